This design comes from an exercise in tuning for small area, a short achievable clock period and few clock cycles per item on the open sky130 flow, not from production work. RTL that was checked went through simulation tests only; none was proved equivalent to the original. Runs are listed by start time; runs that overlapped did not see each other's results, and the first one shown may already differ from the original design. The series may have gaps, and a smaller design here may also do less where the tests do not look. For runs 3, 6 and 16, only the layout was checked, not whether the RTL still works.

<file path="flow/design.v">
package muldiv_pkg;
  localparam int unsigned XLEN = 32;
  localparam logic [2:0] S_IDLE  = 3'd0;   
  localparam logic [2:0] S_MUL   = 3'd1;   
  localparam logic [2:0] S_DNORM = 3'd2;   
  localparam logic [2:0] S_DIV   = 3'd3;   
  localparam logic [2:0] S_DFIX  = 3'd4;   
endpackage
module div_step (
  input  logic [32:0] r,
  input  logic [33:0] x,
  input  logic        cin,
  input  logic        rneg,
  output logic [32:0] r_out,
  output logic        q
);
  logic [33:0] sum;
  assign sum   = {r[32], r} + x + {33'd0, cin};
  assign q     = rneg ? (sum[33] | (sum == 34'd0)) : ~sum[33];
  assign r_out = q ? sum[32:0] : r;
endmodule
import muldiv_pkg::*;
module muldiv_ctrl (
  input  logic            clk,
  input  logic            resetn,
  input  logic            op_valid,
  input  logic [1:0]      mult,
  input  logic [1:0]      div,
  input  logic [1:0]      mfhl,
  input  logic [1:0]      mthl,
  input  logic [XLEN-1:0] src_a,
  input  logic [XLEN-1:0] src_b,
  input  logic            flush,
  output logic            stall,
  output logic            busy,
  output logic [XLEN-1:0] hi,
  output logic [XLEN-1:0] lo,
  output logic [XLEN-1:0] mf_data
);
  logic [2:0]  state;
  logic [4:0]  cnt, lim;
  logic [32:0] R;         
  logic [31:0] Q;         
  logic [33:0] X;         
  logic        dsub;      
  logic        rneg;      
  logic        qneg;      
  logic        msgn;      
  logic [1:0]  mlen;      
  logic any_op, accept;
  assign any_op  = |{mult, div, mfhl, mthl};
  assign busy    = (state != S_IDLE);
  assign stall   = op_valid & any_op & busy & ~flush;
  assign accept  = op_valid & ~busy & ~flush;
  assign mf_data = mfhl[1] ? hi : lo;
  function automatic [1:0] blen;
    input [31:0] x;
    input        sg;
    begin
      if (sg && x[31])
        blen = (&x[31:7])  ? 2'd0 :
               (&x[31:15]) ? 2'd1 :
               (&x[31:23]) ? 2'd2 : 2'd3;
      else
        blen = (~|x[31:8])  ? 2'd0 :
               (~|x[31:16]) ? 2'd1 :
               (~|x[31:24]) ? 2'd2 : 2'd3;
    end
  endfunction
  function automatic [5:0] bitlen;
    input [31:0] x;
    integer i;
    begin
      bitlen = 6'd0;
      for (i = 0; i < 32; i = i + 1)
        if (x[i]) bitlen = 6'(i + 1);
    end
  endfunction
  logic        msg, dsg, sa, sb;
  logic [1:0]  la, lb;
  logic        swap;
  logic [31:0] m_op, x_op;
  logic [31:0] a_mag, b_mag;    
  logic [31:0] a_smear;
  logic        div_zero_q;
  logic [5:0]  na, nb;
  logic [5:0]  shd;
  assign msg = mult[0];
  assign dsg = div[0];
  assign la  = blen(src_a, msg);
  assign lb  = blen(src_b, msg);
  assign swap = (la < lb);
  assign m_op = swap ? src_a : src_b;
  assign x_op = swap ? src_b : src_a;
  assign sa = dsg & src_a[31];
  assign sb = dsg & src_b[31];
  assign a_mag = sa ? {~src_a[30:0], 1'b1} : src_a;
  assign b_mag = sb ? (~src_b | 32'd1) : src_b;
  always_comb begin
    a_smear = a_mag;
    a_smear = a_smear | (a_smear >> 1);
    a_smear = a_smear | (a_smear >> 2);
    a_smear = a_smear | (a_smear >> 4);
    a_smear = a_smear | (a_smear >> 8);
    a_smear = a_smear | (a_smear >> 16);
  end
  assign div_zero_q = |(b_mag & ~a_smear);
  assign na  = bitlen(a_mag);
  assign nb  = bitlen(b_mag);
  assign shd = na - nb;
  logic        m_last, neg3;
  logic [36:0] xe, r0, r1, r2, r3, msum;
  logic [32:0] m_rn;
  logic [31:0] m_qn;
  logic [64:0] m_p;
  logic [31:0] m_hi, m_lo;
  assign m_last = (cnt == lim);
  assign neg3   = msgn & m_last;
  assign xe     = {{3{X[33]}}, X};
  assign r0     = Q[0] ? xe : 37'd0;
  assign r1     = Q[1] ? {xe[35:0], 1'b0} : 37'd0;
  assign r2     = Q[2] ? {xe[34:0], 2'b0} : 37'd0;
  assign r3     = Q[3] ? ({xe[33:0], 3'b0} ^ {37{neg3}}) : 37'd0;
  assign msum   = {{4{R[32]}}, R} + r0 + r1 + r2 + r3 + {36'd0, Q[3] & neg3};
  assign m_rn   = msum[36:4];
  assign m_qn   = {msum[3:0], Q[31:4]};
  assign m_p    = {m_rn, m_qn};
  always_comb begin
    case (mlen)
      2'd3:    {m_hi, m_lo} = m_p[63:0];
      2'd2:    {m_hi, m_lo} = {{7{m_p[64]}},  m_p[64:8]};
      2'd1:    {m_hi, m_lo} = {{15{m_p[64]}}, m_p[64:16]};
      default: {m_hi, m_lo} = {{23{m_p[64]}}, m_p[64:24]};
    endcase
  end
  logic [32:0] d_rn;
  logic        d_q;
  logic [31:0] d_qn;
  logic [33:0] x_norm;
  div_step u_div_step (
    .r    (R),
    .x    (X),
    .cin  (dsub),
    .rneg (rneg),
    .r_out(d_rn),
    .q    (d_q)
  );
  assign d_qn   = {Q[30:0], d_q};
  assign x_norm = (X << lim) ^ {34{dsub}};
  always_ff @(posedge clk or negedge resetn) begin
    if (!resetn) begin
      state <= S_IDLE;
      hi    <= '0;
      lo    <= '0;
    end else begin
      if (flush) begin
        state <= S_IDLE;
      end else begin
        case (state)
          S_IDLE: if (accept) begin
            if (mthl[1]) hi <= src_a;
            if (mthl[0]) lo <= src_a;
            if (|mult) state <= S_MUL;
            if ((|div) && (src_b != 32'd0)) begin
              if (div_zero_q) begin
                hi <= src_a;
                lo <= 32'd0;
              end else begin
                state <= S_DNORM;
              end
            end
          end
          S_MUL: if (m_last) begin
            hi    <= m_hi;
            lo    <= m_lo;
            state <= S_IDLE;
          end
          S_DNORM: state <= S_DIV;
          S_DIV: if (cnt == lim) begin
            if (qneg) begin
              state <= S_DFIX;
            end else begin
              hi    <= d_rn[31:0];
              lo    <= d_qn;
              state <= S_IDLE;
            end
          end
          S_DFIX: begin
            hi    <= R[31:0];
            lo    <= -Q;
            state <= S_IDLE;
          end
          default: state <= S_IDLE;
        endcase
      end
    end
  end
  always_ff @(posedge clk) begin
    if (state == S_IDLE) begin
      cnt <= 5'd0;
      if (|mult) begin
        R    <= 33'd0;
        Q    <= m_op;
        X    <= {{2{msg & x_op[31]}}, x_op};
        msgn <= msg & m_op[31];
        mlen <= swap ? la : lb;
        lim  <= {(swap ? la : lb), 1'b1};
      end else begin
        R    <= {sa, src_a};
        Q    <= 32'd0;
        X    <= {{2{sb}}, src_b};
        dsub <= (sa == sb);
        rneg <= sa;
        qneg <= sa ^ sb;
        lim  <= shd[4:0];
      end
    end else if (state == S_MUL) begin
      cnt <= cnt + 5'd1;
      R   <= m_rn;
      Q   <= m_qn;
    end else if (state == S_DNORM) begin
      X   <= x_norm;
    end else if (state == S_DIV) begin
      cnt <= cnt + 5'd1;
      R   <= d_rn;
      Q   <= d_qn;
      X   <= {X[33], X[33:1]};
    end
  end
endmodule
</file>
<file path="flow/run.sh">
#!/bin/bash
# synth_recipe.tcl (not shown) runs the flow's synth.tcl, then flattens the netlist and writes it again
# the make line also repeats each setting of config.mk as NAME=value (left out here)
make -C /OpenROAD-flow-scripts/flow DESIGN_CONFIG=/design/flow/config.mk WORK_HOME=/design/flow/orfs CLKGATE_MAP_FILE= SYNTH_SCRIPT=/design/flow/synth_recipe.tcl finish
</file>
<file path="flow/config.mk">
export PLATFORM = sky130hd
export DESIGN_NAME = muldiv_ctrl
export DESIGN_NICKNAME = muldiv_ctrl
export VERILOG_FILES = /design/flow/design.v
export SDC_FILE = /design/flow/constraint.sdc
export NUM_CORES = 4
export LEC_CHECK = 0
export CAP_MARGIN = 20
export CORE_MARGIN = 2
export CORE_UTILIZATION = 40
export SLEW_MARGIN = 20
</file>
<file path="flow/constraint.sdc">
create_clock -name core_clock -period 10.0 [get_ports {clk}]
set_input_delay 2.0000 -clock core_clock [delete_from_list [all_inputs] [get_ports {clk}]]
set_output_delay 2.0000 -clock core_clock [all_outputs]
set_load 0.01 [all_outputs]
</file>
==> results of run 1 <==
[final cells by class]
| class | instances | share of cell area |
|---|---|---|
| clock inverters | 12 | 0.00540 |
| repair buffers | 231 | 0.0770 |
| clock buffers | 20 | 0.0154 |
| inverters | 74 | 0.00982 |
| well taps | 846 | 0.0374 |
| flip-flops and latches | 182 | 0.180 |
| multi-input cells | 2757 | 0.675 |
[metal layers]
metal | GRT usage | vias to the layer above | share of wire
met5 | 0 | - | 0
met4 | 0.186 | 0 | 0.061
met3 | 0.0797 | 376 | 0.11
met2 | 0.504 | 1770 | 0.43
met1 | 0.456 | 13053 | 0.40
li1 | - | 12063 | -
[tightest hold or removal path, stage by stage, from the launching register on]
cell      delay (ns)
edfxtp_1        0.35
nand2_1         0.05
nor2_1          0.07
[registers in the layout (all words and copies together) (netlist names)]
register  count
R            33
X            34
cnt           5
lo           32
dsub          1
state         3
msgn          1
lim           5
mlen          2
qneg          1
Q            32
hi           32
rneg          1
[synthesized netlist by cell type (60+ instances only)]
cell type,n,area share
nand2_1,375,0.055
o21ai_0,291,0.057
a21oi_1,277,0.054
nor2_1,267,0.039
clkbuf_1,250,0.037
mux2i_1,121,0.047
and2_1,120,0.029
edfxtp_1,110,0.13
fa_1,107,0.084
xnor2_1,95,0.033
ha_1,76,0.037
xor2_1,70,0.024
nor3_1,68,0.013
dfrtp_1,67,0.066
inv_1,67,0.0098
o22ai_1,67,0.016
nand3_1,60,0.012
[kinds of logic after synthesis]
kind of cell               Yosys count  share of synthesized area
DFF                                182                      0.199
buffers and inverters              369                     0.0560
xor gates and xnor gates           166                     0.0572
muxes                              185                     0.0822
AOI/OAI and AO/OA                 1125                      0.279
adders and majority gates          183                      0.121
and+or+nand+nor                   1098                      0.206
[path summary, 6_finish.rpt]
check                                  from                   end  slack (ns)  cells after the start
max in group asynchronous            resetn  state[1]$_DFFE_PN0P_        7.70                      1
min in group asynchronous            resetn    lo[16]$_DFFE_PN0P_        1.65                      1
min                          qneg$_DFFE_PP_  state[2]$_DFFE_PN0P_        0.51                      2
min reg2reg                  qneg$_DFFE_PP_  state[2]$_DFFE_PN0P_        0.51                      2
max reg2reg                lim[1]$_DFFE_PP_     hi[4]$_DFFE_PN0P_        2.97                     23
max                        lim[1]$_DFFE_PP_     hi[4]$_DFFE_PN0P_        2.97                     23
[through the flow]
step / cells / worst slack (ns)
global route: 4122 / 2.46
global placement: 4089 / 2.77
floorplan: 3308 / 4.07
finish: 4122 / 2.97
CTS: 4121 / 2.98
detailed placement: 4089 / 2.77
==> run_results.csv, run 1 <==
group,metric,value,unit
run_status,status,"timing/DRC/antenna clean",
synthesis,yosys_warnings,1,
finish,nFillCells,6433,
placement,place.gp.congestion,1.02,
floorplan,die_area,0.0659,mm²
global_routing,grt_pass1_vias,25159,
synthesis,synth_fp_nets,3567,
floorplan,initial_core_util,0.405,
synthesis,ys_ff_latch,182,
clock_network,cts_made_buffers,17,
critical_path,critPathArrivalTime,7.37,ns
critical_path,worst-path-buf-inv,2,
timing,maxSlewViolCount,0,
detailed_routing,avgViaCountPerCell,6.61,
floorplan,die_w,257,µm
clock_network,hold_buffers,0,
clock_network,cts_tree,"built",
clock_network,post_cts_buffers,0,
floorplan,io-pin-count,174,
critical_path,start_kind,"flip-flop",
run,max_cap_viol_count,0,
detailed_routing,num_vias,27262,
critical_path,max_stage_delay,0.69,ns
synthesis,synthesis.instances,3308,
detailed_routing,wire_per_inst,28.0,µm
placement,hpwlAfterDp,85400,µm
finish,finalCoreUtilization,0.448,
synthesis,synth.distinct_cells,94,
finish,multi_input_area,0.0191,mm²
clock_network,clk_path_buf_depth,2,
timing,skew,0.0128,ns
clock_network,h-tree-depth,4,
critical_path,crit_type,"reg -> reg",
critical_path,critPathMaxFanout,43,
synthesis,synth_area_per_cell,7.72,µm²
hold_path,min_path_type,"reg -> reg",
global_routing,antenna_found_initial,1,
critical_path,endpoint_kind,"flip-flop",
global_routing,grt_max_degree,75,
clock_network,cts_resized,0,
timing,setup_tns,0,ns
floorplan,die_height,257,µm
detailed_routing,drt_iter0_drc,4036,
global_routing,gr-usage-all-layers,0.340,
timing,max_freq,142,MHz
placement,placed_cell_area,0.0277,mm²
floorplan,core_area,0.0631,mm²
timing,tightest_slew,1.18,ns
finish,seqCellArea,0.00508,mm²
finish,layout_commonest_cell,"nand2_1",
critical_path,cp_data_required_time,10.34,ns
synthesis,syn-cell-area,0.0255,mm²
timing,period_share,0.703,
finish,drive_above_1_share,0.0614,
clock_network,clkTransAtPathRegs,0.07,ns
finish,area_growth,10.8,%
detailed_routing,first_pass_iters,6,
finish,final_cell_area,0.0283,mm²
timing,relSlewSlack,0.208,
critical_path,crit_slowest_cell,"xor2_1",
synthesis,yosysSeqAreaShare,0.199,
synthesis,synth_edf_count,110,
clock_network,ctsRootBufferMaster,"clkbuf_16",
detailed_routing,drc,0,
global_routing,grt_first_pass_wirelength,169000,µm
finish,finalNetCount,3522,
finish,layout_common_cells,"373 x nand2_1, 291 x o21ai_0, 274 x a21oi_1",
global_routing,overflow,0,
detailed_routing,postRouteWirelength,116000,µm
synthesis,ys.flop_type,"edfxtp_1",
placement,port_buffers,173,
timing,period_minus_slack,7.03,ns
synthesis,async_reset_ff_frac,0.368,
clock_network,insertion_delay,0.49,ns
clock_network,numClockSinks,182,
timing,holdWs,0.507,ns
critical_path,worstPathCellList,"buf_4 > xor2_1 > nor3_1 > nand2_2 > buf_4 > nor2_1 > a21o_1 > fa_1 > fa_1 > ha_1 > fa_1 > a21o_1 > nand3_1 > a2111o_1 > a21oi_1 > a21oi_1 > nand2b_1 > a21oi_1 > xor2_1 > nand2_1 > o31a_1 > o31ai_1 > a41oi_1",
timing,finalHoldViolations,0,
floorplan,fp-row-count,92,
critical_path,cp_top_family,"compound AO/OA/AOI/OAI gates",
timing,final-setup-viol-count,0,
timing,grt_setup_unrepaired,"no",
detailed_routing,ant_nets,0,
finish,n_antenna_cell,0,
Testbench counts, summed over its fixed seeds: cycles 13,461, items 4,800.
Power of run 1 is not shown: default switching activity piles up to over one toggle a cycle in this logic, so the estimate is an artifact.
==> inputs of run 2 (changes only) <==
--- a/flow/design.v
+++ b/flow/design.v
@@ -10,13 +10,18 @@
   input  logic [32:0] r,
   input  logic [33:0] x,
   input  logic        cin,
+  input  logic [36:0] sum,
   input  logic        rneg,
   output logic [32:0] r_out,
   output logic        q
 );
-  logic [33:0] sum;
-  assign sum   = {r[32], r} + x + {33'd0, cin};
-  assign q     = rneg ? (sum[33] | (sum == 34'd0)) : ~sum[33];
+  logic [33:0] ra, t, g;
+  logic        zero;
+  assign ra   = {r[32], r};
+  assign t    = ra ^ x;
+  assign g    = {ra[32:0] | x[32:0], cin};
+  assign zero = (t == g);
+  assign q     = rneg ? (sum[36] | zero) : ~sum[36];
   assign r_out = q ? sum[32:0] : r;
 endmodule
 import muldiv_pkg::*;
@@ -108,20 +113,24 @@
   assign na  = bitlen(a_mag);
   assign nb  = bitlen(b_mag);
   assign shd = na - nb;
-  logic        m_last, neg3;
+  logic        m_last, neg3, in_div, cin;
+  logic [3:0]  nib;
   logic [36:0] xe, r0, r1, r2, r3, msum;
   logic [32:0] m_rn;
   logic [31:0] m_qn;
   logic [64:0] m_p;
   logic [31:0] m_hi, m_lo;
   assign m_last = (cnt == lim);
-  assign neg3   = msgn & m_last;
+  assign in_div = (state == S_DIV);
+  assign neg3   = msgn & m_last & ~in_div;
+  assign nib    = in_div ? 4'b0001 : Q[3:0];
+  assign cin    = in_div ? dsub : (Q[3] & neg3);
   assign xe     = {{3{X[33]}}, X};
-  assign r0     = Q[0] ? xe : 37'd0;
-  assign r1     = Q[1] ? {xe[35:0], 1'b0} : 37'd0;
-  assign r2     = Q[2] ? {xe[34:0], 2'b0} : 37'd0;
-  assign r3     = Q[3] ? ({xe[33:0], 3'b0} ^ {37{neg3}}) : 37'd0;
-  assign msum   = {{4{R[32]}}, R} + r0 + r1 + r2 + r3 + {36'd0, Q[3] & neg3};
+  assign r0     = nib[0] ? xe : 37'd0;
+  assign r1     = nib[1] ? {xe[35:0], 1'b0} : 37'd0;
+  assign r2     = nib[2] ? {xe[34:0], 2'b0} : 37'd0;
+  assign r3     = nib[3] ? ({xe[33:0], 3'b0} ^ {37{neg3}}) : 37'd0;
+  assign msum   = {{4{R[32]}}, R} + r0 + r1 + r2 + r3 + {36'd0, cin};
   assign m_rn   = msum[36:4];
   assign m_qn   = {msum[3:0], Q[31:4]};
   assign m_p    = {m_rn, m_qn};
@@ -141,6 +150,7 @@
     .r    (R),
     .x    (X),
     .cin  (dsub),
+    .sum  (msum),
     .rneg (rneg),
     .r_out(d_rn),
     .q    (d_q)
--- a/flow/config.mk
+++ b/flow/config.mk
@@ -5,7 +5,9 @@
 export SDC_FILE = /design/flow/constraint.sdc
 export NUM_CORES = 4
 export LEC_CHECK = 0
+export ABC_CLOCK_PERIOD_IN_PS = 4500
 export CAP_MARGIN = 20
 export CORE_MARGIN = 2
 export CORE_UTILIZATION = 40
+export SETUP_SLACK_MARGIN = 5
 export SLEW_MARGIN = 20
==> run_results.csv, run 2 <==
group,metric,value,unit
run_status,status,"timing/DRC/antenna clean",
placement,pre_cts_slack,2.71,ns
finish,reg_top3,"X x34, R x33",
detailed_routing,avgViaCountPerCell,6.90,
floorplan,core_area,0.0604,mm²
synthesis,synth_area_leaders,"edfxtp_1 14%, fa_1 8.7%, dfrtp_1 6.9%",
clock_network,cts_tree,"built",
finish,largest_reg_flops,34,
timing,max_freq,170,MHz
detailed_routing,first_pass_iters,8,
floorplan,initial_core_util,0.405,
floorplan,fp-row-count,90,
synthesis,synth_fp_nets,3279,
finish,area_growth,35.3,%
global_routing,grt_first_pass_wirelength,179000,µm
timing,period_share,0.587,
timing,skew,0.0108,ns
timing,tightest_slew,1.23,ns
detailed_routing,drc,0,
synthesis,synth.distinct_cells,94,
hold_path,min_path_type,"reg -> reg",
critical_path,crit_type,"reg -> reg",
critical_path,critPathMaxFanout,6,
global_routing,overflow,0,
finish,layout_commonest_cell,"nand2_1",
synthesis,synth_top_area_frac,0.135,
clock_network,numClockSinks,182,
finish,finalNetCount,3509,
critical_path,critPathArrivalTime,6.12,ns
critical_path,cp_data_required_time,10.26,ns
detailed_routing,ant_nets,0,
timing,maxSlewViolCount,0,
global_routing,grt_max_degree,68,
critical_path,endpoint_kind,"flip-flop",
placement,port_buffers,173,
run,max_cap_viol_count,0,
timing,finalHoldViolations,0,
finish,nFillCells,5363,
detailed_routing,drt_iter0_drc,4119,
clock_network,h-tree-depth,4,
synthesis,ys.flop_type,"edfxtp_1",
clock_network,ctsRootBufferMaster,"clkbuf_16",
finish,drive_above_1_share,0.279,
detailed_routing,wire_per_inst,31.3,µm
finish,seqCellArea,0.00508,mm²
floorplan,die_area,0.0631,mm²
floorplan,die_w,251,µm
detailed_routing,num_vias,27912,
synthesis,syn-cell-area,0.0244,mm²
synthesis,yosysSeqAreaShare,0.208,
critical_path,start_kind,"flip-flop",
timing,grt_setup_unrepaired,"yes",
synthesis,synth_edf_count,110,
synthesis,yosysMostFrequentCell,"o21ai_0",
critical_path,path_common_cell,"fa_1",
synthesis,synth_top_cell_by_area,"edfxtp_1",
finish,largest_register,"X",
synthesis,synthesis.instances,3020,
timing,period_minus_slack,5.87,ns
finish,multi_input_area,0.0205,mm²
floorplan,die_height,251,µm
synthesis,async_reset_ff_frac,0.368,
synthesis,synth_common_cells,"248 x o21ai_0, 247 x nand2_1, 246 x a21oi_1, 241 x nor2_1, 224 x clkbuf_1",
synthesis,ys_ff_latch,182,
clock_network,clkTransAtPathRegs,0.07,ns
timing,setup_tns,0,ns
global_routing,antenna_found_initial,7,
finish,layout_common_cells,"234 x nand2_1, 211 x nor2_1, 199 x o21ai_0",
detailed_routing,postRouteWirelength,127000,µm
timing,relSlewSlack,0.177,
global_routing,grt_pass1_vias,26241,
critical_path,crit_slowest_cell,"fa_1",
critical_path,worstPathCellList,"clkinvlp_4 > nor2_4 > buf_6 > buf_8 > nor3_4 > fa_1 > fa_1 > fa_1 > ha_2 > inv_2 > fa_2 > nor2b_4 > o31a_1 > o221a_4 > o2111ai_4 > nand4_4 > buf_6 > mux2i_4 > nand2_2 > o21ai_4 > buf_4 > buf_12 > o21ai_2 > a221o_1",
placement,hpwlAfterDp,84300,µm
synthesis,yosys_warnings,1,
timing,final-setup-viol-count,0,
floorplan,io-pin-count,174,
timing,setup_ws,4.13,ns
global_routing,gr-usage-all-layers,0.385,
clock_network,clk_path_buf_depth,2,
clock_network,cts_made_buffers,17,
critical_path,max_stage_delay,0.54,ns
synthesis,synth_area_per_cell,8.09,µm²
placement,place.gp.congestion,0.980,
clock_network,insertion_delay,0.51,ns
==> run 2: cell types whose count changed in the layout (fill, tap and decap cells not counted), sizes merged, moves of 28 or more <==
cell / change
buf: +272
nand2: -127
and2: -102
clkdlybuf4s50: -97
inv: +66
o21ai: -49
and3: +43
a21oi: -31
dlygate4sd2: +28
==> run 2: metal layers <==
metal | routed length, µm | vias to the layer above | track usage | part of all wire
met5 | 60 | - | 0 | 0.00047
met4 | 9180 | 4 | 0.223 | 0.072
met3 | 16000 | 496 | 0.0923 | 0.13
li1 | - | 11625 | - | -
met1 | 47500 | 13669 | 0.509 | 0.37
met2 | 53900 | 2118 | 0.576 | 0.43
==> run 2: kinds of logic (layout without fill, tap and decap cells) <==
group                    after synthesis  after routing  synth area share
AO/OA/AOI/OAI                        969            972             0.253
AND/OR/NAND/NOR                      880            882             0.173
buffers and inverters                424            662            0.0688
multiplexers                         207            207             0.108
adder cells (fa/ha/maj)              183            183             0.126
flip-flops                           182            182             0.208
XOR/XNOR                             175            175            0.0637
other                                  0              1                 0
==> run 2: stage by stage <==
step           instances  hold WS (ns)  area, µm²  utilization
2_1_floorplan       3020         0.486      25300            -
3_3_place_gp        3754         0.507      27200        0.450
3_5_place_dp        3755         0.505      27200        0.451
4_1_cts             3959         0.523      31600        0.523
5_1_grt             4045         0.555      33000        0.548
6_report            4046         0.521      33100        0.548
==> run 2: area by class of cell <==
class / instances / share of cell area
clock buffer: 19 / 0.0144
multi-input combinational: 2419 / 0.622
timing repair buffer: 493 / 0.161
inverter: 137 / 0.0162
antenna: 1 / 0.0000757
tap: 782 / 0.0296
clock inverter: 13 / 0.00375
sequential: 182 / 0.154
==> run 2: critical path, delay by kind of cell, from the launching register on <==
family / cells / cell delay, ns
buffers and inverters: 7 / 0.93
AOI/OAI and AO/OA: 6 / 1.24
muxes: 1 / 0.26
and+or+nand+nor: 5 / 0.67
adders and majority gates: 5 / 2.08
DFF: 1 / 0.42
==> run 2: path summary, 6_finish.rpt <==
check / start / cells after the start / slack, ns / endpoint
worst max-delay path: state[1]$_DFFE_PN0P_ / 24 / 4.13 / R[31]$_DFFE_PP_
worst min-delay path: lo[3]$_DFFE_PN0P_ / 2 / 0.52 / lo[3]$_DFFE_PN0P_
worst max register to register: state[1]$_DFFE_PN0P_ / 24 / 4.13 / R[31]$_DFFE_PP_
worst min register to register: lo[3]$_DFFE_PN0P_ / 2 / 0.52 / lo[3]$_DFFE_PN0P_
max in group asynchronous: resetn / 1 / 7.63 / state[1]$_DFFE_PN0P_
min in group asynchronous: resetn / 1 / 1.65 / lo[8]$_DFFE_PN0P_
==> run 2: what timing repair did <==
action,4_1_cts,5_1_grt
gates resized for setup,594,227
pin swaps,161,150
hold buffers,0,0
setup endpoints to repair,206,133
cloned,26,2
setup buffers,146,83
Testbench counts for the RTL of run 2, summed over its fixed seeds: cycles 13,461, items 4,800.
Power of run 2 is left out for the same reason.
==> inputs of run 3 (changes only) <==
==> flow/design.v (replaced) <==
package muldiv_pkg;
  localparam int unsigned XLEN = 32;
endpackage
module div_step (
  input  logic [36:0] a,
  input  logic [36:0] b,
  input  logic        cin,
  input  logic        sum_neg,    
  input  logic        rneg,       
  output logic        q
);
  logic zero;
  assign zero = ((a ^ b) == {a[35:0] | b[35:0], cin});
  assign q    = rneg ? (sum_neg | zero) : ~sum_neg;
endmodule
import muldiv_pkg::*;
module muldiv_ctrl (
  input  logic            clk,
  input  logic            resetn,
  input  logic            op_valid,
  input  logic [1:0]      mult,
  input  logic [1:0]      div,
  input  logic [1:0]      mfhl,
  input  logic [1:0]      mthl,
  input  logic [XLEN-1:0] src_a,
  input  logic [XLEN-1:0] src_b,
  input  logic            flush,
  output logic            stall,
  output logic            busy,
  output logic [XLEN-1:0] hi,
  output logic [XLEN-1:0] lo,
  output logic [XLEN-1:0] mf_data
);
  logic        busy_q, st_mul, st_dnorm, st_div, st_dfix;
  logic [4:0]  cnt;       
  logic        lastq;     
  logic [32:0] R;         
  logic [31:0] Q;         
  logic [33:0] X;         
  logic        dsub;      
  logic        rneg;      
  logic        qneg;      
  logic        msgn;      
  logic [1:0]  mlen;      
  logic any_op;
  assign any_op  = |{mult, div, mfhl, mthl};
  assign busy    = busy_q;
  assign stall   = op_valid & any_op & busy_q & ~flush;
  assign mf_data = mfhl[1] ? hi : lo;
  function automatic [1:0] blen;
    input [31:0] x;
    input        sg;
    begin
      if (sg && x[31])
        blen = (&x[31:7])  ? 2'd0 :
               (&x[31:15]) ? 2'd1 :
               (&x[31:23]) ? 2'd2 : 2'd3;
      else
        blen = (~|x[31:8])  ? 2'd0 :
               (~|x[31:16]) ? 2'd1 :
               (~|x[31:24]) ? 2'd2 : 2'd3;
    end
  endfunction
  function automatic [5:0] bitlen;
    input [31:0] x;
    reg [15:0] v16;
    reg [7:0]  v8;
    reg [3:0]  v4;
    reg [1:0]  v2;
    reg        z16, z8, z4, z2, z1;
    begin
      z16 = ~|x[31:16];  v16 = z16 ? x[15:0]  : x[31:16];
      z8  = ~|v16[15:8]; v8  = z8  ? v16[7:0] : v16[15:8];
      z4  = ~|v8[7:4];   v4  = z4  ? v8[3:0]  : v8[7:4];
      z2  = ~|v4[3:2];   v2  = z2  ? v4[1:0]  : v4[3:2];
      z1  = ~v2[1];
      bitlen = (z1 & ~v2[0]) ? 6'd0 : (6'd32 - {1'b0, z16, z8, z4, z2, z1});
    end
  endfunction
  function automatic [31:0] mag_up;
    input [31:0] x;
    input        neg;
    begin
      mag_up = neg ? {~x[30:0], 1'b1} : x;
    end
  endfunction
  function automatic [31:0] mag_dn;
    input [31:0] x;
    input        neg;
    begin
      mag_dn = neg ? (~x | 32'd1) : x;
    end
  endfunction
  logic        msg, dsg, sa, sb;
  logic [1:0]  la, lb;
  logic        swap;
  logic [31:0] m_op, x_op;
  logic [31:0] a_mag, b_mag, a_smear;
  logic        div_zero_q;
  assign msg  = mult[0];
  assign dsg  = div[0];
  assign la   = blen(src_a, msg);
  assign lb   = blen(src_b, msg);
  assign swap = (la < lb);
  assign m_op = swap ? src_a : src_b;
  assign x_op = swap ? src_b : src_a;
  assign sa    = dsg & src_a[31];
  assign sb    = dsg & src_b[31];
  assign a_mag = mag_up(src_a, sa);
  assign b_mag = mag_dn(src_b, sb);
  always_comb begin
    a_smear = a_mag;
    a_smear = a_smear | (a_smear >> 1);
    a_smear = a_smear | (a_smear >> 2);
    a_smear = a_smear | (a_smear >> 4);
    a_smear = a_smear | (a_smear >> 8);
    a_smear = a_smear | (a_smear >> 16);
  end
  assign div_zero_q = |(b_mag & ~a_smear);
  logic        m_last, neg3, cin;
  logic [36:0] re, xe, r0, r1, r2, r3;
  logic [36:0] s1, c1, s2, c2, s3, c3;
  logic [37:0] msumw;
  logic [36:0] msum;
  assign m_last = lastq;
  assign neg3   = msgn & m_last;
  assign cin    = st_div ? dsub : (Q[3] & neg3);
  assign re     = {{4{R[32]}}, R};
  assign xe     = {{3{X[33]}}, X};
  assign r0     = (Q[0] | st_div) ? xe : 37'd0;
  assign r1     = (Q[1] & ~st_div) ? {xe[35:0], 1'b0} : 37'd0;
  assign r2     = (Q[2] & ~st_div) ? {xe[34:0], 2'b0} : 37'd0;
  assign r3     = (Q[3] & ~st_div) ? ({xe[33:0], 3'b0} ^ {37{neg3}}) : 37'd0;
  assign s1 = r1 ^ r2 ^ r3;
  assign c1 = {(r1[35:0] & r2[35:0]) | (r1[35:0] & r3[35:0]) | (r2[35:0] & r3[35:0]), 1'b0};
  assign s2 = s1 ^ c1 ^ r0;
  assign c2 = {(s1[35:0] & c1[35:0]) | (s1[35:0] & r0[35:0]) | (c1[35:0] & r0[35:0]), 1'b0};
  assign s3 = s2 ^ c2 ^ re;
  assign c3 = {(s2[35:0] & c2[35:0]) | (s2[35:0] & re[35:0]) | (c2[35:0] & re[35:0]), 1'b0};
  assign msumw = {s3, 1'b1} + {c3, cin};
  assign msum  = msumw[37:1];
  logic [32:0] m_rn;
  logic [31:0] m_qn;
  logic [64:0] m_p;
  logic [31:0] m_hi, m_lo;
  assign m_rn = msum[36:4];
  assign m_qn = {msum[3:0], Q[31:4]};
  assign m_p  = {m_rn, m_qn};
  always_comb begin
    case (mlen)
      2'd3:    {m_hi, m_lo} = m_p[63:0];
      2'd2:    {m_hi, m_lo} = {{7{m_p[64]}},  m_p[64:8]};
      2'd1:    {m_hi, m_lo} = {{15{m_p[64]}}, m_p[64:16]};
      default: {m_hi, m_lo} = {{23{m_p[64]}}, m_p[64:24]};
    endcase
  end
  logic        d_q;
  logic [32:0] d_rn;
  logic [31:0] d_qn;
  logic [5:0]  na, nb, shd;
  logic [33:0] x_norm;
  div_step u_div_step (.a(re), .b(xe), .cin(dsub), .sum_neg(msum[36]), .rneg(rneg), .q(d_q));
  assign d_rn = d_q ? msum[32:0] : R;
  assign d_qn = {Q[30:0], d_q};
  assign na     = bitlen(mag_up(R[31:0], rneg));
  assign nb     = bitlen(mag_dn(X[31:0], X[33]));
  assign shd    = na - nb;
  assign x_norm = (X << shd[4:0]) ^ {34{dsub}};
  always_ff @(posedge clk or negedge resetn) begin
    if (!resetn) begin
      busy_q   <= 1'b0;
      st_mul   <= 1'b0;
      st_dnorm <= 1'b0;
      st_div   <= 1'b0;
      st_dfix  <= 1'b0;
      hi       <= '0;
      lo       <= '0;
    end else if (flush) begin
      busy_q   <= 1'b0;
      st_mul   <= 1'b0;
      st_dnorm <= 1'b0;
      st_div   <= 1'b0;
      st_dfix  <= 1'b0;
    end else if (!busy_q) begin
      if (op_valid) begin
        if (mthl[1]) hi <= src_a;
        if (mthl[0]) lo <= src_a;
        if (|mult) begin
          busy_q <= 1'b1;
          st_mul <= 1'b1;
        end
        if ((|div) && (src_b != 32'd0)) begin
          if (div_zero_q) begin
            hi <= src_a;
            lo <= 32'd0;
          end else begin
            busy_q   <= 1'b1;
            st_dnorm <= 1'b1;
          end
        end
      end
    end else begin
      if (st_mul && m_last) begin
        hi     <= m_hi;
        lo     <= m_lo;
        busy_q <= 1'b0;
        st_mul <= 1'b0;
      end
      if (st_dnorm) begin
        st_dnorm <= 1'b0;
        st_div   <= 1'b1;
      end
      if (st_div && m_last) begin
        st_div <= 1'b0;
        if (qneg) begin
          st_dfix <= 1'b1;
        end else begin
          hi     <= d_rn[31:0];
          lo     <= d_qn;
          busy_q <= 1'b0;
        end
      end
      if (st_dfix) begin
        hi      <= R[31:0];
        lo      <= -Q;
        busy_q  <= 1'b0;
        st_dfix <= 1'b0;
      end
    end
  end
  always_ff @(posedge clk) begin
    if (!busy_q) begin
      if (|mult) begin
        R    <= 33'd0;
        Q    <= m_op;
        X    <= {{2{msg & x_op[31]}}, x_op};
        msgn <= msg & m_op[31];
        mlen <= swap ? la : lb;
        cnt  <= {3'd0, (swap ? la : lb), 1'b1};
        lastq <= 1'b0;
      end else begin
        R    <= {sa, src_a};
        Q    <= 32'd0;
        X    <= {{2{sb}}, src_b};
        dsub <= (sa == sb);
        rneg <= sa;
        qneg <= sa ^ sb;
      end
    end else if (st_mul) begin
      cnt <= cnt - 5'd1;
      lastq <= (cnt == 5'd1);
      R   <= m_rn;
      Q   <= m_qn;
    end else if (st_dnorm) begin
      X   <= x_norm;
      cnt <= shd[4:0];
      lastq <= (shd[4:0] == 5'd0);
    end else if (st_div) begin
      cnt <= cnt - 5'd1;
      lastq <= (cnt == 5'd1);
      R   <= d_rn;
      Q   <= d_qn;
      X   <= {X[33], X[33:1]};
    end
  end
endmodule
--- a/flow/config.mk
+++ b/flow/config.mk
@@ -5,9 +5,9 @@
 export SDC_FILE = /design/flow/constraint.sdc
 export NUM_CORES = 4
 export LEC_CHECK = 0
-export ABC_CLOCK_PERIOD_IN_PS = 4500
+export ABC_CLOCK_PERIOD_IN_PS = 5000
 export CAP_MARGIN = 20
 export CORE_MARGIN = 2
 export CORE_UTILIZATION = 40
-export SETUP_SLACK_MARGIN = 5
+export SETUP_SLACK_MARGIN = 4
 export SLEW_MARGIN = 20
==> run_results.csv, run 3 <==
group,metric,value,unit
placement,hpwlAfterDp,93600,µm
floorplan,die_area,0.0682,mm²
synthesis,yosys_warnings,1,
timing,setup_tns,0,ns
synthesis,yosysSeqAreaShare,0.191,
global_routing,overflow,0,
synthesis,synth.distinct_cells,97,
floorplan,die_w,261,µm
global_routing,gr-usage-met3,0.100,
timing,final-setup-viol-count,0,
hold_path,min_path_type,"reg -> reg",
timing,period_share,0.635,
synthesis,async_reset_ff_frac,0.383,
placement,place.gp.congestion,1.03,
floorplan,io-pin-count,174,
synthesis,synth_area_leaders,"edfxtp_1 13%, fa_1 7.9%, mux2i_1 6.7%",
timing,maxSlewViolCount,0,
run,max_cap_viol_count,0,
global_routing,grt_pass1_vias,28168,
synthesis,syn-cell-area,0.0264,mm²
detailed_routing,avgViaCountPerCell,6.94,
critical_path,max_stage_delay,0.70,ns
detailed_routing,num_vias,30840,
clock_network,ctsRootBufferMaster,"clkbuf_16",
critical_path,critPathMaxFanout,7,
finish,layout_commonest_cell,"nand2_1",
critical_path,crit_type,"reg -> reg",
critical_path,start_kind,"flip-flop",
clock_network,clk_path_buf_depth,2,
detailed_routing,ant_nets,0,
timing,max_freq,157,MHz
finish,finalNetCount,3828,
global_routing,use_met1,0.513,
detailed_routing,first_pass_iters,8,
floorplan,initial_core_util,0.403,
finish,layout_common_cells,"420 x nand2_1, 249 x buf_4, 195 x nor2_1",
finish,reg_top3,"X x34, R x33",
finish,area_growth,27.2,%
clock_network,cts_made_buffers,17,
global_routing,gr-usage-all-layers,0.389,
synthesis,yosysMostFrequentCell,"nand2_1",
finish,largest_register,"X",
detailed_routing,postRouteWirelength,139000,µm
clock_network,hold_buffers,0,
finish,final_cell_area,0.0336,mm²
clock_network,clkTransAtPathRegs,0.10,ns
synthesis,synth_fp_nets,3642,
floorplan,die_height,261,µm
timing,holdWs,0.542,ns
timing,relSlewSlack,0.170,
clock_network,cts_tree,"built",
global_routing,grt.busiest_layer,"met2",
critical_path,crit_slowest_cell,"fa_2",
finish,drive_above_1_share,0.218,
run_status,status,"timing/DRC/antenna clean",
critical_path,critPathArrivalTime,6.68,ns
timing,tightest_slew,1.23,ns
critical_path,worst-path-buf-inv,7,
synthesis,synth_edf_count,111,
timing,skew,0.0243,ns
timing,finalHoldViolations,0,
clock_network,insertion_delay,0.50,ns
critical_path,cp_top_family,"multiplexers",
floorplan,core_area,0.0656,mm²
floorplan,fp-row-count,94,
finish,largest_reg_flops,34,
clock_network,numClockSinks,180,
detailed_routing,drc,0,
global_routing,antenna_found_initial,3,
placement,placed_cell_area,0.0288,mm²
clock_network,h-tree-depth,4,
detailed_routing,wire_per_inst,31.4,µm
synthesis,synth_top_area_frac,0.126,
global_routing,grt_max_degree,74,
timing,period_minus_slack,6.35,ns
synthesis,synth_common_cells,"438 x nand2_1, 270 x clkbuf_1, 219 x nor2_1, 216 x a21oi_1, 210 x o21ai_0",
synthesis,ys_ff_latch,180,
placement,port_buffers,173,
critical_path,path_common_cell,"buf_4",
global_routing,grt_first_pass_wirelength,195000,µm
critical_path,endpoint_kind,"flip-flop",
global_routing,gr-usage-met2,0.549,
synthesis,ys.flop_type,"edfxtp_1",
synthesis,synthesis.instances,3377,
timing,grt_setup_unrepaired,"yes",
detailed_routing,drt_iter0_drc,4863,
synthesis,synth_top_cell_by_area,"edfxtp_1",
synthesis,synth_area_per_cell,7.83,µm²
critical_path,cp_data_required_time,10.33,ns
## run 3: cell count changes in the layout (fill, tap and decap cells not counted), sizes merged, moves of 31 or more
cell	change
and3	-31
clkdlybuf4s50	+96
inv	+54
mux2i	+66
nand2	+191
nand3	+34
o211ai	+47
o21ai	-53
xor2	-41
## run 3: path summary, 6_finish.rpt
| path | start | to | slack, ns | cells after the start |
|---|---|---|---|---|
| min in group asynchronous | resetn | lo[15]$_DFFE_PN0P_ | 1.72 | 1 |
| max | X[33]$_DFFE_PP_ | X[17]$_DFFE_PP_ | 3.65 | 26 |
| min reg2reg | lo[13]$_DFFE_PN0P_ | lo[13]$_DFFE_PN0P_ | 0.54 | 2 |
| max reg2reg | X[33]$_DFFE_PP_ | X[17]$_DFFE_PP_ | 3.65 | 26 |
| min | lo[13]$_DFFE_PN0P_ | lo[13]$_DFFE_PN0P_ | 0.54 | 2 |
| max in group asynchronous | resetn | st_div$_DFFE_PN0P_ | 7.49 | 1 |
## run 3: cells by family (layout without fill, tap and decap cells)
group                    after synthesis  count (layout)  share of synthesized area
other                                  0               3                          0
adder cells (fa/ha/maj)              189             189                      0.119
AND/OR/NAND/NOR                     1051            1055                      0.182
flip-flops                           180             180                      0.191
buffers and inverters                516             710                     0.0751
XOR/XNOR                             152             153                     0.0503
multiplexers                         278             278                      0.125
AO/OA/AOI/OAI                       1011            1011                      0.257
## run 3: routing by layer
layer  vias to the layer above  wire, µm
met1                     14659     50700
met4                         6     12700
met2                      2674     56800
li1                      12779         -
met3                       722     19100
met5                         -        44
## run 3: area by class of cell
cell class | count | area, µm²
Antenna cell | 3 | 7.51
Clock buffer | 20 | 447
Clock inverter | 12 | 120
Fill cell | 6268 | 32000
Inverter | 192 | 734
Multi-Input combinational cell | 2686 | 21500
Sequential cell | 180 | 5070
Tap cell | 864 | 1080
Timing Repair Buffer | 485 | 4700
Timing Repair inverter | 1 | 7.51
## run 3: repair_timing
| item | 4_1_cts | 5_1_grt |
|---|---|---|
| setup endpoints to repair | 140 | 131 |
| setup buffers | 146 | 71 |
| gates cloned | 12 | 8 |
| resized for setup | 156 | 316 |
| pin swaps | 47 | 111 |
## run 3: metrics by stage
step | setup WS (ns) | cells | utilization
after detailed placement | 2.16 | 4171 | 0.439
after CTS | 3.92 | 4361 | 0.480
final | 3.65 | 4443 | 0.512
after global placement | 2.30 | 4171 | 0.439
after global routing | 3.52 | 4440 | 0.512
after floorplan | 4.01 | 3377 | -
## run 3: worst register-to-register path, delay by kind of cell, from the launching register on
kind / cells / cell delay [ns]
buffers and inverters: 7 / 0.95
flip-flops: 1 / 0.43
multiplexers: 6 / 1.71
AO/OA/AOI/OAI: 5 / 0.73
AND/OR/NAND/NOR: 6 / 1.48
adder cells (fa/ha/maj): 2 / 0.88
Power of run 3 is left out for the same reason.
==> inputs of run 4 (changes only) <==
==> flow/design.v: back to that of run 2 <==
==> run_results.csv, run 4 <==
group,metric,value,unit
detailed_routing,drc,0,
critical_path,cp_data_required_time,10.23,ns
clock_network,clk_path_buf_depth,2,
synthesis,synth.distinct_cells,94,
timing,skew,0.0239,ns
floorplan,die_height,251,µm
synthesis,yosysSeqAreaShare,0.208,
floorplan,initial_core_util,0.405,
synthesis,yosys_warnings,1,
timing,grt_setup_unrepaired,"yes",
detailed_routing,num_vias,26490,
global_routing,grt_first_pass_wirelength,177000,µm
synthesis,synth_fp_nets,3279,
synthesis,async_reset_ff_frac,0.368,
floorplan,die_area,0.0631,mm²
finish,multi_input_area,0.0185,mm²
synthesis,synth_common_cells,"248 x o21ai_0, 247 x nand2_1, 246 x a21oi_1, 241 x nor2_1, 224 x clkbuf_1",
critical_path,critPathArrivalTime,6.25,ns
critical_path,cp-startpoint,"src_a[25]",
critical_path,reg2reg_depth,22,
critical_path,cp_top_family,"buffers and inverters",
timing,period_share,0.601,
timing,relSlewSlack,0.208,
timing,finalHoldViolations,0,
timing,tightest_slew,1.18,ns
clock_network,clkTransAtPathRegs,0.08,ns
clock_network,numClockSinks,182,
synthesis,synthesis.instances,3020,
finish,seqCellArea,0.00508,mm²
timing,period_minus_slack,6.01,ns
global_routing,gr-usage-all-layers,0.382,
synthesis,syn-cell-area,0.0244,mm²
floorplan,io-pin-count,174,
critical_path,worst-path-stages,11,
hold_path,min_path_type,"reg -> reg",
critical_path,r2r-start,"Q[1]$_DFFE_PP_",
critical_path,crit_type,"in -> reg",
detailed_routing,postRouteWirelength,124000,µm
run,max_cap_viol_count,0,
detailed_routing,avgViaCountPerCell,6.85,
global_routing,overflow,0,
run_status,status,"timing/DRC/antenna clean",
critical_path,critPathMaxFanout,65,
finish,nFillCells,5834,
detailed_routing,ant_nets,0,
placement,port_buffers,173,
global_routing,grt_max_degree,68,
detailed_routing,drt_iter0_drc,3636,
critical_path,start_kind,"input port",
finish,drive_above_1_share,0.146,
synthesis,yosysMostFrequentCell,"o21ai_0",
placement,place.gp.congestion,1.00,
critical_path,r2r_slack,4.01,ns
global_routing,antenna_found_initial,6,
critical_path,worst-path-buf-inv,3,
synthesis,ys_ff_latch,182,
finish,largest_reg_flops,34,
timing,maxSlewViolCount,0,
critical_path,worstPathCellList,"clkdlybuf4s50_1 > nand2_1 > nor3_1 > a21oi_1 > ha_1 > a21oi_4 > buf_6 > nor2_2 > buf_4 > mux2i_1 > o221ai_1",
synthesis,synth_top_area_frac,0.135,
detailed_routing,first_pass_iters,9,
synthesis,synth_area_per_cell,8.09,µm²
finish,layout_commonest_cell,"nand2_1",
clock_network,h-tree-depth,4,
clock_network,cts_tree,"built",
critical_path,crit_end,"X[7]$_DFFE_PP_",
global_routing,grt_pass1_vias,25011,
critical_path,r2r_end,"hi[26]$_DFFE_PN0P_",
floorplan,die_w,251,µm
finish,finalNetCount,3325,
critical_path,crit_slowest_cell,"clkdlybuf4s50_1",
clock_network,insertion_delay,0.52,ns
clock_network,ctsRootBufferMaster,"clkbuf_16",
timing,final-setup-viol-count,0,
timing,max_freq,166,MHz
floorplan,fp-row-count,90,
timing,setup_tns,0,ns
finish,layout_common_cells,"243 x nand2_1, 241 x o21ai_0, 233 x a21oi_1",
synthesis,ys.flop_type,"edfxtp_1",
synthesis,synth_area_leaders,"edfxtp_1 14%, fa_1 8.7%, dfrtp_1 6.9%",
critical_path,endpoint_kind,"flip-flop",
detailed_routing,wire_per_inst,32.0,µm
placement,hpwlAfterDp,88300,µm
synthesis,synth_top_cell_by_area,"edfxtp_1",
critical_path,max_stage_delay,1.14,ns
floorplan,core_area,0.0604,mm²
finish,area_growth,18.9,%
clock_network,cts_made_buffers,17,
finish,reg_top3,"X x34, R x33",
synthesis,synth_edf_count,110,
finish,largest_register,"X",
clock_network,hold_buffers,0,
## run 4: cell types whose count changed after synthesis, sizes merged, moves of 34 or more
cell	before	now
mux2i	177	111
xor2	41	83
o21ai	214	267
nand2	439	248
inv	191	133
clkbuf	271	227
o211ai	71	23
nand3	83	49
## run 4: worst min path at each step
stage | from | slack [ns] | depth (start not counted) | endpoint
3_5_place_dp | lo[10]$_DFFE_PN0P_ | 0.51 | 2 | lo[10]$_DFFE_PN0P_
5_1_grt | lo[21]$_DFFE_PN0P_ | 0.56 | 2 | lo[21]$_DFFE_PN0P_
3_3_place_gp | lo[10]$_DFFE_PN0P_ | 0.49 | 2 | lo[10]$_DFFE_PN0P_
2_1_floorplan | cnt[1]$_SDFFE_PP0P_ | 0.49 | 2 | cnt[1]$_SDFFE_PP0P_
4_1_cts | lo[10]$_DFFE_PN0P_ | 0.53 | 2 | lo[10]$_DFFE_PN0P_
6_report | lo[10]$_DFFE_PN0P_ | 0.52 | 2 | lo[10]$_DFFE_PN0P_
## run 4: metrics by stage
stage | setup slack (ns) | utilization | hold slack [ns] | instance area [µm²] | std cells
2_1_floorplan | 4.00 | - | 0.486 | 24400 | 3020
3_3_place_gp | 2.71 | 0.440 | 0.491 | 26600 | 3758
3_5_place_dp | 2.62 | 0.440 | 0.509 | 26600 | 3758
4_1_cts | 4.00 | 0.468 | 0.528 | 28300 | 3840
5_1_grt | 3.82 | 0.481 | 0.556 | 29000 | 3862
6_report | 3.99 | 0.481 | 0.524 | 29000 | 3867
## run 4: logic make-up (layout without fill, tap and decap cells)
logic type / Yosys count / count (layout) / share of synthesized area
adders and majority gates: 183 / 183 / 0.126
muxes: 207 / 207 / 0.108
other: 0 / 6 / 0
and+or+nand+nor: 880 / 882 / 0.173
xor gates and xnor gates: 175 / 175 / 0.0637
DFF: 182 / 182 / 0.208
AOI/OAI and AO/OA: 969 / 969 / 0.253
buffers and inverters: 424 / 481 / 0.0688
## run 4: worst reg2reg max path, cell delays in order, from the launching register on
cell and delay [ns]:
edfxtp_1 0.49, clkinv_2 0.16, buf_8 0.21, nor3_2 0.28, fa_1 0.47, fa_1 0.53
fa_1 0.43, ha_2 0.21, inv_2 0.06, fa_2 0.21, nor2b_2 0.05, o31a_1 0.30
buf_6 0.14, o221a_4 0.28, o2111ai_4 0.22, nand4_4 0.22, mux2_4 0.44, o21ai_4 0.19
o21ai_4 0.11, buf_12 0.17, clkbuf_16 0.18, a311o_1 0.38, a31oi_1 0.19
## run 4: metal layers
metal / vias up / part of all wire / global-route usage
met1: 13024 / 0.40 / 0.509
met2: 1818 / 0.43 / 0.570
met3: 407 / 0.11 / 0.0898
met4: 4 / 0.069 / 0.210
li1: 11237 / - / -
met5: - / 0.00024 / 0.00618
## run 4: repair_timing
item | CTS | global route
gates resized for setup | 117 | 115
setup buffers | 42 | 15
setup endpoints to repair | 127 | 113
pin swaps | 24 | 44
cloned | 8 | 6
## run 4: area by class of cell
type	count	share of cell area
Inverter	137	0.0180
Clock inverter	13	0.00414
Timing Repair Buffer	312	0.115
Multi-Input combinational cell	2416	0.637
Tap cell	782	0.0337
Clock buffer	19	0.0164
Antenna cell	6	0.000517
Sequential cell	182	0.175
Testbench counts for the RTL of run 4, summed over its fixed seeds: cycles 13,461, items 4,800.
Power of run 4 is left out for the same reason.
==> inputs of run 5 (changes only) <==
--- a/flow/config.mk
+++ b/flow/config.mk
@@ -5,7 +5,7 @@
 export SDC_FILE = /design/flow/constraint.sdc
 export NUM_CORES = 4
 export LEC_CHECK = 0
-export ABC_CLOCK_PERIOD_IN_PS = 5000
+export ABC_AREA = 1
 export CAP_MARGIN = 20
 export CORE_MARGIN = 2
 export CORE_UTILIZATION = 40
==> run_results.csv, run 5 <==
group,metric,value,unit
run_status,status,"timing/DRC/antenna clean",
global_routing,grt_first_pass_wirelength,172000,µm
placement,place.gp.congestion,1.02,
timing,maxSlewViolCount,0,
timing,tightest_slew,1.20,ns
synthesis,syn-cell-area,0.0232,mm²
detailed_routing,ant_nets,0,
detailed_routing,num_vias,26924,
critical_path,r2r_end,"hi[15]$_DFFE_PN0P_",
synthesis,synth_top_area_frac,0.142,
timing,period_share,0.595,
finish,largest_reg_flops,34,
clock_network,cts_made_buffers,17,
critical_path,crit_slowest_cell,"fa_1",
run,max_cap_viol_count,0,
critical_path,start_kind,"flip-flop",
floorplan,fp-row-count,88,
synthesis,async_reset_ff_frac,0.368,
timing,skew,0.0219,ns
global_routing,gr-usage-all-layers,0.391,
critical_path,crit_type,"reg -> reg",
placement,placed_cell_area,0.0255,mm²
detailed_routing,avgViaCountPerCell,6.25,
placement,hpwlAfterDp,88200,µm
critical_path,max_stage_delay,0.54,ns
finish,final_cell_area,0.0277,mm²
critical_path,cp_data_required_time,10.40,ns
timing,grt_setup_unrepaired,"yes",
synthesis,yosysMostFrequentCell,"nand2_1",
finish,finalNetCount,3785,
synthesis,ys.flop_type,"edfxtp_1",
hold_path,hold_start,"cnt[3]$_SDFFE_PP0P_",
timing,finalHoldViolations,0,
floorplan,die_w,245,µm
finish,finalCoreUtilization,0.481,
clock_network,numClockSinks,182,
detailed_routing,wire_per_inst,28.0,µm
floorplan,die_area,0.0600,mm²
detailed_routing,drc,0,
critical_path,endpoint_kind,"flip-flop",
detailed_routing,drt_iter0_drc,3830,
hold_path,min_path_type,"reg -> reg",
placement,port_buffers,173,
critical_path,critPathMaxFanout,6,
finish,nFillCells,5837,
timing,final-setup-viol-count,0,
synthesis,ys_ff_latch,182,
floorplan,core_area,0.0576,mm²
synthesis,synth_top_cell_by_area,"edfxtp_1",
synthesis,synth.distinct_cells,59,
global_routing,grt_max_degree,68,
clock_network,insertion_delay,0.51,ns
critical_path,path_common_cell,"nand2_1",
global_routing,grt_pass1_vias,24811,
synthesis,synth_common_cells,"677 x nand2_1, 464 x o21ai_0, 342 x nor2_1, 340 x inv_1, 235 x a21oi_1",
timing,max_freq,168,MHz
synthesis,synth_area_leaders,"edfxtp_1 14%, nand2_1 11%, o21ai_0 10%",
synthesis,synthesis.instances,3435,
global_routing,overflow,0,
floorplan,die_height,245,µm
finish,reg_top3,"X x34, R x33",
synthesis,yosys_warnings,1,
clock_network,h-tree-depth,4,
critical_path,critPathArrivalTime,6.36,ns
global_routing,antenna_found_initial,4,
floorplan,io-pin-count,174,
synthesis,synth_area_per_cell,6.76,µm²
timing,setup_tns,0,ns
floorplan,initial_core_util,0.403,
hold_path,hold-path-endpoint,"cnt[3]$_SDFFE_PP0P_",
finish,largest_register,"X",
detailed_routing,postRouteWirelength,121000,µm
critical_path,reg2reg_depth,32,
critical_path,r2r-start,"state[2]$_DFFE_PN0P_",
synthesis,synth_edf_count,110,
hold_path,min_path_cells,2,
detailed_routing,first_pass_iters,8,
synthesis,synth_fp_nets,3694,
finish,area_growth,19.2,%
finish,drive_above_1_share,0.0966,
clock_network,cts_tree,"built",
finish,layout_commonest_cell,"nand2_1",
timing,relSlewSlack,0.195,
critical_path,r2r_slack,4.05,ns
clock_network,clk_path_buf_depth,2,
synthesis,yosysSeqAreaShare,0.219,
timing,period_minus_slack,5.95,ns
finish,layout_common_cells,"658 x nand2_1, 432 x o21ai_0, 328 x nor2_1",
clock_network,clkTransAtPathRegs,0.08,ns
clock_network,ctsRootBufferMaster,"clkbuf_16",
==> run 5: worst max-delay path by stage <==
stage | from | endpoint | slack [ns] | cells after the start
2_1_floorplan | state[2]$_DFFE_PN0P_ | R[29]$_DFFE_PP_ | 4.02 | 28
3_3_place_gp | src_a[31] | lim[4]$_SDFFCE_PN0P_ | 2.60 | 43
3_5_place_dp | src_a[31] | lim[4]$_SDFFCE_PN0P_ | 2.65 | 43
4_1_cts | src_b[31] | lim[4]$_SDFFCE_PN0P_ | 4.01 | 44
5_1_grt | src_b[31] | lim[4]$_SDFFCE_PN0P_ | 3.87 | 43
6_report | state[2]$_DFFE_PN0P_ | hi[15]$_DFFE_PN0P_ | 4.05 | 32
==> run 5: metrics by stage <==
stage	hold slack (ns)	std cells	setup slack, ns
final	0.506	4306	4.05
after detailed placement	0.495	4217	2.65
after floorplan	0.473	3435	4.02
after global routing	0.569	4304	3.87
after global placement	0.495	4217	2.60
after CTS	0.506	4267	4.01
==> run 5: routing by layer <==
layer,wire [µm],vias to the layer above,global-route usage,part of all wire
met5,11,-,0,0.000091
met2,50200,1856,0.566,0.42
met1,47600,12667,0.517,0.39
met4,8470,2,0.234,0.070
li1,-,12015,-,-
met3,14400,384,0.110,0.12
==> run 5: repair_timing <==
item	CTS	global route
gates cloned	4	10
hold buffers	0	0
endpoints found under the setup margin	135	136
setup buffers	14	27
resized for setup	99	165
pin swaps	11	48
==> run 5: cell type report <==
class | count | area (µm²) | area share
multi-input combinational | 2657 | 16700 | 0.604
sequential | 182 | 5080 | 0.184
timing repair buffer | 274 | 2800 | 0.101
inverter | 392 | 1530 | 0.0554
tap | 765 | 957 | 0.0346
clock buffer | 19 | 433 | 0.0156
clock inverter | 13 | 139 | 0.00502
timing repair inverter | 2 | 12.5 | 0.000452
antenna | 2 | 5.00 | 0.000181
==> run 5: cell families (layout without fill, tap and decap cells) <==
family / Yosys count / count (layout) / synth area share
mux: 28 / 28 / 0.0121
fa+ha+maj: 183 / 183 / 0.133
xor+xnor: 105 / 105 / 0.0396
compound gates: 1091 / 1091 / 0.275
buf+inv: 600 / 700 / 0.101
other cells: 0 / 2 / 0
simple gates: 1246 / 1250 / 0.221
flops: 182 / 182 / 0.219
==> run 5: worst max-delay path, delay by kind of cell (launching register included) <==
kind	cells	cell delay, ns
AOI/OAI and AO/OA	5	0.99
adders and majority gates	4	1.80
buffers and inverters	6	0.73
DFF	1	0.45
and+or+nand+nor	17	1.86
Power of run 5 is left out for the same reason.
==> inputs of run 6 (changes only) <==
--- a/flow/design.v
+++ b/flow/design.v
@@ -1,10 +1,9 @@
 package muldiv_pkg;
   localparam int unsigned XLEN = 32;
-  localparam logic [2:0] S_IDLE  = 3'd0;   
-  localparam logic [2:0] S_MUL   = 3'd1;   
-  localparam logic [2:0] S_DNORM = 3'd2;   
-  localparam logic [2:0] S_DIV   = 3'd3;   
-  localparam logic [2:0] S_DFIX  = 3'd4;   
+  localparam int unsigned P_MUL   = 0;   
+  localparam int unsigned P_DNORM = 1;   
+  localparam int unsigned P_DIV   = 2;   
+  localparam int unsigned P_DFIX  = 3;   
 endpackage
 module div_step (
   input  logic [32:0] r,
@@ -42,7 +41,8 @@
   output logic [XLEN-1:0] lo,
   output logic [XLEN-1:0] mf_data
 );
-  logic [2:0]  state;
+  logic [3:0]  phase;     
+  logic        busy_q;
   logic [4:0]  cnt, lim;
   logic [32:0] R;         
   logic [31:0] Q;         
@@ -52,11 +52,10 @@
   logic        qneg;      
   logic        msgn;      
   logic [1:0]  mlen;      
-  logic any_op, accept;
+  logic any_op;
   assign any_op  = |{mult, div, mfhl, mthl};
-  assign busy    = (state != S_IDLE);
-  assign stall   = op_valid & any_op & busy & ~flush;
-  assign accept  = op_valid & ~busy & ~flush;
+  assign busy    = busy_q;
+  assign stall   = op_valid & any_op & busy_q & ~flush;
   assign mf_data = mfhl[1] ? hi : lo;
   function automatic [1:0] blen;
     input [31:0] x;
@@ -121,7 +120,7 @@
   logic [64:0] m_p;
   logic [31:0] m_hi, m_lo;
   assign m_last = (cnt == lim);
-  assign in_div = (state == S_DIV);
+  assign in_div = phase[P_DIV];
   assign neg3   = msgn & m_last & ~in_div;
   assign nib    = in_div ? 4'b0001 : Q[3:0];
   assign cin    = in_div ? dsub : (Q[3] & neg3);
@@ -159,54 +158,62 @@
   assign x_norm = (X << lim) ^ {34{dsub}};
   always_ff @(posedge clk or negedge resetn) begin
     if (!resetn) begin
-      state <= S_IDLE;
-      hi    <= '0;
-      lo    <= '0;
+      phase  <= 4'd0;
+      busy_q <= 1'b0;
+      hi     <= '0;
+      lo     <= '0;
+    end else if (flush) begin
+      phase  <= 4'd0;
+      busy_q <= 1'b0;
+    end else if (!busy_q) begin
+      if (op_valid) begin
+        if (mthl[1]) hi <= src_a;
+        if (mthl[0]) lo <= src_a;
+        if (|mult) begin
+          phase[P_MUL] <= 1'b1;
+          busy_q       <= 1'b1;
+        end
+        if ((|div) && (src_b != 32'd0)) begin
+          if (div_zero_q) begin
+            hi <= src_a;
+            lo <= 32'd0;
+          end else begin
+            phase[P_DNORM] <= 1'b1;
+            busy_q         <= 1'b1;
+          end
+        end
+      end
     end else begin
-      if (flush) begin
-        state <= S_IDLE;
-      end else begin
-        case (state)
-          S_IDLE: if (accept) begin
-            if (mthl[1]) hi <= src_a;
-            if (mthl[0]) lo <= src_a;
-            if (|mult) state <= S_MUL;
-            if ((|div) && (src_b != 32'd0)) begin
-              if (div_zero_q) begin
-                hi <= src_a;
-                lo <= 32'd0;
-              end else begin
-                state <= S_DNORM;
-              end
-            end
-          end
-          S_MUL: if (m_last) begin
-            hi    <= m_hi;
-            lo    <= m_lo;
-            state <= S_IDLE;
-          end
-          S_DNORM: state <= S_DIV;
-          S_DIV: if (cnt == lim) begin
-            if (qneg) begin
-              state <= S_DFIX;
-            end else begin
-              hi    <= d_rn[31:0];
-              lo    <= d_qn;
-              state <= S_IDLE;
-            end
-          end
-          S_DFIX: begin
-            hi    <= R[31:0];
-            lo    <= -Q;
-            state <= S_IDLE;
-          end
-          default: state <= S_IDLE;
-        endcase
+      if (phase[P_MUL] && m_last) begin
+        hi           <= m_hi;
+        lo           <= m_lo;
+        phase[P_MUL] <= 1'b0;
+        busy_q       <= 1'b0;
+      end
+      if (phase[P_DNORM]) begin
+        phase[P_DNORM] <= 1'b0;
+        phase[P_DIV]   <= 1'b1;
+      end
+      if (phase[P_DIV] && (cnt == lim)) begin
+        phase[P_DIV] <= 1'b0;
+        if (qneg) begin
+          phase[P_DFIX] <= 1'b1;
+        end else begin
+          hi     <= d_rn[31:0];
+          lo     <= d_qn;
+          busy_q <= 1'b0;
+        end
+      end
+      if (phase[P_DFIX]) begin
+        hi            <= R[31:0];
+        lo            <= -Q;
+        phase[P_DFIX] <= 1'b0;
+        busy_q        <= 1'b0;
       end
     end
   end
   always_ff @(posedge clk) begin
-    if (state == S_IDLE) begin
+    if (!busy_q) begin
       cnt <= 5'd0;
       if (|mult) begin
         R    <= 33'd0;
@@ -224,13 +231,13 @@
         qneg <= sa ^ sb;
         lim  <= shd[4:0];
       end
-    end else if (state == S_MUL) begin
+    end else if (phase[P_MUL]) begin
       cnt <= cnt + 5'd1;
       R   <= m_rn;
       Q   <= m_qn;
-    end else if (state == S_DNORM) begin
+    end else if (phase[P_DNORM]) begin
       X   <= x_norm;
-    end else if (state == S_DIV) begin
+    end else if (phase[P_DIV]) begin
       cnt <= cnt + 5'd1;
       R   <= d_rn;
       Q   <= d_qn;
--- a/flow/config.mk
+++ b/flow/config.mk
@@ -5,7 +5,6 @@
 export SDC_FILE = /design/flow/constraint.sdc
 export NUM_CORES = 4
 export LEC_CHECK = 0
-export ABC_AREA = 1
 export CAP_MARGIN = 20
 export CORE_MARGIN = 2
 export CORE_UTILIZATION = 40
==> run_results.csv, run 6 <==
group,metric,value,unit
floorplan,core_area,0.0641,mm²
timing,final-setup-viol-count,0,
synthesis,synth_comb_area_leader,"compound AO/OA/AOI/OAI gates",
finish,area_growth,16.9,%
global_routing,antenna_found_initial,4,
timing,max_freq,161,MHz
global_routing,grt_max_degree,75,
clock_network,cts_made_buffers,17,
synthesis,synth_area_leaders,"edfxtp_1 13%, fa_1 8.2%, dfrtp_1 6.7%",
finish,drive_above_1_share,0.133,
finish,layout_common_cells,"294 x nand2_1, 224 x nor2_1, 183 x o21ai_0",
finish,finalNetCount,3445,
synthesis,synth.distinct_cells,93,
timing,tightest_slew,1.39,ns
floorplan,die_height,258,µm
detailed_routing,top_layer,"met5",
timing,period_minus_slack,6.21,ns
detailed_routing,postRouteWirelength,130000,µm
critical_path,crit_type,"in -> reg",
detailed_routing,wl_met3,17300,µm
finish,nFillCells,6188,
placement,port_buffers,173,
timing,maxSlewViolCount,0,
critical_path,endpoint_kind,"flip-flop",
detailed_routing,wl_met2,54700,µm
run,max_cap_viol_count,0,
timing,setup_tns,0,ns
synthesis,synth_top_cell_by_area,"edfxtp_1",
synthesis,synth_top_area_frac,0.128,
timing,skew,0.0198,ns
critical_path,critPathMaxFanout,13,
synthesis,ys.flop_type,"edfxtp_1",
synthesis,synth-simple-area-share,0.193,
critical_path,critPathArrivalTime,6.60,ns
detailed_routing,num_vias,28311,
synthesis,yosys_warnings,1,
run_status,status,"timing/DRC/antenna clean",
finish,largest_register,"X",
synthesis,synthesis.instances,3166,
synthesis,synth_edf_count,110,
global_routing,gr-usage-all-layers,0.381,
global_routing,grt_pass1_vias,26900,
clock_network,ctsRootBufferMaster,"clkbuf_16",
critical_path,start_kind,"input port",
floorplan,fp-row-count,93,
synthesis,synth_mux_area_frac,0.128,
detailed_routing,wire_per_inst,32.2,µm
synthesis,ys_ff_latch,184,
timing,period_share,0.621,
finish,reg_top3,"X x34, R x33",
timing,holdWs,0.553,ns
timing,relSlewSlack,0.0683,
finish,final_cell_area,0.0301,mm²
clock_network,clk_path_buf_depth,2,
clock_network,h-tree-depth,4,
placement,placed_cell_area,0.0279,mm²
clock_network,numClockSinks,184,
placement,hpwlAfterDp,91200,µm
placement,place.gp.congestion,1.03,
finish,layout_commonest_cell,"nand2_1",
hold_path,min_path_type,"reg -> reg",
synthesis,synth_area_per_cell,8.14,µm²
floorplan,die_area,0.0665,mm²
critical_path,cp_data_required_time,10.39,ns
clock_network,clkTransAtPathRegs,0.08,ns
detailed_routing,first_pass_iters,8,
floorplan,die_w,258,µm
timing,finalHoldViolations,0,
detailed_routing,drt_iter0_drc,3969,
synthesis,synth_common_cells,"300 x nand2_1, 237 x clkbuf_1, 237 x nor2_1, 193 x a21oi_1, 191 x o21ai_0",
detailed_routing,wl_met1,48500,µm
global_routing,overflow,0,
finish,largest_reg_flops,34,
timing,grt_setup_unrepaired,"yes",
floorplan,initial_core_util,0.402,
synthesis,synth_xor_xnor_area_share,0.0604,
synthesis,yosysMostFrequentCell,"nand2_1",
detailed_routing,drc,0,
synthesis,synth_compound_area_frac,0.231,
detailed_routing,ant_nets,0,
clock_network,insertion_delay,0.51,ns
clock_network,cts_tree,"built",
synthesis,async_reset_ff_frac,0.375,
synthesis,syn-cell-area,0.0258,mm²
floorplan,io-pin-count,174,
detailed_routing,avgViaCountPerCell,6.98,
synthesis,synth_fa_ha_area_frac,0.120,
synthesis,synth_fp_nets,3425,
global_routing,grt_first_pass_wirelength,187000,µm
synthesis,yosysSeqAreaShare,0.199,
run 6: changes by cell type in the layout (fill, tap and decap cells not counted), moves of 87 or more:
cell | previous run | this run
mux2i_1 | 28 | 154
nor2_1 | 328 | 224
o221ai_1 | 112 | 10
nand2_1 | 658 | 294
o21ai_1 | 94 | 7
o21ai_0 | 432 | 183
inv_1 | 327 | 114
run 6: timing repair:
item | 4_1_cts | 5_1_grt
pin swaps | 22 | 30
setup buffers | 41 | 23
gates resized for setup | 85 | 111
endpoints found under the hold margin | 0 | 0
hold buffers | 0 | 0
endpoints found under the setup margin | 95 | 80
gates cloned | 10 | 2
run 6: path summary, 6_finish.rpt:
check	startpoint	end	slack, ns	cells after the start
worst max-delay path	src_a[18]	hi[24]$_DFFE_PN0P_	3.79	12
worst min-delay path	lo[16]$_DFFE_PN0P_	lo[16]$_DFFE_PN0P_	0.55	2
worst max register to register	Q[3]$_DFFE_PP_	hi[7]$_DFFE_PN0P_	3.85	24
worst min register to register	lo[16]$_DFFE_PN0P_	lo[16]$_DFFE_PN0P_	0.55	2
max in group asynchronous	resetn	hi[22]$_DFFE_PN0P_	7.83	3
min in group asynchronous	resetn	lo[1]$_DFFE_PN0P_	1.28	1
run 6: per-layer routing:
layer,global-route usage,vias to the layer above
met5,0,-
met2,0.558,2333
met3,0.103,519
met1,0.497,13753
met4,0.241,4
li1,-,11702
run 6: layout make-up:
cell class,instances,area (µm²),area share
Antenna cell,1,2.50,0.0000831
Clock inverter,13,113,0.00374
Inverter,126,488,0.0162
Sequential cell,184,5140,0.171
Tap cell,855,1070,0.0355
Multi-Input combinational cell,2540,19500,0.648
Clock buffer,19,443,0.0147
Timing Repair Buffer,317,3340,0.111
run 6: cells by family after synthesis:
kind of cell             count (synthesis)
AO/OA/AOI/OAI                          892
XOR/XNOR                               176
adder cells (fa/ha/maj)                183
buffers and inverters                  442
flip-flops                             184
multiplexers                           270
AND/OR/NAND/NOR                       1019
run 6: critical path: stages:
cell             delay (ns)
clkdlybuf4s50_1        0.99
and4_1                 0.57
a2bb2oi_1              0.17
a221oi_1               0.41
mux2i_1                0.14
o211ai_1               0.17
and4b_1                0.34
a21oi_2                0.10
buf_4                  0.23
nor2_1                 0.69
o22ai_1                0.41
a211o_1                0.36
run 6: per-stage QoR:
| step | cells | setup WS, ns | utilization |
|---|---|---|---|
| finish | 4055 | 3.79 | 0.470 |
| global route | 4054 | 3.76 | 0.470 |
| detailed placement | 3945 | 2.46 | 0.435 |
| global placement | 3945 | 2.52 | 0.434 |
| CTS | 4028 | 3.98 | 0.458 |
| floorplan | 3166 | 4.02 | - |
Power of run 6 is not shown: the default activity estimate is doubtful for this run.
==> inputs of run 7 (changes only) <==
==> flow/design.v: back to that of run 2 <==
--- a/flow/config.mk
+++ b/flow/config.mk
@@ -5,8 +5,9 @@
 export SDC_FILE = /design/flow/constraint.sdc
 export NUM_CORES = 4
 export LEC_CHECK = 0
+export ABC_AREA = 1
 export CAP_MARGIN = 20
 export CORE_MARGIN = 2
 export CORE_UTILIZATION = 40
-export SETUP_SLACK_MARGIN = 4
+export SETUP_SLACK_MARGIN = 4.5
 export SLEW_MARGIN = 20
==> run_results.csv, run 7 <==
group,metric,value,unit
finish,largest_register,"X",
clock_network,cts_tree,"built",
global_routing,overflow,0,
floorplan,fp-row-count,88,
finish,layout_commonest_cell,"nand2_1",
detailed_routing,first_pass_iters,6,
clock_network,numClockSinks,182,
critical_path,crit_type,"reg -> reg",
timing,relSlewSlack,0.246,
floorplan,die_area,0.0600,mm²
clock_network,insertion_delay,0.50,ns
clock_network,ctsRootBufferMaster,"clkbuf_16",
global_routing,antenna_found_initial,1,
finish,reg_top3,"X x34, R x33",
placement,hpwlAfterDp,88100,µm
clock_network,cts_made_buffers,17,
synthesis,synth_top_area_frac,0.142,
floorplan,io-pin-count,174,
clock_network,clk_path_buf_depth,2,
global_routing,gr-usage-all-layers,0.403,
placement,port_buffers,173,
clock_network,h-tree-depth,4,
detailed_routing,avgViaCountPerCell,6.39,
critical_path,cp_data_required_time,10.39,ns
synthesis,yosys_warnings,1,
critical_path,crit_slowest_cell,"fa_1",
synthesis,synth_area_leaders,"edfxtp_1 14%, nand2_1 11%, o21ai_0 10%",
critical_path,endpoint_kind,"flip-flop",
synthesis,yosysMostFrequentCell,"nand2_1",
timing,final-setup-viol-count,0,
synthesis,synth_fp_nets,3694,
finish,nFillCells,5660,
synthesis,yosysSeqAreaShare,0.219,
detailed_routing,wire_per_inst,28.6,µm
floorplan,die_height,245,µm
finish,finalNetCount,3889,
critical_path,critPathMaxFanout,8,
timing,maxSlewViolCount,0,
timing,period_minus_slack,5.59,ns
critical_path,worst-path-buf-inv,6,
finish,drive_above_1_share,0.164,
synthesis,ys_ff_latch,182,
detailed_routing,drc,0,
detailed_routing,num_vias,28160,
clock_network,clkTransAtPathRegs,0.08,ns
global_routing,grt_max_degree,78,
timing,tightest_slew,1.13,ns
finish,area_growth,29.2,%
timing,skew,0.0204,ns
hold_path,min_path_type,"reg -> reg",
global_routing,grt_first_pass_wirelength,177000,µm
synthesis,synth_area_per_cell,6.76,µm²
global_routing,grt_pass1_vias,25252,
run_status,status,"timing/DRC/antenna clean",
synthesis,async_reset_ff_frac,0.368,
floorplan,die_w,245,µm
synthesis,synth_edf_count,110,
finish,final_cell_area,0.0300,mm²
finish,layout_common_cells,"632 x nand2_1, 412 x o21ai_0, 312 x nor2_1",
synthesis,synth_top_cell_by_area,"edfxtp_1",
timing,max_freq,179,MHz
placement,placed_cell_area,0.0255,mm²
timing,setup_tns,0,ns
synthesis,synth_common_cells,"677 x nand2_1, 464 x o21ai_0, 342 x nor2_1, 340 x inv_1, 235 x a21oi_1",
run,max_cap_viol_count,0,
detailed_routing,postRouteWirelength,126000,µm
timing,grt_setup_unrepaired,"yes",
detailed_routing,ant_nets,0,
floorplan,core_area,0.0576,mm²
detailed_routing,drt_iter0_drc,4188,
critical_path,critPathArrivalTime,5.98,ns
critical_path,cp_top_family,"adder cells",
synthesis,ys.flop_type,"edfxtp_1",
synthesis,syn-cell-area,0.0232,mm²
finish,largest_reg_flops,34,
critical_path,max_stage_delay,0.54,ns
floorplan,initial_core_util,0.403,
critical_path,start_kind,"flip-flop",
synthesis,synth.distinct_cells,59,
timing,period_share,0.559,
timing,finalHoldViolations,0,
synthesis,synthesis.instances,3435,
placement,place.gp.congestion,1.02,
run 7: worst paths after layout:
check / cells after the start / from / slack, ns / to
max in group asynchronous: 1 / resetn / 7.63 / state[1]$_DFFE_PN0P_
worst min register to register: 2 / qneg$_DFFE_PP_ / 0.52 / state[2]$_DFFE_PN0P_
worst max-delay path: 27 / state[2]$_DFFE_PN0P_ / 4.41 / hi[15]$_DFFE_PN0P_
min in group asynchronous: 1 / resetn / 1.64 / hi[16]$_DFFE_PN0P_
worst min-delay path: 2 / qneg$_DFFE_PP_ / 0.52 / state[2]$_DFFE_PN0P_
worst max register to register: 27 / state[2]$_DFFE_PN0P_ / 4.41 / hi[15]$_DFFE_PN0P_
run 7: metal layers:
layer,GRT usage,wire length [µm]
met5,0,0
met4,0.260,9450
met3,0.103,15500
met2,0.580,52600
met1,0.535,48800
run 7: metrics by stage:
step                hold WS [ns]  std cells  utilization  setup WS [ns]
floorplan                  0.473       3435            -           4.47
global placement           0.490       4219        0.443           2.62
detailed placement         0.491       4220        0.444           2.64
CTS                        0.514       4310        0.481           4.46
global route               0.548       4408        0.521           4.26
finish                     0.519       4409        0.521           4.41
run 7: logic make-up after synthesis:
family | share of synthesized area
and+or+nand+nor | 0.221
AOI/OAI and AO/OA | 0.275
buffers and inverters | 0.101
muxes | 0.0121
DFF | 0.219
xor gates and xnor gates | 0.0396
adders and majority gates | 0.133
run 7: worst register-to-register path, stage by stage, from the launching register on:
cell and delay, ns:
dfrtp_2 0.42, nor2_4 0.12, clkinv_4 0.08, nor2_4 0.13
buf_6 0.14, nor2_4 0.05, buf_12 0.15, clkbuf_16 0.18
nor2_1 0.13, fa_1 0.46, fa_1 0.47, fa_1 0.54
ha_4 0.22, a21o_1 0.22, a21oi_2 0.15, nand2_1 0.08
nand2_1 0.08, nand3_2 0.13, nand3_1 0.13, nand3_2 0.11
buf_4 0.16, xor2_1 0.15, inv_1 0.37, o22ai_1 0.17
o31ai_2 0.28, o221ai_2 0.17, o21ai_1 0.15, nand2_1 0.07
run 7: what timing repair did:
action                                  4_1_cts  5_1_grt
endpoints found under the setup margin      173      131
pin swaps                                    30      118
gates resized for setup                     236      351
gates cloned                                 17       12
hold endpoints to repair                      0        0
hold buffers                                  0        0
setup buffers                                41       86
run 7: cell type report:
type	instances	area (µm²)	area share
Timing Repair inverter	3	27.5	0.000918
Timing Repair Buffer	367	3910	0.130
Tap cell	765	957	0.0319
Sequential cell	182	5080	0.169
Clock inverter	10	81.3	0.00271
Multi-Input combinational cell	2667	17800	0.595
Inverter	392	1610	0.0536
Antenna cell	1	2.50	0.0000834
Clock buffer	22	485	0.0162
Testbench counts for the RTL of run 7, summed over its fixed seeds: cycles 13,461, items 4,800.
Power of run 7 is not shown: default switching activity piles up to over one toggle a cycle in this logic, so the estimate is an artifact.
==> inputs of run 8 (changes only) <==
--- a/flow/config.mk
+++ b/flow/config.mk
@@ -9,5 +9,6 @@
 export CAP_MARGIN = 20
 export CORE_MARGIN = 2
 export CORE_UTILIZATION = 40
-export SETUP_SLACK_MARGIN = 4.5
+export SETUP_SLACK_MARGIN = 4
 export SLEW_MARGIN = 20
+export TNS_END_PERCENT = 10
==> run_results.csv, run 8 <==
group,metric,value,unit
run_status,status,"timing/DRC/antenna clean",
detailed_routing,postRouteWirelength,121000,µm
detailed_routing,drt_iter0_drc,4219,
finish,largest_reg_flops,34,
clock_network,ctsRootBufferMaster,"clkbuf_16",
critical_path,critPathMaxFanout,8,
placement,dpl.cell_count,4217,
finish,drive_above_1_share,0.0941,
timing,finalHoldViolations,0,
clock_network,cts_made_buffers,17,
finish,largest_register,"X",
synthesis,ys_ff_latch,182,
timing,setup_tns,0,ns
timing,max_freq,165,MHz
timing,grt_setup_unrepaired,"yes",
global_routing,grt_first_pass_wirelength,172000,µm
global_routing,gr-usage-all-layers,0.390,
synthesis,synth.distinct_cells,59,
detailed_routing,ant_nets,0,
clock_network,cts_tree,"built",
timing,relSlewSlack,0.203,
timing,period_minus_slack,6.06,ns
synthesis,synth_area_per_cell,6.76,µm²
timing,maxSlewViolCount,0,
timing,period_share,0.606,
synthesis,synth_top_cell_by_area,"edfxtp_1",
critical_path,start_kind,"flip-flop",
synthesis,synth_fp_nets,3694,
synthesis,synth_common_cells,"677 x nand2_1, 464 x o21ai_0, 342 x nor2_1, 340 x inv_1, 235 x a21oi_1",
finish,instances_no_fill,4296,
synthesis,syn-cell-area,0.0232,mm²
detailed_routing,wire_per_inst,28.1,µm
floorplan,io-pin-count,174,
synthesis,synth_edf_count,110,
global_routing,grt_max_degree,70,
critical_path,cp_top_family,"adder cells",
synthesis,synth_top_area_frac,0.142,
synthesis,yosysMostFrequentCell,"nand2_1",
detailed_routing,num_vias,26954,
synthesis,ys.flop_type,"edfxtp_1",
timing,skew,0.0273,ns
finish,nFillCells,5875,
critical_path,endpoint_kind,"flip-flop",
floorplan,initial_core_util,0.403,
finish,reg_top3,"X x34, R x33",
clock_network,clk_path_buf_depth,2,
floorplan,fp-row-count,88,
detailed_routing,drc,0,
detailed_routing,avgViaCountPerCell,6.27,
finish,layout_commonest_cell,"nand2_1",
floorplan,die_height,245,µm
run,max_cap_viol_count,0,
critical_path,crit_slowest_cell,"fa_1",
timing,tightest_slew,1.19,ns
finish,seqCellArea,0.00508,mm²
global_routing,antenna_found_initial,4,
timing,final-setup-viol-count,0,
floorplan,die_w,245,µm
hold_path,min_path_type,"reg -> reg",
detailed_routing,first_pass_iters,8,
synthesis,yosysSeqAreaShare,0.219,
floorplan,die_area,0.0600,mm²
placement,place.gp.congestion,1.02,
critical_path,cp_data_required_time,10.40,ns
critical_path,path_common_cell,"fa_1",
critical_path,crit_type,"reg -> reg",
placement,port_buffers,173,
clock_network,h-tree-depth,4,
finish,finalNetCount,3776,
clock_network,insertion_delay,0.52,ns
clock_network,numClockSinks,182,
placement,hpwlAfterDp,88200,µm
floorplan,core_area,0.0576,mm²
finish,multi_input_area,0.0167,mm²
critical_path,max_stage_delay,0.55,ns
global_routing,overflow,0,
finish,area_growth,18.2,%
synthesis,async_reset_ff_frac,0.368,
global_routing,grt_pass1_vias,24728,
clock_network,clkTransAtPathRegs,0.08,ns
synthesis,synth_area_leaders,"edfxtp_1 14%, nand2_1 11%, o21ai_0 10%",
synthesis,synthesis.instances,3435,
finish,layout_common_cells,"655 x nand2_1, 438 x o21ai_0, 328 x nor2_1",
critical_path,worst-path-buf-inv,6,
synthesis,yosys_warnings,1,
critical_path,critPathArrivalTime,6.46,ns
==> run 8: changes by cell type in the layout (fill, tap and decap cells not counted), sizes merged, moves of 6 or more <==
cell / before / now
buf: 192 / 94
clkbuf: 33 / 23
inv: 360 / 366
nand2: 695 / 686
clkdlybuf4s50: 138 / 162
dlymetal6s2s: 14 / 5
==> run 8: metal layers <==
metal / global-route usage / up-vias / routed length [µm]
met3: 0.110 / 394 / 15200
met5: 0 / - / 0
met4: 0.233 / 0 / 8660
met2: 0.565 / 1923 / 50200
met1: 0.515 / 12638 / 46600
li1: - / 11999 / -
==> run 8: logic make-up after synthesis <==
family,after synthesis,synth area share
AND/OR/NAND/NOR,1246,0.221
AO/OA/AOI/OAI,1091,0.275
buffers and inverters,600,0.101
adder cells (fa/ha/maj),183,0.133
flip-flops,182,0.219
XOR/XNOR,105,0.0396
multiplexers,28,0.0121
==> run 8: path summary, 6_finish.rpt <==
| path | from | end | slack (ns) | depth (start not counted) |
|---|---|---|---|---|
| worst min-delay path | cnt[3]$_SDFFE_PP0P_ | cnt[3]$_SDFFE_PP0P_ | 0.51 | 2 |
| max in group asynchronous | resetn | state[1]$_DFFE_PN0P_ | 7.66 | 1 |
| worst min register to register | cnt[3]$_SDFFE_PP0P_ | cnt[3]$_SDFFE_PP0P_ | 0.51 | 2 |
| min in group asynchronous | resetn | hi[21]$_DFFE_PN0P_ | 1.64 | 1 |
| worst max register to register | state[2]$_DFFE_PN0P_ | hi[15]$_DFFE_PN0P_ | 3.94 | 30 |
| worst max-delay path | state[2]$_DFFE_PN0P_ | hi[15]$_DFFE_PN0P_ | 3.94 | 30 |
==> run 8: cell type report <==
class	count	area share
flip-flops and latches	182	0.185
repair buffers	265	0.0961
clock buffers	19	0.0158
diodes	1	0.0000911
well taps	765	0.0349
repair inverters	2	0.000456
clock inverters	13	0.00506
inverters	392	0.0552
multi-input cells	2657	0.607
==> run 8: per-stage QoR <==
step | util | area [µm²] | hold WS, ns | worst slack [ns]
2_1_floorplan | - | 23200 | 0.473 | 4.02
3_3_place_gp | 0.442 | 25500 | 0.495 | 2.60
3_5_place_dp | 0.442 | 25500 | 0.495 | 2.65
4_1_cts | 0.460 | 26500 | 0.506 | 3.90
5_1_grt | 0.477 | 27500 | 0.569 | 3.81
6_report | 0.477 | 27500 | 0.508 | 3.94
==> run 8: tightest hold or removal path, stage by stage, from the launching register on <==
cell	delay, ns
dfxtp_1	0.34
inv_1	0.07
a21oi_1	0.05
==> run 8: timing repair <==
item	4_1_cts	5_1_grt
setup buffers	10	27
gates cloned	3	6
hold buffers	0	0
gates resized for setup	79	165
endpoints found under the setup margin	135	138
pin swaps	10	38
Power of run 8 is left out for the same reason.
==> inputs of run 9 (changes only) <==
==> flow/flow/run.sh (new file) <==
#!/bin/bash
# Layout: the standard flow (standard.sh), with two resizer settings changed:
# MATCH_CELL_FOOTPRINT=0 lets sizing pick any drive strength of a cell, and the
# port buffers are plain buffers (buf_2) instead of delay cells.  Every port
# still gets its buffer.  The full make output goes to standard_flow.log.
set -euo pipefail
bash standard.sh MATCH_CELL_FOOTPRINT=0 "BUFFER_PORTS_ARGS=-buffer_cell sky130_fd_sc_hd__buf_2" finish > standard_flow.log 2>&1
==> flow/standard.sh (new file) <==
#!/bin/bash
# synth_recipe.tcl (not shown) runs the flow's synth.tcl, then flattens the netlist and writes it again
# the make line also repeats each setting of config.mk as NAME=value (left out here)
make -C /OpenROAD-flow-scripts/flow DESIGN_CONFIG=/design/flow/config.mk WORK_HOME=/design/flow/orfs CLKGATE_MAP_FILE= SYNTH_SCRIPT=/design/flow/synth_recipe.tcl "${@:-finish}"
--- a/flow/config.mk
+++ b/flow/config.mk
@@ -9,6 +9,5 @@
 export CAP_MARGIN = 20
 export CORE_MARGIN = 2
 export CORE_UTILIZATION = 40
-export SETUP_SLACK_MARGIN = 4
+export SETUP_SLACK_MARGIN = 5
 export SLEW_MARGIN = 20
-export TNS_END_PERCENT = 10
removed: flow/run.sh
==> run_results.csv, run 9 <==
group,metric,value,unit
synthesis,synth_edf_count,110,
detailed_routing,num_vias,28945,
synthesis,async_reset_ff_frac,0.368,
global_routing,grt_pass1_vias,26343,
finish,finalNetCount,3959,
finish,layout_commonest_cell,"nand2_1",
clock_network,hold_buffers,0,
floorplan,die_height,245,µm
synthesis,ys.flop_type,"edfxtp_1",
synthesis,yosysMostFrequentCell,"nand2_1",
detailed_routing,postRouteWirelength,132000,µm
floorplan,fp-row-count,88,
synthesis,yosysSeqAreaShare,0.219,
finish,largest_reg_flops,34,
global_routing,grt_first_pass_wirelength,184000,µm
detailed_routing,avgViaCountPerCell,6.46,
critical_path,cp_data_required_time,10.47,ns
global_routing,antenna_found_initial,8,
global_routing,overflow,0,
timing,maxSlewViolCount,0,
synthesis,synth_area_per_cell,6.76,µm²
synthesis,syn-cell-area,0.0232,mm²
clock_network,clkTransAtPathRegs,0.08,ns
timing,period_share,0.561,
clock_network,h-tree-depth,4,
synthesis,ys_ff_latch,182,
timing,grt_setup_unrepaired,"yes",
critical_path,critPathMaxFanout,9,
synthesis,synth_area_leaders,"edfxtp_1 14%, nand2_1 11%, o21ai_0 10%",
timing,relSlewSlack,0.0790,
placement,place.gp.congestion,1.03,
finish,largest_register,"X",
finish,instances_no_fill,4478,
finish,reg_top3,"X x34, R x33",
timing,final-setup-viol-count,0,
finish,layout_common_cells,"596 x nand2_1, 383 x o21ai_0, 300 x inv_1",
hold_path,min_path_type,"reg -> reg",
run_status,status,"timing/DRC/antenna clean",
floorplan,initial_core_util,0.403,
synthesis,yosys_warnings,1,
critical_path,worst-path-buf-inv,6,
synthesis,synth_common_cells,"677 x nand2_1, 464 x o21ai_0, 342 x nor2_1, 340 x inv_1, 235 x a21oi_1",
synthesis,synth.distinct_cells,59,
detailed_routing,first_pass_iters,9,
timing,skew,0.0220,ns
critical_path,cp_top_family,"adder cells",
detailed_routing,drt_iter0_drc,4561,
timing,period_minus_slack,5.61,ns
finish,drive_above_1_share,0.266,
clock_network,ctsRootBufferMaster,"clkbuf_16",
clock_network,numClockSinks,182,
timing,setup_tns,0,ns
placement,hpwlAfterDp,87200,µm
detailed_routing,ant_nets,0,
critical_path,crit_slowest_cell,"fa_1",
critical_path,critPathArrivalTime,6.08,ns
detailed_routing,drc,0,
clock_network,insertion_delay,0.53,ns
clock_network,cts_made_buffers,17,
floorplan,io-pin-count,174,
floorplan,die_area,0.0600,mm²
placement,dpl.cell_count,4205,
run,max_cap_viol_count,0,
floorplan,core_area,0.0576,mm²
critical_path,endpoint_kind,"flip-flop",
synthesis,synth_top_cell_by_area,"edfxtp_1",
finish,area_growth,34.6,%
timing,finalHoldViolations,0,
floorplan,die_w,245,µm
detailed_routing,wire_per_inst,29.4,µm
critical_path,start_kind,"flip-flop",
timing,max_freq,178,MHz
placement,port_buffers,173,
clock_network,cts_tree,"built",
synthesis,synthesis.instances,3435,
synthesis,synth_fp_nets,3694,
synthesis,synth_top_area_frac,0.142,
clock_network,clk_path_buf_depth,2,
global_routing,grt_max_degree,78,
critical_path,max_stage_delay,0.59,ns
critical_path,crit_type,"reg -> reg",
global_routing,gr-usage-all-layers,0.419,
finish,n_antenna_cell,0,
timing,tightest_slew,1.38,ns
[run 9: path summary, 6_finish.rpt]
check / start / endpoint / slack (ns) / cells past startpoint
min: qneg$_DFFE_PP_ / state[2]$_DFFE_PN0P_ / 0.51 / 2
min in group asynchronous: resetn / hi[28]$_DFFE_PN0P_ / 1.63 / 1
max in group asynchronous: resetn / state[1]$_DFFE_PN0P_ / 7.64 / 1
min reg2reg: qneg$_DFFE_PP_ / state[2]$_DFFE_PN0P_ / 0.51 / 2
max: state[0]$_DFFE_PN0P_ / hi[27]$_DFFE_PN0P_ / 4.39 / 27
max reg2reg: state[0]$_DFFE_PN0P_ / hi[27]$_DFFE_PN0P_ / 4.39 / 27
[run 9: repair_timing]
item	in CTS	in global routing
setup endpoints to repair	169	143
pin swaps	158	182
resized for setup	486	299
setup buffers	124	76
cloned	32	8
hold endpoints to repair	0	0
[run 9: logic make-up (layout without fill, tap and decap cells)]
kind of cell | after synthesis | after routing | share of synthesized area
AO/OA/AOI/OAI | 1091 | 1091 | 0.275
multiplexers | 28 | 28 | 0.0121
XOR/XNOR | 105 | 105 | 0.0396
flip-flops | 182 | 182 | 0.219
adder cells (fa/ha/maj) | 183 | 183 | 0.133
buffers and inverters | 600 | 867 | 0.101
AND/OR/NAND/NOR | 1246 | 1257 | 0.221
[run 9: stage by stage]
stage	setup WS, ns	utilization	hold slack (ns)	cell area, µm²
2_1_floorplan	4.70	-	0.473	23700
5_1_grt	4.22	0.543	0.540	31300
4_1_cts	4.54	0.507	0.513	29200
6_report	4.39	0.543	0.514	31300
3_5_place_dp	3.31	0.432	0.491	24900
3_3_place_gp	3.26	0.432	0.494	24900
[run 9: final cells by class]
type	instances	area (µm²)
well taps	765	957
inverters	392	1620
clock buffers	18	439
multi-input cells	2664	19000
fillers	5431	26300
repair buffers	437	3940
clock inverters	14	136
flip-flops and latches	182	5080
repair inverters	6	55.1
[run 9: worst reg2reg max path: cells and delay by family (launching register included)]
kind / cells / cell delay (ns)
adder cells (fa/ha/maj): 4 / 1.83
AO/OA/AOI/OAI: 7 / 1.26
AND/OR/NAND/NOR: 9 / 0.94
buffers and inverters: 6 / 0.73
XOR/XNOR: 1 / 0.46
flip-flops: 1 / 0.37
[run 9: metal layers]
layer | GRT usage | up-vias | wire (µm) | part of all wire
met4 | 0.281 | 16 | 11400 | 0.087
met5 | 0 | - | 119 | 0.00090
li1 | - | 12404 | - | -
met2 | 0.594 | 2242 | 53600 | 0.41
met1 | 0.534 | 13655 | 47800 | 0.36
met3 | 0.147 | 628 | 18700 | 0.14
Power of run 9 is left out for the same reason.
==> inputs of run 10 (changes only) <==
--- a/flow/config.mk
+++ b/flow/config.mk
@@ -9,5 +9,5 @@
 export CAP_MARGIN = 20
 export CORE_MARGIN = 2
 export CORE_UTILIZATION = 40
-export SETUP_SLACK_MARGIN = 5
+export SETUP_SLACK_MARGIN = 4
 export SLEW_MARGIN = 20
==> run_results.csv, run 10 <==
group,metric,value,unit
run_status,status,"timing/DRC/antenna clean",
global_routing,antenna_found_initial,2,
timing,setup_ws,4.10,ns
timing,period_minus_slack,5.90,ns
clock_network,numClockSinks,182,
detailed_routing,num_vias,27049,
synthesis,yosysMostFrequentCell,"nand2_1",
synthesis,ys_ff_latch,182,
synthesis,synth_top_cell_by_area,"edfxtp_1",
placement,pre_cts_slack,2.56,ns
floorplan,io-pin-count,174,
placement,dpl.cell_count,4211,
clock_network,clkTransAtPathRegs,0.09,ns
floorplan,die_height,245,µm
critical_path,crit_type,"reg -> reg",
critical_path,critPathMaxFanout,6,
finish,largest_reg_flops,34,
timing,max_freq,170,MHz
finish,layout_commonest_cell,"nand2_1",
finish,finalCoreUtilization,0.460,
floorplan,die_w,245,µm
critical_path,start_kind,"flip-flop",
hold_path,min_path_cells,2,
clock_network,h-tree-depth,4,
global_routing,grt_max_degree,87,
floorplan,initial_core_util,0.403,
placement,port_buffers,173,
clock_network,insertion_delay,0.52,ns
global_routing,grt_first_pass_wirelength,171000,µm
run,max_cap_viol_count,0,
synthesis,synth_common_cells,"677 x nand2_1, 464 x o21ai_0, 342 x nor2_1, 340 x inv_1, 235 x a21oi_1",
detailed_routing,ant_nets,0,
clock_network,ctsRootBufferMaster,"clkbuf_16",
finish,instances_no_fill,4294,
synthesis,ys.flop_type,"edfxtp_1",
synthesis,synth.distinct_cells,59,
critical_path,reg2reg_depth,22,
floorplan,die_area,0.0600,mm²
finish,reg_top3,"X x34, R x33",
global_routing,grt_pass1_vias,24639,
timing,skew,0.0247,ns
floorplan,core_area,0.0576,mm²
timing,period_share,0.590,
synthesis,syn-cell-area,0.0232,mm²
timing,grt_setup_unrepaired,"yes",
timing,finalHoldViolations,0,
finish,drive_above_1_share,0.136,
synthesis,synth_area_per_cell,6.76,µm²
detailed_routing,drt_iter0_drc,4234,
critical_path,r2r_slack,4.10,ns
critical_path,endpoint_kind,"flip-flop",
hold_path,min_path_type,"reg -> reg",
finish,layout_common_cells,"662 x nand2_1, 437 x o21ai_0, 332 x inv_1",
global_routing,overflow,0,
timing,maxSlewViolCount,0,
synthesis,synthesis.instances,3435,
synthesis,yosys_warnings,1,
clock_network,cts_tree,"built",
detailed_routing,wire_per_inst,28.1,µm
floorplan,fp-row-count,88,
finish,nFillCells,6148,
synthesis,synth_top_area_frac,0.142,
detailed_routing,postRouteWirelength,121000,µm
synthesis,synth_edf_count,110,
clock_network,cts_made_buffers,17,
global_routing,gr-usage-all-layers,0.390,
timing,relSlewSlack,0.259,
finish,area_growth,14.2,%
synthesis,synth_area_leaders,"edfxtp_1 14%, nand2_1 11%, o21ai_0 10%",
synthesis,yosysSeqAreaShare,0.219,
clock_network,clk_path_buf_depth,2,
timing,tightest_slew,1.11,ns
detailed_routing,first_pass_iters,6,
timing,final-setup-viol-count,0,
synthesis,async_reset_ff_frac,0.368,
detailed_routing,drc,0,
finish,largest_register,"X",
critical_path,critPathArrivalTime,6.27,ns
detailed_routing,avgViaCountPerCell,6.30,
synthesis,synth_fp_nets,3694,
critical_path,cp_data_required_time,10.38,ns
placement,place.gp.congestion,1.05,
placement,hpwlAfterDp,87700,µm
finish,finalNetCount,3774,
timing,setup_tns,0,ns
-- run 10: cell type report --
cell class,count,area (µm²),share of cell area
Antenna cell,1,2.50,0.0000944
Clock buffer,18,429,0.0162
Clock inverter,14,151,0.00571
Inverter,392,1500,0.0566
Multi-Input combinational cell,2654,16500,0.623
Sequential cell,182,5080,0.192
Tap cell,765,957,0.0361
Timing Repair Buffer,267,1860,0.0700
Timing Repair inverter,1,7.51,0.000283
-- run 10: critical path, cell delays in order, from the launching register on --
cell	delay [ns]
dfrtp_2	0.48
nor2_4	0.17
inv_4	0.05
nor2_2	0.09
buf_6	0.14
clkinvlp_4	0.15
nand2_8	0.18
clkbuf_16	0.19
nor2_1	0.06
fa_1	0.54
fa_1	0.43
fa_1	0.50
ha_2	0.31
a21oi_2	0.20
o21ai_0	0.14
a21oi_2	0.22
o21ai_2	0.13
xnor2_1	0.54
inv_1	0.29
o21ai_0	0.37
o221ai_1	0.27
a211oi_1	0.24
a21oi_1	0.07
-- run 10: cell families after synthesis --
group	synth area share
AND/OR/NAND/NOR	0.221
AO/OA/AOI/OAI	0.275
buffers and inverters	0.101
adder cells (fa/ha/maj)	0.133
flip-flops	0.219
XOR/XNOR	0.0396
multiplexers	0.0121
-- run 10: repair_timing --
| action | in CTS | in global routing |
|---|---|---|
| endpoints found under the hold margin | 0 | 0 |
| gates resized for setup | 68 | 134 |
| cloned | 3 | 9 |
| pin swaps | 9 | 37 |
| setup endpoints to repair | 91 | 84 |
| hold buffers | 0 | 0 |
| setup buffers | 9 | 29 |
-- run 10: metal layers --
| metal | track usage | up-vias | routed length [µm] |
|---|---|---|---|
| met1 | 0.512 | 12778 | 46800 |
| met5 | 0 | - | 32 |
| li1 | - | 11998 | - |
| met3 | 0.104 | 410 | 14400 |
| met2 | 0.573 | 1859 | 50800 |
| met4 | 0.236 | 4 | 8720 |
-- run 10: final timing paths --
| check | from | endpoint |
|---|---|---|
| max | state[2]$_DFFE_PN0P_ | lo[16]$_DFFE_PN0P_ |
| min | qneg$_DFFE_PP_ | state[2]$_DFFE_PN0P_ |
| max reg2reg | state[2]$_DFFE_PN0P_ | lo[16]$_DFFE_PN0P_ |
| min reg2reg | qneg$_DFFE_PP_ | state[2]$_DFFE_PN0P_ |
| max in group asynchronous | resetn | state[1]$_DFFE_PN0P_ |
| min in group asynchronous | resetn | hi[26]$_DFFE_PN0P_ |
-- run 10: stage by stage --
step	instance area (µm²)	hold slack, ns
after floorplan	23200	0.473
after global placement	24600	0.493
after detailed placement	24600	0.492
after CTS	25600	0.509
after global routing	26500	0.547
final	26500	0.513
Power of run 10 is left out for the same reason.
==> inputs of run 11 (changes only) <==
--- a/flow/design.v
+++ b/flow/design.v
@@ -43,7 +43,7 @@
   output logic [XLEN-1:0] mf_data
 );
   logic [2:0]  state;
-  logic [4:0]  cnt, lim;
+  logic [4:0]  cnt;       
   logic [32:0] R;         
   logic [31:0] Q;         
   logic [33:0] X;         
@@ -120,7 +120,7 @@
   logic [31:0] m_qn;
   logic [64:0] m_p;
   logic [31:0] m_hi, m_lo;
-  assign m_last = (cnt == lim);
+  assign m_last = (cnt == 5'd0);
   assign in_div = (state == S_DIV);
   assign neg3   = msgn & m_last & ~in_div;
   assign nib    = in_div ? 4'b0001 : Q[3:0];
@@ -156,7 +156,7 @@
     .q    (d_q)
   );
   assign d_qn   = {Q[30:0], d_q};
-  assign x_norm = (X << lim) ^ {34{dsub}};
+  assign x_norm = (X << cnt) ^ {34{dsub}};
   always_ff @(posedge clk or negedge resetn) begin
     if (!resetn) begin
       state <= S_IDLE;
@@ -186,7 +186,7 @@
             state <= S_IDLE;
           end
           S_DNORM: state <= S_DIV;
-          S_DIV: if (cnt == lim) begin
+          S_DIV: if (m_last) begin
             if (qneg) begin
               state <= S_DFIX;
             end else begin
@@ -207,14 +207,13 @@
   end
   always_ff @(posedge clk) begin
     if (state == S_IDLE) begin
-      cnt <= 5'd0;
       if (|mult) begin
         R    <= 33'd0;
         Q    <= m_op;
         X    <= {{2{msg & x_op[31]}}, x_op};
         msgn <= msg & m_op[31];
         mlen <= swap ? la : lb;
-        lim  <= {(swap ? la : lb), 1'b1};
+        cnt  <= {(swap ? la : lb), 1'b1};
       end else begin
         R    <= {sa, src_a};
         Q    <= 32'd0;
@@ -222,16 +221,16 @@
         dsub <= (sa == sb);
         rneg <= sa;
         qneg <= sa ^ sb;
-        lim  <= shd[4:0];
+        cnt  <= shd[4:0];
       end
     end else if (state == S_MUL) begin
-      cnt <= cnt + 5'd1;
+      cnt <= cnt - 5'd1;
       R   <= m_rn;
       Q   <= m_qn;
     end else if (state == S_DNORM) begin
       X   <= x_norm;
     end else if (state == S_DIV) begin
-      cnt <= cnt + 5'd1;
+      cnt <= cnt - 5'd1;
       R   <= d_rn;
       Q   <= d_qn;
       X   <= {X[33], X[33:1]};
--- a/flow/config.mk
+++ b/flow/config.mk
@@ -9,5 +9,5 @@
 export CAP_MARGIN = 20
 export CORE_MARGIN = 2
 export CORE_UTILIZATION = 40
-export SETUP_SLACK_MARGIN = 4
+export SETUP_SLACK_MARGIN = 3.5
 export SLEW_MARGIN = 20
==> run_results.csv, run 11 <==
group,metric,value,unit
floorplan,io-pin-count,174,
timing,maxSlewViolCount,0,
floorplan,core_area,0.0566,mm²
clock_network,cts_made_buffers,17,
synthesis,async_reset_ff_frac,0.379,
run_status,status,"timing/DRC/antenna clean",
clock_network,clk_path_buf_depth,2,
detailed_routing,postRouteWirelength,118000,µm
finish,drive_above_1_share,0.0995,
synthesis,synth_fp_nets,3697,
clock_network,hold_buffers,0,
finish,reg_top3,"X x34, R x33",
finish,nFillCells,6118,
critical_path,critPathArrivalTime,6.76,ns
critical_path,cp_top_family,"adder cells",
synthesis,ys.flop_type,"edfxtp_1",
global_routing,grt_max_degree,76,
placement,place.gp.congestion,1.04,
finish,largest_register,"X",
clock_network,insertion_delay,0.51,ns
global_routing,grt_first_pass_wirelength,170000,µm
global_routing,overflow,0,
critical_path,path_common_cell,"nand2_1",
global_routing,antenna_found_initial,2,
finish,seqCellArea,0.00498,mm²
finish,layout_common_cells,"730 x nand2_1, 453 x o21ai_0, 359 x inv_1",
critical_path,critPathMaxFanout,12,
floorplan,die_w,244,µm
detailed_routing,drt_iter0_drc,3833,
synthesis,ys_ff_latch,177,
finish,area_growth,11.2,%
synthesis,synthesis.instances,3438,
critical_path,cp_data_required_time,10.36,ns
global_routing,gr-usage-all-layers,0.389,
synthesis,synth_area_per_cell,6.70,µm²
floorplan,die_area,0.0595,mm²
floorplan,fp-row-count,87,
hold_path,min_path_type,"reg -> reg",
timing,finalHoldViolations,0,
run,max_cap_viol_count,0,
critical_path,crit_type,"reg -> reg",
synthesis,synth_top_cell_by_area,"edfxtp_1",
synthesis,syn-cell-area,0.0230,mm²
clock_network,ctsRootBufferMaster,"clkbuf_16",
critical_path,max_stage_delay,0.60,ns
detailed_routing,ant_nets,0,
detailed_routing,wire_per_inst,27.7,µm
clock_network,numClockSinks,177,
detailed_routing,first_pass_iters,7,
hold_path,min_path_cells,2,
critical_path,endpoint_kind,"flip-flop",
placement,port_buffers,173,
critical_path,worst-path-stages,30,
detailed_routing,num_vias,26503,
timing,period_share,0.639,
timing,relSlewSlack,0.342,
detailed_routing,avgViaCountPerCell,6.20,
placement,hpwlAfterDp,88200,µm
synthesis,yosys_warnings,1,
timing,grt_setup_unrepaired,"no",
floorplan,die_height,244,µm
synthesis,synth_common_cells,"736 x nand2_1, 458 x o21ai_0, 364 x inv_1, 340 x nor2_1, 219 x a21oi_1",
critical_path,crit_slowest_cell,"o21ai_0",
finish,finalNetCount,3762,
clock_network,clkTransAtPathRegs,0.08,ns
finish,multi_input_area,0.0160,mm²
synthesis,synth_top_area_frac,0.144,
timing,tightest_slew,0.984,ns
timing,setup_tns,0,ns
synthesis,synth.distinct_cells,60,
synthesis,yosysSeqAreaShare,0.216,
synthesis,synth_area_leaders,"edfxtp_1 14%, nand2_1 12%, o21ai_0 10%",
timing,final-setup-viol-count,0,
synthesis,synth_edf_count,110,
timing,max_freq,156,MHz
detailed_routing,drc,0,
critical_path,start_kind,"flip-flop",
timing,skew,0.0244,ns
global_routing,grt_pass1_vias,24631,
critical_path,worst-path-buf-inv,5,
critical_path,reg2reg_depth,30,
floorplan,initial_core_util,0.407,
synthesis,yosysMostFrequentCell,"nand2_1",
timing,period_minus_slack,6.39,ns
clock_network,cts_tree,"built",
clock_network,h-tree-depth,4,
finish,largest_reg_flops,34,
finish,layout_commonest_cell,"nand2_1",
-- run 11: changes by cell type after synthesis, moves of 16 or more --
cell | before | now
o221ai_1 | 118 | 81
a21oi_1 | 235 | 219
a31oi_1 | 9 | 25
nand2_1 | 677 | 736
inv_1 | 340 | 364
-- run 11: path summary, 6_finish.rpt --
check	slack (ns)	to	start
max in group asynchronous	7.69	state[0]$_DFFE_PN0P_	resetn
max reg2reg	3.61	lo[18]$_DFFE_PN0P_	state[0]$_DFFE_PN0P_
min reg2reg	0.52	lo[16]$_DFFE_PN0P_	lo[16]$_DFFE_PN0P_
max	3.61	lo[18]$_DFFE_PN0P_	state[0]$_DFFE_PN0P_
min in group asynchronous	1.65	hi[30]$_DFFE_PN0P_	resetn
min	0.52	lo[16]$_DFFE_PN0P_	lo[16]$_DFFE_PN0P_
-- run 11: timing repair --
action	in CTS	in global routing
setup endpoints to repair	86	77
endpoints found under the hold margin	0	0
cloned	4	3
setup buffers	6	14
pin swaps	3	8
resized for setup	20	34
-- run 11: through the flow --
step / instance area (µm²) / utilization / instances / hold WS, ns / setup slack [ns]
after CTS: 25200 / 0.445 / 4252 / 0.520 / 3.49
after detailed placement: 24400 / 0.430 / 4210 / 0.502 / 2.47
final: 25600 / 0.452 / 4277 / 0.520 / 3.61
after global placement: 24400 / 0.430 / 4210 / 0.490 / 2.65
after global routing: 25600 / 0.452 / 4272 / 0.549 / 3.47
after floorplan: 23000 / - / 3438 / 0.504 / 3.78
-- run 11: cell type report --
cell class / count / area share
inverters: 408 / 0.0602
well taps: 756 / 0.0369
diodes: 5 / 0.000489
clock buffers: 24 / 0.0226
multi-input cells: 2662 / 0.623
clock inverters: 8 / 0.00357
flip-flops and latches: 177 / 0.195
repair buffers: 236 / 0.0585
repair inverters: 1 / 0.000195
-- run 11: per-layer routing --
metal,share of wire,global-route usage,vias up
li1,-,-,11879
met4,0.069,0.235,0
met1,0.40,0.523,12594
met3,0.11,0.0813,327
met2,0.42,0.570,1703
met5,0,0,-
-- run 11: logic make-up after synthesis --
group           count (synthesis)  synth area share
simple gates                 1283             0.228
compound gates               1051             0.265
buf+inv                       603             0.102
fa+ha+maj                     183             0.134
flops                         177             0.216
xor+xnor                      113            0.0430
mux                            28            0.0122
-- run 11: worst register-to-register path: cells and delay by family, from the launching register on --
family / cells / cell delay, ns
fa+ha+maj: 5 / 2.14
simple gates: 14 / 1.45
compound gates: 5 / 1.36
buf+inv: 5 / 0.61
flops: 1 / 0.45
xor+xnor: 1 / 0.26
Testbench counts for the RTL of run 11, summed over its fixed seeds: cycles 13,461, items 4,800.
Power of run 11 is left out for the same reason.
==> inputs of run 12 (changes only) <==
--- a/flow/config.mk
+++ b/flow/config.mk
@@ -9,5 +9,5 @@
 export CAP_MARGIN = 20
 export CORE_MARGIN = 2
 export CORE_UTILIZATION = 40
-export SETUP_SLACK_MARGIN = 3.5
+export SETUP_SLACK_MARGIN = 4
 export SLEW_MARGIN = 20
==> run_results.csv, run 12 <==
group,metric,value,unit
floorplan,die_area,0.0595,mm²
timing,holdWs,0.521,ns
synthesis,yosysMostFrequentCell,"nand2_1",
synthesis,synth.distinct_cells,60,
clock_network,numClockSinks,177,
detailed_routing,postRouteWirelength,122000,µm
timing,period_share,0.585,
detailed_routing,wl_met1,48600,µm
clock_network,clkTransAtPathRegs,0.08,ns
floorplan,die_height,244,µm
detailed_routing,num_vias,26880,
clock_network,cts_made_buffers,17,
clock_network,insertion_delay,0.52,ns
synthesis,synth_area_leaders,"edfxtp_1 14%, nand2_1 12%, o21ai_0 10%",
clock_network,cts_tree,"built",
finish,layout_common_cells,"717 x nand2_1, 428 x o21ai_0, 350 x inv_1",
critical_path,path_common_cell,"nand2_1",
synthesis,ys_ff_latch,177,
synthesis,synth_fa_ha_area_frac,0.134,
clock_network,h-tree-depth,4,
detailed_routing,wl_met3,13600,µm
placement,place.gp.congestion,1.02,
run,max_cap_viol_count,0,
critical_path,endpoint_kind,"flip-flop",
detailed_routing,wl_met2,50900,µm
detailed_routing,drc,0,
critical_path,critPathArrivalTime,6.26,ns
finish,largest_register,"X",
timing,grt_setup_unrepaired,"yes",
synthesis,synth_top_cell_by_area,"edfxtp_1",
global_routing,grt_first_pass_wirelength,172000,µm
synthesis,yosys_warnings,1,
placement,hpwlAfterDp,88600,µm
synthesis,synth_edf_count,110,
detailed_routing,avgViaCountPerCell,6.23,
timing,maxSlewViolCount,0,
floorplan,initial_core_util,0.407,
clock_network,ctsRootBufferMaster,"clkbuf_16",
synthesis,synth_comb_area_leader,"compound AO/OA/AOI/OAI gates",
timing,finalHoldViolations,0,
synthesis,synth_area_per_cell,6.70,µm²
synthesis,synth_compound_area_frac,0.265,
placement,port_buffers,173,
detailed_routing,ant_nets,0,
critical_path,worst-path-buf-inv,6,
timing,setup_tns,0,ns
timing,tightest_slew,1.19,ns
global_routing,antenna_found_initial,5,
critical_path,cp_data_required_time,10.40,ns
detailed_routing,first_pass_iters,6,
critical_path,crit_type,"reg -> reg",
synthesis,synth_mux_area_frac,0.0122,
floorplan,fp-row-count,87,
synthesis,yosysSeqAreaShare,0.216,
synthesis,synth_xor_xnor_area_share,0.0430,
critical_path,crit_slowest_cell,"fa_1",
critical_path,cp_top_family,"adder cells",
critical_path,max_stage_delay,0.60,ns
global_routing,gr-usage-all-layers,0.395,
floorplan,die_w,244,µm
clock_network,clk_path_buf_depth,2,
global_routing,grt_pass1_vias,24627,
synthesis,syn-cell-area,0.0230,mm²
timing,period_minus_slack,5.85,ns
global_routing,grt_max_degree,76,
clock_network,hold_buffers,0,
finish,nFillCells,6085,
synthesis,synth_top_area_frac,0.144,
finish,finalNetCount,3798,
placement,placed_cell_area,0.0244,mm²
floorplan,core_area,0.0566,mm²
synthesis,synth_common_cells,"736 x nand2_1, 458 x o21ai_0, 364 x inv_1, 340 x nor2_1, 219 x a21oi_1",
run_status,status,"timing/DRC/antenna clean",
hold_path,min_path_type,"reg -> reg",
timing,skew,0.0211,ns
finish,layout_commonest_cell,"nand2_1",
finish,area_growth,15.0,%
detailed_routing,top_layer,"met5",
global_routing,overflow,0,
synthesis,synth-simple-area-share,0.228,
floorplan,io-pin-count,174,
synthesis,ys.flop_type,"edfxtp_1",
detailed_routing,wire_per_inst,28.2,µm
synthesis,async_reset_ff_frac,0.379,
finish,final_cell_area,0.0265,mm²
synthesis,synth_fp_nets,3697,
critical_path,critPathMaxFanout,7,
critical_path,start_kind,"flip-flop",
finish,largest_reg_flops,34,
synthesis,synthesis.instances,3438,
timing,max_freq,171,MHz
finish,reg_top3,"X x34, R x33",
detailed_routing,drt_iter0_drc,3925,
timing,relSlewSlack,0.204,
finish,drive_above_1_share,0.133,
timing,final-setup-viol-count,0,
## run 12: cell count changes in the layout (fill, tap and decap cells not counted), moves of 8 or more
cell     before  now
buf_4        51   80
o21ai_0     453  428
o21ai_1      76   95
ha_1         75   58
a21oi_1     215  202
nand2_1     730  717
a21oi_2       3   14
ha_4          0   10
inv_1       359  350
inv_2        10   18
nor2_1      331  323
xor2_1       89   81
## run 12: final timing paths
kind / cells after the start / end / start / slack [ns]
worst min register to register: 2 / lo[12]$_DFFE_PN0P_ / lo[12]$_DFFE_PN0P_ / 0.52
worst max register to register: 35 / hi[10]$_DFFE_PN0P_ / state[2]$_DFFE_PN0P_ / 4.15
worst min-delay path: 2 / lo[12]$_DFFE_PN0P_ / lo[12]$_DFFE_PN0P_ / 0.52
min in group asynchronous: 1 / hi[28]$_DFFE_PN0P_ / resetn / 1.62
worst max-delay path: 35 / hi[10]$_DFFE_PN0P_ / state[2]$_DFFE_PN0P_ / 4.15
max in group asynchronous: 1 / state[2]$_DFFE_PN0P_ / resetn / 7.61
## run 12: worst min-delay path, stage by stage (launching register included)
cell and delay [ns]:
dfrtp_1 0.37, nand2_1 0.05, o21ai_0 0.06
## run 12: area by class of cell
type                       count  area [µm²]  area share
antenna                        4        10.0    0.000378
clock buffer                  19         454      0.0172
clock inverter                13         135     0.00510
inverter                     408        1550      0.0586
multi-input combinational   2662       16500       0.624
sequential                   177        4980       0.188
tap                          756         946      0.0357
timing repair buffer         270        1840      0.0697
timing repair inverter         3        23.8    0.000898
## run 12: metal layers
metal	track usage	vias to the layer above
li1	-	11954
met2	0.573	1792
met3	0.0824	356
met5	0	-
met1	0.542	12774
met4	0.225	4
## run 12: cells by family after synthesis
logic type / count (synthesis)
AO/OA/AOI/OAI: 1051
XOR/XNOR: 113
adder cells (fa/ha/maj): 183
buffers and inverters: 603
flip-flops: 177
multiplexers: 28
AND/OR/NAND/NOR: 1283
## run 12: repair_timing
item                                    CTS  global route
resized for setup                        71           150
pin swaps                                11            37
endpoints found under the setup margin   90           124
gates cloned                              8             6
setup buffers                            19            33
## run 12: metrics by stage
stage	util	setup WS [ns]	cells
2_1_floorplan	-	4.02	3438
3_3_place_gp	0.430	2.68	4209
3_5_place_dp	0.430	2.71	4209
4_1_cts	0.451	3.96	4268
5_1_grt	0.468	3.93	4309
6_report	0.468	4.15	4312
Power of run 12 is left out for the same reason.
==> inputs of run 13 (changes only) <==
==> flow/flow/run.sh (replaced) <==
#!/bin/bash
# Layout: the standard flow (standard.sh), with two resizer settings changed:
# MATCH_CELL_FOOTPRINT=0 lets sizing pick any drive strength of a cell, and the
# port buffers are plain buffers (buf_1) instead of delay cells.  Every port
# still gets its buffer.  The full make output goes to standard_flow.log.
set -euo pipefail
bash standard.sh MATCH_CELL_FOOTPRINT=0 "BUFFER_PORTS_ARGS=-buffer_cell sky130_fd_sc_hd__buf_1" finish > standard_flow.log 2>&1
--- a/flow/config.mk
+++ b/flow/config.mk
@@ -9,5 +9,5 @@
 export CAP_MARGIN = 20
 export CORE_MARGIN = 2
 export CORE_UTILIZATION = 40
-export SETUP_SLACK_MARGIN = 4
+export SETUP_SLACK_MARGIN = 4.25
 export SLEW_MARGIN = 20
==> run_results.csv, run 13 <==
group,metric,value,unit
global_routing,overflow,0,
synthesis,yosys_warnings,1,
synthesis,synth_common_cells,"736 x nand2_1, 458 x o21ai_0, 364 x inv_1, 340 x nor2_1, 219 x a21oi_1",
timing,maxSlewViolCount,0,
finish,largest_reg_flops,34,
floorplan,fp-row-count,87,
timing,relSlewSlack,0.237,
placement,port_buffers,173,
detailed_routing,num_vias,26969,
global_routing,antenna_found_initial,1,
synthesis,synth.distinct_cells,60,
floorplan,io-pin-count,174,
clock_network,ctsRootBufferMaster,"clkbuf_16",
critical_path,endpoint_kind,"flip-flop",
timing,tightest_slew,1.14,ns
timing,final-setup-viol-count,0,
global_routing,grt_first_pass_wirelength,167000,µm
detailed_routing,wire_per_inst,27.1,µm
finish,final_cell_area,0.0275,mm²
placement,hpwlAfterDp,86200,µm
critical_path,start_kind,"flip-flop",
critical_path,critPathArrivalTime,6.12,ns
timing,finalHoldViolations,0,
clock_network,insertion_delay,0.51,ns
clock_network,h-tree-depth,4,
finish,area_growth,19.4,%
clock_network,cts_tree,"built",
synthesis,yosysMostFrequentCell,"nand2_1",
placement,placed_cell_area,0.0243,mm²
finish,layout_common_cells,"699 x nand2_1, 405 x o21ai_0, 342 x inv_1",
floorplan,die_height,244,µm
run,max_cap_viol_count,0,
synthesis,synth_edf_count,110,
global_routing,gr-usage-all-layers,0.383,
timing,max_freq,174,MHz
clock_network,cts_made_buffers,17,
finish,instances_no_fill,4359,
timing,period_minus_slack,5.74,ns
clock_network,clkTransAtPathRegs,0.08,ns
finish,layout_commonest_cell,"nand2_1",
detailed_routing,drt_iter0_drc,3667,
finish,finalNetCount,3847,
synthesis,synth_fp_nets,3697,
synthesis,synth_area_leaders,"edfxtp_1 14%, nand2_1 12%, o21ai_0 10%",
floorplan,die_w,244,µm
detailed_routing,drc,0,
synthesis,synthesis.instances,3438,
global_routing,grt_pass1_vias,24275,
floorplan,core_area,0.0566,mm²
hold_path,min_path_type,"reg -> reg",
floorplan,initial_core_util,0.407,
timing,skew,0.0127,ns
finish,largest_register,"X",
timing,period_share,0.574,
finish,reg_top3,"X x34, R x33",
synthesis,ys_ff_latch,177,
detailed_routing,avgViaCountPerCell,6.19,
timing,grt_setup_unrepaired,"yes",
critical_path,cp_data_required_time,10.38,ns
finish,drive_above_1_share,0.127,
synthesis,async_reset_ff_frac,0.379,
detailed_routing,ant_nets,0,
detailed_routing,postRouteWirelength,118000,µm
global_routing,grt_max_degree,75,
critical_path,crit_type,"reg -> reg",
synthesis,synth_area_per_cell,6.70,µm²
placement,place.gp.congestion,1.05,
run_status,status,"timing/DRC/antenna clean",
clock_network,hold_buffers,0,
synthesis,synth_top_area_frac,0.144,
clock_network,clk_path_buf_depth,2,
synthesis,synth_top_cell_by_area,"edfxtp_1",
synthesis,syn-cell-area,0.0230,mm²
synthesis,yosysSeqAreaShare,0.216,
timing,setup_tns,0,ns
critical_path,critPathMaxFanout,17,
clock_network,numClockSinks,177,
placement,dpl.cell_count,4225,
detailed_routing,first_pass_iters,6,
synthesis,ys.flop_type,"edfxtp_1",
floorplan,die_area,0.0595,mm²
-- run 13: critical path, stage by stage (launching register included) --
cell and delay [ns]:
dfrtp_2 0.43, nor2_4 0.16, inv_4 0.05, nor2_4 0.22, clkinv_8 0.11, nand2_8 0.10
clkbuf_16 0.21, nor2_1 0.07, fa_1 0.53, fa_1 0.43, fa_1 0.49, ha_4 0.32
nand2_1 0.09, nor2_2 0.13, nand4_1 0.17, nor2_2 0.21, nor2_2 0.07, buf_4 0.16
o21ai_2 0.22, xor2_2 0.18, o21ai_0 0.53, o221ai_1 0.43, a21oi_1 0.23, o21ai_1 0.08
-- run 13: cell type report --
| cell class | count | area [µm²] |
|---|---|---|
| Clock buffer | 19 | 475 |
| Timing Repair inverter | 1 | 8.76 |
| Tap cell | 756 | 946 |
| Fill cell | 5924 | 29100 |
| Multi-Input combinational cell | 2664 | 17200 |
| Clock inverter | 13 | 130 |
| Antenna cell | 2 | 5.00 |
| Timing Repair Buffer | 319 | 2210 |
| Sequential cell | 177 | 4980 |
| Inverter | 408 | 1560 |
-- run 13: final timing paths --
path / startpoint / cells after the start / endpoint / slack (ns)
min reg2reg: lo[12]$_DFFE_PN0P_ / 2 / lo[12]$_DFFE_PN0P_ / 0.52
min: lo[12]$_DFFE_PN0P_ / 2 / lo[12]$_DFFE_PN0P_ / 0.52
max: state[2]$_DFFE_PN0P_ / 23 / lo[17]$_DFFE_PN0P_ / 4.26
max reg2reg: state[2]$_DFFE_PN0P_ / 23 / lo[17]$_DFFE_PN0P_ / 4.26
max in group asynchronous: resetn / 2 / state[0]$_DFFE_PN0P_ / 7.52
min in group asynchronous: resetn / 2 / hi[28]$_DFFE_PN0P_ / 1.71
-- run 13: routing by layer --
layer / track usage / wire length, µm / vias to the layer above
met1: 0.514 / 46400 / 12810
met3: 0.0891 / 13700 / 339
met5: 0 / 0 / -
li1: - / - / 12066
met2: 0.557 / 49400 / 1754
met4: 0.235 / 8700 / 0
-- run 13: what timing repair did --
| item | CTS | global route |
|---|---|---|
| endpoints found under the setup margin | 112 | 110 |
| resized for setup | 153 | 242 |
| pin swaps | 29 | 100 |
| setup buffers | 37 | 43 |
| gates cloned | 11 | 7 |
-- run 13: kinds of logic after synthesis --
logic type | count (synthesis) | synth area share
multiplexers | 28 | 0.0122
buffers and inverters | 603 | 0.102
XOR/XNOR | 113 | 0.0430
adder cells (fa/ha/maj) | 183 | 0.134
AND/OR/NAND/NOR | 1283 | 0.228
AO/OA/AOI/OAI | 1051 | 0.265
flip-flops | 177 | 0.216
-- run 13: per-stage QoR --
step,hold slack [ns],utilization,setup WS (ns)
after floorplan,0.504,-,4.29
after global placement,0.500,0.429,2.73
after detailed placement,0.502,0.429,2.66
after CTS,0.523,0.460,4.22
after global routing,0.576,0.485,4.03
final,0.516,0.486,4.26
Power of run 13 is left out for the same reason.
==> inputs of run 14 (changes only) <==
==> flow/flow/run.sh (replaced) <==
#!/bin/bash
# Layout: the standard flow (standard.sh), with two resizer settings changed:
# MATCH_CELL_FOOTPRINT=0 lets sizing pick any drive strength of a cell, and the
# port buffers are plain buffers (buf_2) instead of delay cells.  Every port
# still gets its buffer.  The full make output goes to standard_flow.log.
set -euo pipefail
bash standard.sh MATCH_CELL_FOOTPRINT=0 "BUFFER_PORTS_ARGS=-buffer_cell sky130_fd_sc_hd__buf_2" finish > standard_flow.log 2>&1
--- a/flow/config.mk
+++ b/flow/config.mk
@@ -8,6 +8,6 @@
 export ABC_AREA = 1
 export CAP_MARGIN = 20
 export CORE_MARGIN = 2
-export CORE_UTILIZATION = 40
-export SETUP_SLACK_MARGIN = 4.25
+export CORE_UTILIZATION = 50
+export SETUP_SLACK_MARGIN = 4
 export SLEW_MARGIN = 20
==> run_results.csv, run 14 <==
group,metric,value,unit
run_status,status,"timing/DRC/antenna clean",
hold_path,min_path_type,"reg -> reg",
critical_path,critPathMaxFanout,14,
critical_path,endpoint_kind,"flip-flop",
floorplan,die_w,219,µm
timing,max_freq,165,MHz
placement,port_buffers,173,
timing,period_share,0.606,
clock_network,hold_buffers,0,
critical_path,max_stage_delay,0.54,ns
clock_network,clkTransAtPathRegs,0.09,ns
floorplan,fp-row-count,78,
critical_path,start_kind,"flip-flop",
synthesis,synth_top_area_frac,0.144,
finish,final_cell_area,0.0264,mm²
synthesis,synth_edf_count,110,
clock_network,ctsRootBufferMaster,"clkbuf_16",
clock_network,numClockSinks,177,
run,max_cap_viol_count,0,
placement,place.gp.congestion,1.09,
critical_path,crit_end,"lo[25]$_DFFE_PN0P_",
clock_network,cts_tree,"built",
synthesis,yosysSeqAreaShare,0.216,
global_routing,grt_max_degree,75,
timing,skew,0.0148,ns
synthesis,syn-cell-area,0.0230,mm²
placement,hpwlAfterDp,88100,µm
timing,finalHoldViolations,0,
synthesis,synth_fp_nets,3697,
critical_path,cp_data_required_time,10.37,ns
timing,grt_setup_unrepaired,"yes",
global_routing,overflow,0,
critical_path,r2r_slack,3.94,ns
finish,area_growth,14.9,%
floorplan,die_area,0.0478,mm²
floorplan,io-pin-count,174,
synthesis,synth_area_leaders,"edfxtp_1 14%, nand2_1 12%, o21ai_0 10%",
critical_path,crit_type,"reg -> reg",
clock_network,insertion_delay,0.51,ns
synthesis,synth_area_per_cell,6.70,µm²
critical_path,reg2reg_depth,27,
synthesis,synth_common_cells,"736 x nand2_1, 458 x o21ai_0, 364 x inv_1, 340 x nor2_1, 219 x a21oi_1",
synthesis,async_reset_ff_frac,0.379,
finish,instances_no_fill,4157,
critical_path,r2r-start,"state[2]$_DFFE_PN0P_",
finish,seqCellArea,0.00498,mm²
timing,relSlewSlack,0.263,
clock_network,clk_path_buf_depth,2,
synthesis,yosysMostFrequentCell,"nand2_1",
critical_path,critPathArrivalTime,6.43,ns
detailed_routing,avgViaCountPerCell,6.70,
timing,maxSlewViolCount,0,
critical_path,r2r_end,"lo[25]$_DFFE_PN0P_",
global_routing,grt_pass1_vias,25628,
global_routing,antenna_found_initial,4,
timing,setup_ws,3.94,ns
floorplan,core_area,0.0454,mm²
finish,layout_common_cells,"716 x nand2_1, 436 x o21ai_0, 350 x inv_1",
critical_path,path_common_cell,"fa_1",
timing,setup_tns,0,ns
detailed_routing,drt_iter0_drc,4818,
timing,tightest_slew,1.10,ns
detailed_routing,ant_nets,0,
synthesis,synth_top_cell_by_area,"edfxtp_1",
critical_path,cp-startpoint,"state[2]$_DFFE_PN0P_",
finish,multi_input_area,0.0167,mm²
clock_network,h-tree-depth,4,
synthesis,ys_ff_latch,177,
global_routing,gr-usage-all-layers,0.486,
finish,drive_above_1_share,0.136,
timing,final-setup-viol-count,0,
finish,finalNetCount,3798,
synthesis,synthesis.instances,3438,
timing,period_minus_slack,6.06,ns
synthesis,synth.distinct_cells,60,
synthesis,yosys_warnings,1,
placement,pre_cts_slack,2.47,ns
detailed_routing,num_vias,27836,
placement,placed_cell_area,0.0242,mm²
synthesis,ys.flop_type,"edfxtp_1",
global_routing,grt_first_pass_wirelength,170000,µm
finish,layout_commonest_cell,"nand2_1",
detailed_routing,first_pass_iters,10,
floorplan,die_height,219,µm
floorplan,initial_core_util,0.507,
clock_network,cts_made_buffers,17,
placement,dpl.cell_count,4054,
detailed_routing,postRouteWirelength,119000,µm
finish,reg_top3,"X x34, R x33",
detailed_routing,drc,0,
finish,largest_register,"X",
critical_path,crit_slowest_cell,"fa_1",
detailed_routing,wire_per_inst,28.7,µm
finish,nFillCells,4447,
finish,largest_reg_flops,34,
[run 14: cell count changes in the layout (fill, tap and decap cells not counted), moves of 8 or more]
cell and change:
buf_2 +169, buf_1 -159, o21ai_0 +31, buf_4 -30, nand2_1 +17, o21ai_2 -15
o21ai_1 -12, buf_6 -10, inv_2 -10, nand2_2 -10, clkbuf_2 -9, a21oi_1 +8
inv_1 +8
[run 14: per-layer routing]
layer  part of all wire  global-route usage  vias to the layer above
met5            0.00029                   0                        -
met1               0.36               0.602                    12978
met4              0.080               0.305                        6
li1                   -                   -                    11965
met2               0.41               0.709                     2315
met3               0.15               0.187                      572
[run 14: worst max-delay path: cells and delay by family, from the launching register on]
kind	cells	cell delay [ns]
AO/OA/AOI/OAI	7	1.40
XOR/XNOR	1	0.21
adder cells (fa/ha/maj)	4	1.79
buffers and inverters	5	0.66
flip-flops	1	0.43
AND/OR/NAND/NOR	10	1.42
[run 14: worst min-delay path by stage]
stage | start | depth (start not counted) | end | slack [ns]
3_3_place_gp | lo[9]$_DFFE_PN0P_ | 2 | lo[9]$_DFFE_PN0P_ | 0.49
4_1_cts | lo[4]$_DFFE_PN0P_ | 2 | lo[4]$_DFFE_PN0P_ | 0.52
6_report | lo[4]$_DFFE_PN0P_ | 2 | lo[4]$_DFFE_PN0P_ | 0.52
3_5_place_dp | lo[4]$_DFFE_PN0P_ | 2 | lo[4]$_DFFE_PN0P_ | 0.50
2_1_floorplan | qneg$_DFFE_PP_ | 2 | state[2]$_DFFE_PN0P_ | 0.50
5_1_grt | lo[16]$_DFFE_PN0P_ | 2 | lo[16]$_DFFE_PN0P_ | 0.55
[run 14: area by class of cell]
class / count / share of cell area
multi-input combinational: 2663 / 0.631
inverter: 408 / 0.0590
tap: 600 / 0.0284
clock inverter: 15 / 0.00610
timing repair inverter: 2 / 0.000615
timing repair buffer: 270 / 0.0700
sequential: 177 / 0.188
clock buffer: 17 / 0.0161
antenna: 5 / 0.000473
[run 14: what timing repair did]
action | 4_1_cts | 5_1_grt
pin swaps | 19 | 46
setup buffers | 21 | 31
gates resized for setup | 82 | 148
setup endpoints to repair | 103 | 110
gates cloned | 4 | 9
[run 14: logic make-up (layout without fill, tap and decap cells)]
kind of cell	count (synthesis)	in the layout	share of synthesized area
simple gates	1283	1285	0.228
compound gates	1051	1054	0.265
xor+xnor	113	113	0.0430
mux	28	28	0.0122
buf+inv	603	712	0.102
other cells	0	5	0
fa+ha+maj	183	183	0.134
flops	177	177	0.216
[run 14: through the flow]
step           utilization  hold slack [ns]
2_1_floorplan            -            0.504
3_3_place_gp         0.532            0.492
3_5_place_dp         0.533            0.498
4_1_cts              0.558            0.519
5_1_grt              0.582            0.549
6_report             0.583            0.520
Power of run 14 is left out for the same reason.
==> inputs of run 15 (changes only) <==
--- a/flow/design.v
+++ b/flow/design.v
@@ -187,17 +187,11 @@
           end
           S_DNORM: state <= S_DIV;
           S_DIV: if (m_last) begin
-            if (qneg) begin
-              state <= S_DFIX;
-            end else begin
-              hi    <= d_rn[31:0];
-              lo    <= d_qn;
-              state <= S_IDLE;
-            end
+            state <= S_DFIX;
           end
           S_DFIX: begin
             hi    <= R[31:0];
-            lo    <= -Q;
+            lo    <= qneg ? -Q : Q;
             state <= S_IDLE;
           end
           default: state <= S_IDLE;
--- a/flow/config.mk
+++ b/flow/config.mk
@@ -8,6 +8,6 @@
 export ABC_AREA = 1
 export CAP_MARGIN = 20
 export CORE_MARGIN = 2
-export CORE_UTILIZATION = 50
+export CORE_UTILIZATION = 40
 export SETUP_SLACK_MARGIN = 4
 export SLEW_MARGIN = 20
==> run_results.csv, run 15 <==
group,metric,value,unit
run_status,status,"timing/DRC/antenna clean",
finish,drive_above_1_share,0.133,
detailed_routing,first_pass_iters,6,
synthesis,yosysSeqAreaShare,0.226,
floorplan,io-pin-count,174,
timing,period_minus_slack,5.77,ns
synthesis,synthesis.instances,3076,
clock_network,numClockSinks,177,
synthesis,synth_area_per_cell,7.16,µm²
critical_path,critPathArrivalTime,6.19,ns
floorplan,die_height,239,µm
timing,tightest_slew,1.09,ns
critical_path,crit_type,"reg -> reg",
finish,nFillCells,5617,
detailed_routing,avgViaCountPerCell,6.40,
clock_network,clkTransAtPathRegs,0.09,ns
synthesis,yosysMostFrequentCell,"nand2_1",
timing,skew,0.0204,ns
finish,layout_common_cells,"533 x nand2_1, 323 x o21ai_0, 309 x inv_1",
detailed_routing,ant_nets,0,
placement,pre_cts_slack,2.65,ns
floorplan,die_area,0.0569,mm²
clock_network,h-tree-depth,4,
floorplan,die_w,239,µm
synthesis,async_reset_ff_frac,0.379,
timing,max_freq,173,MHz
floorplan,initial_core_util,0.407,
synthesis,ys_ff_latch,177,
critical_path,critPathMaxFanout,5,
clock_network,cts_tree,"built",
run,max_cap_viol_count,0,
finish,layout_commonest_cell,"nand2_1",
finish,largest_register,"X",
synthesis,synth_top_area_frac,0.150,
synthesis,synth.distinct_cells,67,
finish,finalNetCount,3428,
finish,largest_reg_flops,34,
clock_network,hold_buffers,0,
synthesis,synth_edf_count,110,
synthesis,yosys_warnings,1,
critical_path,cp_data_required_time,10.42,ns
timing,relSlewSlack,0.269,
timing,setup_ws,4.23,ns
synthesis,synth_area_leaders,"edfxtp_1 15%, fa_1 9.6%, nand2_1 9.3%",
synthesis,synth_fp_nets,3335,
clock_network,ctsRootBufferMaster,"clkbuf_16",
synthesis,syn-cell-area,0.0220,mm²
global_routing,overflow,0,
critical_path,max_stage_delay,0.69,ns
global_routing,antenna_found_initial,4,
critical_path,path_common_cell,"nand2_1",
timing,period_share,0.577,
finish,reg_top3,"X x34, R x33",
global_routing,grt_pass1_vias,23229,
floorplan,fp-row-count,85,
global_routing,grt_first_pass_wirelength,159000,µm
timing,final-setup-viol-count,0,
global_routing,grt_max_degree,70,
critical_path,endpoint_kind,"flip-flop",
timing,setup_tns,0,ns
clock_network,clk_path_buf_depth,2,
global_routing,gr-usage-all-layers,0.383,
timing,finalHoldViolations,0,
clock_network,cts_made_buffers,17,
placement,hpwlAfterDp,84300,µm
floorplan,core_area,0.0541,mm²
placement,port_buffers,173,
finish,area_growth,12.1,%
timing,maxSlewViolCount,0,
detailed_routing,postRouteWirelength,111000,µm
synthesis,synth_top_cell_by_area,"edfxtp_1",
detailed_routing,drc,0,
detailed_routing,wire_per_inst,28.6,µm
critical_path,start_kind,"flip-flop",
timing,grt_setup_unrepaired,"no",
synthesis,ys.flop_type,"edfxtp_1",
clock_network,insertion_delay,0.50,ns
hold_path,min_path_type,"reg -> reg",
detailed_routing,num_vias,24816,
critical_path,crit_slowest_cell,"xor2_1",
finish,multi_input_area,0.0152,mm²
detailed_routing,drt_iter0_drc,3375,
placement,place.gp.congestion,0.999,
synthesis,synth_common_cells,"547 x nand2_1, 329 x o21ai_0, 315 x inv_1, 314 x nor2_1, 233 x a21oi_1",
finish,seqCellArea,0.00498,mm²
-- run 15: cell type report --
class / instances / share of cell area
diodes: 2 / 0.000203
inverters: 364 / 0.0557
clock buffers: 18 / 0.0174
multi-input cells: 2357 / 0.618
clock inverters: 14 / 0.00654
repair buffers: 251 / 0.0650
flip-flops and latches: 177 / 0.202
well taps: 696 / 0.0353
repair inverters: 1 / 0.000203
-- run 15: timing repair --
action | 4_1_cts | 5_1_grt
hold endpoints to repair | 0 | 0
endpoints found under the setup margin | 111 | 94
pin swaps | 11 | 22
gates resized for setup | 38 | 46
gates cloned | 7 | 2
setup buffers | 23 | 17
-- run 15: cells by family after synthesis --
family	count (synthesis)	synth area share
AO/OA/AOI/OAI	990	0.281
multiplexers	26	0.0118
buffers and inverters	546	0.0994
AND/OR/NAND/NOR	1040	0.196
flip-flops	177	0.226
XOR/XNOR	114	0.0457
adder cells (fa/ha/maj)	183	0.140
-- run 15: per-stage QoR --
step	hold WS (ns)	util	std cells	cell area (µm²)
after floorplan	0.536	-	3076	22100
after global placement	0.585	0.429	3796	23200
after detailed placement	0.586	0.429	3796	23200
after CTS	0.594	0.449	3858	24300
after global routing	0.616	0.456	3878	24700
final	0.598	0.456	3880	24700
-- run 15: critical path: cells and delay by family (launching register included) --
kind | cells | cell delay (ns)
buffers and inverters | 6 | 0.80
AND/OR/NAND/NOR | 16 | 1.41
flip-flops | 1 | 0.40
XOR/XNOR | 1 | 0.69
AO/OA/AOI/OAI | 3 | 0.64
adder cells (fa/ha/maj) | 4 | 1.76
-- run 15: routing by layer --
metal | share of wire | track usage | vias to the layer above
li1 | - | - | 10942
met1 | 0.40 | 0.503 | 11994
met2 | 0.43 | 0.567 | 1534
met3 | 0.11 | 0.0985 | 344
met4 | 0.067 | 0.228 | 2
met5 | 0.00013 | 0 | -
-- run 15: worst paths after layout --
| kind | from | endpoint | slack [ns] | cells after the start |
|---|---|---|---|---|
| hold reg to reg | lo[17]$_DFFE_PN0P_ | lo[17]$_DFFE_PN0P_ | 0.60 | 2 |
| min in group asynchronous | resetn | hi[20]$_DFFE_PN0P_ | 1.51 | 2 |
| setup reg to reg | state[0]$_DFFE_PN0P_ | lo[27]$_DFFE_PN0P_ | 4.23 | 30 |
| hold / removal | lo[17]$_DFFE_PN0P_ | lo[17]$_DFFE_PN0P_ | 0.60 | 2 |
| max in group asynchronous | resetn | hi[1]$_DFFE_PN0P_ | 7.88 | 3 |
| setup / recovery | state[0]$_DFFE_PN0P_ | lo[27]$_DFFE_PN0P_ | 4.23 | 30 |
Testbench counts for the RTL of run 15, summed over its fixed seeds: cycles 13,744, items 4,800.
Power of run 15 is left out for the same reason.
==> inputs of run 16 (changes only) <==
--- a/flow/design.v
+++ b/flow/design.v
@@ -172,12 +172,7 @@
             if (mthl[0]) lo <= src_a;
             if (|mult) state <= S_MUL;
             if ((|div) && (src_b != 32'd0)) begin
-              if (div_zero_q) begin
-                hi <= src_a;
-                lo <= 32'd0;
-              end else begin
-                state <= S_DNORM;
-              end
+              state <= div_zero_q ? S_DFIX : S_DNORM;
             end
           end
           S_MUL: if (m_last) begin
==> run_results.csv, run 16 <==
group,metric,value,unit
synthesis,synth.distinct_cells,64,
detailed_routing,drt_iter0_drc,3160,
synthesis,yosys_warnings,1,
critical_path,endpoint_kind,"flip-flop",
global_routing,grt_max_degree,68,
finish,largest_register,"X",
floorplan,io-pin-count,174,
placement,hpwlAfterDp,83800,µm
finish,layout_common_cells,"478 x nand2_1, 374 x o21ai_0, 334 x inv_1",
global_routing,antenna_found_initial,2,
clock_network,numClockSinks,177,
clock_network,hold_buffers,0,
synthesis,yosysMostFrequentCell,"nand2_1",
detailed_routing,avgViaCountPerCell,6.31,
placement,dpl.cell_count,3746,
placement,place.gp.congestion,1.01,
timing,setup_ws,3.95,ns
finish,instances_no_fill,3815,
finish,finalNetCount,3370,
timing,tightest_slew,1.12,ns
finish,reg_top3,"X x34, R x33",
synthesis,synth_fp_nets,3265,
floorplan,die_w,236,µm
global_routing,gr-usage-all-layers,0.381,
finish,layout_commonest_cell,"nand2_1",
timing,grt_setup_unrepaired,"yes",
synthesis,ys.flop_type,"edfxtp_1",
critical_path,r2r_slack,4.08,ns
clock_network,cts_tree,"built",
finish,area_growth,12.9,%
synthesis,synthesis.instances,3006,
critical_path,cp_data_required_time,10.18,ns
clock_network,ctsRootBufferMaster,"clkbuf_16",
floorplan,die_height,236,µm
critical_path,start_kind,"input port",
detailed_routing,postRouteWirelength,109000,µm
synthesis,synth_common_cells,"487 x nand2_1, 387 x o21ai_0, 339 x inv_1, 303 x nor2_1, 198 x a21oi_1",
finish,nFillCells,5512,
timing,setup_tns,0,ns
run_status,status,"timing/DRC/antenna clean",
synthesis,synth_area_leaders,"edfxtp_1 15%, fa_1 9.9%, o21ai_0 9.0%",
detailed_routing,ant_nets,0,
finish,multi_input_area,0.0148,mm²
critical_path,critPathArrivalTime,6.23,ns
clock_network,cts_made_buffers,17,
hold_path,min_path_type,"reg -> reg",
synthesis,ys_ff_latch,177,
detailed_routing,wire_per_inst,28.6,µm
detailed_routing,drc,0,
detailed_routing,num_vias,24070,
floorplan,die_area,0.0555,mm²
run,max_cap_viol_count,0,
timing,period_share,0.605,
placement,pre_cts_slack,2.79,ns
finish,largest_reg_flops,34,
clock_network,clk_path_buf_depth,2,
global_routing,grt_first_pass_wirelength,156000,µm
timing,period_minus_slack,6.05,ns
timing,final-setup-viol-count,0,
finish,seqCellArea,0.00498,mm²
synthesis,syn-cell-area,0.0215,mm²
global_routing,overflow,0,
clock_network,clkTransAtPathRegs,0.08,ns
floorplan,core_area,0.0529,mm²
timing,maxSlewViolCount,0,
finish,finalCoreUtilization,0.459,
floorplan,initial_core_util,0.406,
synthesis,synth_top_area_frac,0.154,
critical_path,critPathMaxFanout,67,
clock_network,insertion_delay,0.51,ns
placement,port_buffers,173,
timing,max_freq,165,MHz
synthesis,yosysSeqAreaShare,0.232,
timing,relSlewSlack,0.249,
synthesis,synth_edf_count,110,
critical_path,crit_type,"in -> reg",
synthesis,async_reset_ff_frac,0.379,
clock_network,h-tree-depth,4,
timing,skew,0.0188,ns
timing,finalHoldViolations,0,
finish,drive_above_1_share,0.130,
global_routing,grt_pass1_vias,22711,
synthesis,synth_area_per_cell,7.14,µm²
synthesis,synth_top_cell_by_area,"edfxtp_1",
detailed_routing,first_pass_iters,6,
floorplan,fp-row-count,84,
## run 16: cell count changes after synthesis, moves of 24 or more
cell / delta
a21oi_1: -35
a2bb2oi_1: +25
a31oi_1: -29
inv_1: +24
nand2_1: -60
o211ai_1: -32
o21ai_0: +58
## run 16: area by class of cell
type | instances | area share
repair buffers | 246 | 0.0636
well taps | 688 | 0.0355
clock inverters | 14 | 0.00650
inverters | 397 | 0.0616
clock buffers | 18 | 0.0186
diodes | 3 | 0.000310
flip-flops and latches | 177 | 0.205
multi-input cells | 2272 | 0.608
## run 16: routing by layer
layer	track usage	wire length (µm)	vias up
met5	0	13	-
met1	0.509	44800	11598
met2	0.558	45700	1533
met3	0.112	12200	312
met4	0.194	6280	2
li1	-	-	10625
## run 16: worst max-delay path, stage by stage
cell	delay (ns)
buf_2	0.28
inv_1	0.33
nor4_1	0.49
a21oi_1	0.17
ha_1	0.30
nand2_1	0.08
nand2_4	0.43
inv_1	0.17
nor2_1	0.40
inv_2	0.42
o21ai_0	0.82
o221ai_1	0.29
## run 16: path summary, 6_finish.rpt
check                                       endpoint  cells after the start               start
max in group asynchronous       state[0]$_DFFE_PN0P_                      2              resetn
min in group asynchronous         lo[25]$_DFFE_PN0P_                      2              resetn
worst min-delay path              lo[22]$_DFFE_PN0P_                      2  lo[22]$_DFFE_PN0P_
worst min register to register    lo[22]$_DFFE_PN0P_                      2  lo[22]$_DFFE_PN0P_
worst max register to register    lo[22]$_DFFE_PN0P_                     28    cnt[0]$_DFFE_PP_
worst max-delay path                 X[20]$_DFFE_PP_                     12           src_a[31]
## run 16: cell families after synthesis
kind of cell / share of synthesized area
AO/OA/AOI/OAI: 0.267
XOR/XNOR: 0.0477
adder cells (fa/ha/maj): 0.144
buffers and inverters: 0.102
flip-flops: 0.232
multiplexers: 0.0112
AND/OR/NAND/NOR: 0.197
## run 16: through the flow
stage / hold slack [ns] / area, µm²
floorplan: 0.534 / 21500
global placement: 0.520 / 22900
detailed placement: 0.531 / 22900
CTS: 0.543 / 23700
global route: 0.573 / 24200
finish: 0.539 / 24200
## run 16: what timing repair did
action | in CTS | in global routing
endpoints found under the setup margin | 106 | 101
gates cloned | 3 | 5
endpoints found under the hold margin | 0 | 0
resized for setup | 33 | 66
setup buffers | 7 | 18
pin swaps | 4 | 13
Power of run 16 is left out for the same reason.
==> inputs of run 17 (changes only) <==
--- a/flow/design.v
+++ b/flow/design.v
@@ -172,7 +172,12 @@
             if (mthl[0]) lo <= src_a;
             if (|mult) state <= S_MUL;
             if ((|div) && (src_b != 32'd0)) begin
-              state <= div_zero_q ? S_DFIX : S_DNORM;
+              if (div_zero_q) begin
+                hi <= src_a;
+                lo <= 32'd0;
+              end else begin
+                state <= S_DNORM;
+              end
             end
           end
           S_MUL: if (m_last) begin
--- a/flow/config.mk
+++ b/flow/config.mk
@@ -9,5 +9,5 @@
 export CAP_MARGIN = 20
 export CORE_MARGIN = 2
 export CORE_UTILIZATION = 40
-export SETUP_SLACK_MARGIN = 4
+export SETUP_SLACK_MARGIN = 3.75
 export SLEW_MARGIN = 20
==> run_results.csv, run 17 <==
group,metric,value,unit
synthesis,synth_edf_count,110,
synthesis,synth_comb_area_leader,"compound AO/OA/AOI/OAI gates",
clock_network,insertion_delay,0.51,ns
finish,reg_top3,"X x34, R x33",
timing,period_minus_slack,5.99,ns
clock_network,cts_tree,"built",
critical_path,start_kind,"flip-flop",
global_routing,grt_first_pass_wirelength,158000,µm
synthesis,synth_area_per_cell,7.16,µm²
finish,area_growth,10.6,%
synthesis,syn-cell-area,0.0220,mm²
finish,seqCellArea,0.00498,mm²
hold_path,min_path_type,"reg -> reg",
clock_network,cts_made_buffers,17,
finish,finalNetCount,3410,
synthesis,yosys_warnings,1,
floorplan,die_height,239,µm
synthesis,synth_fp_nets,3335,
run,max_cap_viol_count,0,
timing,period_share,0.599,
detailed_routing,drc,0,
synthesis,synth-simple-area-share,0.196,
finish,multi_input_area,0.0151,mm²
detailed_routing,wire_per_inst,28.4,µm
finish,drive_above_1_share,0.120,
global_routing,antenna_found_initial,2,
timing,final-setup-viol-count,0,
detailed_routing,wl_met2,47600,µm
detailed_routing,first_pass_iters,7,
critical_path,crit_slowest_cell,"fa_1",
floorplan,core_area,0.0541,mm²
timing,maxSlewViolCount,0,
floorplan,fp-row-count,85,
run_status,status,"timing/DRC/antenna clean",
synthesis,synth_mux_area_frac,0.0118,
critical_path,worst-path-buf-inv,3,
detailed_routing,wl_met3,11600,µm
timing,finalHoldViolations,0,
timing,tightest_slew,1.11,ns
placement,hpwlAfterDp,83300,µm
critical_path,max_stage_delay,0.54,ns
synthesis,synthesis.instances,3076,
floorplan,die_area,0.0569,mm²
global_routing,grt_pass1_vias,23014,
detailed_routing,ant_nets,0,
detailed_routing,wl_met1,44200,µm
critical_path,crit_type,"reg -> reg",
synthesis,synth_common_cells,"547 x nand2_1, 329 x o21ai_0, 315 x inv_1, 314 x nor2_1, 233 x a21oi_1",
finish,layout_common_cells,"540 x nand2_1, 326 x o21ai_0, 313 x inv_1",
timing,grt_setup_unrepaired,"no",
synthesis,synth_top_area_frac,0.150,
finish,largest_reg_flops,34,
critical_path,cp_data_required_time,10.21,ns
timing,skew,0.0260,ns
synthesis,synth_top_cell_by_area,"edfxtp_1",
timing,max_freq,167,MHz
critical_path,endpoint_kind,"flip-flop",
detailed_routing,num_vias,24564,
timing,relSlewSlack,0.257,
floorplan,io-pin-count,174,
clock_network,ctsRootBufferMaster,"clkbuf_16",
synthesis,ys_ff_latch,177,
synthesis,synth_compound_area_frac,0.281,
detailed_routing,postRouteWirelength,110000,µm
critical_path,path_common_cell,"nand2_1",
synthesis,synth_area_leaders,"edfxtp_1 15%, fa_1 9.6%, nand2_1 9.3%",
detailed_routing,top_layer,"met5",
synthesis,async_reset_ff_frac,0.379,
finish,largest_register,"X",
finish,n_antenna_cell,0,
synthesis,ys.flop_type,"edfxtp_1",
detailed_routing,drt_iter0_drc,3517,
timing,holdWs,0.599,ns
placement,place.gp.congestion,1.01,
synthesis,synth_fa_ha_area_frac,0.140,
floorplan,die_w,239,µm
critical_path,critPathArrivalTime,6.21,ns
global_routing,grt_max_degree,70,
finish,nFillCells,5642,
synthesis,yosysMostFrequentCell,"nand2_1",
synthesis,synth.distinct_cells,67,
synthesis,yosysSeqAreaShare,0.226,
placement,port_buffers,173,
clock_network,clkTransAtPathRegs,0.09,ns
floorplan,initial_core_util,0.407,
clock_network,h-tree-depth,4,
detailed_routing,avgViaCountPerCell,6.36,
critical_path,critPathMaxFanout,17,
finish,layout_commonest_cell,"nand2_1",
synthesis,synth_xor_xnor_area_share,0.0457,
critical_path,cp_top_family,"simple AND/OR/NAND/NOR gates",
global_routing,overflow,0,
clock_network,numClockSinks,177,
global_routing,gr-usage-all-layers,0.379,
timing,setup_tns,0,ns
clock_network,clk_path_buf_depth,2,
==> run 17: changes by cell type after synthesis, moves of 25 or more <==
cell,previous run,this run
a2bb2oi_1,25,0
nand2_1,487,547
o21ai_0,387,329
a21oi_1,198,233
a31oi_1,15,44
o211ai_1,44,76
==> run 17: logic make-up (layout without fill, tap and decap cells) <==
group | count (synthesis) | after routing
compound gates | 990 | 990
buf+inv | 546 | 630
xor+xnor | 114 | 114
mux | 26 | 26
flops | 177 | 177
fa+ha+maj | 183 | 183
simple gates | 1040 | 1044
==> run 17: worst register-to-register path: cells and delay by family, from the launching register on <==
kind | cells | cell delay, ns
flops | 1 | 0.47
simple gates | 21 | 2.30
fa+ha+maj | 5 | 2.07
compound gates | 4 | 0.49
buf+inv | 3 | 0.37
==> run 17: area by class of cell <==
class	count	area share
clock buffer	18	0.0180
clock inverter	14	0.00622
tap	696	0.0358
multi-input combinational	2357	0.621
inverter	364	0.0563
timing repair inverter	1	0.000206
timing repair buffer	233	0.0581
sequential	177	0.205
==> run 17: path summary, 6_finish.rpt <==
kind,start,to,slack [ns],cells past startpoint
max,state[2]$_DFFE_PN0P_,R[6]$_DFFE_PP_,4.01,33
max reg2reg,state[2]$_DFFE_PN0P_,R[6]$_DFFE_PP_,4.01,33
min reg2reg,lo[8]$_DFFE_PN0P_,lo[8]$_DFFE_PN0P_,0.60,2
min in group asynchronous,resetn,hi[21]$_DFFE_PN0P_,1.72,2
max in group asynchronous,resetn,state[2]$_DFFE_PN0P_,7.54,2
min,lo[8]$_DFFE_PN0P_,lo[8]$_DFFE_PN0P_,0.60,2
==> run 17: metal layers <==
layer  up-vias  GRT usage
met5         -     0.0182
met4         2      0.194
met3       282     0.0976
met2      1482      0.564
met1     11879      0.504
li1      10919          -
==> run 17: timing repair <==
action / in CTS / in global routing
gates cloned: 5 / 3
endpoints found under the hold margin: 0 / 0
setup buffers: 11 / 10
pin swaps: 4 / 9
gates resized for setup: 26 / 22
setup endpoints to repair: 101 / 88
hold buffers: 0 / 0
==> run 17: stage by stage <==
step           cells  cell area [µm²]   util  setup slack (ns)
3_3_place_gp    3799            23300  0.430              2.68
5_1_grt         3860            24300  0.450              3.73
3_5_place_dp    3799            23300  0.430              2.57
2_1_floorplan   3076            22000      -              3.76
6_report        3860            24300  0.450              4.01
4_1_cts         3847            24100  0.446              3.77
Testbench counts for the RTL of run 17, summed over its fixed seeds: cycles 13,744, items 4,800.
Power of run 17 is left out for the same reason.
==> inputs of run 18 (changes only) <==
--- a/flow/config.mk
+++ b/flow/config.mk
@@ -6,8 +6,8 @@
 export NUM_CORES = 4
 export LEC_CHECK = 0
 export ABC_AREA = 1
-export CAP_MARGIN = 20
+export CAP_MARGIN = 10
 export CORE_MARGIN = 2
 export CORE_UTILIZATION = 40
-export SETUP_SLACK_MARGIN = 3.75
-export SLEW_MARGIN = 20
+export SETUP_SLACK_MARGIN = 4
+export SLEW_MARGIN = 10
==> run_results.csv, run 18 <==
group,metric,value,unit
run_status,status,"timing/DRC/antenna clean",
timing,finalHoldViolations,0,
detailed_routing,wl_met2,47400,µm
finish,layout_commonest_cell,"nand2_1",
synthesis,synth_common_cells,"547 x nand2_1, 329 x o21ai_0, 315 x inv_1, 314 x nor2_1, 233 x a21oi_1",
critical_path,crit_slowest_cell,"fa_2",
timing,grt_setup_unrepaired,"no",
placement,place.gp.congestion,0.999,
timing,max_freq,173,MHz
clock_network,ctsRootBufferMaster,"clkbuf_16",
critical_path,reg2reg_depth,34,
synthesis,yosysSeqAreaShare,0.226,
detailed_routing,top_layer,"met5",
timing,period_minus_slack,5.79,ns
timing,setup_tns,0,ns
finish,reg_top3,"X x34, R x33",
clock_network,h-tree-depth,4,
synthesis,synth_area_per_cell,7.16,µm²
global_routing,grt_first_pass_wirelength,159000,µm
global_routing,overflow,0,
hold_path,min_path_cells,2,
finish,finalCoreUtilization,0.455,
synthesis,yosysMostFrequentCell,"nand2_1",
critical_path,crit_type,"reg -> reg",
global_routing,grt_pass1_vias,23229,
timing,period_share,0.579,
synthesis,synth_fp_nets,3335,
finish,nFillCells,5620,
finish,n_antenna_cell,0,
synthesis,ys_ff_latch,177,
finish,drive_above_1_share,0.133,
finish,largest_register,"X",
timing,skew,0.0216,ns
critical_path,start_kind,"flip-flop",
finish,area_growth,11.9,%
clock_network,cts_tree,"built",
synthesis,synth_top_area_frac,0.150,
detailed_routing,first_pass_iters,7,
finish,layout_common_cells,"533 x nand2_1, 323 x o21ai_0, 309 x inv_1",
critical_path,endpoint_kind,"flip-flop",
floorplan,die_height,239,µm
floorplan,fp-row-count,85,
detailed_routing,avgViaCountPerCell,6.43,
timing,maxSlewViolCount,0,
floorplan,initial_core_util,0.407,
timing,tightest_slew,1.12,ns
floorplan,core_area,0.0541,mm²
synthesis,yosys_warnings,1,
floorplan,die_w,239,µm
detailed_routing,ant_nets,0,
critical_path,cp_data_required_time,10.41,ns
global_routing,gr-usage-all-layers,0.383,
critical_path,r2r-start,"cnt[0]$_DFFE_PP_",
synthesis,synthesis.instances,3076,
placement,port_buffers,173,
detailed_routing,wire_per_inst,28.7,µm
finish,finalNetCount,3427,
clock_network,cts_made_buffers,17,
timing,relSlewSlack,0.243,
synthesis,ys.flop_type,"edfxtp_1",
critical_path,critPathArrivalTime,6.20,ns
synthesis,syn-cell-area,0.0220,mm²
detailed_routing,drc,0,
global_routing,antenna_found_initial,4,
timing,setup_ws,4.21,ns
hold_path,hold_start,"lo[17]$_DFFE_PN0P_",
clock_network,clkTransAtPathRegs,0.09,ns
detailed_routing,num_vias,24923,
critical_path,cp-startpoint,"cnt[0]$_DFFE_PP_",
placement,pre_cts_slack,2.65,ns
global_routing,grt_max_degree,70,
critical_path,max_stage_delay,0.44,ns
synthesis,synth_edf_count,110,
clock_network,numClockSinks,177,
detailed_routing,wl_met3,12300,µm
timing,holdWs,0.597,ns
synthesis,synth.distinct_cells,67,
clock_network,clk_path_buf_depth,2,
detailed_routing,drt_iter0_drc,3345,
critical_path,critPathMaxFanout,5,
timing,final-setup-viol-count,0,
synthesis,async_reset_ff_frac,0.379,
clock_network,insertion_delay,0.50,ns
hold_path,min_path_type,"reg -> reg",
floorplan,die_area,0.0569,mm²
detailed_routing,wl_met1,43900,µm
floorplan,io-pin-count,174,
finish,largest_reg_flops,34,
detailed_routing,postRouteWirelength,111000,µm
run,max_cap_viol_count,0,
synthesis,synth_area_leaders,"edfxtp_1 15%, fa_1 9.6%, nand2_1 9.3%",
synthesis,synth_top_cell_by_area,"edfxtp_1",
critical_path,path_common_cell,"nand2_1",
placement,hpwlAfterDp,84300,µm
[run 18: cell counts after synthesis]
No cell type changed its count.
[run 18: cells by family after synthesis]
family / share of synthesized area
muxes: 0.0118
and+or+nand+nor: 0.196
buffers and inverters: 0.0994
DFF: 0.226
adders and majority gates: 0.140
AOI/OAI and AO/OA: 0.281
xor gates and xnor gates: 0.0457
[run 18: layout make-up]
class	count	area, µm²	share of cell area
clock inverter	14	161	0.00655
tap	696	871	0.0353
timing repair inverter	1	5.00	0.000203
sequential	177	4980	0.202
timing repair buffer	250	1580	0.0640
clock buffer	18	429	0.0174
inverter	364	1370	0.0557
multi-input combinational	2357	15200	0.619
[run 18: worst paths after layout]
path	to	slack (ns)
max in group asynchronous	state[2]$_DFFE_PN0P_	7.52
max reg2reg	lo[26]$_DFFE_PN0P_	4.21
min	lo[17]$_DFFE_PN0P_	0.60
min in group asynchronous	hi[17]$_DFFE_PN0P_	1.75
min reg2reg	lo[17]$_DFFE_PN0P_	0.60
max	lo[26]$_DFFE_PN0P_	4.21
[run 18: metrics by stage]
| step | cells | instance area, µm² |
|---|---|---|
| after CTS | 3858 | 24300 |
| after global routing | 3877 | 24600 |
| after floorplan | 3076 | 22100 |
| final | 3877 | 24600 |
| after global placement | 3796 | 23200 |
| after detailed placement | 3796 | 23200 |
[run 18: per-layer routing]
layer  global-route usage  vias to the layer above
li1                     -                    10934
met4                0.228                        4
met5                    0                        -
met3               0.0985                      358
met2                0.567                     1622
met1                0.503                    12005
[run 18: repair_timing]
| action | in CTS | in global routing |
|---|---|---|
| setup buffers | 23 | 17 |
| cloned | 7 | 2 |
| pin swaps | 11 | 22 |
| resized for setup | 38 | 46 |
| endpoints found under the setup margin | 111 | 94 |
| hold buffers | 0 | 0 |
[run 18: worst max-delay path: cells and delay by family (launching register included)]
family / cells / cell delay (ns)
AOI/OAI and AO/OA: 4 / 1.01
DFF: 1 / 0.43
adders and majority gates: 6 / 1.73
buffers and inverters: 5 / 0.52
xor gates and xnor gates: 1 / 0.31
and+or+nand+nor: 18 / 1.70
Power of run 18 is left out for the same reason.
==> inputs of run 19 (changes only) <==
--- a/flow/config.mk
+++ b/flow/config.mk
@@ -6,8 +6,8 @@
 export NUM_CORES = 4
 export LEC_CHECK = 0
 export ABC_AREA = 1
-export CAP_MARGIN = 10
+export CAP_MARGIN = 20
 export CORE_MARGIN = 2
 export CORE_UTILIZATION = 40
-export SETUP_SLACK_MARGIN = 4
-export SLEW_MARGIN = 10
+export SETUP_SLACK_MARGIN = 4.25
+export SLEW_MARGIN = 20
==> run_results.csv, run 19 <==
group,metric,value,unit
detailed_routing,ant_nets,0,
critical_path,critPathArrivalTime,6.08,ns
synthesis,syn-cell-area,0.0220,mm²
finish,multi_input_area,0.0157,mm²
synthesis,synth_area_leaders,"edfxtp_1 15%, fa_1 9.6%, nand2_1 9.3%",
clock_network,hold_buffers,0,
finish,nFillCells,5591,
detailed_routing,postRouteWirelength,113000,µm
timing,skew,0.0191,ns
global_routing,grt_pass1_vias,23405,
global_routing,antenna_found_initial,3,
timing,tightest_slew,1.12,ns
synthesis,synth.distinct_cells,67,
global_routing,overflow,0,
placement,port_buffers,173,
finish,layout_common_cells,"522 x nand2_1, 320 x o21ai_0, 308 x inv_1",
clock_network,h-tree-depth,4,
finish,finalNetCount,3435,
clock_network,insertion_delay,0.51,ns
floorplan,die_height,239,µm
critical_path,start_kind,"flip-flop",
synthesis,synth_fp_nets,3335,
synthesis,ys.flop_type,"edfxtp_1",
detailed_routing,drt_iter0_drc,3332,
finish,layout_commonest_cell,"nand2_1",
placement,place.gp.congestion,1.00,
detailed_routing,first_pass_iters,6,
hold_path,min_path_type,"reg -> reg",
timing,max_freq,176,MHz
detailed_routing,top_layer,"met4",
floorplan,initial_core_util,0.407,
clock_network,numClockSinks,177,
critical_path,cp_data_required_time,10.41,ns
finish,largest_reg_flops,34,
detailed_routing,drc,0,
timing,final-setup-viol-count,0,
detailed_routing,wire_per_inst,29.2,µm
clock_network,cts_tree,"built",
placement,hpwlAfterDp,85800,µm
floorplan,core_area,0.0541,mm²
detailed_routing,num_vias,24821,
finish,area_growth,14.1,%
floorplan,io-pin-count,174,
critical_path,critPathMaxFanout,12,
timing,relSlewSlack,0.256,
critical_path,crit_slowest_cell,"fa_1",
timing,setup_tns,0,ns
critical_path,endpoint_kind,"flip-flop",
critical_path,crit_type,"reg -> reg",
global_routing,gr-usage-all-layers,0.390,
timing,grt_setup_unrepaired,"yes",
global_routing,grt_max_degree,69,
floorplan,fp-row-count,85,
synthesis,synthesis.instances,3076,
clock_network,clkTransAtPathRegs,0.08,ns
finish,drive_above_1_share,0.154,
finish,largest_register,"X",
detailed_routing,wl_met3,11400,µm
detailed_routing,wl_met1,45600,µm
clock_network,ctsRootBufferMaster,"clkbuf_16",
synthesis,async_reset_ff_frac,0.379,
timing,period_share,0.567,
floorplan,die_w,239,µm
synthesis,synth_top_cell_by_area,"edfxtp_1",
timing,maxSlewViolCount,0,
synthesis,synth_edf_count,110,
synthesis,synth_area_per_cell,7.16,µm²
critical_path,path_common_cell,"buf_12",
synthesis,ys_ff_latch,177,
synthesis,yosysMostFrequentCell,"nand2_1",
synthesis,synth_common_cells,"547 x nand2_1, 329 x o21ai_0, 315 x inv_1, 314 x nor2_1, 233 x a21oi_1",
synthesis,synth_top_area_frac,0.150,
clock_network,clk_path_buf_depth,2,
timing,finalHoldViolations,0,
finish,reg_top3,"X x34, R x33",
critical_path,max_stage_delay,0.52,ns
run_status,status,"timing/DRC/antenna clean",
detailed_routing,avgViaCountPerCell,6.39,
global_routing,grt_first_pass_wirelength,162000,µm
detailed_routing,wl_met2,49700,µm
synthesis,yosysSeqAreaShare,0.226,
synthesis,yosys_warnings,1,
timing,period_minus_slack,5.67,ns
clock_network,cts_made_buffers,17,
run,max_cap_viol_count,0,
floorplan,die_area,0.0569,mm²
finish,seqCellArea,0.00498,mm²
run 19: changes by cell type in the layout (fill, tap and decap cells not counted), moves of 7 or more:
cell,before,now
ha_4,2,10
a21oi_1,229,213
xor2_1,96,89
buf_4,62,70
a21oi_2,3,18
nand2_1,533,522
ha_1,73,63
run 19: cell families (layout without fill, tap and decap cells):
family / count (synthesis) / after routing / share of synthesized area
AND/OR/NAND/NOR: 1040 / 1046 / 0.196
AO/OA/AOI/OAI: 990 / 990 / 0.281
buffers and inverters: 546 / 653 / 0.0994
adder cells (fa/ha/maj): 183 / 183 / 0.140
flip-flops: 177 / 177 / 0.226
XOR/XNOR: 114 / 114 / 0.0457
multiplexers: 26 / 26 / 0.0118
other: 0 / 1 / 0
run 19: area by class of cell:
cell class	count	share of cell area
Multi-Input combinational cell	2359	0.626
Sequential cell	177	0.198
Timing Repair Buffer	256	0.0640
Inverter	364	0.0548
Tap cell	696	0.0347
Clock buffer	17	0.0169
Clock inverter	15	0.00548
Timing Repair inverter	1	0.000199
Antenna cell	1	0.0000996
run 19: final timing paths:
check | startpoint | to | slack [ns] | cells past startpoint
min in group asynchronous | resetn | hi[31]$_DFFE_PN0P_ | 1.73 | 2
hold reg to reg | lo[19]$_DFFE_PN0P_ | lo[19]$_DFFE_PN0P_ | 0.60 | 2
hold / removal | lo[19]$_DFFE_PN0P_ | lo[19]$_DFFE_PN0P_ | 0.60 | 2
setup reg to reg | state[2]$_DFFE_PN0P_ | hi[21]$_DFFE_PN0P_ | 4.33 | 29
max in group asynchronous | resetn | state[1]$_DFFE_PN0P_ | 7.56 | 2
setup / recovery | state[2]$_DFFE_PN0P_ | hi[21]$_DFFE_PN0P_ | 4.33 | 29
run 19: repair_timing:
action | CTS | global route
endpoints found under the setup margin | 120 | 103
setup buffers | 31 | 13
gates resized for setup | 52 | 115
pin swaps | 20 | 39
cloned | 7 | 2
run 19: per-layer routing:
metal / up-vias / GRT usage
met5: - / 0
met4: 0 / 0.198
met3: 306 / 0.0822
met2: 1582 / 0.593
met1: 11973 / 0.523
li1: 10960 / -
run 19: through the flow:
stage	hold WS, ns	instance area (µm²)	setup WS [ns]	utilization	std cells
2_1_floorplan	0.536	22100	4.25	-	3076
3_3_place_gp	0.571	23300	2.73	0.430	3800
3_5_place_dp	0.583	23300	2.57	0.430	3800
4_1_cts	0.595	24400	4.25	0.452	3870
5_1_grt	0.609	25100	4.16	0.464	3886
6_report	0.598	25100	4.33	0.464	3886
run 19: worst max-delay path, delay by kind of cell, from the launching register on:
kind,cells,cell delay (ns)
and+or+nand+nor,12,1.50
DFF,1,0.44
adders and majority gates,4,1.79
AOI/OAI and AO/OA,5,0.75
buffers and inverters,8,1.05
Power of run 19 is left out for the same reason.

## afterwards: timing with drivers on the ports
The results above use ideal ports. As a check the final layouts listed here were re-extracted and re-timed, cells and wires unchanged. Step 1 (the two cells are an assumption about what drives the block):
set clk [get_ports {clk}]
set_driving_cell -lib_cell sky130_fd_sc_hd__clkbuf_16 $clk
set_driving_cell -lib_cell sky130_fd_sc_hd__buf_2 [delete_from_list [all_inputs] $clk]
Step 2 moves the port delays by t, midway between the first and last clock arrival at a register: inputs arrive t later, outputs are due t later. That takes back most of the time a late clock gives input paths. Three values: ideal, step 1, step 2; two values: the first two.
run	shift t [ns]	setup WS [ns]	worst setup path after step 2	worst data-port slew with drivers (ns)	cell pins on the clock port's net
run 1	0.556	2.968 / 2.968 / 2.603	input to register	0.04	1
run 2	0.560	4.132 / 4.132 / 4.132	register to register	0.06	1
run 3	0.551	3.646 / 3.646 / 3.278	input to register	0.05	1
run 4	0.573	3.987 / 4.013 / 3.443	input to register	0.04	1
run 5	0.558	4.048 / 4.048 / 3.568	input to register	0.06	1
run 6	0.574	3.792 / 3.835 / 3.261	input to register	0.05	1
run 7	0.551	4.408 / 4.408 / 3.965	input to register	0.10	1
run 8	0.558	3.941 / 3.941 / 3.496	input to register	0.06	1
run 9	0.580	4.392 / 4.392 / 4.357	input to register	0.09	1
run 10	0.568	4.103 / 4.103 / 3.607	input to register	0.07	1
run 11	0.566	3.606 / 3.606 / 3.291	input to register	0.04	1
run 12	0.573	4.148 / 4.148 / 3.722	input to register	0.07	1
run 13	0.569	4.257 / 4.257 / 3.804	input to register	0.05	1
run 14	0.565	3.943 / 3.943 / 3.735	input to register	0.04	1
run 15	0.556	4.227 / 4.227 / 3.904	input to register	0.04	1
run 16	0.554	3.949 / 3.984 / 3.430	input to register	0.04	1
run 17	0.559	4.007 / 4.007 / 3.730	input to register	0.03	1
run 18	0.555	4.214 / 4.214 / 3.832	input to register	0.04	1
run 19	0.564	4.328 / 4.328 / 4.094	input to register	0.07	1
After both steps every run listed still meets setup and hold. The setup slack of run 4, which loses most, moves by +0.026 ns with the drivers and by -0.544 ns with both steps.
